Context: an optimization exercise on an open-source flow, tuned for small area, a short achievable clock period and few clock cycles per item. The choices shown serve that exercise and are no tape-out recipe.
RTL that was checked went through simulation tests only; none was proved equivalent to the original.
The runs stand in the order in which they began. Some may have run side by side, so a run need not build on the results above it, and the first need not be the original design.
The series may have gaps, and a smaller design here may also do less where the tests do not look.
No functional check of the RTL was part of runs 4 to 6, 10, 11 and 15.
The clock cells of runs 9 to 17 come from the design's own scripts or RTL, not from TritonCTS.
No driver is modelled on the clock port, so clock power and skew are understated where the tree is cut down; a real chip needs a root buffer or a tree.
Power figures rest on the tool's default switching activity, not on a simulated workload.

===== config.mk =====
export PLATFORM = sky130hd
export DESIGN_NAME = data_mem_ctrl
export DESIGN_NICKNAME = data_mem_ctrl
export VERILOG_FILES = /design/flow/design.v
export SDC_FILE = /design/flow/constraint.sdc
export NUM_CORES = 4
export LEC_CHECK = 0
export CAP_MARGIN = 20
export CORE_MARGIN = 2
export CORE_UTILIZATION = 50
export PLACE_DENSITY = 0.6
export SLEW_MARGIN = 20

===== constraint.sdc =====
create_clock -name core_clock -period 3.6 [get_ports {clk}]
set_input_delay 0.7200 -clock core_clock [delete_from_list [all_inputs] [get_ports {clk}]]
set_output_delay 0.7200 -clock core_clock [all_outputs]
set_load 0.01 [all_outputs]

===== design.v =====
module data_mem_ctrl #(
  parameter int Height     = 64,
  parameter int Length     = 32,
  parameter int WaitStates = 0
) (
  input  logic                                        clk,
  input  logic                                        rst_n,
  input  logic                                        reqValid,
  output logic                                        reqReady,
  input  logic                                        writeEnable,
  input  logic [2:0]                                  funct3,
  input  logic [$clog2(Height)+$clog2(Length/8)-1:0]  address,
  input  logic [Length-1:0]                           dataIn,
  output logic                                        respValid,
  output logic [Length-1:0]                           dataOut,
  output logic                                        error
);
  logic ready_q, v0_q, v1_q, v2_q;
  logic accept;
  assign accept    = reqValid && ready_q;
  assign reqReady  = ready_q;
  assign respValid = v2_q;
  always_ff @(posedge clk or negedge rst_n) begin
    if (!rst_n) begin
      ready_q <= 1'b0;
      v0_q    <= 1'b0;
      v1_q    <= 1'b0;
      v2_q    <= 1'b0;
    end else begin
      ready_q <= 1'b1;
      v0_q    <= accept;
      v1_q    <= v0_q;
      v2_q    <= v1_q;
    end
  end
  logic       st_legal, ld_legal;
  logic [1:0] lane;
  logic [3:0] be;
  logic [31:0] wd;
  logic [7:0] hi_dec, lo_dec;
  always_comb begin
    st_legal = writeEnable && !funct3[2] && (funct3[1:0] != 2'b11);
    ld_legal = !writeEnable && (funct3 != 3'b011) && (funct3 != 3'b110) &&
               (funct3 != 3'b111);
    lane = address[1:0];
    if (funct3[1:0] == 2'b01) lane[0] = 1'b0;
    if (funct3[1]) lane = 2'b00;
    case (funct3[1:0])
      2'b00:   be = 4'b0001 << lane;
      2'b01:   be = lane[1] ? 4'b1100 : 4'b0011;
      default: be = 4'b1111;
    endcase
    wd[7:0]   = dataIn[7:0];
    wd[15:8]  = (funct3[1:0] == 2'b00) ? dataIn[7:0] : dataIn[15:8];
    wd[23:16] = funct3[1] ? dataIn[23:16] : dataIn[7:0];
    wd[31:24] = funct3[1] ? dataIn[31:24] :
                (funct3[0] ? dataIn[15:8] : dataIn[7:0]);
    hi_dec = 8'b1 << address[7:5];
    lo_dec = 8'b1 << address[4:2];
  end
  logic [7:0]  hi_q, lo_q;
  logic [3:0]  wbe_q;
  logic [31:0] wd_q;
  logic [1:0]  lane_q;
  logic        byte_q, half_q, uns_q, zero_q, err_q;
  always_ff @(posedge clk) begin
    hi_q   <= hi_dec;
    lo_q   <= lo_dec;
    wbe_q  <= (accept && st_legal) ? be : 4'b0000;
    wd_q   <= wd;
    lane_q <= lane;
    byte_q <= (funct3[1:0] == 2'b00);
    half_q <= (funct3[1:0] == 2'b01);
    uns_q  <= funct3[2];
    zero_q <= !ld_legal;
    err_q  <= !(st_legal || ld_legal);
  end
  logic [31:0] mem [64];
  logic [31:0] rd;
  always_comb begin
    rd = '0;
    for (int h = 0; h < 8; h++) begin
      logic [31:0] part;
      part = '0;
      for (int l = 0; l < 8; l++)
        part = part | (mem[h*8+l] & {32{lo_q[l]}});
      rd = rd | (part & {32{hi_q[h]}});
    end
  end
  always_ff @(posedge clk) begin
    for (int h = 0; h < 8; h++)
      for (int l = 0; l < 8; l++)
        for (int b = 0; b < 4; b++)
          if (hi_q[h] && lo_q[l] && wbe_q[b])
            mem[h*8+l][b*8 +: 8] <= wd_q[b*8 +: 8];
  end
  logic [31:0] rd_q;
  logic [1:0]  lane1_q;
  logic        byte1_q, half1_q, uns1_q, zero1_q, err1_q;
  always_ff @(posedge clk) begin
    rd_q    <= rd;
    lane1_q <= lane_q;
    byte1_q <= byte_q;
    half1_q <= half_q;
    uns1_q  <= uns_q;
    zero1_q <= zero_q;
    err1_q  <= err_q;
  end
  logic [7:0]  b0, b1;
  logic        sgn;
  logic [31:0] ld;
  always_comb begin
    case (lane1_q)
      2'd0:    b0 = rd_q[7:0];
      2'd1:    b0 = rd_q[15:8];
      2'd2:    b0 = rd_q[23:16];
      default: b0 = rd_q[31:24];
    endcase
    b1  = lane1_q[1] ? rd_q[31:24] : rd_q[15:8];
    sgn = !uns1_q && (byte1_q ? b0[7] : b1[7]);
    if (byte1_q)      ld = {{24{sgn}}, b0};
    else if (half1_q) ld = {{16{sgn}}, b1, b0};
    else              ld = rd_q;
    if (zero1_q) ld = '0;
  end
  always_ff @(posedge clk) begin
    dataOut <= ld;
    error   <= err1_q;
  end
endmodule

===== run.sh =====
#!/bin/bash
# synth_recipe.tcl (not shown) runs the flow's synth.tcl, then flattens the netlist and writes it again
# the make line also repeats each setting of config.mk as NAME=value (left out here)
make -C /OpenROAD-flow-scripts/flow DESIGN_CONFIG=/design/flow/config.mk WORK_HOME=/design/flow/orfs CLKGATE_MAP_FILE= SYNTH_SCRIPT=/design/flow/synth_recipe.tcl finish

==> run notes, run 1 <==
number of antenna violations at the first check in global routing=7; CP max stage cell=dfxtp_4; Worst Setup Start Kind=flop; outcome=no timing/DRC/antenna violations; share of final-layout standard cells stronger than drive strength 1=10.5%; TritonCTS clock tree=built; Worst-Margin Slew=1.09 ns; count of maximum capacitance violations=0; RSZ-0062 raised after global routing=no; RePlAce Congestion=0.802; kind of critical path=flop to flop; Design Area, Final=0.0889 mm2; input/output buffers=81; final worst-path cycle share=69.7%; count of warnings emitted by yosys=2; Core Box Area=0.156 mm2; cts hold-fix bufs=0; Critical Path, Cell by Cell=buf_12, a22oi_1, nand4_1, a22oi_1, nand4_1; utilization of the core after routing=56.8%; I/O pin cnt=82; layout net count=4503; starting DRC count in detailed routing=5407; total gr overflow=0; Arrival @ worst endpoint=3.15 ns; number of optimization iterations in the first detailed-route pass=6; Required @ worst endpoint=4.24 ns; largest driver fanout on the critical path=57; Total GRT Usage=25.2%; Syn Nets=4439; Gates resized, CTS repair=0; Routed Wire Length=205000 um; fmax=399 MHz; number of flops mapped to enable cells by yosys=2048; DR vias=43600; vias per cell=6.52; worst min-delay path category=primary input to asynchronous set/reset pin; number of global-route vias before repair=42100; fill cell instance count of the final layout=11800; total count of max-transition violations in the final report=0; final-layout setup total negative slack=0 ns; post-synth cell types=35; CP Capture Type=flop; Pwr Density=582 mW/mm2; sequential-to-total area share from yosys stat=81.4%; global-route wire length before repair=299000 um; post-placement cell area=0.0823 mm2; Area Overhead vs Synth=12.7%; Starting Density=50.4%; # Post-CTS Setup Buffers=0; area enclosed by the die boundary=0.161 mm2; Post-DRT Antenna Nets=0; pin count of the biggest net entering global routing=70; setup skew after layout=0.0266 ns; Max-slew headroom=27.0%; hold violation total from the final report=0; worst vdd rail ir drop=0.433 mV; width of the die=401 um; post-synthesis register bit count=2183; post-detailed-placement half-perimeter wirelength=119000 um; crit-path max cell delay=0.62 ns; final setup violation count=0; vertical extent of the die=401 um; worst-skew pair later-pin latency=0.82 ns; Std-Cell Rows=145; clock root buffer master=clkbuf_16; TritonCTS sink count=2183; synthesized area divided by synthesized cell count=18.0 um2; min cycle time layout=2.51 ns; total standard cell area after synthesis=0.0789 mm2; detailed-route wire length per cell=30.7 um; Most used DFF post-synth=edfxtp_1; TritonCTS buffer count=207; leakage power=28.3 nW; clock slew seen by the registers of the worst setup and hold paths=0.06 ns; async set-or-reset flop fraction in the synthesized netlist=0.183%; H-tree levels=4; maximum clock insertion buffer count=3; DRC errors left=0; synthesized instance count=4392
critical path: cells and delay by family (launching register included):
family / cells / cell delay [ns]
buffers and inverters: 1 / 0.32
DFF: 1 / 0.62
and+or+nand+nor: 2 / 0.49
AOI/OAI and AO/OA: 2 / 0.78
synth_stat cells, drive strengths merged, types with 8 or more instances:
library cell  number  area [um2]
a211oi             8        60.1
a21o              17         128
a22oi           1160        8710
and3             266        1660
buf              128         619
clkbuf           226         848
dfxtp            131        2620
edfxtp          2048       61500
mux2              24         270
mux2i              9        90.1
nand2             13        48.8
nand4            288        1800
nor2              25        93.8
o21ai             10        50.0
metal layers:
layer	GRT usage [%]	vias to the layer above	share of wire, %
li1	-	18600	-
met3	3.62	279	7.8
met2	38.5	1919	46
met5	0	-	0.0063
met4	6.14	2	2.2
met1	38.3	22800	44
report_power, final:
group | leakage, nW | switching [W] | internal (W)
Combinational | 5.53 | 0.00122 | 0.000627
Clock | 3.20 | 0.00904 | 0.0121
Sequential | 19.6 | 0.000696 | 0.0280
final timing paths:
kind / startpoint / cells after the start / to / slack [ns]
max in group asynchronous: rst_n / 1 / v0_q / 3.35
hold reg to reg: zero_q / 0 / zero1_q / 0.33
min in group core_clock: zero_q / 0 / zero1_q / 0.33
setup reg to reg: lo_q[2] / 5 / rd_q[8] / 1.09
hold / removal: rst_n / 1 / v2_q / 0.09
setup / recovery: lo_q[2] / 5 / rd_q[8] / 1.09
through the flow:
step,instances,hold WS [ns],total power (W),setup WS (ns)
after global placement,6305,0.312,0.0311,1.04
after CTS,6682,0.0455,0.0519,1.07
after floorplan,4392,0.310,0.0298,1.85
after global routing,6682,0.0673,0.0531,1.07
after detailed placement,6305,0.316,0.0311,1.08
final,6686,0.0938,0.0517,1.09
registers in the layout (all words and copies together), names as in the netlist, 2 cells and up:
signal / flops
dataOut: 32
hi_q: 8
lane1_q: 2
lane_q: 2
lo_q: 8
mem: 2048
rd_q: 32
wbe_q: 4
wd_q: 32
cells by family after synthesis:
kind of cell	share of synthesized area (%)
AOI/OAI and AO/OA	11.4
other	0.00475
and+or+nand+nor	4.79
buffers and inverters	1.86
DFF	81.4
muxes	0.485
cells in the final DEF, fill, tap and decap left out, drive strengths merged, types with 2 or more instances in the layout:
cell type and n:
nor3b 6, a22o 7, a21o 17, mux2i 9, nor3 3, and2 2, nand2 13, diode 4
mux2 24, nand4 288, nand2b 2, clkbuf 294, dfrtp 4, bufinv 11, o21ai 10, and3 266
and3b 4, nor2b 4, clkdlybuf4s50 81, inv 3, a22oi 1160, a211oi 8, dfxtp 131, nor2 25
buf 128, clkinv 66, clkinvlp 3, edfxtp 2048
cell type report:
cell class / count / area [um2] / area share, %
multi-input combinational: 1855 / 13200 / 14.8
sequential: 2183 / 64300 / 72.4
timing repair buffer: 209 / 2210 / 2.49
clock buffer: 294 / 5890 / 6.63
clock inverter: 83 / 673 / 0.757
antenna: 4 / 10.0 / 0.0113
tap: 2058 / 2570 / 2.90
Testbench counts, summed over its fixed seeds: cycles 16,024, items 16,000.
==> run 2: changes to the inputs <==
--- a/design.v
+++ b/design.v
@@ -59,13 +59,14 @@
     lo_dec = 8'b1 << address[4:2];
   end
-  logic [7:0]  hi_q, lo_q;
-  logic [3:0]  wbe_q;
+  logic [7:0]  hir_q, hiw_q;
+  logic [7:0]  lo_q [4];
   logic [31:0] wd_q;
   logic [1:0]  lane_q;
   logic        byte_q, half_q, uns_q, zero_q, err_q;
   always_ff @(posedge clk) begin
-    hi_q   <= hi_dec;
-    lo_q   <= lo_dec;
-    wbe_q  <= (accept && st_legal) ? be : 4'b0000;
+    hir_q  <= hi_dec;
+    hiw_q  <= (accept && st_legal) ? hi_dec : 8'b0;
+    for (int b = 0; b < 4; b++)
+      lo_q[b] <= (accept && st_legal && !be[b]) ? 8'b0 : lo_dec;
     wd_q   <= wd;
     lane_q <= lane;
@@ -84,6 +85,7 @@
       part = '0;
       for (int l = 0; l < 8; l++)
-        part = part | (mem[h*8+l] & {32{lo_q[l]}});
-      rd = rd | (part & {32{hi_q[h]}});
+        for (int b = 0; b < 4; b++)
+          part[b*8 +: 8] = part[b*8 +: 8] | (mem[h*8+l][b*8 +: 8] & {8{lo_q[b][l]}});
+      rd = rd | (part & {32{hir_q[h]}});
     end
   end
@@ -92,5 +94,5 @@
       for (int l = 0; l < 8; l++)
         for (int b = 0; b < 4; b++)
-          if (hi_q[h] && lo_q[l] && wbe_q[b])
+          if (hiw_q[h] && lo_q[b][l])
             mem[h*8+l][b*8 +: 8] <= wd_q[b*8 +: 8];
   end
--- a/config.mk
+++ b/config.mk
@@ -10,3 +10,4 @@
 export CORE_UTILIZATION = 50
 export PLACE_DENSITY = 0.6
+export SETUP_SLACK_MARGIN = 1.6
 export SLEW_MARGIN = 20
==> run notes, run 2 <==
total count of max-transition violations in the final report=0 (unchanged); TritonCTS clock tree=built; synthesized area divided by synthesized cell count=17.9 um2 (-0.51%); worst r2r path cells=4 (-1); area enclosed by the die boundary=0.162 mm2 (+0.77%); leakage power=28.2 nW (-0.55%); synthesized instance count=4449 (+1.3%); post-synthesis register bit count=2211 (+1.3%); Std-Cell Rows=146 (+0.69%); fmax=482 MHz (+21%); worst vdd rail ir drop=0.536 mV (+24%); Required @ worst endpoint=2.88 ns (-1.36 ns); vertical extent of the die=403 um (+0.39%); width of the die=403 um (+0.39%); cell with the most instances after synthesis=edfxtp_1; kind of critical path=flop to output pin; worst-skew pair later-pin latency=0.85 ns (+0.03 ns); clock slew seen by the registers of the worst setup and hold paths=0.06 ns (about the same); highest-count cells in the layout ignoring fill and taps=2048 x edfxtp_1, 1133 x a22oi_1, 289 x nand4_1; RePlAce Congestion=0.799 (-0.37%); leading cell types by total area after synthesis=edfxtp_1 77%, a22oi_1 11%, dfxtp_1 4.0%; global-route wire length before repair=309000 um (+3.4%); hold violation total from the final report=0 (unchanged); final setup violation count=0 (unchanged); Post-DRT Antenna Nets=0 (unchanged); Total GRT Usage=26.3% (+1.2 points); largest area contributor in the netlist=edfxtp_1; I/O pin cnt=82 (unchanged); worst path bufs/invs=1 (unchanged); largest register by flop count=mem; critical path depth in cells=1 (-4); input/output buffers=81 (unchanged); TritonCTS sink count=2211 (+1.3%); Worst-Margin Slew=1.16 ns (+0.0629 ns); number of optimization iterations in the first detailed-route pass=5 (-1); RSZ-0062 raised after global routing=yes; pin count of the biggest net entering global routing=73 (+4.3%); vias per cell=6.45 (-1.2%); detailed-route wire length per cell=31.8 um (+3.4%); Critical Path, Cell by Cell=buf_6; Final WS setup=1.53 ns (+0.433 ns); commonest non-fill, non-tap cell in the layout=edfxtp_1; number of antenna violations at the first check in global routing=9 (+2); Largest register FFs=2048 (unchanged); final worst-path cycle share=57.6% (-12 points); Area Overhead vs Synth=13.8%; CP Capture Type=output pin; Starting Density=50.3% (-0.19 points); post-detailed-placement half-perimeter wirelength=122000 um (+2.1%); sequential-to-total area share from yosys stat=81.5% (about the same); post-synth cell types=40 (+14%); CP max stage cell=dfxtp_4; total standard cell area after synthesis=0.0795 mm2 (+0.78%); setup skew after layout=0.0284 ns (+0.00180 ns); TritonCTS buffer count=214 (+3.4%); cts hold-fix bufs=0 (unchanged); Arrival @ worst endpoint=1.35 ns (-1.80 ns); DRC errors left=0 (unchanged); maximum clock insertion buffer count=3 (unchanged); DR vias=44000 (+0.88%); layout net count=4606 (+2.3%); post-placement cell area=0.0827 mm2 (+0.48%); outcome=no timing/DRC/antenna violations; Core Box Area=0.158 mm2 (+1.2%); gate family responsible for the most delay along the worst path=flip-flops; Most used DFF post-synth=edfxtp_1; number of flops mapped to enable cells by yosys=2048 (unchanged); starting DRC count in detailed routing=6142 (+14%); commonest cells in the synthesized netlist=2048 x edfxtp_1, 1159 x a22oi_1, 289 x nand4_1; share of the synthesized area in the top cell type=77.4% (-0.60 points); clock root buffer master=clkbuf_16; async set-or-reset flop fraction in the synthesized netlist=0.181% (-0.0023 points); Syn Nets=4496 (+1.3%); count of maximum capacitance violations=0 (unchanged); H-tree levels=4 (unchanged); Design Area, Final=0.0905 mm2 (+1.8%); Max-slew headroom=22.8% (-4.2 points); total gr overflow=0 (unchanged); worst slack at placement=0.732 ns (-0.351 ns); Routed Wire Length=217000 um (+5.5%); Worst Setup Start Kind=flop; number of global-route vias before repair=43000 (+2.2%); count of warnings emitted by yosys=3 (+1); final-layout setup total negative slack=0 ns (unchanged); worst min-delay path category=primary input to asynchronous set/reset pin; crit-path max cell delay=0.41 ns (-0.21 ns); share of final-layout standard cells stronger than drive strength 1=14.1% (+3.6 points); min cycle time layout=2.07 ns (-0.433 ns); Pwr Density=591 mW/mm2 (+1.5%); largest driver fanout on the critical path=1 (-98%)
[run 2: changes by cell type in the layout (fill, tap and decap cells not counted), sizes merged, moves of 8 or more]
cell,previous run,this run
a21o,17,2
a21oi,1,21
nand2,13,33
clkdlybuf4s50,81,46
bufinv,11,19
and3,266,8
and2,2,257
clkinv,66,79
dfxtp,131,159
inv,3,11
nor2,25,59
buf,128,169
[run 2: worst paths after layout]
check,slack [ns],startpoint,end
min reg2reg,0.33,byte_q,byte1_q
max in group asynchronous,3.35,rst_n,v0_q
max,1.53,dataOut[15],dataOut[15]
min,0.08,rst_n,ready_q
max reg2reg,1.53,rd_q[31],dataOut[10]
min in group core_clock,0.33,byte_q,byte1_q
[run 2: routing by layer]
layer / up-vias / track usage, % / part of all wire, %
met4: 10 / 6.27 / 2.0
met5: - / 0 / 0.042
met3: 270 / 5.97 / 9.6
li1: 18700 / - / -
met1: 22900 / 39.2 / 43
met2: 2125 / 39.8 / 46
[run 2: where the power goes]
part / internal (W) / total (W) / switching, W
clock network: 0.0130 / 0.0225 / 0.00947
logic: 0.000633 / 0.00183 / 0.00120
registers: 0.0284 / 0.0291 / 0.000776
[run 2: final cells by class]
cell class	instances	area [um2]
inverters	3	11.3
diodes	4	10.0
fillers	11900	67700
clock buffers	295	6020
flip-flops and latches	2211	65000
repair buffers	215	2180
clock inverters	111	1050
multi-input cells	1914	13600
well taps	2072	2590
[run 2: cells by family after synthesis]
group	Yosys count	share of synthesized area (%)
other cells	1	0.00472
buf+inv	324	1.63
simple gates	672	5.01
mux	33	0.469
compound gates	1208	11.4
flops	2211	81.5
[run 2: stage by stage]
step | hold WS, ns | util, % | total power [W] | std cells
finish | 0.0813 | 57.2 | 0.0534 | 6825
detailed placement | 0.312 | 52.3 | 0.0314 | 6392
global placement | 0.312 | 52.3 | 0.0313 | 6392
CTS | 0.0220 | 57.0 | 0.0536 | 6816
global route | 0.0794 | 57.2 | 0.0547 | 6821
floorplan | 0.310 | - | 0.0302 | 4449
[run 2: what timing repair did]
item / 4_1_cts / 5_1_grt
endpoints found under the setup margin: 940 / 157
setup buffers: 18 / 5
resized for setup: 203 / 51
pin swaps: 0 / 2
Testbench counts for the RTL of run 2, summed over its fixed seeds: cycles 16,024, items 16,000.
==> run 3: changes to the inputs <==
--- a/config.mk
+++ b/config.mk
@@ -8,6 +8,8 @@
 export CAP_MARGIN = 20
 export CORE_MARGIN = 2
-export CORE_UTILIZATION = 50
-export PLACE_DENSITY = 0.6
+export CORE_UTILIZATION = 65
+export CTS_CLUSTER_DIAMETER = 40
+export CTS_CLUSTER_SIZE = 24
+export PLACE_DENSITY = 0.75
 export SETUP_SLACK_MARGIN = 1.6
 export SLEW_MARGIN = 20
==> run notes, run 3 <==
post-synth cell types=40 (unchanged); pin count of the biggest net entering global routing=73 (unchanged); worst vdd rail ir drop=0.641 mV (+20%); count of maximum capacitance violations=0 (unchanged); number of optimization iterations in the first detailed-route pass=6 (+1); sequential-to-total area share from yosys stat=81.5% (unchanged); starting DRC count in detailed routing=6955 (+13%); width of the die=354 um (-12%); min cycle time layout=2.10 ns (+0.0216 ns); global-route wire length before repair=290000 um (-6.4%); total gr overflow=0 (unchanged); Critical Path, Cell by Cell=buf_6; Inst Count DP=5924 (-7.3%); TritonCTS sink count=2211 (unchanged); synthesized instance count=4449 (unchanged); largest driver fanout on the critical path=1 (unchanged); largest area contributor in the netlist=edfxtp_1; largest family of logic cells by synthesized area=compound AO/OA/AOI/OAI gates; Core Box Area=0.122 mm2 (-23%); total count of max-transition violations in the final report=0 (unchanged); adder and majority gate portion of the synthesized area=0% (unchanged); Crit Reg-Reg Startpoint=lo_q[0][2]; final-layout setup total negative slack=0 ns (unchanged); Syn Nets=4496 (unchanged); total standard cell area after synthesis=0.0795 mm2 (unchanged); post-synthesis register bit count=2211 (unchanged); input/output buffers=81 (unchanged); layout net count=4548 (-1.3%); Pwr Density=592 mW/mm2 (+0.23%); Clock Power Share=41.7% (-0.4 points); share of final-layout standard cells stronger than drive strength 1=13.9% (-0.18 points); leakage power=27.8 nW (-1.3%); xor-xnor portion of the synthesized cell area=0% (unchanged); outcome=no timing/DRC/antenna violations; number of flops mapped to enable cells by yosys=2048 (unchanged); CP max stage cell=dfxtp_4; beginning of the critical path=dataOut[1]; vertical extent of the die=354 um (-12%); share of total power consumed by net switching=22.9% (+1.5 points); commonest non-fill, non-tap cell in the layout=edfxtp_1; final worst-path cycle share=58.2% (+0.60 points); RSZ-0062 raised after global routing=yes; area enclosed by the die boundary=0.125 mm2 (-23%); kind of critical path=flop to output pin; final setup violation count=0 (unchanged); fill cell instance count of the final layout=6855 (-42%); async set-or-reset flop fraction in the synthesized netlist=0.181% (unchanged); Max-slew headroom=22.8% (about the same); Arrival @ worst endpoint=1.38 ns (+0.03 ns); maximum clock insertion buffer count=3 (unchanged); critical path depth in cells=1 (unchanged); Area Overhead vs Synth=12.3%; basic-gate share of the synthesized area counting and, or, nand and nor cells=5.01% (unchanged); fmax=477 MHz (-1.0%); worst r2r path cells=5 (+1); count of warnings emitted by yosys=3 (unchanged); Starting Density=65.4% (+15 points); fraction of the mapped netlist area in compound gates=11.4% (unchanged); Worst-Margin Slew=1.16 ns (-0.000169 ns); I/O pin cnt=82 (unchanged); net switching power=0.0121 W (+5.8%); Total GRT Usage=31.7% (+5.4 points); post-detailed-placement half-perimeter wirelength=116000 um (-4.9%); TritonCTS clock tree=built; Seq pwr share=55.0% (+0.5 points); highest-count cells in the layout ignoring fill and taps=2048 x edfxtp_1, 1144 x a22oi_1, 289 x nand4_1; detailed-route wire length per cell=31.6 um (-0.46%); largest register by flop count=mem; RePlAce Congestion=0.835 (+4.5%); Std-Cell Rows=128 (-12%); gate family responsible for the most delay along the worst path=flip-flops; number of global-route vias before repair=42500 (-1.1%); clock slew seen by the registers of the worst setup and hold paths=0.08 ns (+0.02 ns); hold violation total from the final report=0 (unchanged); DRC errors left=0 (unchanged); Required @ worst endpoint=2.88 ns (about the same); setup skew after layout=0.0496 ns (+0.0212 ns); minimum setup slack among reg-to-reg paths=1.61 ns (+0.08 ns); crit-path max cell delay=0.42 ns (about the same); worst flop-to-flop path endpoint=rd_q[0]; CP Capture Type=output pin; commonest cells in the synthesized netlist=2048 x edfxtp_1, 1159 x a22oi_1, 289 x nand4_1; worst path bufs/invs=1 (unchanged); post-route insts no fill=6301 (-7.7%); number of antenna violations at the first check in global routing=13 (+4); Worst Setup Start Kind=flop; synthesized area divided by synthesized cell count=17.9 um2 (unchanged); leading cell types by total area after synthesis=edfxtp_1 77%, a22oi_1 11%, dfxtp_1 4.0%; capturing instance or port of the critical path=dataOut[1]; clock root buffer master=clkbuf_16; worst-skew pair later-pin latency=0.84 ns (about the same); multiplexer share of the synthesized area=0.469% (unchanged); part of the total power dissipated in combinational logic=3.2% (-0.2 points); H-tree levels=4 (unchanged); vias per cell=7.06 (+9.5%); worst min-delay path category=primary input to asynchronous set/reset pin; Largest register FFs=2048 (unchanged); cell with the most instances after synthesis=edfxtp_1; Most used DFF post-synth=edfxtp_1; share of the synthesized area in the top cell type=77.4% (unchanged); Post-DRT Antenna Nets=0 (unchanged); DR vias=44500 (+1.1%); Routed Wire Length=199000 um (-8.1%); cell-internal power=0.0408 W (-3.0%); TritonCTS buffer count=199 (-7.0%)
-- run 3: routing by layer --
layer	up-vias	wire length, um	track usage, %
met4	20	5280	8.93
met1	22600	76200	47.1
met5	-	111	0
met2	2992	91000	47.0
li1	18500	-	-
met3	360	26600	8.71
-- run 3: area by class of cell --
class / instances / area [um2] / area share, %
Sequential cell: 2211 / 65000 / 72.8
Antenna cell: 1 / 2.50 / 0.00280
Tap cell: 1625 / 2030 / 2.28
Clock buffer: 213 / 5200 / 5.82
Clock inverter: 162 / 1780 / 1.99
Inverter: 3 / 11.3 / 0.0126
Timing Repair Buffer: 172 / 1720 / 1.93
Multi-Input combinational cell: 1914 / 13500 / 15.1
-- run 3: power groups by stage --
stage               registers, W  logic, W  clock network [W]
CTS                       0.0291   0.00165             0.0221
floorplan                 0.0292  0.000940                  0
global placement          0.0296   0.00160                  0
detailed placement        0.0297   0.00164                  0
finish                    0.0291   0.00170             0.0221
global route              0.0291   0.00179             0.0231
-- run 3: how the worst min path moves through the flow --
| stage | end | slack, ns | depth (start not counted) |
|---|---|---|---|
| 5_1_grt | v2_q | 0.11 | 1 |
| 4_1_cts | ready_q | 0.07 | 1 |
| 3_5_place_dp | error | 0.32 | 0 |
| 2_1_floorplan | byte1_q | 0.31 | 0 |
| 3_3_place_gp | err1_q | 0.31 | 0 |
| 6_report | v0_q | 0.11 | 1 |
-- run 3: metrics by stage --
| step | setup WS [ns] | power, W | utilization [%] | cell area [um2] | hold WS, ns |
|---|---|---|---|---|---|
| final | 1.50 | 0.0529 | 73.5 | 89300 | 0.108 |
| after global routing | 1.49 | 0.0540 | 73.5 | 89300 | 0.109 |
| after floorplan | 1.97 | 0.0302 | - | 79500 | 0.310 |
| after detailed placement | 0.956 | 0.0313 | 67.5 | 82100 | 0.315 |
| after CTS | 1.35 | 0.0529 | 73.3 | 89100 | 0.0742 |
| after global placement | 0.991 | 0.0312 | 67.5 | 82100 | 0.312 |
-- run 3: logic make-up (layout without fill, tap and decap cells) --
family / Yosys count / in the layout
compound gates: 1208 / 1208
flops: 2211 / 2211
simple gates: 672 / 672
buf+inv: 324 / 550
other cells: 1 / 2
mux: 33 / 33
-- run 3: timing repair --
action,4_1_cts,5_1_grt
cloned,0,0
hold buffers,0,0
endpoints found under the setup margin,956,271
setup buffers,0,1
resized for setup,210,37
pin swaps,2,1
==> run 4: changes to the inputs <==
==> design.v (replaced) <==
module data_mem_ctrl #(
  parameter int Height     = 64,
  parameter int Length     = 32,
  parameter int WaitStates = 0
) (
  input  logic                                        clk,
  input  logic                                        rst_n,
  input  logic                                        reqValid,
  output logic                                        reqReady,
  input  logic                                        writeEnable,
  input  logic [2:0]                                  funct3,
  input  logic [$clog2(Height)+$clog2(Length/8)-1:0]  address,
  input  logic [Length-1:0]                           dataIn,
  output logic                                        respValid,
  output logic [Length-1:0]                           dataOut,
  output logic                                        error
);
  logic ready_q, v0_q, v1_q, v2_q;
  logic accept;
  assign accept    = reqValid && ready_q;
  assign reqReady  = ready_q;
  assign respValid = v2_q;
  always_ff @(posedge clk or negedge rst_n) begin
    if (!rst_n) begin
      ready_q <= 1'b0;
      v0_q    <= 1'b0;
      v1_q    <= 1'b0;
      v2_q    <= 1'b0;
    end else begin
      ready_q <= 1'b1;
      v0_q    <= accept;
      v1_q    <= v0_q;
      v2_q    <= v1_q;
    end
  end
  logic        st_legal, ld_legal, st_go;
  logic [1:0]  lane;
  logic [3:0]  be;
  logic [31:0] wd;
  logic [7:0]  hi_dec, lo_dec;
  always_comb begin
    st_legal = writeEnable && !funct3[2] && (funct3[1:0] != 2'b11);
    ld_legal = !writeEnable && (funct3 != 3'b011) && (funct3 != 3'b110) &&
               (funct3 != 3'b111);
    st_go    = accept && st_legal;
    lane = address[1:0];
    if (funct3[1:0] == 2'b01) lane[0] = 1'b0;
    if (funct3[1]) lane = 2'b00;
    case (funct3[1:0])
      2'b00:   be = 4'b0001 << lane;
      2'b01:   be = lane[1] ? 4'b1100 : 4'b0011;
      default: be = 4'b1111;
    endcase
    wd[7:0]   = dataIn[7:0];
    wd[15:8]  = (funct3[1:0] == 2'b00) ? dataIn[7:0] : dataIn[15:8];
    wd[23:16] = funct3[1] ? dataIn[23:16] : dataIn[7:0];
    wd[31:24] = funct3[1] ? dataIn[31:24] :
                (funct3[0] ? dataIn[15:8] : dataIn[7:0]);
    hi_dec = 8'b1 << address[7:5];
    lo_dec = 8'b1 << address[4:2];
  end
  logic [31:0] mem [64];
  logic [31:0] rd;
  always_ff @(posedge clk) begin
    for (int h = 0; h < 8; h++)
      for (int l = 0; l < 8; l++)
        for (int b = 0; b < 4; b++)
          if (st_go && hi_dec[h] && lo_dec[l] && be[b])
            mem[h*8+l][b*8 +: 8] <= wd[b*8 +: 8];
  end
  logic [7:0]  hi_q, lo_q;
  logic [1:0]  lane0_q;
  logic        byte0_q, half0_q, uns0_q, zero0_q, err0_q;
  always_ff @(posedge clk) begin
    hi_q    <= hi_dec;
    lo_q    <= lo_dec;
    lane0_q <= lane;
    byte0_q <= (funct3[1:0] == 2'b00);
    half0_q <= (funct3[1:0] == 2'b01);
    uns0_q  <= funct3[2];
    zero0_q <= !ld_legal;
    err0_q  <= !(st_legal || ld_legal);
  end
  always_comb begin
    rd = '0;
    for (int h = 0; h < 8; h++) begin
      logic [31:0] part;
      part = '0;
      for (int l = 0; l < 8; l++)
        part = part | (mem[h*8+l] & {32{lo_q[l]}});
      rd = rd | (part & {32{hi_q[h]}});
    end
  end
  logic [31:0] rd_q;
  logic [1:0]  lane_q;
  logic        byte_q, half_q, uns_q, zero_q, err_q;
  always_ff @(posedge clk) begin
    rd_q   <= rd;
    lane_q <= lane0_q;
    byte_q <= byte0_q;
    half_q <= half0_q;
    uns_q  <= uns0_q;
    zero_q <= zero0_q;
    err_q  <= err0_q;
  end
  logic [7:0]  b0, b1;
  logic        sgn;
  logic [31:0] ld;
  always_comb begin
    case (lane_q)
      2'd0:    b0 = rd_q[7:0];
      2'd1:    b0 = rd_q[15:8];
      2'd2:    b0 = rd_q[23:16];
      default: b0 = rd_q[31:24];
    endcase
    b1  = lane_q[1] ? rd_q[31:24] : rd_q[15:8];
    sgn = !uns_q && (byte_q ? b0[7] : b1[7]);
    if (byte_q)      ld = {{24{sgn}}, b0};
    else if (half_q) ld = {{16{sgn}}, b1, b0};
    else             ld = rd_q;
    if (zero_q) ld = '0;
  end
  always_ff @(posedge clk) begin
    dataOut <= ld;
    error   <= err_q;
  end
endmodule
==> flow/run.sh (new file) <==
#!/bin/bash
# Standard layout (standard.sh) with one change: the clock tree is
# built with larger sink clusters and without dummy balancing loads.
set -euo pipefail
bash standard.sh \
  "CTS_ARGS=-sink_clustering_enable -repair_clock_nets -dont_use_dummy_load -sink_clustering_size 30 -sink_clustering_max_diameter 60" \
  finish > standard_finish.log 2>&1
==> standard.sh (new file) <==
#!/bin/bash
# synth_recipe.tcl (not shown) runs the flow's synth.tcl, then flattens the netlist and writes it again
# the make line also repeats each setting of config.mk as NAME=value (left out here)
make -C /OpenROAD-flow-scripts/flow DESIGN_CONFIG=/design/flow/config.mk WORK_HOME=/design/flow/orfs CLKGATE_MAP_FILE= SYNTH_SCRIPT=/design/flow/synth_recipe.tcl "${@:-finish}"
--- a/config.mk
+++ b/config.mk
@@ -9,7 +9,5 @@
 export CORE_MARGIN = 2
 export CORE_UTILIZATION = 65
-export CTS_CLUSTER_DIAMETER = 40
-export CTS_CLUSTER_SIZE = 24
 export PLACE_DENSITY = 0.75
-export SETUP_SLACK_MARGIN = 1.6
+export SETUP_SLACK_MARGIN = 1.65
 export SLEW_MARGIN = 20
removed: run.sh
==> run notes, run 4 <==
TritonCTS sink count=2147 (-2.9%); crit-path max cell delay=0.47 ns (+0.05 ns); H-tree levels=4 (unchanged); Worst Setup Start Kind=flop; final worst-path cycle share=65.5% (+7.3 points); worst-skew pair later-pin latency=0.81 ns (-0.03 ns); share of final-layout standard cells stronger than drive strength 1=26.8% (+13 points); maximum clock insertion buffer count=3 (unchanged); post-detailed-placement half-perimeter wirelength=125000 um (+8.3%); number of optimization iterations in the first detailed-route pass=7 (+1); clock root buffer master=clkbuf_16; count of warnings emitted by yosys=2 (-1); Final WS setup=1.24 ns (-0.263 ns); vertical extent of the die=349 um (-1.3%); largest driver fanout on the critical path=50 (+49); total gr overflow=0 (unchanged); DR vias=49300 (+11%); kind of critical path=flop to flop; synthesized area divided by synthesized cell count=17.8 um2 (-0.20%); number of antenna violations at the first check in global routing=17 (+4); top flop regs=mem (2048), dataOut (32), rd_q (32); commonest cells in the synthesized netlist=2048 x edfxtp_1, 1159 x a22oi_1, 288 x nand4_1; post-synthesis register bit count=2147 (-2.9%); CP max stage cell=nand4_1; total standard cell area after synthesis=0.0774 mm2 (-2.6%); TritonCTS clock tree=built; clock slew seen by the registers of the worst setup and hold paths=0.10 ns (+0.02 ns); Pwr Density=483 mW/mm2 (-18%); input/output buffers=81 (unchanged); largest area contributor in the netlist=edfxtp_1; commonest non-fill, non-tap cell in the layout=edfxtp_1; outcome=no timing/DRC/antenna violations; synthesized instance count=4340 (-2.4%); area of all sequential standard cells=0.0636 mm2 (-2.3%); Std-Cell Rows=126 (-1.6%); Worst-Margin Slew=0.978 ns (-0.179 ns); TritonCTS buffer count=131 (-34%); starting DRC count in detailed routing=9356 (+35%); vias per cell=7.70 (+9.1%); I/O pin cnt=82 (unchanged); worst vdd rail ir drop=0.534 mV (-17%); final-layout setup total negative slack=0 ns (unchanged); Routed Wire Length=244000 um (+23%); cts hold-fix bufs=0 (unchanged); fill cell instance count of the final layout=5593 (-18%); area occupied by multi-input gates=0.0157 mm2 (+16%); Crit Reg-Reg Startpoint=lo_q[5]; Area Overhead vs Synth=19.7%; Syn Nets=4387 (-2.4%); post-synth cell types=38 (-5.0%); min cycle time layout=2.36 ns (+0.263 ns); DRC errors left=0 (unchanged); beginning of the critical path=lo_q[5]; Max-slew headroom=34.8% (+12 points); setup skew after layout=0.0909 ns (+0.0413 ns); async set-or-reset flop fraction in the synthesized netlist=0.186% (+0.0054 points); post-placement cell area=0.0827 mm2 (+0.71%); RSZ-0062 raised after global routing=yes; leakage power=28.6 nW (+3.1%); worst min-delay path category=primary input to asynchronous set/reset pin; layout net count=4900 (+7.7%); fmax=424 MHz (-11%); detailed-route wire length per cell=38.2 um (+21%); share of the synthesized area in the top cell type=79.5% (+2.1 points); Post-DRT Antenna Nets=0 (unchanged); CP Capture Type=flop; worst slack at placement=0.207 ns (-0.749 ns); Core Box Area=0.118 mm2 (-2.9%); number of flops mapped to enable cells by yosys=2048 (unchanged); area enclosed by the die boundary=0.122 mm2 (-2.6%); hold violation total from the final report=0 (unchanged); Critical Path, Cell by Cell=buf_12, buf_12, a22oi_1, nand4_1, a22oi_1, nand4_1; Starting Density=65.5% (+0.14 points); global-route wire length before repair=321000 um (+11%); pin count of the biggest net entering global routing=76 (+4.1%); Arrival @ worst endpoint=2.81 ns (+1.43 ns); width of the die=349 um (-1.3%); cell with the most instances after synthesis=edfxtp_1; total count of max-transition violations in the final report=0 (unchanged); count of maximum capacitance violations=0 (unchanged); sequential-to-total area share from yosys stat=82.0% (+0.56 points); RePlAce Congestion=0.908 (+8.8%); largest register by flop count=mem; Design Area, Final=0.0926 mm2 (+3.7%); leading cell types by total area after synthesis=edfxtp_1 79%, a22oi_1 11%, dfxtp_1 2.5%; number of global-route vias before repair=45600 (+7.2%); final setup violation count=0 (unchanged); Largest register FFs=2048 (unchanged); Total GRT Usage=37.0% (+5.3 points); worst r2r path cells=6 (+1); highest-count cells in the layout ignoring fill and taps=2048 x edfxtp_1, 959 x a22oi_1, 288 x nand4_1; Most used DFF post-synth=edfxtp_1; Required @ worst endpoint=4.05 ns (+1.17 ns)
## run 4: cell type report
cell class	count	share of cell area, %
diodes	7	0.0189
flip-flops and latches	2147	68.6
inverters	1	0.00405
clock buffers	131	3.54
well taps	1536	2.07
multi-input cells	1900	17.0
repair buffers	672	8.78
## run 4: report_power, final
part	internal, W	leakage, nW	switching [W]	total, W
clock network	0.00647	1.61	0.00758	0.0140
registers	0.0276	19.3	0.000207	0.0278
logic	0.000840	7.74	0.00211	0.00295
## run 4: routing by layer
layer	track usage (%)	routed length, um	vias to the layer above
met5	0	237	-
met4	17.1	16000	18
met3	10.4	40600	1042
met2	55.4	108000	5087
met1	51.3	79300	24100
li1	-	-	19000
## run 4: cells by family (layout without fill, tap and decap cells)
group                  Yosys count  after routing  share of synthesized area [%]
other                            1              8                        0.00485
muxes                           34             34                          0.495
AOI/OAI and AO/OA             1207           1209                           11.7
buffers and inverters          295            804                           1.49
DFF                           2147           2147                           82.0
and+or+nand+nor                656            656                           4.26
## run 4: worst paths after layout
path	slack, ns	endpoint
worst min register to register	0.33	byte_q
worst max register to register	1.24	rd_q[15]
worst max-delay path	1.24	rd_q[15]
min in group core_clock	0.27	uns0_q
worst min-delay path	0.13	v1_q
max in group asynchronous	3.31	ready_q
## run 4: critical path, delay by kind of cell (launching register included)
kind | cells | cell delay, ns
compound gates | 2 | 0.55
flops | 1 | 0.37
buf+inv | 2 | 0.33
simple gates | 2 | 0.76
## run 4: timing repair
action / 4_1_cts / 5_1_grt
pin swaps: 75 / 177
cloned: 16 / 18
resized for setup: 561 / 653
setup buffers: 75 / 76
setup endpoints to repair: 3161 / 2778
## run 4: per-stage QoR
stage / std cells / hold WS [ns] / total power [W] / util [%]
after floorplan: 4340 / 0.310 / 0.0293 / -
after global placement: 6070 / 0.310 / 0.0306 / 70.0
after detailed placement: 6071 / 0.314 / 0.0307 / 70.0
after CTS: 6293 / 0.112 / 0.0441 / 75.4
after global routing: 6388 / 0.133 / 0.0455 / 78.4
final: 6394 / 0.128 / 0.0448 / 78.5
==> run 5: changes to the inputs <==
--- a/design.v
+++ b/design.v
@@ -16,17 +16,15 @@
   output logic                                        error
 );
-  logic ready_q, v0_q, v1_q, v2_q;
+  logic v0_q, v1_q, v2_q;
   logic accept;
-  assign accept    = reqValid && ready_q;
-  assign reqReady  = ready_q;
+  assign reqReady  = rst_n;
+  assign accept    = reqValid && rst_n;
   assign respValid = v2_q;
   always_ff @(posedge clk or negedge rst_n) begin
     if (!rst_n) begin
-      ready_q <= 1'b0;
       v0_q    <= 1'b0;
       v1_q    <= 1'b0;
       v2_q    <= 1'b0;
     end else begin
-      ready_q <= 1'b1;
       v0_q    <= accept;
       v1_q    <= v0_q;
@@ -59,4 +57,5 @@
     hi_dec = 8'b1 << address[7:5];
     lo_dec = 8'b1 << address[4:2];
+    rlane  = ld_legal ? be : 4'b0000;
   end
   logic [31:0] mem [64];
@@ -69,10 +68,13 @@
             mem[h*8+l][b*8 +: 8] <= wd[b*8 +: 8];
   end
-  logic [7:0]  hi_q, lo_q;
+  logic [7:0]  hi_q;
+  logic [7:0]  lo_q [4];
+  logic [3:0]  rlane;
   logic [1:0]  lane0_q;
   logic        byte0_q, half0_q, uns0_q, zero0_q, err0_q;
   always_ff @(posedge clk) begin
     hi_q    <= hi_dec;
-    lo_q    <= lo_dec;
+    for (int b = 0; b < 4; b++)
+      lo_q[b] <= rlane[b] ? lo_dec : 8'b0;
     lane0_q <= lane;
     byte0_q <= (funct3[1:0] == 2'b00);
@@ -88,5 +90,6 @@
       part = '0;
       for (int l = 0; l < 8; l++)
-        part = part | (mem[h*8+l] & {32{lo_q[l]}});
+        for (int b = 0; b < 4; b++)
+          part[b*8 +: 8] = part[b*8 +: 8] | (mem[h*8+l][b*8 +: 8] & {8{lo_q[b][l]}});
       rd = rd | (part & {32{hi_q[h]}});
     end
==> run notes, run 5 <==
TritonCTS buffer count=133 (+1.5%); leading cell types by total area after synthesis=edfxtp_1 79%, a22oi_1 11%, dfxtp_1 3.1%; Starting Density=65.3% (-0.24 points); Total GRT Usage=35.3% (-1.8 points); basic-gate share of the synthesized area counting and, or, nand and nor cells=4.53% (+0.27 points); I/O pin cnt=82 (unchanged); share of total power consumed by net switching=20.6% (-1.5 points); area enclosed by the die boundary=0.123 mm2 (+0.82%); clock slew seen by the registers of the worst setup and hold paths=0.10 ns (about the same); Worst Setup Start Kind=flop; TritonCTS sink count=2170 (+1.1%); number of flops mapped to enable cells by yosys=2048 (unchanged); Most used DFF post-synth=edfxtp_1; total standard cell area after synthesis=0.0780 mm2 (+0.83%); multiplexer share of the synthesized area=0.478% (-0.017 points); utilization of the core after routing=73.7% (-4.7 points); RSZ-0062 raised after global routing=yes; Syn Nets=4475 (+2.0%); fraction of the mapped netlist area in compound gates=11.6% (-0.14 points); vias per cell=7.30 (-5.3%); post-synth cell types=37 (-2.6%); worst hold slack=0.170 ns (+0.0420 ns); Pwr Density=497 mW/mm2 (+2.9%); commonest cells in the synthesized netlist=2048 x edfxtp_1, 1159 x a22oi_1, 308 x nor2_1; cell with the most instances after synthesis=edfxtp_1; vertical extent of the die=350 um (+0.41%); largest driver fanout on the critical path=32 (-36%); kind of critical path=flop to flop; width of the die=350 um (+0.41%); clock root buffer master=clkbuf_16; adder and majority gate portion of the synthesized area=0% (unchanged); worst min-delay path category=primary input to flop; fmax=480 MHz (+13%); post-route insts no fill=6332 (-0.97%); DRC errors left=0 (unchanged); TritonCTS clock tree=built; final-layout setup total negative slack=0 ns (unchanged); total chip power=0.0438 W (-2.2%); Routed Wire Length=218000 um (-11%); net switching power=0.00903 W (-8.7%); Required @ worst endpoint=4.25 ns (+0.20 ns); count of maximum capacitance violations=0 (unchanged); fill cell instance count of the final layout=6784 (+21%); commonest non-fill, non-tap cell in the layout=edfxtp_1; maximum clock insertion buffer count=3 (unchanged); worst-skew pair later-pin latency=0.78 ns (-0.03 ns); share of final-layout standard cells stronger than drive strength 1=19.4% (-7.4 points); outcome=no timing/DRC/antenna violations; final worst-path cycle share=57.9% (-7.6 points); async set-or-reset flop fraction in the synthesized netlist=0.138% (-0.048 points); number of global-route vias before repair=44500 (-2.3%); largest family of logic cells by synthesized area=compound AO/OA/AOI/OAI gates; RePlAce Congestion=0.937 (+3.3%); layout net count=4765 (-2.8%); final setup violation count=0 (unchanged); pin count of the biggest net entering global routing=65 (-14%); min cycle time layout=2.09 ns (-0.274 ns); post-detailed-placement half-perimeter wirelength=129000 um (+3.0%); Seq pwr share=63.8% (+1.8 points); Core Box Area=0.119 mm2 (+1.2%); met3 usage=11.2% (+0.79 points); cell-internal power=0.0348 W (-0.28%); Area Overhead vs Synth=12.9%; detailed-route wire length per cell=34.4 um (-10%); global-route wire length before repair=308000 um (-3.9%); Inst Count DP=6147 (+1.3%); Clock Power Share=32.0% (+0.6 points); count of warnings emitted by yosys=3 (+1); share of the synthesized area in the top cell type=78.8% (-0.66 points); total count of max-transition violations in the final report=0 (unchanged); Worst-Margin Slew=1.25 ns (+0.274 ns); number of optimization iterations in the first detailed-route pass=6 (-1); setup skew after layout=0.0672 ns (-0.0237 ns); beginning of the critical path=hi_q[2]; Crit Reg-Reg Startpoint=hi_q[2]; input/output buffers=81 (unchanged); largest register by flop count=mem; Std-Cell Rows=127 (+0.79%); Post-DRT Antenna Nets=0 (unchanged); total gr overflow=0 (unchanged); number of antenna violations at the first check in global routing=14 (-3); layer with the highest usage after global routing=met2; Arrival @ worst endpoint=2.74 ns (-0.07 ns); met1 usage in global routing=49.0% (-2.3 points); HP Start=funct3[2]; hold violation total from the final report=0 (unchanged); DR vias=46200 (-6.2%); leakage power=26.5 nW (-7.6%); starting DRC count in detailed routing=8044 (-14%); highest-count cells in the layout ignoring fill and taps=2048 x edfxtp_1, 1099 x a22oi_1, 293 x buf_4; worst vdd rail ir drop=0.560 mV (+4.7%); xor-xnor portion of the synthesized cell area=0% (unchanged); GR Layer Usage met2=52.9% (-2.4 points); sequential-to-total area share from yosys stat=82.0% (-0.094 points); Largest register FFs=2048 (unchanged); CP Capture Type=flop; synthesized area divided by synthesized cell count=17.6 um2 (-1.2%); part of the total power dissipated in combinational logic=4.1% (-2.5 points); H-tree levels=4 (unchanged); post-synthesis register bit count=2170 (+1.1%); Max-slew headroom=16.5% (-18 points); synthesized instance count=4428 (+2.0%); largest area contributor in the netlist=edfxtp_1
[run 5: changes by cell type after synthesis, sizes merged, moves of 3 or more]
cell     delta
nand2      +23
nand3b      +3
a2bb2oi     +7
a21oi      +17
dfxtp      +24
a22o        -7
clkbuf     -17
buf        +21
a21o       -15
nor2       +32
[run 5: path summary, 6_finish.rpt]
check	to	slack [ns]	depth (start not counted)
setup / recovery	rd_q[9]	1.51	2
hold / removal	uns0_q	0.17	1
setup reg to reg	rd_q[9]	1.51	2
hold reg to reg	err_q	0.32	0
max in group asynchronous	v0_q	2.63	3
min in group asynchronous	v1_q	0.67	3
[run 5: cells by family (layout without fill, tap and decap cells)]
kind of cell	Yosys count	count (layout)
simple gates	716	716
flops	2170	2170
buf+inv	300	588
other cells	0	4
compound gates	1209	1209
mux	33	33
[run 5: what timing repair did]
item,CTS,global route
pin swaps,31,31
gates cloned,1,1
endpoints found under the setup margin,3108,2305
hold buffers,1,0
setup buffers,29,16
hold endpoints to repair,3,0
gates resized for setup,452,81
[run 5: layout make-up]
cell class | count | area (um2) | area share, %
inverter | 2 | 7.51 | 0.00852
clock buffer | 133 | 3330 | 3.78
tap | 1612 | 2020 | 2.29
sequential | 2170 | 64100 | 72.8
antenna | 4 | 10.0 | 0.0114
timing repair buffer | 453 | 4140 | 4.70
multi-input combinational | 1958 | 14500 | 16.4
[run 5: power by group through the flow]
stage	Combinational (W)	Clock [W]	Sequential [W]
floorplan	0.000767	0	0.0284
global placement	0.00160	0	0.0286
detailed placement	0.00164	0	0.0286
CTS	0.00171	0.0140	0.0280
global route	0.00186	0.0148	0.0280
finish	0.00182	0.0140	0.0280
[run 5: routing by layer]
layer  vias up  routed length (um)
li1      18800                   -
met1     23000               76400
met2      3801               99300
met3       554               32800
met4        18                9020
met5         -                 103
[run 5: critical path, cell delays in order, from the launching register on]
cell	delay, ns
dfxtp_2	1.18
a22oi_1	0.41
nand4_1	0.35
[run 5: metrics by stage]
stage          setup slack, ns  cell area, um2
6_report                  1.51           88100
4_1_cts                   1.53           87700
5_1_grt                   1.49           88100
3_3_place_gp            0.0881           82900
2_1_floorplan             1.29           78500
3_5_place_dp            0.0602           82900
==> run 6: changes to the inputs <==
--- a/config.mk
+++ b/config.mk
@@ -6,8 +6,9 @@
 export NUM_CORES = 4
 export LEC_CHECK = 0
+export ABC_AREA = 1
 export CAP_MARGIN = 20
 export CORE_MARGIN = 2
-export CORE_UTILIZATION = 65
-export PLACE_DENSITY = 0.75
+export CORE_UTILIZATION = 55
+export PLACE_DENSITY = 0.65
 export SETUP_SLACK_MARGIN = 1.65
 export SLEW_MARGIN = 20
==> run notes, run 6 <==
highest-count cells in the layout ignoring fill and taps=2595 x nand2_1, 2048 x edfxtp_1, 430 x nor2_1; setup skew after layout=0.0787 ns (+0.0114 ns); post-synthesis register bit count=2170 (unchanged); maximum clock insertion buffer count=3 (unchanged); synthesized area divided by synthesized cell count=12.7 um2 (-28%); Critical Path, Cell by Cell=buf_8, nand2_1, nand3b_1, nor2_4, buf_12, buf_12, buf_4, nand3_1, buf_4, nor2_2, buf_6; starting DRC count in detailed routing=8010 (-0.42%); post-route insts no fill=8847 (+40%); pin count of the biggest net entering global routing=65 (unchanged); Routed Wire Length=251000 um (+16%); share of the synthesized area in the top cell type=75.0% (-3.8 points); Inst Count DP=8608 (+40%); vertical extent of the die=390 um (+11%); area of all sequential standard cells=0.0641 mm2 (about the same); crit-path max cell delay=0.25 ns (-0.93 ns); RePlAce Congestion=0.933 (-0.44%); worst slack at placement=-0.0621 ns (-0.122 ns); final worst-path cycle share=56.3% (-1.7 points); post-synth cell types=27 (-27%); part of the total power dissipated in combinational logic=4.5% (+0.4 points); number of flops mapped to enable cells by yosys=2048 (unchanged); total chip power=0.0445 W (+1.6%); Post-DRT Antenna Nets=0 (unchanged); largest area contributor in the netlist=edfxtp_1; total count of max-transition violations in the final report=0 (unchanged); TritonCTS buffer count=138 (+3.8%); Most used DFF post-synth=edfxtp_1; number of optimization iterations in the first detailed-route pass=7 (+1); number of antenna violations at the first check in global routing=16 (+2); area enclosed by the die boundary=0.152 mm2 (+24%); worst-skew pair later-pin latency=0.81 ns (+0.03 ns); commonest cells in the synthesized netlist=2606 x nand2_1, 2048 x edfxtp_1, 465 x nor2_1; clock slew seen by the registers of the worst setup and hold paths=0.07 ns (-0.03 ns); minimum setup slack among reg-to-reg paths=1.65 ns (+0.14 ns); utilization of the core after routing=63.5% (-10 points); share of total power consumed by net switching=21.1% (+0.50 points); capturing instance or port of the critical path=mem[61][20]; Largest register FFs=2048 (unchanged); Required @ worst endpoint=4.08 ns (-0.17 ns); area occupied by multi-input gates=0.0174 mm2 (+20%); input/output buffers=81 (unchanged); total standard cell area after synthesis=0.0820 mm2 (+5.0%); largest register by flop count=mem; H-tree levels=4 (unchanged); RSZ-0062 raised after global routing=yes; TritonCTS sink count=2170 (unchanged); beginning of the critical path=funct3[1]; Seq pwr share=62.9% (-0.9 points); Syn Nets=6495 (+45%); CP Capture Type=flop; cell-internal power=0.0351 W (+0.97%); clock root buffer master=clkbuf_16; outcome=no timing/DRC/antenna violations; Std-Cell Rows=141 (+11%); Total GRT Usage=32.8% (-2.5 points); Worst Setup Start Kind=primary input; Worst-Margin Slew=1.13 ns (-0.120 ns); layout net count=6952 (+46%); commonest non-fill, non-tap cell in the layout=nand2_1; async set-or-reset flop fraction in the synthesized netlist=0.138% (unchanged); Arrival @ worst endpoint=2.51 ns (-0.23 ns); Clock Power Share=32.6% (+0.6 points); leading cell types by total area after synthesis=edfxtp_1 75%, nand2_1 12%, dfxtp_1 2.9%; count of maximum capacitance violations=0 (unchanged); Final WS setup=1.57 ns (+0.0598 ns); fill cell instance count of the final layout=11100 (+63%); share of final-layout standard cells stronger than drive strength 1=13.7% (-5.6 points); worst flop-to-flop path endpoint=rd_q[29]; sequential-to-total area share from yosys stat=78.0% (-3.9 points); Starting Density=55.4% (-9.9 points); min cycle time layout=2.03 ns (-0.0598 ns); CP max stage cell=buf_4; post-detailed-placement half-perimeter wirelength=155000 um (+20%); worst min-delay path category=primary input to flop; global-route wire length before repair=354000 um (+15%); largest driver fanout on the critical path=8 (-75%); leakage power=32.4 nW (+23%); synthesized instance count=6448 (+46%); Core Box Area=0.148 mm2 (+24%); cell with the most instances after synthesis=nand2_1; TritonCTS clock tree=built; net switching power=0.00940 W (+4.1%); Area Overhead vs Synth=14.6%; Crit Reg-Reg Startpoint=lo_q[3][1]; number of global-route vias before repair=50300 (+13%); hold violation total from the final report=0 (unchanged); worst r2r path cells=7 (+5); DR vias=53600 (+16%); total gr overflow=0 (unchanged); worst vdd rail ir drop=0.426 mV (-24%); DRC errors left=0 (unchanged); Pwr Density=474 mW/mm2 (-4.7%); fmax=494 MHz (+3.0%); vias per cell=6.05 (-17%); I/O pin cnt=82 (unchanged); kind of critical path=primary input to flop; detailed-route wire length per cell=28.4 um (-17%); Max-slew headroom=24.6% (+8.0 points); final setup violation count=0 (unchanged); count of warnings emitted by yosys=3 (unchanged); width of the die=390 um (+11%)
==> run 6: cells by family (layout without fill, tap and decap cells) <==
family | after synthesis | in the layout | synth area share, %
other | 0 | 14 | 0
buffers and inverters | 375 | 828 | 1.87
DFF | 2170 | 2170 | 78.0
AOI/OAI and AO/OA | 240 | 242 | 1.52
and+or+nand+nor | 3663 | 3663 | 18.6
==> run 6: how the worst min path moves through the flow <==
stage                          from      to  cells past startpoint
final                     funct3[2]  uns0_q                      1
after global routing      funct3[2]  uns0_q                      1
after CTS                 funct3[2]  uns0_q                      1
after detailed placement      err_q   error                      0
after global placement      half0_q  half_q                      0
after floorplan             byte0_q  byte_q                      0
==> run 6: layout make-up <==
cell class,instances,area share [%]
flip-flops and latches,2170,68.3
multi-input cells,3905,18.5
repair buffers,610,6.58
clock buffers,138,3.68
well taps,1930,2.57
inverters,79,0.344
diodes,14,0.0373
repair inverters,1,0.00666
==> run 6: worst max-delay path: cells and delay by family <==
| kind | cells | cell delay, ns |
|---|---|---|
| and+or+nand+nor | 5 | 0.76 |
| buffers and inverters | 6 | 0.99 |
==> run 6: routing by layer <==
layer / global-route usage (%) / vias to the layer above / part of all wire [%]
li1: - / 23300 / -
met3: 7.56 / 520 / 12
met4: 13.2 / 12 / 4.4
met1: 46.9 / 26500 / 39
met5: 0 / - / 0.080
met2: 49.0 / 3328 / 45
==> run 6: power by group through the flow <==
stage          combinational [W]  clock (W)  sequential, W
2_1_floorplan           0.000791          0         0.0284
3_3_place_gp             0.00173          0         0.0286
3_5_place_dp             0.00174          0         0.0286
4_1_cts                  0.00192     0.0146         0.0280
5_1_grt                  0.00211     0.0155         0.0280
6_report                 0.00202     0.0145         0.0280
==> run 6: timing repair <==
item	4_1_cts	5_1_grt
endpoints found under the hold margin	3	0
resized for setup	390	107
pin swaps	29	10
endpoints found under the setup margin	3002	2472
cloned	12	4
hold buffers	1	0
setup buffers	57	13
==> run 6: metrics by stage <==
stage / setup TNS, ns / hold slack, ns / cell area, um2
3_5_place_dp: -2.08 / 0.315 / 88000
5_1_grt: 0 / 0.0390 / 93900
3_3_place_gp: -1.99 / 0.313 / 88000
2_1_floorplan: 0 / 0.310 / 82100
6_report: 0 / 0.0550 / 93900
4_1_cts: 0 / 0.123 / 93300
==> run 7: changes to the inputs <==
==> design.v: back to that of run 2 <==
--- a/config.mk
+++ b/config.mk
@@ -6,9 +6,8 @@
 export NUM_CORES = 4
 export LEC_CHECK = 0
-export ABC_AREA = 1
 export CAP_MARGIN = 20
 export CORE_MARGIN = 2
-export CORE_UTILIZATION = 55
-export PLACE_DENSITY = 0.65
-export SETUP_SLACK_MARGIN = 1.65
+export CORE_UTILIZATION = 65
+export PLACE_DENSITY = 0.75
+export SETUP_SLACK_MARGIN = 1.6
 export SLEW_MARGIN = 20
==> run notes, run 7 <==
global-route wire length before repair=282000 um (-20%); Arrival @ worst endpoint=1.32 ns (-1.19 ns); detailed-route wire length per cell=32.3 um (+14%); H-tree levels=4 (unchanged); largest driver fanout on the critical path=1 (-7); post-detailed-placement half-perimeter wirelength=116000 um (-25%); maximum clock insertion buffer count=3 (unchanged); number of antenna violations at the first check in global routing=11 (-5); count of warnings emitted by yosys=3 (unchanged); Clock Power Share=31.2% (-1.4 points); Syn Nets=4496 (-31%); highest-count cells in the layout ignoring fill and taps=2048 x edfxtp_1, 1138 x a22oi_1, 289 x nand4_1; final-layout setup total negative slack=0 ns (unchanged); worst min-delay path category=primary input to asynchronous set/reset pin; layout net count=4490 (-35%); leakage power=26.1 nW (-20%); crit-path max cell delay=0.40 ns (+0.15 ns); Post-DRT Antenna Nets=0 (unchanged); pin count of the biggest net entering global routing=73 (+12%); input/output buffers=81 (unchanged); TritonCTS buffer count=132 (-4.3%); final setup violation count=0 (unchanged); Largest register FFs=2048 (unchanged); RePlAce Congestion=0.835 (-11%); Worst-Margin Slew=1.16 ns (+0.0239 ns); worst hold slack=0.195 ns (+0.140 ns); Core Box Area=0.122 mm2 (-18%); CP Capture Type=output pin; synthesized instance count=4449 (-31%); TritonCTS clock tree=built; Max-slew headroom=23.0% (-1.6 points); area enclosed by the die boundary=0.125 mm2 (-18%); Seq pwr share=64.9% (+2.0 points); cell-internal power=0.0354 W (+0.88%); Worst Setup Start Kind=flop; total standard cell area after synthesis=0.0795 mm2 (-3.0%); kind of critical path=flop to output pin; vertical extent of the die=354 um (-9.3%); starting DRC count in detailed routing=7110 (-11%); worst vdd rail ir drop=0.594 mV (+39%); width of the die=354 um (-9.3%); largest register by flop count=mem; synthesized area divided by synthesized cell count=17.9 um2 (+41%); cts hold-fix bufs=0 (-1); worst-skew pair later-pin latency=0.77 ns (-0.04 ns); share of final-layout standard cells stronger than drive strength 1=9.71% (-4.0 points); Starting Density=65.4% (+10 points); Inst Count DP=5924 (-31%); outcome=no timing/DRC/antenna violations; sequential-to-total area share from yosys stat=81.5% (+3.5 points); share of total power consumed by net switching=20.8% (-0.28 points); share of the synthesized area in the top cell type=77.4% (+2.3 points); largest area contributor in the netlist=edfxtp_1; hold violation total from the final report=0 (unchanged); number of optimization iterations in the first detailed-route pass=8 (+1); Area Overhead vs Synth=7.84%; count of maximum capacitance violations=0 (unchanged); post-synthesis register bit count=2211 (+1.9%); final worst-path cycle share=56.7% (+0.47 points); gate family responsible for the most delay along the worst path=flip-flops; I/O pin cnt=82 (unchanged); total gr overflow=0 (unchanged); vias per cell=7.19 (+19%); Critical Path, Cell by Cell=buf_2; commonest non-fill, non-tap cell in the layout=edfxtp_1; total count of max-transition violations in the final report=0 (unchanged); TritonCTS sink count=2211 (+1.9%); min cycle time layout=2.04 ns (+0.0170 ns); fmax=490 MHz (-0.83%); post-synth cell types=40 (+48%); CP max stage cell=dfxtp_4; Required @ worst endpoint=2.88 ns (-1.20 ns); post-route insts no fill=6068 (-31%); DRC errors left=0 (unchanged); async set-or-reset flop fraction in the synthesized netlist=0.181% (+0.043 points); clock slew seen by the registers of the worst setup and hold paths=0.09 ns (+0.02 ns); DR vias=43600 (-19%); cell with the most instances after synthesis=edfxtp_1; clock root buffer master=clkbuf_16; net switching power=0.00933 W (-0.78%); Routed Wire Length=196000 um (-22%); worst path bufs/invs=1 (-5); number of flops mapped to enable cells by yosys=2048 (unchanged); leading cell types by total area after synthesis=edfxtp_1 77%, a22oi_1 11%, dfxtp_1 4.0%; number of global-route vias before repair=41300 (-18%); Total GRT Usage=30.9% (-1.9 points); Pwr Density=522 mW/mm2 (+10%); part of the total power dissipated in combinational logic=3.8% (-0.7 points); Std-Cell Rows=128 (-9.2%); commonest cells in the synthesized netlist=2048 x edfxtp_1, 1159 x a22oi_1, 289 x nand4_1; RSZ-0062 raised after global routing=yes; Most used DFF post-synth=edfxtp_1; setup skew after layout=0.0648 ns (-0.0139 ns)
run 7: cell count changes in the layout (fill, tap and decap cells not counted), sizes merged, moves of 63 or more:
cell,before,now
nand3b,67,4
inv,76,3
o21ai,187,10
a22oi,0,1159
nand3,184,2
nor2,468,59
and2,0,257
nand2,2606,33
buf,563,134
run 7: worst paths after layout:
path                               to  cells past startpoint  slack, ns        from
setup / recovery           dataOut[1]                      1       1.56  dataOut[1]
hold / removal                   v0_q                      1       0.19       rst_n
setup reg to reg             rd_q[22]                      5       1.61  lo_q[2][4]
hold reg to reg               byte1_q                      0       0.30      byte_q
max in group asynchronous        v2_q                      1       3.25       rst_n
min in group core_clock       byte1_q                      0       0.30      byte_q
run 7: worst register-to-register path: stages (launching register included):
cell     delay (ns)
dfxtp_4        0.50
buf_4          0.31
a22oi_1        0.27
nand4_1        0.17
a22oi_2        0.41
nand4_1        0.16
run 7: layout make-up:
cell class | instances | area [um2]
flip-flops and latches | 2211 | 65000
repair buffers | 181 | 1800
diodes | 2 | 5.00
multi-input cells | 1914 | 13600
well taps | 1625 | 2030
fillers | 7325 | 35800
inverters | 3 | 11.3
clock buffers | 132 | 3300
run 7: routing by layer:
layer  part of all wire, %  up-vias  GRT usage [%]  wire length (um)
met2                    46     2938           46.0             89800
met5                 0.035        -              0                69
met4                   2.3       12           7.69              4550
met3                    13      279           7.51             25400
met1                    39    22200           46.9             76000
li1                      -    18200              -                 -
run 7: power groups by stage:
stage                     Clock (W)  Combinational (W)  Sequential (W)
after floorplan                   0           0.000940          0.0292
after global placement            0            0.00160          0.0296
after detailed placement          0            0.00164          0.0297
after CTS                    0.0140            0.00164          0.0291
after global routing         0.0148            0.00181          0.0291
final                        0.0140            0.00172          0.0291
run 7: timing repair:
action	in CTS	in global routing
setup buffers	0	10
gates resized for setup	199	33
setup endpoints to repair	962	200
pin swaps	2	3
run 7: metrics by stage:
step                      setup slack, ns  util (%)  instance area (um2)  power (W)
after global routing                 1.51      70.5                85700     0.0457
after detailed placement            0.956      67.5                82100     0.0313
after CTS                            1.37      70.3                85400     0.0447
after global placement              0.991      67.5                82100     0.0312
after floorplan                      1.97         -                79500     0.0302
final                                1.56      70.5                85700     0.0447
run 7: kinds of logic (layout without fill, tap and decap cells):
logic type,after synthesis,after routing,synth area share [%]
buffers and inverters,324,316,1.63
AOI/OAI and AO/OA,1208,1208,11.4
muxes,33,33,0.469
DFF,2211,2211,81.5
other,1,3,0.00472
and+or+nand+nor,672,672,5.01
Testbench counts for the RTL of run 7, summed over its fixed seeds: cycles 16,024, items 16,000.
==> run 8: changes to the inputs <==
==> flow/run.sh (replaced) <==
#!/bin/bash
# Standard layout (standard.sh) with one change: the clock tree is a
# hand-built two-level tree (flow/manual_cts.tcl, run as the PRE_CTS hook)
# instead of TritonCTS's three-level H-tree.
set -euo pipefail
here=$(pwd)
bash standard.sh "PRE_CTS_TCL=$here/flow/cts_hook.tcl" MCTS_LEAF_MAX=28 MCTS_NROOT=4 \
  finish > standard_finish.log 2>&1
==> flow/cts_hook.tcl (new file) <==
# PRE_CTS_TCL hook: build the two-level clock tree of manual_cts.tcl in place
# of TritonCTS; the rest of ORFS's cts step (legalization, timing repair) runs
# unchanged on it.
source [file join [file dirname [info script]] manual_cts.tcl]
mcts_build
set_propagated_clock [all_clocks]
rename clock_tree_synthesis orfs_unused_clock_tree_synthesis
proc clock_tree_synthesis {args} {
  puts "clock tree built by manual_cts.tcl; TritonCTS not run"
}
==> flow/manual_cts.tcl (new file) <==
# Two-level clock tree built by hand: the clock port drives NROOT root
# buffers; each root drives a group of leaf buffers; each leaf buffer drives a
# compact cluster of at most LEAF_MAX flip-flop clock pins. Clusters come from
# recursive bisection of the sink locations, buffers sit at their loads'
# centroids, and detailed placement legalizes them afterwards.
set mcts_leaf_max  [expr {[info exists ::env(MCTS_LEAF_MAX)] ? $::env(MCTS_LEAF_MAX) : 28}]
set mcts_nroot     [expr {[info exists ::env(MCTS_NROOT)] ? $::env(MCTS_NROOT) : 4}]
set mcts_buf       sky130_fd_sc_hd__clkbuf_16

proc mcts_split {items k} {
  # items: list of {x y payload}; split into k groups of near-equal size by
  # recursive bisection along the longer side of the bounding box.
  if {$k <= 1} { return [list $items] }
  set xs {}; set ys {}
  foreach it $items { lappend xs [lindex $it 0]; lappend ys [lindex $it 1] }
  set xs [lsort -integer $xs]; set ys [lsort -integer $ys]
  set dx [expr {[lindex $xs end] - [lindex $xs 0]}]
  set dy [expr {[lindex $ys end] - [lindex $ys 0]}]
  set idx [expr {$dx >= $dy ? 0 : 1}]
  set sorted [lsort -integer -index $idx $items]
  set k1 [expr {$k / 2}]
  set k2 [expr {$k - $k1}]
  set n [llength $sorted]
  set n1 [expr {int(round(double($n) * $k1 / $k))}]
  set a [lrange $sorted 0 [expr {$n1 - 1}]]
  set b [lrange $sorted $n1 end]
  return [concat [mcts_split $a $k1] [mcts_split $b $k2]]
}

proc mcts_centroid {items} {
  set sx 0; set sy 0
  foreach it $items { set sx [expr {$sx + [lindex $it 0]}]; set sy [expr {$sy + [lindex $it 1]}] }
  set n [llength $items]
  return [list [expr {$sx / $n}] [expr {$sy / $n}]]
}

proc mcts_build {} {
  global mcts_leaf_max mcts_nroot mcts_buf
  set db [ord::get_db]
  set block [ord::get_db_block]
  set master [$db findMaster $mcts_buf]
  set clk_port [get_full_name [lindex [sta::get_property [lindex [all_clocks] 0] sources] 0]]
  set clk_net [[$block findBTerm $clk_port] getNet]
  set sinks {}
  foreach it [$clk_net getITerms] {
    set inst [$it getInst]
    set bb [$inst getBBox]
    set x [expr {([$bb xMin] + [$bb xMax]) / 2}]
    set y [expr {([$bb yMin] + [$bb yMax]) / 2}]
    lappend sinks [list $x $y $it]
  }
  set n [llength $sinks]
  set nleaf [expr {int(ceil(double($n) / $mcts_leaf_max))}]
  # keep the leaf count a multiple of the root count
  set nleaf [expr {int(ceil(double($nleaf) / $mcts_nroot)) * $mcts_nroot}]
  puts "MCTS: $n sinks, $nleaf leaf buffers, $mcts_nroot root buffers"
  # Roots first split the sinks into regions, then each region into leaves.
  set regions [mcts_split $sinks $mcts_nroot]
  set li 0
  set ri 0
  foreach reg $regions {
    set rnet [odb::dbNet_create $block "clknet_mroot_$ri"]
    $rnet setSigType CLOCK
    set rbuf [odb::dbInst_create $block $master "clkbuf_mroot_$ri"]
    set leaves [mcts_split $reg [expr {$nleaf / $mcts_nroot}]]
    set lcents {}
    foreach lf $leaves {
      set lnet [odb::dbNet_create $block "clknet_mleaf_$li"]
      $lnet setSigType CLOCK
      set lbuf [odb::dbInst_create $block $master "clkbuf_mleaf_$li"]
      foreach s $lf {
        set it [lindex $s 2]
        $it disconnect
        $it connect $lnet
      }
      [$lbuf findITerm X] connect $lnet
      [$lbuf findITerm A] connect $rnet
      set c [mcts_centroid $lf]
      $lbuf setLocation [lindex $c 0] [lindex $c 1]
      $lbuf setPlacementStatus PLACED
      lappend lcents [list [lindex $c 0] [lindex $c 1] $lbuf]
      incr li
    }
    [$rbuf findITerm X] connect $rnet
    [$rbuf findITerm A] connect $clk_net
    set c [mcts_centroid $lcents]
    $rbuf setLocation [lindex $c 0] [lindex $c 1]
    $rbuf setPlacementStatus PLACED
    incr ri
  }
  $clk_net setSigType CLOCK
}
--- a/config.mk
+++ b/config.mk
@@ -10,4 +10,4 @@
 export CORE_UTILIZATION = 65
 export PLACE_DENSITY = 0.75
-export SETUP_SLACK_MARGIN = 1.6
+export SETUP_SLACK_MARGIN = 1.75
 export SLEW_MARGIN = 20
==> run notes, run 8 <==
outcome=aborted with a tool error; Last stage=clock tree synthesis; first error line in the log=Error: cts.tcl, 6 can't read "mcts_buf": no such variable; post-synth cell types=40 (unchanged); number of flops mapped to enable cells by yosys=2048 (unchanged); worst slack at placement=0.956 ns (unchanged); I/O pin cnt=82 (unchanged); async set-or-reset flop fraction in the synthesized netlist=0.181% (unchanged); largest area contributor in the netlist=edfxtp_1; commonest cells in the synthesized netlist=2048 x edfxtp_1, 1159 x a22oi_1, 289 x nand4_1; cell with the most instances after synthesis=edfxtp_1; share of the synthesized area in the top cell type=77.4% (unchanged); Std-Cell Rows=128 (unchanged); width of the die=354 um (unchanged); Most used DFF post-synth=edfxtp_1; leading cell types by total area after synthesis=edfxtp_1 77%, a22oi_1 11%, dfxtp_1 4.0%; post-detailed-placement half-perimeter wirelength=116000 um (unchanged); vertical extent of the die=354 um (unchanged); synthesized instance count=4449 (unchanged); input/output buffers=81 (unchanged); synthesized area divided by synthesized cell count=17.9 um2 (unchanged); total standard cell area after synthesis=0.0795 mm2 (unchanged); RePlAce Congestion=0.835 (unchanged); Starting Density=65.4% (unchanged); Syn Nets=4496 (unchanged); post-synthesis register bit count=2211 (unchanged); count of warnings emitted by yosys=3 (unchanged); sequential-to-total area share from yosys stat=81.5% (unchanged)
==> run 8: cell counts after synthesis <==
No cell type changed its count.
==> run 8: power by group through the flow <==
stage	combinational, W	clock [W]	sequential, W
after floorplan	0.000940	0	0.0292
after detailed placement	0.00164	0	0.0297
after global placement	0.00160	0	0.0296
==> run 8: kinds of logic after synthesis <==
family,count (synthesis),share of synthesized area [%]
AO/OA/AOI/OAI,1208,11.4
buffers and inverters,324,1.63
flip-flops,2211,81.5
multiplexers,33,0.469
other,1,0.00472
AND/OR/NAND/NOR,672,5.01
==> run 8: worst max-delay path by stage <==
stage	from	end	slack [ns]	depth (start not counted)
3_3_place_gp	funct3[0]	lo_q[0][4]	0.99	6
2_1_floorplan	funct3[1]	lo_q[2][0]	1.97	4
3_5_place_dp	funct3[0]	lo_q[2][2]	0.96	6
==> run 8: per-stage QoR <==
| step | instance area (um2) | std cells |
|---|---|---|
| 2_1_floorplan | 79500 | 4449 |
| 3_3_place_gp | 82100 | 5923 |
| 3_5_place_dp | 82100 | 5924 |
==> run 9: changes to the inputs <==
--- a/flow/manual_cts.tcl
+++ b/flow/manual_cts.tcl
@@ -4,7 +4,7 @@
 # recursive bisection of the sink locations, buffers sit at their loads'
 # centroids, and detailed placement legalizes them afterwards.
-set mcts_leaf_max  [expr {[info exists ::env(MCTS_LEAF_MAX)] ? $::env(MCTS_LEAF_MAX) : 28}]
-set mcts_nroot     [expr {[info exists ::env(MCTS_NROOT)] ? $::env(MCTS_NROOT) : 4}]
-set mcts_buf       sky130_fd_sc_hd__clkbuf_16
+set ::mcts_leaf_max  [expr {[info exists ::env(MCTS_LEAF_MAX)] ? $::env(MCTS_LEAF_MAX) : 28}]
+set ::mcts_nroot     [expr {[info exists ::env(MCTS_NROOT)] ? $::env(MCTS_NROOT) : 4}]
+set ::mcts_buf       sky130_fd_sc_hd__clkbuf_16
 
 proc mcts_split {items k} {
==> run notes, run 9 <==
outcome=no timing/DRC/antenna violations; highest-count cells in the layout ignoring fill and taps=2048 x edfxtp_1, 1115 x a22oi_1, 289 x nand4_1; worst vdd rail ir drop=0.489 mV; width of the die=354 um (unchanged); Critical Path, Cell by Cell=mux4_2, nand2b_1, a21o_1, nor2_1; largest driver fanout on the critical path=8; Arrival @ worst endpoint=2.31 ns; beginning of the critical path=rd_q[31]; Pwr Density=492 mW/mm2; Crit Reg-Reg Startpoint=rd_q[31]; detailed-route wire length per cell=32.8 um; share of the synthesized area in the top cell type=77.4% (unchanged); Worst Setup Start Kind=flop; number of antenna violations at the first check in global routing=12; Max-slew headroom=25.1%; CP max stage cell=dfxtp_1; leakage power=25.7 nW; setup skew after layout=0.0189 ns; count of warnings emitted by yosys=3 (unchanged); worst-skew pair later-pin latency=0.58 ns; DRC errors left=0; Final WS setup=1.69 ns; CP Capture Type=flop; final worst-path cycle share=53.1%; utilization of the core after routing=70.0%; min cycle time layout=1.91 ns; Area Overhead vs Synth=7.01%; layout net count=4467; Post-DRT Antenna Nets=0; largest area contributor in the netlist=edfxtp_1; total gr overflow=0; final-layout setup total negative slack=0 ns; post-synth cell types=40 (unchanged); sequential-to-total area share from yosys stat=81.5% (unchanged); Starting Density=65.4% (unchanged); worst min-delay path category=primary input to asynchronous set/reset pin; crit-path max cell delay=0.56 ns; worst slack at placement=0.956 ns (unchanged); post-detailed-placement half-perimeter wirelength=116000 um (unchanged); pin count of the biggest net entering global routing=73; Most used DFF post-synth=edfxtp_1; clock slew seen by the registers of the worst setup and hold paths=0.10 ns; total standard cell area after synthesis=0.0795 mm2 (unchanged); input/output buffers=81 (unchanged); number of global-route vias before repair=41000; Core Box Area=0.122 mm2; largest register by flop count=mem; vertical extent of the die=354 um (unchanged); DR vias=43700; count of maximum capacitance violations=0; Syn Nets=4496 (unchanged); total count of max-transition violations in the final report=0; hold violation total from the final report=0; Total GRT Usage=30.7%; area enclosed by the die boundary=0.125 mm2; Largest register FFs=2048; kind of critical path=flop to flop; total chip power=0.0419 W; RSZ-0062 raised after global routing=yes; synthesized area divided by synthesized cell count=17.9 um2 (unchanged); async set-or-reset flop fraction in the synthesized netlist=0.181% (unchanged); post-synthesis register bit count=2211 (unchanged); Required @ worst endpoint=4.00 ns; cell with the most instances after synthesis=edfxtp_1; Std-Cell Rows=128 (unchanged); commonest non-fill, non-tap cell in the layout=edfxtp_1; leading cell types by total area after synthesis=edfxtp_1 77%, a22oi_1 11%, dfxtp_1 4.0%; worst r2r path cells=4; global-route wire length before repair=283000 um; number of optimization iterations in the first detailed-route pass=6; starting DRC count in detailed routing=7173; synthesized instance count=4449 (unchanged); worst hold slack=0.338 ns; I/O pin cnt=82 (unchanged); RePlAce Congestion=0.835 (unchanged); vias per cell=7.23; number of flops mapped to enable cells by yosys=2048 (unchanged); final setup violation count=0; fmax=523 MHz; Routed Wire Length=199000 um; share of final-layout standard cells stronger than drive strength 1=10.4%; commonest cells in the synthesized netlist=2048 x edfxtp_1, 1159 x a22oi_1, 289 x nand4_1; Worst-Margin Slew=1.12 ns
## run 9: cell counts after synthesis
No cell type changed its count.
## run 9: kinds of logic (layout without fill, tap and decap cells)
group | count (synthesis) | in the layout | synth area share, %
AND/OR/NAND/NOR | 672 | 672 | 5.01
AO/OA/AOI/OAI | 1208 | 1208 | 11.4
other | 1 | 4 | 0.00472
flip-flops | 2211 | 2211 | 81.5
buffers and inverters | 324 | 293 | 1.63
multiplexers | 33 | 33 | 0.469
## run 9: repair_timing
action / in CTS / in global routing
gates resized for setup: 205 / 66
setup buffers: 14 / 20
setup endpoints to repair: 1539 / 239
hold buffers: 0 / 0
pin swaps: 8 / 11
gates cloned: 0 / 1
## run 9: cell type report
cell class | count | area (um2)
Antenna cell | 3 | 7.51
Buffer | 84 | 2100
Fill cell | 7429 | 36500
Inverter | 3 | 11.3
Multi-Input combinational cell | 1914 | 13700
Sequential cell | 2211 | 65000
Tap cell | 1625 | 2030
Timing Repair Buffer | 206 | 2190
## run 9: critical path, delay by kind of cell, from the launching register on
| family | cells | cell delay, ns |
|---|---|---|
| DFF | 1 | 0.56 |
| muxes | 1 | 0.33 |
| AOI/OAI and AO/OA | 1 | 0.28 |
| and+or+nand+nor | 2 | 0.57 |
## run 9: layer usage
layer	wire length, um	share of wire, %	track usage, %	up-vias
li1	-	-	-	18200
met2	90900	46	46.2	2985
met1	76800	39	47.2	22300
met5	80	0.040	0	-
met4	4840	2.4	6.55	14
met3	26000	13	6.53	264
## run 9: final timing paths
| kind | end | slack [ns] |
|---|---|---|
| hold reg to reg | error | 0.34 |
| max in group asynchronous | v1_q | 3.10 |
| setup / recovery | dataOut[13] | 1.69 |
| hold / removal | v0_q | 0.34 |
| min in group core_clock | error | 0.34 |
| setup reg to reg | dataOut[13] | 1.69 |
## run 9: through the flow
step                      instances  area [um2]
final                          6046       85100
after global routing           6043       85100
after CTS                      6022       84600
after detailed placement       5924       82100
after global placement         5923       82100
after floorplan                4449       79500
## run 9: power breakdown
group / internal [W] / total, W / switching, W
clock network: 0.00414 / 0.0110 / 0.00687
logic: 0.000630 / 0.00183 / 0.00120
registers: 0.0283 / 0.0290 / 0.000720
total: 0.0331 / 0.0419 / 0.00879
==> run 10: changes to the inputs <==
--- a/design.v
+++ b/design.v
@@ -60,5 +60,5 @@
   end
   logic [7:0]  hir_q, hiw_q;
-  logic [7:0]  lo_q [4];
+  logic [7:0]  lo_q [4][2];
   logic [31:0] wd_q;
   logic [1:0]  lane_q;
@@ -68,5 +68,6 @@
     hiw_q  <= (accept && st_legal) ? hi_dec : 8'b0;
     for (int b = 0; b < 4; b++)
-      lo_q[b] <= (accept && st_legal && !be[b]) ? 8'b0 : lo_dec;
+      for (int g = 0; g < 2; g++)
+        lo_q[b][g] <= (be[b] && (address[7] == g[0])) ? lo_dec : 8'b0;
     wd_q   <= wd;
     lane_q <= lane;
@@ -86,5 +87,5 @@
       for (int l = 0; l < 8; l++)
         for (int b = 0; b < 4; b++)
-          part[b*8 +: 8] = part[b*8 +: 8] | (mem[h*8+l][b*8 +: 8] & {8{lo_q[b][l]}});
+          part[b*8 +: 8] = part[b*8 +: 8] | (mem[h*8+l][b*8 +: 8] & {8{lo_q[b][h/4][l]}});
       rd = rd | (part & {32{hir_q[h]}});
     end
@@ -94,5 +95,5 @@
       for (int l = 0; l < 8; l++)
         for (int b = 0; b < 4; b++)
-          if (hiw_q[h] && lo_q[b][l])
+          if (hiw_q[h] && lo_q[b][h/4][l])
             mem[h*8+l][b*8 +: 8] <= wd_q[b*8 +: 8];
   end
==> flow/run.sh (replaced) <==
#!/bin/bash
# Standard layout (standard.sh) with two changes: the clock tree is a
# hand-built two-level tree (flow/manual_cts.tcl, run as the PRE_CTS hook)
# instead of TritonCTS's three-level H-tree, and the port buffers start as
# plain buffers (buf_4) rather than delay cells, so timing repair can size them.
set -euo pipefail
here=$(pwd)
bash standard.sh "PRE_CTS_TCL=$here/flow/cts_hook.tcl" MCTS_LEAF_MAX=28 MCTS_NROOT=4 \
  "BUFFER_PORTS_ARGS=-buffer_cell sky130_fd_sc_hd__buf_4" \
  finish > standard_finish.log 2>&1
--- a/config.mk
+++ b/config.mk
@@ -10,4 +10,4 @@
 export CORE_UTILIZATION = 65
 export PLACE_DENSITY = 0.75
-export SETUP_SLACK_MARGIN = 1.75
+export SETUP_SLACK_MARGIN = 1.8
 export SLEW_MARGIN = 20
==> run notes, run 10 <==
width of the die=356 um (+0.53%); DR vias=43700 (-0.050%); adder and majority gate portion of the synthesized area=0% (unchanged); largest register by flop count=mem; share of the synthesized area in the top cell type=76.5% (-0.83 points); Final WS setup=1.77 ns (+0.0811 ns); Starting Density=65.3% (-0.15 points); largest area contributor in the netlist=edfxtp_1; Critical Path, Cell by Cell=buf_4, a22oi_1, nand4_1, a22oi_1, nand4_1; crit-path max cell delay=0.47 ns (-0.09 ns); vertical extent of the die=356 um (+0.53%); largest driver fanout on the critical path=36 (+28); setup skew after layout=0.0394 ns (+0.0205 ns); Clock Power Share=27.1% (+0.8 points); gate family responsible for the most delay along the worst path=compound AO/OA/AOI/OAI gates; xor-xnor portion of the synthesized cell area=0% (unchanged); total gr overflow=0 (unchanged); Area Overhead vs Synth=6.38%; Max-slew headroom=21.6% (-3.5 points); post-synth cell types=42 (+5.0%); Pwr Density=489 mW/mm2 (-0.57%); final worst-path cycle share=50.8% (-2.3 points); top flop regs=mem (2048), lo_q (64); CP Capture Type=flop; Seq pwr share=70.0% (+0.7 points); Required @ worst endpoint=4.05 ns (+0.05 ns); min cycle time layout=1.83 ns (-0.0811 ns); post-detailed-placement half-perimeter wirelength=119000 um (+3.2%); sequential-to-total area share from yosys stat=81.4% (about the same); number of optimization iterations in the first detailed-route pass=6 (unchanged); synthesized instance count=4529 (+1.8%); commonest non-fill, non-tap cell in the layout=edfxtp_1; count of warnings emitted by yosys=3 (unchanged); worst slack at placement=1.29 ns (+0.336 ns); RePlAce Congestion=0.856 (+2.5%); Core Box Area=0.123 mm2 (+1.3%); detailed-route wire length per cell=31.4 um (-4.3%); worst-skew pair later-pin latency=0.60 ns (+0.02 ns); Post-DRT Antenna Nets=0 (unchanged); clock slew seen by the registers of the worst setup and hold paths=0.10 ns (about the same); post-synthesis register bit count=2243 (+1.4%); share of total power consumed by net switching=20.3% (-0.74 points); fmax=547 MHz (+4.4%); final-layout setup total negative slack=0 ns (unchanged); share of final-layout standard cells stronger than drive strength 1=11.7% (+1.3 points); part of the total power dissipated in combinational logic=2.9% (-1.5 points); async set-or-reset flop fraction in the synthesized netlist=0.178% (-0.0026 points); multiplexer share of the synthesized area=0.464% (-0.0050 points); Worst-Margin Slew=1.18 ns (+0.0530 ns); leading cell types by total area after synthesis=edfxtp_1 77%, a22oi_1 11%, dfxtp_1 4.8%; worst path bufs/invs=1 (+1); DRC errors left=0 (unchanged); number of flops mapped to enable cells by yosys=2048 (unchanged); fraction of the mapped netlist area in compound gates=11.3% (-0.13 points); count of maximum capacitance violations=0 (unchanged); highest-count cells in the layout ignoring fill and taps=2048 x edfxtp_1, 1121 x a22oi_1, 288 x nand4_1; basic-gate share of the synthesized area counting and, or, nand and nor cells=5.13% (+0.12 points); Arrival @ worst endpoint=2.28 ns (-0.03 ns); cell-internal power=0.0334 W (+0.85%); Routed Wire Length=193000 um (-2.6%); Total GRT Usage=30.0% (-0.69 points); input/output buffers=81 (unchanged); worst vdd rail ir drop=0.519 mV (+6.1%); area occupied by multi-input gates=0.0138 mm2 (+0.93%); area of all sequential standard cells=0.0656 mm2 (+0.90%); commonest cells in the synthesized netlist=2048 x edfxtp_1, 1159 x a22oi_1, 288 x nand4_1; worst min-delay path category=primary input to flop; number of global-route vias before repair=41700 (+1.9%); Syn Nets=4576 (+1.8%); hold violation total from the final report=0 (unchanged); Worst Setup Start Kind=flop; net switching power=0.00847 W (-3.6%); I/O pin cnt=82 (unchanged); final setup violation count=0 (unchanged); number of antenna violations at the first check in global routing=12 (unchanged); vias per cell=7.11 (-1.8%); Largest register FFs=2048 (unchanged); leakage power=26.0 nW (+0.96%); starting DRC count in detailed routing=6827 (-4.8%); fill cell instance count of the final layout=7587 (+2.1%); Std-Cell Rows=129 (+0.78%); kind of critical path=flop to flop; Most used DFF post-synth=edfxtp_1; total count of max-transition violations in the final report=0 (unchanged); total standard cell area after synthesis=0.0804 mm2 (+1.1%); outcome=no timing/DRC/antenna violations; pin count of the biggest net entering global routing=65 (-11%); layout net count=4561 (+2.1%); global-route wire length before repair=281000 um (-0.67%); CP max stage cell=a22oi_1; RSZ-0062 raised after global routing=yes; cell with the most instances after synthesis=edfxtp_1; area enclosed by the die boundary=0.126 mm2 (+1.1%); synthesized area divided by synthesized cell count=17.7 um2 (-0.70%); largest family of logic cells by synthesized area=compound AO/OA/AOI/OAI gates; utilization of the core after routing=69.4% (-0.57 points)
run 10: kinds of logic after synthesis:
family | after synthesis
AOI/OAI and AO/OA | 1209
buffers and inverters | 333
DFF | 2243
muxes | 33
other | 1
and+or+nand+nor | 710
run 10: layer usage:
layer	part of all wire, %	vias up	track usage [%]	routed length [um]
met5	0.036	-	0	70
li1	-	18400	-	-
met2	46	2887	46.2	89800
met3	13	294	6.14	25300
met1	38	22100	45.0	73300
met4	2.5	12	6.86	4910
run 10: worst paths after layout:
path | start | cells past startpoint | slack (ns) | endpoint
worst max-delay path | lo_q[5][3] | 5 | 1.77 | rd_q[21]
max in group asynchronous | rst_n | 2 | 3.03 | v2_q
min in group asynchronous | rst_n | 2 | 0.47 | ready_q
worst min-delay path | dataIn[6] | 1 | 0.33 | wd_q[6]
worst min register to register | err_q | 0 | 0.34 | err1_q
worst max register to register | lo_q[5][3] | 5 | 1.77 | rd_q[21]
run 10: timing repair:
action,4_1_cts,5_1_grt
setup buffers,2,3
endpoints found under the setup margin,1331,508
gates resized for setup,61,104
pin swaps,3,12
endpoints found under the hold margin,4,0
hold buffers,1,0
run 10: power groups by stage:
stage	Sequential [W]	Clock, W	Combinational (W)
final	0.0293	0.0113	0.00122
after detailed placement	0.0299	0	0.00117
after CTS	0.0293	0.0113	0.00119
after floorplan	0.0295	0	0.000632
after global placement	0.0299	0	0.00113
after global routing	0.0293	0.0121	0.00130
run 10: area by class of cell:
| class | count | area share [%] |
|---|---|---|
| repair buffers | 225 | 2.07 |
| multi-input cells | 1953 | 16.2 |
| diodes | 2 | 0.00585 |
| plain buffers | 88 | 2.58 |
| well taps | 1637 | 2.40 |
| inverters | 3 | 0.0132 |
| flip-flops and latches | 2243 | 76.8 |
run 10: stage by stage:
stage | area [um2] | power, W | std cells | hold slack [ns]
6_report | 85500 | 0.0418 | 6151 | 0.329
5_1_grt | 85500 | 0.0427 | 6149 | 0.306
4_1_cts | 85200 | 0.0418 | 6146 | 0.298
3_5_place_dp | 82800 | 0.0310 | 6055 | 0.312
3_3_place_gp | 82700 | 0.0310 | 6053 | 0.312
2_1_floorplan | 80400 | 0.0302 | 4529 | 0.310
==> run 11: changes to the inputs <==
--- a/design.v
+++ b/design.v
@@ -59,15 +59,15 @@
     lo_dec = 8'b1 << address[4:2];
   end
-  logic [7:0]  hir_q, hiw_q;
-  logic [7:0]  lo_q [4][2];
+  logic [7:0]  hirn_q, hiwn_q;
+  logic [7:0]  lon_q [4][2];
   logic [31:0] wd_q;
   logic [1:0]  lane_q;
   logic        byte_q, half_q, uns_q, zero_q, err_q;
   always_ff @(posedge clk) begin
-    hir_q  <= hi_dec;
-    hiw_q  <= (accept && st_legal) ? hi_dec : 8'b0;
+    hirn_q <= ~hi_dec;
+    hiwn_q <= (accept && st_legal) ? ~hi_dec : 8'hff;
     for (int b = 0; b < 4; b++)
       for (int g = 0; g < 2; g++)
-        lo_q[b][g] <= (be[b] && (address[7] == g[0])) ? lo_dec : 8'b0;
+        lon_q[b][g] <= (be[b] && (address[7] == g[0])) ? ~lo_dec : 8'hff;
     wd_q   <= wd;
     lane_q <= lane;
@@ -81,12 +81,12 @@
   logic [31:0] rd;
   always_comb begin
-    rd = '0;
+    rd = '1;
     for (int h = 0; h < 8; h++) begin
       logic [31:0] part;
-      part = '0;
+      part = '1;
       for (int l = 0; l < 8; l++)
         for (int b = 0; b < 4; b++)
-          part[b*8 +: 8] = part[b*8 +: 8] | (mem[h*8+l][b*8 +: 8] & {8{lo_q[b][h/4][l]}});
-      rd = rd | (part & {32{hir_q[h]}});
+          part[b*8 +: 8] = part[b*8 +: 8] & (mem[h*8+l][b*8 +: 8] | {8{lon_q[b][h/4][l]}});
+      rd = rd & (part | {32{hirn_q[h]}});
     end
   end
@@ -95,5 +95,5 @@
       for (int l = 0; l < 8; l++)
         for (int b = 0; b < 4; b++)
-          if (hiw_q[h] && lo_q[b][h/4][l])
+          if (!hiwn_q[h] && !lon_q[b][h/4][l])
             mem[h*8+l][b*8 +: 8] <= wd_q[b*8 +: 8];
   end
==> run notes, run 11 <==
commonest cells in the synthesized netlist=2048 x edfxtp_1, 1144 x o22ai_1, 279 x nor2_1; kind of critical path=flop to flop; largest area contributor in the netlist=edfxtp_1; share of the synthesized area in the top cell type=77.3% (+0.76 points); Design Area, Final=0.0871 mm2 (+1.9%); Syn Nets=4575 (-0.022%); Required @ worst endpoint=4.10 ns (+0.05 ns); number of flops mapped to enable cells by yosys=2048 (unchanged); minimum setup slack among reg-to-reg paths=1.72 ns (-0.05 ns); pin count of the biggest net entering global routing=65 (unchanged); starting DRC count in detailed routing=8523 (+25%); Starting Density=65.5% (+0.21 points); detailed-route wire length per cell=33.4 um (+6.3%); outcome=no timing/DRC/antenna violations; vias per cell=7.30 (+2.7%); top flop regs=mem (2048), lon_q (64); total gr overflow=0 (unchanged); RePlAce Congestion=0.884 (+3.3%); final-layout setup total negative slack=0 ns (unchanged); synthesized area divided by synthesized cell count=17.6 um2 (-0.96%); Worst-Margin Slew=1.30 ns (+0.128 ns); post-placement cell area=0.0813 mm2 (-1.8%); RSZ-0062 raised after global routing=yes; DRC errors left=0 (unchanged); fmax=532 MHz (-2.7%); Final WS setup=1.72 ns (-0.0505 ns); min cycle time layout=1.88 ns (+0.0505 ns); leading cell types by total area after synthesis=edfxtp_1 77%, o22ai_1 9.0%, dfxtp_1 4.8%; worst slack at placement=0.851 ns (-0.441 ns); setup skew after layout=0.0167 ns (-0.0228 ns); worst-skew pair later-pin latency=0.59 ns (about the same); Area Overhead vs Synth=9.43%; DR vias=45800 (+4.8%); Pwr Density=486 mW/mm2 (-0.69%); Std-Cell Rows=128 (-0.78%); post-detailed-placement half-perimeter wirelength=125000 um (+5.0%); total standard cell area after synthesis=0.0796 mm2 (-0.98%); hold violation total from the final report=0 (unchanged); vertical extent of the die=354 um (-0.49%); Worst Setup Start Kind=flop; Largest register FFs=2048 (unchanged); post-synth cell types=45 (+7.1%); largest register by flop count=mem; hold endpoint=uns_q; count of warnings emitted by yosys=3 (unchanged); Arrival @ worst endpoint=2.38 ns (+0.10 ns); hold depth=1 (unchanged); Crit Reg-Reg Startpoint=hirn_q[2]; final worst-path cycle share=52.2% (+1.4 points); fill cell instance count of the final layout=7058 (-7.0%); Routed Wire Length=210000 um (+8.5%); clock slew seen by the registers of the worst setup and hold paths=0.10 ns (about the same); I/O pin cnt=82 (unchanged); leakage power=26.4 nW (+1.7%); Post-DRT Antenna Nets=0 (unchanged); worst flop-to-flop path endpoint=rd_q[2]; Most used DFF post-synth=edfxtp_1; HP Start=funct3[2]; worst min-delay path category=primary input to flop; commonest non-fill, non-tap cell in the layout=edfxtp_1; async set-or-reset flop fraction in the synthesized netlist=0.178% (unchanged); final setup violation count=0 (unchanged); total count of max-transition violations in the final report=0 (unchanged); sequential-to-total area share from yosys stat=82.2% (+0.81 points); Core Box Area=0.122 mm2 (-1.3%); share of final-layout standard cells stronger than drive strength 1=19.3% (+7.6 points); count of maximum capacitance violations=0 (unchanged); number of optimization iterations in the first detailed-route pass=6 (unchanged); largest driver fanout on the critical path=17 (-53%); global-route wire length before repair=293000 um (+4.2%); CP Capture Type=flop; cell with the most instances after synthesis=edfxtp_1; post-synthesis register bit count=2243 (unchanged); layout net count=4702 (+3.1%); area enclosed by the die boundary=0.125 mm2 (-0.97%); worst r2r path cells=3 (-2); width of the die=354 um (-0.49%); Max-slew headroom=10.5% (-11 points); synthesized instance count=4528 (-0.022%); input/output buffers=81 (unchanged); number of antenna violations at the first check in global routing=12 (unchanged); number of global-route vias before repair=42700 (+2.4%); highest-count cells in the layout ignoring fill and taps=2048 x edfxtp_1, 1112 x o22ai_1, 262 x buf_4; worst vdd rail ir drop=0.545 mV (+4.9%); Total GRT Usage=31.7% (+1.7 points)
## run 11: per-stage QoR
step / util (%) / std cells / total power, W / hold slack (ns)
6_report: 71.6 / 6279 / 0.0423 / 0.275
5_1_grt: 71.6 / 6278 / 0.0431 / 0.272
4_1_cts: 70.2 / 6207 / 0.0420 / 0.266
3_3_place_gp: 66.8 / 6077 / 0.0312 / 0.311
3_5_place_dp: 66.9 / 6080 / 0.0312 / 0.314
2_1_floorplan: - / 4528 / 0.0303 / 0.310
## run 11: worst max-delay path, cell delays in order (launching register included)
cell and delay (ns):
dfxtp_2 0.75, buf_4 0.45, o22ai_1 0.29, nor4_2 0.31
## run 11: report_power, final
group	internal [W]	total, W	switching [W]	leakage [nW]
Combinational	0.000629	0.00165	0.00102	5.25
Clock	0.00433	0.0114	0.00708	1.08
Sequential	0.0286	0.0293	0.000641	20.1
## run 11: kinds of logic after synthesis
| kind of cell | share of synthesized area, % |
|---|---|
| compound gates | 9.65 |
| buf+inv | 2.96 |
| flops | 82.2 |
| mux | 0.469 |
| other cells | 0.00471 |
| simple gates | 4.70 |
## run 11: how the worst max path moves through the flow
stage                 from          end  slack (ns)  cells after the start
6_report         hirn_q[2]      rd_q[2]        1.72                      3
5_1_grt        lon_q[0][5]      rd_q[6]        1.72                      5
4_1_cts        lon_q[2][7]     rd_q[15]        1.68                      5
3_5_place_dp   lon_q[2][3]     rd_q[15]        0.85                      6
3_3_place_gp   lon_q[2][3]     rd_q[15]        0.94                      6
2_1_floorplan   address[3]  lon_q[0][2]        1.89                      3
## run 11: metal layers
metal / track usage [%] / part of all wire [%]
met1: 46.5 / 35
met2: 48.8 / 47
met3: 6.76 / 15
met4: 9.17 / 3.5
met5: 0 / 0.021
## run 11: repair_timing
item / CTS / global route
setup buffers: 37 / 56
resized for setup: 349 / 194
setup endpoints to repair: 1030 / 573
gates cloned: 1 / 15
hold buffers: 1 / 0
hold endpoints to repair: 4 / 0
pin swaps: 16 / 51
## run 11: cell type report
cell class | instances | area [um2] | area share [%]
Timing Repair Buffer | 368 | 3800 | 4.37
Tap cell | 1625 | 2030 | 2.33
Multi-Input combinational cell | 1954 | 13200 | 15.2
Sequential cell | 2243 | 65800 | 75.6
Antenna cell | 1 | 2.50 | 0.00287
Buffer | 88 | 2200 | 2.53
==> run 12: changes to the inputs <==
--- a/design.v
+++ b/design.v
@@ -59,15 +59,14 @@
     lo_dec = 8'b1 << address[4:2];
   end
-  logic [7:0]  hirn_q, hiwn_q;
-  logic [7:0]  lon_q [4][2];
+  logic [7:0]  hir_q, hiw_q;
+  logic [7:0]  lo_q [4];
   logic [31:0] wd_q;
   logic [1:0]  lane_q;
   logic        byte_q, half_q, uns_q, zero_q, err_q;
   always_ff @(posedge clk) begin
-    hirn_q <= ~hi_dec;
-    hiwn_q <= (accept && st_legal) ? ~hi_dec : 8'hff;
+    hir_q  <= hi_dec;
+    hiw_q  <= (accept && st_legal) ? hi_dec : 8'b0;
     for (int b = 0; b < 4; b++)
-      for (int g = 0; g < 2; g++)
-        lon_q[b][g] <= (be[b] && (address[7] == g[0])) ? ~lo_dec : 8'hff;
+      lo_q[b] <= (accept && st_legal && !be[b]) ? 8'b0 : lo_dec;
     wd_q   <= wd;
     lane_q <= lane;
@@ -81,12 +80,12 @@
   logic [31:0] rd;
   always_comb begin
-    rd = '1;
+    rd = '0;
     for (int h = 0; h < 8; h++) begin
       logic [31:0] part;
-      part = '1;
+      part = '0;
       for (int l = 0; l < 8; l++)
         for (int b = 0; b < 4; b++)
-          part[b*8 +: 8] = part[b*8 +: 8] & (mem[h*8+l][b*8 +: 8] | {8{lon_q[b][h/4][l]}});
-      rd = rd & (part | {32{hirn_q[h]}});
+          part[b*8 +: 8] = part[b*8 +: 8] | (mem[h*8+l][b*8 +: 8] & {8{lo_q[b][l]}});
+      rd = rd | (part & {32{hir_q[h]}});
     end
   end
@@ -95,5 +94,5 @@
       for (int l = 0; l < 8; l++)
         for (int b = 0; b < 4; b++)
-          if (!hiwn_q[h] && !lon_q[b][h/4][l])
+          if (hiw_q[h] && lo_q[b][l])
             mem[h*8+l][b*8 +: 8] <= wd_q[b*8 +: 8];
   end
==> run notes, run 12 <==
share of final-layout standard cells stronger than drive strength 1=13.2% (-6.1 points); commonest cells in the synthesized netlist=2048 x edfxtp_1, 1159 x a22oi_1, 289 x nand4_1; basic-gate share of the synthesized area counting and, or, nand and nor cells=5.01% (+0.31 points); Arrival @ worst endpoint=2.35 ns (-0.03 ns); total count of max-transition violations in the final report=0 (unchanged); total gr overflow=0 (unchanged); kind of critical path=flop to flop; RePlAce Congestion=0.854 (-3.4%); largest driver fanout on the critical path=32 (+15); Starting Density=65.4% (about the same); global-route wire length before repair=293000 um (+0.23%); crit-path max cell delay=1.14 ns (+0.39 ns); RSZ-0062 raised after global routing=yes; Pwr Density=491 mW/mm2 (+1.1%); CP max stage cell=dfxtp_2; post-detailed-placement half-perimeter wirelength=122000 um (-2.7%); total standard cell area after synthesis=0.0795 mm2 (about the same); number of antenna violations at the first check in global routing=15 (+3); width of the die=354 um (about the same); Syn Nets=4496 (-1.7%); Std-Cell Rows=128 (unchanged); number of optimization iterations in the first detailed-route pass=8 (+2); xor-xnor portion of the synthesized cell area=0% (unchanged); leading cell types by total area after synthesis=edfxtp_1 77%, a22oi_1 11%, dfxtp_1 4.0%; Area Overhead vs Synth=7.91%; worst slack at placement=1.24 ns (+0.389 ns); synthesized instance count=4449 (-1.7%); detailed-route wire length per cell=34.1 um (+2.0%); share of the synthesized area in the top cell type=77.4% (about the same); number of flops mapped to enable cells by yosys=2048 (unchanged); largest family of logic cells by synthesized area=compound AO/OA/AOI/OAI gates; largest register by flop count=mem; Worst Setup Start Kind=flop; Core Box Area=0.122 mm2 (unchanged); Final WS setup=1.76 ns (+0.0422 ns); adder and majority gate portion of the synthesized area=0% (unchanged); vias per cell=7.30 (about the same); Post-DRT Antenna Nets=0 (unchanged); final setup violation count=0 (unchanged); hold violation total from the final report=0 (unchanged); sequential-to-total area share from yosys stat=81.5% (-0.73 points); CP Capture Type=flop; Most used DFF post-synth=edfxtp_1; setup skew after layout=0.0235 ns (+0.00678 ns); Largest register FFs=2048 (unchanged); worst hold slack=0.266 ns (-0.00873 ns); Max-slew headroom=18.3% (+7.7 points); synthesized area divided by synthesized cell count=17.9 um2 (+1.7%); post-synth cell types=40 (-11%); post-synthesis register bit count=2211 (-1.4%); fmax=544 MHz (+2.3%); commonest non-fill, non-tap cell in the layout=edfxtp_1; cell with the most instances after synthesis=edfxtp_1; worst min-delay path category=primary input to flop; Worst-Margin Slew=1.23 ns (-0.0788 ns); count of maximum capacitance violations=0 (unchanged); layout net count=4519 (-3.9%); I/O pin cnt=82 (unchanged); clock slew seen by the registers of the worst setup and hold paths=0.10 ns (about the same); DRC errors left=0 (unchanged); starting DRC count in detailed routing=8335 (-2.2%); final-layout setup total negative slack=0 ns (unchanged); leakage power=26.1 nW (-0.97%); Required @ worst endpoint=4.11 ns (about the same); DR vias=44500 (-2.8%); count of warnings emitted by yosys=3 (unchanged); Total GRT Usage=32.0% (+0.36 points); Critical Path, Cell by Cell=a22oi_1, nand4_1; worst vdd rail ir drop=0.540 mV (-0.89%); fill cell instance count of the final layout=7252 (+2.7%); input/output buffers=81 (unchanged); pin count of the biggest net entering global routing=73 (+12%); vertical extent of the die=354 um (about the same); outcome=no timing/DRC/antenna violations; final worst-path cycle share=51.1% (-1.2 points); area enclosed by the die boundary=0.125 mm2 (about the same); Routed Wire Length=208000 um (-0.93%); gate family responsible for the most delay along the worst path=flip-flops; multiplexer share of the synthesized area=0.469% (about the same); worst path bufs/invs=0 (-1); largest area contributor in the netlist=edfxtp_1; async set-or-reset flop fraction in the synthesized netlist=0.181% (+0.0026 points); worst-skew pair later-pin latency=0.58 ns (about the same); highest-count cells in the layout ignoring fill and taps=2048 x edfxtp_1, 1097 x a22oi_1, 289 x nand4_1; min cycle time layout=1.84 ns (-0.0422 ns); number of global-route vias before repair=42000 (-1.7%); fraction of the mapped netlist area in compound gates=11.4% (+1.8 points)
[run 12: cells by family (layout without fill, tap and decap cells)]
logic type             count (synthesis)  in the layout
AO/OA/AOI/OAI                       1208           1208
buffers and inverters                324            345
multiplexers                          33             33
AND/OR/NAND/NOR                      672            672
flip-flops                          2211           2211
other                                  1              4
[run 12: repair_timing]
action | 4_1_cts | 5_1_grt
hold endpoints to repair | 4 | 0
gates resized for setup | 123 | 77
hold buffers | 1 | 0
pin swaps | 11 | 26
setup endpoints to repair | 1746 | 690
setup buffers | 29 | 49
cloned | 1 | 0
[run 12: where the power goes]
group	total (W)	internal [W]	switching (W)	leakage (nW)
Combinational	0.00206	0.000694	0.00137	5.27
Sequential	0.0290	0.0283	0.000658	19.8
Clock	0.0111	0.00414	0.00698	1.04
[run 12: final timing paths]
path	startpoint	end	slack [ns]	depth (start not counted)
worst min register to register	lane_q[0]	lane1_q[0]	0.33	0
min in group asynchronous	rst_n	v1_q	0.46	2
max in group asynchronous	rst_n	v0_q	3.05	2
worst max register to register	hir_q[7]	rd_q[26]	1.76	2
worst max-delay path	hir_q[7]	rd_q[26]	1.76	2
worst min-delay path	funct3[2]	uns_q	0.27	1
[run 12: area by class of cell]
cell class	instances	area, um2	area share (%)
flip-flops and latches	2211	65000	75.8
multi-input cells	1914	13900	16.2
repair buffers	258	2780	3.23
plain buffers	84	2100	2.45
well taps	1625	2030	2.37
inverters	3	11.3	0.0131
diodes	3	7.51	0.00875
[run 12: metrics by stage]
stage                     area (um2)  utilization [%]  total power, W  cells
after CTS                      84900             69.9          0.0419   6046
after detailed placement       81900             67.4          0.0313   5931
final                          85800             70.6          0.0421   6098
after global placement         81900             67.4          0.0313   5931
after global routing           85800             70.6          0.0430   6095
after floorplan                79500                -          0.0302   4449
[run 12: layer usage]
metal	wire, um	vias to the layer above	part of all wire [%]	global-route usage (%)
met2	94600	3346	46	47.8
met1	77800	22600	37	48.5
met3	29600	334	14	8.05
li1	-	18300	-	-
met5	46	-	0.022	0
met4	5750	8	2.8	7.61
Testbench counts for the RTL of run 12, summed over its fixed seeds: cycles 16,024, items 16,000.
==> run 13: changes to the inputs <==
--- a/config.mk
+++ b/config.mk
@@ -8,6 +8,6 @@
 export CAP_MARGIN = 20
 export CORE_MARGIN = 2
-export CORE_UTILIZATION = 65
-export PLACE_DENSITY = 0.75
+export CORE_UTILIZATION = 72
+export PLACE_DENSITY = 0.82
 export SETUP_SLACK_MARGIN = 1.8
 export SLEW_MARGIN = 20
==> run notes, run 13 <==
post-synth cell types=40 (unchanged); vias per cell=7.72 (+5.7%); area enclosed by the die boundary=0.113 mm2 (-9.6%); pin count of the biggest net entering global routing=73 (unchanged); number of global-route vias before repair=42900 (+2.0%); Post-DRT Antenna Nets=0 (unchanged); CP Capture Type=flop; Core Box Area=0.109 mm2 (-10%); DRC errors left=0 (unchanged); commonest non-fill, non-tap cell in the layout=edfxtp_1; kind of critical path=flop to flop; share of final-layout standard cells stronger than drive strength 1=13.3% (+0.075 points); commonest cells in the synthesized netlist=2048 x edfxtp_1, 1159 x a22oi_1, 289 x nand4_1; layout net count=4524 (+0.11%); Syn Nets=4496 (unchanged); Total GRT Usage=36.1% (+4.1 points); final worst-path cycle share=53.0% (+1.9 points); detailed-route wire length per cell=35.6 um (+4.5%); sequential-to-total area share from yosys stat=81.5% (unchanged); synthesized area divided by synthesized cell count=17.9 um2 (unchanged); Std-Cell Rows=121 (-5.5%); Worst Setup Start Kind=flop; worst min-delay path category=flop to flop; count of maximum capacitance violations=0 (unchanged); Pwr Density=493 mW/mm2 (+0.36%); I/O pin cnt=82 (unchanged); Starting Density=72.8% (+7.4 points); Required @ worst endpoint=4.03 ns (-0.08 ns); async set-or-reset flop fraction in the synthesized netlist=0.181% (unchanged); vertical extent of the die=336 um (-4.9%); largest driver fanout on the critical path=15 (-53%); Area Overhead vs Synth=7.64%; fmax=525 MHz (-3.6%); Design Area, Final=0.0856 mm2 (-0.25%); Largest register FFs=2048 (unchanged); width of the die=336 um (-4.9%); Routed Wire Length=212000 um (+2.0%); post-detailed-placement half-perimeter wirelength=122000 um (about the same); worst vdd rail ir drop=0.521 mV (-3.4%); worst hold slack=0.318 ns (+0.0516 ns); number of flops mapped to enable cells by yosys=2048 (unchanged); synthesized instance count=4449 (unchanged); post-synthesis register bit count=2211 (unchanged); outcome=no timing/DRC/antenna violations; global-route wire length before repair=294000 um (+0.34%); largest area contributor in the netlist=edfxtp_1; final setup violation count=0 (unchanged); utilization of the core after routing=78.4% (+7.8 points); total count of max-transition violations in the final report=0 (unchanged); number of antenna violations at the first check in global routing=19 (+4); DR vias=46000 (+3.2%); share of the synthesized area in the top cell type=77.4% (unchanged); leakage power=26.1 nW (about the same); leading cell types by total area after synthesis=edfxtp_1 77%, a22oi_1 11%, dfxtp_1 4.0%; Most used DFF post-synth=edfxtp_1; Arrival @ worst endpoint=2.34 ns (about the same); Max-slew headroom=27.6% (+9.3 points); hold violation total from the final report=0 (unchanged); number of optimization iterations in the first detailed-route pass=8 (unchanged); clock slew seen by the registers of the worst setup and hold paths=0.12 ns (+0.02 ns); input/output buffers=81 (unchanged); worst slack at placement=1.30 ns (+0.0570 ns); min cycle time layout=1.91 ns (+0.0683 ns); largest register by flop count=mem; RePlAce Congestion=0.902 (+5.7%); worst-skew pair later-pin latency=0.59 ns (about the same); post-placement cell area=0.0816 mm2 (-0.35%); Worst-Margin Slew=1.09 ns (-0.140 ns); setup skew after layout=0.0384 ns (+0.0149 ns); starting DRC count in detailed routing=9273 (+11%); highest-count cells in the layout ignoring fill and taps=2048 x edfxtp_1, 1092 x a22oi_1, 289 x nand4_1; total gr overflow=0 (unchanged); count of warnings emitted by yosys=3 (unchanged); RSZ-0062 raised after global routing=yes; final-layout setup total negative slack=0 ns (unchanged); total standard cell area after synthesis=0.0795 mm2 (unchanged); cell with the most instances after synthesis=edfxtp_1; Final WS setup=1.69 ns (-0.0683 ns)
## run 13: layout make-up
class,instances,area [um2]
antenna,3,7.51
buffer,84,2100
fill,5282,23600
inverter,3,11.3
multi-input combinational,1914,13900
sequential,2211,65000
tap,1476,1850
timing repair buffer,263,2710
## run 13: power breakdown
| part | switching [W] | internal, W |
|---|---|---|
| Sequential | 0.000717 | 0.0283 |
| Combinational | 0.00136 | 0.000685 |
| Clock | 0.00698 | 0.00414 |
| Total | 0.00905 | 0.0331 |
## run 13: cells by family after synthesis
kind of cell	after synthesis	synth area share (%)
other	1	0.00472
muxes	33	0.469
DFF	2211	81.5
AOI/OAI and AO/OA	1208	11.4
and+or+nand+nor	672	5.01
buffers and inverters	324	1.63
## run 13: per-stage QoR
stage	instances	power, W
finish	5954	0.0422
global route	5951	0.0429
CTS	5899	0.0417
detailed placement	5783	0.0313
global placement	5783	0.0312
floorplan	4449	0.0302
## run 13: final timing paths
kind	startpoint	endpoint	slack (ns)	cells after the start
setup / recovery	lo_q[2][4]	rd_q[17]	1.69	5
hold / removal	byte_q	byte1_q	0.32	0
setup reg to reg	lo_q[2][4]	rd_q[17]	1.69	5
hold reg to reg	byte_q	byte1_q	0.32	0
max in group asynchronous	rst_n	v1_q	3.02	2
min in group asynchronous	rst_n	ready_q	0.48	2
## run 13: per-layer routing
layer  GRT usage [%]  part of all wire [%]  vias up
li1                -                     -    18300
met1            51.9                    33    22800
met2            54.1                    45     4333
met3            10.8                    17      610
met4            12.1                   4.6       14
met5               0                 0.041        -
## run 13: worst max-delay path, stage by stage (launching register included)
cell	delay [ns]
dfxtp_4	0.47
buf_4	0.20
a22oi_1	0.24
nand4_1	0.29
a22oi_2	0.41
nand4_1	0.15
## run 13: timing repair
item	4_1_cts	5_1_grt
gates resized for setup	118	85
hold endpoints to repair	4	0
pin swaps	11	23
gates cloned	0	0
hold buffers	1	0
setup buffers	31	52
endpoints found under the setup margin	1923	531
==> run 14: changes to the inputs <==
--- a/design.v
+++ b/design.v
@@ -59,5 +59,6 @@
     lo_dec = 8'b1 << address[4:2];
   end
-  logic [7:0]  hir_q, hiw_q;
+  logic [7:0]  hir_q [4];
+  logic [7:0]  hiw_q;
   logic [7:0]  lo_q [4];
   logic [31:0] wd_q;
@@ -65,5 +66,6 @@
   logic        byte_q, half_q, uns_q, zero_q, err_q;
   always_ff @(posedge clk) begin
-    hir_q  <= hi_dec;
+    for (int b = 0; b < 4; b++)
+      hir_q[b] <= (be[b] && !writeEnable) ? hi_dec : 8'b0;
     hiw_q  <= (accept && st_legal) ? hi_dec : 8'b0;
     for (int b = 0; b < 4; b++)
@@ -87,5 +89,6 @@
         for (int b = 0; b < 4; b++)
           part[b*8 +: 8] = part[b*8 +: 8] | (mem[h*8+l][b*8 +: 8] & {8{lo_q[b][l]}});
-      rd = rd | (part & {32{hir_q[h]}});
+      for (int b = 0; b < 4; b++)
+        rd[b*8 +: 8] = rd[b*8 +: 8] | (part[b*8 +: 8] & {8{hir_q[b][h]}});
     end
   end
--- a/flow/run.sh
+++ b/flow/run.sh
@@ -1,4 +1,5 @@
 #!/bin/bash
-# Standard layout (standard.sh) with two changes: the clock tree is a
+# Standard layout (standard.sh) with three changes: the output
+# registers are pulled next to their port buffers (flow/pull_regs.tcl), and
 # hand-built two-level tree (flow/manual_cts.tcl, run as the PRE_CTS hook)
 # instead of TritonCTS's three-level H-tree, and the port buffers start as
==> flow/cts_hook.tcl (replaced) <==
# PRE_CTS_TCL hook: pull the output registers next to their port buffers,
# then build the two-level clock tree of manual_cts.tcl in place of
# TritonCTS; the rest of ORFS's cts step (legalization, timing repair) runs
# unchanged on it.
source [file join [file dirname [info script]] pull_regs.tcl]
source [file join [file dirname [info script]] manual_cts.tcl]
mcts_pull_output_regs
mcts_build
set_propagated_clock [all_clocks]
rename clock_tree_synthesis orfs_unused_clock_tree_synthesis
proc clock_tree_synthesis {args} {
  puts "clock tree built by manual_cts.tcl; TritonCTS not run"
}
==> flow/pull_regs.tcl (new file) <==
# Move each flip-flop that drives an output port's buffer next to that
# buffer (the later detailed placement legalizes it), so the register to
# output wire is short.
proc mcts_pull_output_regs {} {
  set block [ord::get_db_block]
  set moved 0
  foreach bt [$block getBTerms] {
    if {[$bt getIoType] != "OUTPUT"} { continue }
    set net [$bt getNet]
    if {$net == "NULL"} { continue }
    set drv ""
    foreach it [$net getITerms] { if {[$it isOutputSignal]} { set drv $it } }
    if {$drv == ""} { continue }
    set buf [$drv getInst]
    set in_it ""
    foreach it [$buf getITerms] { if {[$it isInputSignal]} { set in_it $it } }
    if {$in_it == ""} { continue }
    set n2 [$in_it getNet]
    if {$n2 == "NULL" || [llength [$n2 getITerms]] > 4} { continue }
    set src ""
    foreach it [$n2 getITerms] { if {[$it isOutputSignal]} { set src $it } }
    if {$src == ""} { continue }
    set reg [$src getInst]
    if {![[$reg getMaster] isSequential]} { continue }
    set bb [$buf getBBox]
    $reg setLocation [$bb xMin] [$bb yMin]
    incr moved
  }
  puts "pulled $moved output registers next to their port buffers"
}
--- a/config.mk
+++ b/config.mk
@@ -8,6 +8,6 @@
 export CAP_MARGIN = 20
 export CORE_MARGIN = 2
-export CORE_UTILIZATION = 72
-export PLACE_DENSITY = 0.82
-export SETUP_SLACK_MARGIN = 1.8
+export CORE_UTILIZATION = 65
+export PLACE_DENSITY = 0.75
+export SETUP_SLACK_MARGIN = 1.85
 export SLEW_MARGIN = 20
==> run notes, run 14 <==
share of the synthesized area in the top cell type=76.7% (-0.66 points); highest-count cells in the layout ignoring fill and taps=2048 x edfxtp_1, 1053 x a22oi_1, 288 x nand4_1; count of maximum capacitance violations=0 (unchanged); area occupied by multi-input gates=0.0143 mm2 (+2.8%); CP max stage cell=dfxtp_4; fmax=551 MHz (+5.0%); Std-Cell Rows=128 (+5.8%); synthesized instance count=4521 (+1.6%); CP Capture Type=flop; Total GRT Usage=31.6% (-4.5 points); pin count of the biggest net entering global routing=73 (unchanged); total chip power=0.0422 W (about the same); net switching power=0.00886 W (-2.1%); clock slew seen by the registers of the worst setup and hold paths=0.11 ns (about the same); starting DRC count in detailed routing=7255 (-22%); Pwr Density=487 mW/mm2 (-1.3%); area of all sequential standard cells=0.0655 mm2 (+0.74%); Core Box Area=0.122 mm2 (+12%); post-synth cell types=41 (+2.5%); Arrival @ worst endpoint=2.26 ns (-0.08 ns); vertical extent of the die=355 um (+5.6%); outcome=no timing/DRC/antenna violations; DR vias=44800 (-2.7%); leakage power=26.4 nW (+0.95%); number of optimization iterations in the first detailed-route pass=6 (-2); total standard cell area after synthesis=0.0802 mm2 (+0.86%); Seq pwr share=69.0% (+0.2 points); RSZ-0062 raised after global routing=yes; count of warnings emitted by yosys=4 (+1); largest register by flop count=mem; RePlAce Congestion=0.858 (-4.9%); layout net count=4575 (+1.1%); leading cell types by total area after synthesis=edfxtp_1 77%, a22oi_1 11%, dfxtp_1 4.6%; worst-skew pair later-pin latency=0.58 ns (about the same); final setup violation count=0 (unchanged); Worst Setup Start Kind=flop; utilization of the core after routing=71.0% (-7.4 points); global-route wire length before repair=293000 um (-0.59%); Largest register FFs=2048 (unchanged); synthesized area divided by synthesized cell count=17.7 um2 (-0.75%); worst hold slack=0.281 ns (-0.0374 ns); share of total power consumed by net switching=21.0% (-0.45 points); detailed-route wire length per cell=33.4 um (-6.1%); commonest cells in the synthesized netlist=2048 x edfxtp_1, 1159 x a22oi_1, 288 x nand4_1; Required @ worst endpoint=4.04 ns (about the same); sequential-to-total area share from yosys stat=81.4% (-0.095 points); post-synthesis register bit count=2235 (+1.1%); async set-or-reset flop fraction in the synthesized netlist=0.179% (-0.0019 points); worst min-delay path category=primary input to flop; Max-slew headroom=18.9% (-8.7 points); min cycle time layout=1.82 ns (-0.0906 ns); part of the total power dissipated in combinational logic=4.6% (-0.2 points); Routed Wire Length=206000 um (-3.0%); largest driver fanout on the critical path=21 (+6); final-layout setup total negative slack=0 ns (unchanged); commonest non-fill, non-tap cell in the layout=edfxtp_1; hold depth=1 (+1); setup skew after layout=0.0251 ns (-0.0133 ns); DRC errors left=0 (unchanged); vias per cell=7.27 (-5.8%); number of flops mapped to enable cells by yosys=2048 (unchanged); Starting Density=65.7% (-7.1 points); worst r2r path cells=5 (unchanged); cell with the most instances after synthesis=edfxtp_1; total gr overflow=0 (unchanged); post-detailed-placement half-perimeter wirelength=119000 um (-2.3%); gate family responsible for the most delay along the worst path=compound AO/OA/AOI/OAI gates; kind of critical path=flop to flop; hold violation total from the final report=0 (unchanged); width of the die=355 um (+5.6%); crit-path max cell delay=0.45 ns (-0.02 ns); Critical Path, Cell by Cell=buf_4, a22oi_1, nand4_1, a22oi_1, nand4_1; worst path bufs/invs=1 (unchanged); Most used DFF post-synth=edfxtp_1; number of global-route vias before repair=42800 (-0.19%); share of final-layout standard cells stronger than drive strength 1=15.5% (+2.2 points); Syn Nets=4568 (+1.6%); critical path depth in cells=5 (unchanged); I/O pin cnt=82 (unchanged); Worst-Margin Slew=1.20 ns (+0.118 ns); area enclosed by the die boundary=0.126 mm2 (+12%); Post-DRT Antenna Nets=0 (unchanged); final worst-path cycle share=50.4% (-2.5 points); number of antenna violations at the first check in global routing=12 (-7); fill cell instance count of the final layout=7376 (+40%); Clock Power Share=26.4% (about the same); worst vdd rail ir drop=0.558 mV (+7.1%); cell-internal power=0.0333 W (+0.55%); largest area contributor in the netlist=edfxtp_1; Area Overhead vs Synth=8.09%; total count of max-transition violations in the final report=0 (unchanged); input/output buffers=81 (unchanged)
run 14: cell count changes in the layout (fill, tap and decap cells not counted), moves of 5 or more:
cell,change
and2_1,-60
and2_2,+60
buf_4,-43
a22oi_1,-39
a22oi_2,+39
nor2_1,+32
buf_6,+31
dfxtp_2,+24
buf_12,+10
dfxtp_1,+8
dfxtp_4,-8
nor3_1,-6
buf_16,-5
run 14: path summary, 6_finish.rpt:
| kind | endpoint | from | slack [ns] |
|---|---|---|---|
| setup / recovery | rd_q[1] | lo_q[0][5] | 1.78 |
| hold / removal | wd_q[4] | dataIn[4] | 0.28 |
| setup reg to reg | rd_q[1] | lo_q[0][5] | 1.78 |
| hold reg to reg | err1_q | err_q | 0.34 |
| max in group asynchronous | v0_q | rst_n | 3.03 |
| min in group asynchronous | ready_q | rst_n | 0.48 |
run 14: kinds of logic after synthesis:
kind of cell / synth area share (%)
AO/OA/AOI/OAI: 11.3
buffers and inverters: 1.68
flip-flops: 81.4
multiplexers: 0.465
other: 0.00468
AND/OR/NAND/NOR: 5.16
run 14: power by group through the flow:
| stage | combinational [W] | clock [W] | sequential, W |
|---|---|---|---|
| floorplan | 0.000875 | 0 | 0.0294 |
| global placement | 0.00152 | 0 | 0.0298 |
| detailed placement | 0.00156 | 0 | 0.0298 |
| CTS | 0.00177 | 0.0111 | 0.0291 |
| global route | 0.00201 | 0.0119 | 0.0291 |
| finish | 0.00193 | 0.0111 | 0.0291 |
run 14: cell type report:
cell class | count | area share [%]
multi-input cells | 1951 | 16.5
flip-flops and latches | 2235 | 75.6
plain buffers | 84 | 2.43
repair buffers | 254 | 3.17
inverters | 2 | 0.00866
well taps | 1625 | 2.35
diodes | 4 | 0.0115
run 14: per-stage QoR:
| step | cell area (um2) | std cells | worst slack, ns |
|---|---|---|---|
| after CTS | 85800 | 6117 | 1.77 |
| after global placement | 82400 | 5981 | 1.07 |
| final | 86700 | 6155 | 1.78 |
| after floorplan | 80200 | 4521 | 1.91 |
| after global routing | 86700 | 6151 | 1.75 |
| after detailed placement | 82400 | 5981 | 1.03 |
run 14: routing by layer:
metal | GRT usage, % | up-vias | part of all wire (%)
met3 | 6.79 | 355 | 13
met4 | 7.83 | 16 | 2.8
met1 | 46.9 | 22800 | 37
met2 | 48.8 | 3131 | 47
met5 | 0 | - | 0.081
li1 | - | 18400 | -
run 14: what timing repair did:
action                                  4_1_cts  5_1_grt
hold buffers                                  1        0
setup buffers                                51       34
pin swaps                                    18       41
gates resized for setup                     203      156
hold endpoints to repair                      4        0
endpoints found under the setup margin     1864      580
Testbench counts for the RTL of run 14, summed over its fixed seeds: cycles 16,024, items 16,000.
==> run 15: changes to the inputs <==
--- a/design.v
+++ b/design.v
@@ -16,17 +16,15 @@
   output logic                                        error
 );
-  logic ready_q, v0_q, v1_q, v2_q;
+  logic v0_q, v1_q, v2_q;
   logic accept;
-  assign accept    = reqValid && ready_q;
-  assign reqReady  = ready_q;
+  assign reqReady  = rst_n;
+  assign accept    = reqValid && rst_n;
   assign respValid = v2_q;
   always_ff @(posedge clk or negedge rst_n) begin
     if (!rst_n) begin
-      ready_q <= 1'b0;
       v0_q    <= 1'b0;
       v1_q    <= 1'b0;
       v2_q    <= 1'b0;
     end else begin
-      ready_q <= 1'b1;
       v0_q    <= accept;
       v1_q    <= v0_q;
==> flow/run.sh (replaced) <==
#!/bin/bash
# Standard layout (standard.sh) with three changes: the output
# registers are pulled next to their port buffers (flow/pull_regs.tcl); the
# clock tree is a hand-built two-level tree (flow/manual_cts.tcl), both run as
# the PRE_CTS hook (flow/cts_hook.tcl) instead of TritonCTS's three-level
# H-tree; and the port buffers start as plain buffers (buf_4) rather than
# delay cells, so timing repair can size them.
set -euo pipefail
here=$(pwd)
bash standard.sh "PRE_CTS_TCL=$here/flow/cts_hook.tcl" MCTS_LEAF_MAX=28 MCTS_NROOT=4 \
  "BUFFER_PORTS_ARGS=-buffer_cell sky130_fd_sc_hd__buf_4" \
  finish > standard_finish.log 2>&1
==> run notes, run 15 <==
count of warnings emitted by yosys=4 (unchanged); vias per cell=7.27 (about the same); post-detailed-placement half-perimeter wirelength=122000 um (+2.1%); Std-Cell Rows=128 (unchanged); hold violation total from the final report=0 (unchanged); DR vias=44800 (+0.14%); fill cell instance count of the final layout=7392 (+0.22%); leading cell types by total area after synthesis=edfxtp_1 77%, a22oi_1 11%, dfxtp_1 4.6%; clock slew seen by the registers of the worst setup and hold paths=0.10 ns (about the same); number of flops mapped to enable cells by yosys=2048 (unchanged); worst-skew pair later-pin latency=0.58 ns (about the same); final worst-path cycle share=50.2% (-0.26 points); layout net count=4588 (+0.28%); CP Capture Type=output pin; number of global-route vias before repair=42300 (-1.2%); Syn Nets=4567 (-0.022%); fmax=554 MHz (+0.52%); leakage power=26.3 nW (-0.40%); width of the die=355 um (about the same); Starting Density=65.7% (about the same); global-route wire length before repair=293000 um (about the same); post-synthesis register bit count=2234 (-0.045%); largest register by flop count=mem; commonest non-fill, non-tap cell in the layout=edfxtp_1; I/O pin cnt=82 (unchanged); share of final-layout standard cells stronger than drive strength 1=15.6% (+0.13 points); min cycle time layout=1.81 ns (-0.00936 ns); Critical Path, Cell by Cell=buf_6; input/output buffers=81 (unchanged); gate family responsible for the most delay along the worst path=flip-flops; total standard cell area after synthesis=0.0802 mm2 (about the same); Core Box Area=0.122 mm2 (unchanged); crit-path max cell delay=0.39 ns (-0.06 ns); total gr overflow=0 (unchanged); count of maximum capacitance violations=0 (unchanged); RSZ-0062 raised after global routing=yes; setup skew after layout=0.0181 ns (-0.00690 ns); kind of critical path=flop to output pin; share of the synthesized area in the top cell type=76.7% (about the same); Worst Setup Start Kind=flop; worst vdd rail ir drop=0.543 mV (-2.7%); post-placement cell area=0.0825 mm2 (+0.11%); Area Overhead vs Synth=8.09% (about the same); synthesized instance count=4520 (-0.022%); largest area contributor in the netlist=edfxtp_1; Routed Wire Length=207000 um (+0.44%); number of antenna violations at the first check in global routing=11 (-1); vertical extent of the die=355 um (about the same); post-synth cell types=40 (-2.4%); final setup violation count=0 (unchanged); DRC errors left=0 (unchanged); starting DRC count in detailed routing=7401 (+2.0%); total count of max-transition violations in the final report=0 (unchanged); detailed-route wire length per cell=33.5 um (+0.26%); async set-or-reset flop fraction in the synthesized netlist=0.134% (-0.045 points); largest driver fanout on the critical path=1 (-95%); Most used DFF post-synth=edfxtp_1; Pwr Density=487 mW/mm2 (about the same); Design Area, Final=0.0866 mm2 (about the same); Worst-Margin Slew=1.22 ns (+0.0164 ns); Arrival @ worst endpoint=1.09 ns (-1.17 ns); Required @ worst endpoint=2.88 ns (-1.16 ns); pin count of the biggest net entering global routing=73 (unchanged); final-layout setup total negative slack=0 ns (unchanged); sequential-to-total area share from yosys stat=81.4% (about the same); number of optimization iterations in the first detailed-route pass=8 (+2); synthesized area divided by synthesized cell count=17.7 um2 (about the same); cell with the most instances after synthesis=edfxtp_1; Total GRT Usage=31.6% (about the same); highest-count cells in the layout ignoring fill and taps=2048 x edfxtp_1, 1074 x a22oi_1, 288 x nand4_1; Post-DRT Antenna Nets=0 (unchanged); CP max stage cell=dfrtp_1; worst path bufs/invs=1 (unchanged); RePlAce Congestion=0.853 (-0.62%); area enclosed by the die boundary=0.126 mm2 (about the same); Largest register FFs=2048 (unchanged); outcome=no timing/DRC/antenna violations; worst min-delay path category=primary input to flop; Max-slew headroom=17.8% (-1.1 points); commonest cells in the synthesized netlist=2048 x edfxtp_1, 1159 x a22oi_1, 288 x nand4_1
## run 15: changes by cell type in the layout (fill, tap and decap cells not counted), sizes merged
| cell | before | now |
|---|---|---|
| buf | 251 | 264 |
| a21o | 2 | 3 |
| clkbuf | 86 | 87 |
| dfrtp | 4 | 3 |
| conb | 1 | 0 |
| diode | 4 | 2 |
## run 15: path summary, 6_finish.rpt
| kind | slack (ns) | to | startpoint | cells after the start |
|---|---|---|---|---|
| hold reg to reg | 0.34 | err1_q | err_q | 0 |
| setup / recovery | 1.79 | respValid | v2_q | 1 |
| hold / removal | 0.28 | wd_q[5] | dataIn[5] | 1 |
| max in group asynchronous | 2.98 | v0_q | rst_n | 2 |
| setup reg to reg | 1.84 | mem[43][18] | hiw_q[5] | 2 |
| min in group asynchronous | 0.48 | v2_q | rst_n | 2 |
## run 15: per-layer routing
layer | track usage (%) | vias up | share of wire (%)
met4 | 8.47 | 14 | 3.1
met5 | 0 | - | 0.047
met2 | 48.6 | 3198 | 46
met1 | 46.2 | 22800 | 37
met3 | 7.51 | 360 | 14
li1 | - | 18500 | -
## run 15: what timing repair did
action | 4_1_cts | 5_1_grt
gates resized for setup | 196 | 134
gates cloned | 1 | 2
pin swaps | 19 | 24
setup buffers | 30 | 49
hold buffers | 1 | 0
hold endpoints to repair | 3 | 0
setup endpoints to repair | 1882 | 652
## run 15: final cells by class
| type | instances | area, um2 | area share, % |
|---|---|---|---|
| buffer | 84 | 2100 | 2.43 |
| sequential | 2234 | 65500 | 75.6 |
| inverter | 2 | 7.51 | 0.00866 |
| timing repair buffer | 268 | 2830 | 3.26 |
| multi-input combinational | 1951 | 14200 | 16.4 |
| tap | 1625 | 2030 | 2.35 |
| antenna | 2 | 5.00 | 0.00578 |
## run 15: metrics by stage
stage / instances / hold WS, ns / setup WS (ns) / total power [W] / utilization [%]
floorplan: 4520 / 0.310 / 1.91 / 0.0303 / -
global placement: 5996 / 0.314 / 1.38 / 0.0313 / 67.6
detailed placement: 5996 / 0.316 / 1.31 / 0.0314 / 67.6
CTS: 6112 / 0.259 / 1.78 / 0.0420 / 70.2
global route: 6164 / 0.271 / 1.78 / 0.0431 / 71.0
finish: 6166 / 0.276 / 1.79 / 0.0422 / 71.0
## run 15: kinds of logic after synthesis
kind of cell	synth area share [%]
flip-flops	81.4
AO/OA/AOI/OAI	11.3
AND/OR/NAND/NOR	5.16
buffers and inverters	1.69
multiplexers	0.465
## run 15: power breakdown
group | total (W) | internal, W | switching, W
clock | 0.0112 | 0.00414 | 0.00701
sequential | 0.0292 | 0.0285 | 0.000635
combinational | 0.00188 | 0.000643 | 0.00123
total | 0.0422 | 0.0333 | 0.00888
==> run 16: changes to the inputs <==
--- a/design.v
+++ b/design.v
@@ -16,15 +16,17 @@
   output logic                                        error
 );
-  logic v0_q, v1_q, v2_q;
+  logic ready_q, v0_q, v1_q, v2_q;
   logic accept;
-  assign reqReady  = rst_n;
-  assign accept    = reqValid && rst_n;
+  assign accept    = reqValid && ready_q;
+  assign reqReady  = ready_q;
   assign respValid = v2_q;
   always_ff @(posedge clk or negedge rst_n) begin
     if (!rst_n) begin
+      ready_q <= 1'b0;
       v0_q    <= 1'b0;
       v1_q    <= 1'b0;
       v2_q    <= 1'b0;
     end else begin
+      ready_q <= 1'b1;
       v0_q    <= accept;
       v1_q    <= v0_q;
==> run notes, run 16 <==
worst-skew pair later-pin latency=0.58 ns (about the same); DRC errors left=0 (unchanged); count of warnings emitted by yosys=4 (unchanged); Worst-Margin Slew=1.20 ns (-0.0164 ns); leakage power=26.4 nW (+0.41%); utilization of the core after routing=71.0% (about the same); fill cell instance count of the final layout=7376 (-0.22%); worst path bufs/invs=1 (unchanged); final worst-path cycle share=50.4% (+0.26 points); worst hold slack=0.281 ns (+0.00505 ns); width of the die=355 um (about the same); Inst Count DP=5981 (-0.25%); share of total power consumed by net switching=21.0% (about the same); I/O pin cnt=82 (unchanged); total standard cell area after synthesis=0.0802 mm2 (about the same); async set-or-reset flop fraction in the synthesized netlist=0.179% (+0.045 points); net switching power=0.00886 W (-0.13%); outcome=no timing/DRC/antenna violations; Crit Reg-Reg Startpoint=lo_q[0][5]; synthesized instance count=4521 (+0.022%); Syn Nets=4568 (+0.022%); post-synthesis register bit count=2235 (+0.045%); Arrival @ worst endpoint=2.26 ns (+1.17 ns); area enclosed by the die boundary=0.126 mm2 (about the same); Core Box Area=0.122 mm2 (unchanged); post-detailed-placement half-perimeter wirelength=119000 um (-2.1%); Routed Wire Length=206000 um (-0.44%); DR vias=44800 (-0.14%); cell-internal power=0.0333 W (about the same); vias per cell=7.27 (about the same); number of antenna violations at the first check in global routing=12 (+1); detailed-route wire length per cell=33.4 um (-0.26%); post-route insts no fill=6155 (-0.18%); worst vdd rail ir drop=0.558 mV (+2.7%); number of optimization iterations in the first detailed-route pass=6 (-2); worst r2r path cells=5 (+3); global-route wire length before repair=293000 um (about the same); layout net count=4575 (-0.28%); commonest cells in the synthesized netlist=2048 x edfxtp_1, 1159 x a22oi_1, 288 x nand4_1; Starting Density=65.7% (about the same); CP max stage cell=dfxtp_4; HP Start=dataIn[4]; share of the synthesized area in the top cell type=76.7% (about the same); fmax=551 MHz (-0.52%); Post-DRT Antenna Nets=0 (unchanged); clock slew seen by the registers of the worst setup and hold paths=0.11 ns (about the same); largest driver fanout on the critical path=21 (+20); starting DRC count in detailed routing=7255 (-2.0%); part of the total power dissipated in combinational logic=4.6% (+0.2 points); capturing instance or port of the critical path=rd_q[1]; CP Capture Type=flop; RePlAce Congestion=0.858 (+0.62%); beginning of the critical path=lo_q[0][5]; Critical Path, Cell by Cell=buf_4, a22oi_1, nand4_1, a22oi_1, nand4_1; cell with the most instances after synthesis=edfxtp_1; commonest non-fill, non-tap cell in the layout=edfxtp_1; count of maximum capacitance violations=0 (unchanged); total count of max-transition violations in the final report=0 (unchanged); largest area contributor in the netlist=edfxtp_1; Required @ worst endpoint=4.04 ns (+1.16 ns); final setup violation count=0 (unchanged); total chip power=0.0422 W (about the same); post-synth cell types=41 (+2.5%); synthesized area divided by synthesized cell count=17.7 um2 (about the same); hold violation total from the final report=0 (unchanged); highest-count cells in the layout ignoring fill and taps=2048 x edfxtp_1, 1053 x a22oi_1, 288 x nand4_1; Pwr Density=487 mW/mm2 (about the same); leading cell types by total area after synthesis=edfxtp_1 77%, a22oi_1 11%, dfxtp_1 4.6%; Seq pwr share=69.0% (about the same); critical path depth in cells=5 (+4); share of final-layout standard cells stronger than drive strength 1=15.5% (-0.13 points); largest register by flop count=mem; worst flop-to-flop path endpoint=rd_q[1]; Total GRT Usage=31.6% (about the same); number of global-route vias before repair=42800 (+1.2%); Area Overhead vs Synth=8.09% (about the same); Max-slew headroom=18.9% (+1.1 points); minimum setup slack among reg-to-reg paths=1.78 ns (-0.06 ns); crit-path max cell delay=0.45 ns (+0.06 ns); worst min-delay path category=primary input to flop; Clock Power Share=26.4% (about the same); min cycle time layout=1.82 ns (+0.00936 ns); Most used DFF post-synth=edfxtp_1; kind of critical path=flop to flop; RSZ-0062 raised after global routing=yes; sequential-to-total area share from yosys stat=81.4% (about the same); input/output buffers=81 (unchanged); Worst Setup Start Kind=flop; Largest register FFs=2048 (unchanged); Std-Cell Rows=128 (unchanged); setup skew after layout=0.0251 ns (+0.00690 ns); final-layout setup total negative slack=0 ns (unchanged); total gr overflow=0 (unchanged); pin count of the biggest net entering global routing=73 (unchanged); gate family responsible for the most delay along the worst path=compound AO/OA/AOI/OAI gates; vertical extent of the die=355 um (about the same); number of flops mapped to enable cells by yosys=2048 (unchanged)
run 16: cell count changes in the layout (fill, tap and decap cells not counted), moves of 2 or more:
cell,before,now
a22oi_1,1074,1053
dfxtp_4,44,41
buf_8,15,19
buf_12,24,29
buf_16,8,5
a22oi_2,85,106
dfxtp_2,63,66
buf_4,163,138
buf_6,54,60
and2_1,143,157
diode_2,2,4
and2_2,114,100
clkbuf_16,86,84
nor2_2,5,3
run 16: how the worst min path moves through the flow:
stage                      end  cells past startpoint
floorplan              byte1_q                      0
global placement    lane1_q[0]                      0
CTS                      uns_q                      1
global route           wd_q[4]                      1
detailed placement       error                      0
finish                 wd_q[4]                      1
run 16: cells by family after synthesis:
kind of cell	synth area share (%)
DFF	81.4
AOI/OAI and AO/OA	11.3
and+or+nand+nor	5.16
buffers and inverters	1.68
muxes	0.465
other	0.00468
run 16: area by class of cell:
cell class                      count  area (um2)  share of cell area [%]
Sequential cell                  2235       65500                    75.6
Inverter                            2        7.51                 0.00866
Buffer                             84        2100                    2.43
Antenna cell                        4        10.0                  0.0115
Tap cell                         1625        2030                    2.35
Timing Repair Buffer              254        2750                    3.17
Multi-Input combinational cell   1951       14300                    16.5
run 16: per-layer routing:
metal | global-route usage, % | routed length (um)
met4 | 7.83 | 5810
met2 | 48.8 | 96600
met3 | 6.79 | 27300
met1 | 46.9 | 75800
met5 | 0 | 167
run 16: repair_timing:
item                       in CTS  in global routing
setup buffers                  51                 34
hold buffers                    1                  0
resized for setup             203                156
setup endpoints to repair    1864                580
pin swaps                      18                 41
hold endpoints to repair        4                  0
run 16: through the flow:
stage | setup WS (ns) | instance area [um2]
after detailed placement | 1.03 | 82400
after global placement | 1.07 | 82400
after CTS | 1.77 | 85800
after floorplan | 1.91 | 80200
after global routing | 1.75 | 86700
final | 1.78 | 86700
run 16: power groups by stage:
stage / clock network, W / registers (W) / logic (W)
2_1_floorplan: 0 / 0.0294 / 0.000875
3_3_place_gp: 0 / 0.0298 / 0.00152
3_5_place_dp: 0 / 0.0298 / 0.00156
4_1_cts: 0.0111 / 0.0291 / 0.00177
5_1_grt: 0.0119 / 0.0291 / 0.00201
6_report: 0.0111 / 0.0291 / 0.00193
Testbench counts for the RTL of run 16, summed over its fixed seeds: cycles 16,024, items 16,000.
==> run 17: changes to the inputs <==
--- a/design.v
+++ b/design.v
@@ -61,5 +61,5 @@
   logic [7:0]  hir_q [4];
   logic [7:0]  hiw_q;
-  logic [7:0]  lo_q [4];
+  logic [7:0]  lo_q [4][2];
   logic [31:0] wd_q;
   logic [1:0]  lane_q;
@@ -70,5 +70,6 @@
     hiw_q  <= (accept && st_legal) ? hi_dec : 8'b0;
     for (int b = 0; b < 4; b++)
-      lo_q[b] <= (accept && st_legal && !be[b]) ? 8'b0 : lo_dec;
+      for (int g = 0; g < 2; g++)
+        lo_q[b][g] <= (be[b] && (address[7] == g[0])) ? lo_dec : 8'b0;
     wd_q   <= wd;
     lane_q <= lane;
@@ -88,5 +89,5 @@
       for (int l = 0; l < 8; l++)
         for (int b = 0; b < 4; b++)
-          part[b*8 +: 8] = part[b*8 +: 8] | (mem[h*8+l][b*8 +: 8] & {8{lo_q[b][l]}});
+          part[b*8 +: 8] = part[b*8 +: 8] | (mem[h*8+l][b*8 +: 8] & {8{lo_q[b][h/4][l]}});
       for (int b = 0; b < 4; b++)
         rd[b*8 +: 8] = rd[b*8 +: 8] | (part[b*8 +: 8] & {8{hir_q[b][h]}});
@@ -97,5 +98,5 @@
       for (int l = 0; l < 8; l++)
         for (int b = 0; b < 4; b++)
-          if (hiw_q[h] && lo_q[b][l])
+          if (hiw_q[h] && lo_q[b][h/4][l])
             mem[h*8+l][b*8 +: 8] <= wd_q[b*8 +: 8];
   end
==> run notes, run 17 <==
outcome=no timing/DRC/antenna violations; Area Overhead vs Synth=6.69%; post-detailed-placement half-perimeter wirelength=125000 um (+4.7%); Critical Path, Cell by Cell=buf_6; I/O pin cnt=82 (unchanged); DRC errors left=0 (unchanged); layer with the highest usage after global routing=met2; worst-skew pair later-pin latency=0.58 ns (about the same); RSZ-0062 raised after global routing=yes; post-synth cell types=41 (unchanged); minimum setup slack among reg-to-reg paths=1.82 ns (+0.04 ns); Required @ worst endpoint=2.88 ns (-1.16 ns); total standard cell area after synthesis=0.0810 mm2 (+1.1%); Core Box Area=0.124 mm2 (+1.3%); Post-DRT Antenna Nets=0 (unchanged); worst slack at placement=1.45 ns (+0.424 ns); width of the die=357 um (+0.53%); number of antenna violations at the first check in global routing=13 (+1); Final WS setup=1.79 ns (+0.00391 ns); setup skew after layout=0.0190 ns (-0.00603 ns); Syn Nets=4647 (+1.7%); total gr overflow=0 (unchanged); cell with the most instances after synthesis=edfxtp_1; detailed-route wire length per cell=32.1 um (-3.9%); Worst Setup Start Kind=flop; global-route wire length before repair=287000 um (-1.8%); kind of critical path=flop to output pin; starting DRC count in detailed routing=7109 (-2.0%); hold endpoint=wd_q[4]; worst min-delay path category=primary input to flop; largest driver fanout on the critical path=2 (-90%); async set-or-reset flop fraction in the synthesized netlist=0.176% (-0.0025 points); worst flop-to-flop path endpoint=rd_q[15]; largest area contributor in the netlist=edfxtp_1; leakage power=26.2 nW (-0.73%); Pwr Density=486 mW/mm2 (about the same); commonest cells in the synthesized netlist=2048 x edfxtp_1, 1159 x a22oi_1, 288 x nand4_1; CP Capture Type=output pin; largest register by flop count=mem; post-synthesis register bit count=2267 (+1.4%); final worst-path cycle share=50.3% (-0.11 points); worst r2r path cells=5 (unchanged); DR vias=44400 (-0.75%); leading cell types by total area after synthesis=edfxtp_1 76%, a22oi_1 11%, dfxtp_1 5.3%; top flop regs=mem (2048), lo_q (64); Max-slew headroom=27.9% (+9.0 points); RePlAce Congestion=0.927 (+8.0%); total count of max-transition violations in the final report=0 (unchanged); Starting Density=65.5% (-0.16 points); vertical extent of the die=357 um (+0.53%); final setup violation count=0 (unchanged); Arrival @ worst endpoint=1.09 ns (-1.17 ns); share of final-layout standard cells stronger than drive strength 1=13.6% (-1.9 points); fmax=552 MHz (+0.22%); Crit Reg-Reg Startpoint=lo_q[3][2]; Design Area, Final=0.0865 mm2 (-0.24%); worst hold slack=0.274 ns (-0.00664 ns); Total GRT Usage=30.7% (-0.92 points); Worst-Margin Slew=1.08 ns (-0.123 ns); crit-path max cell delay=0.40 ns (-0.05 ns); area enclosed by the die boundary=0.128 mm2 (+1.1%); clock slew seen by the registers of the worst setup and hold paths=0.10 ns (about the same); Most used DFF post-synth=edfxtp_1; HP Start=dataIn[4]; gate family responsible for the most delay along the worst path=flip-flops; worst path bufs/invs=1 (unchanged); input/output buffers=81 (unchanged); count of maximum capacitance violations=0 (unchanged); fill cell instance count of the final layout=7566 (+2.6%); highest-count cells in the layout ignoring fill and taps=2048 x edfxtp_1, 1089 x a22oi_1, 288 x nand4_1; commonest non-fill, non-tap cell in the layout=edfxtp_1; Largest register FFs=2048 (unchanged); GR Layer Usage met2=46.5% (-2.3 points); synthesized instance count=4600 (+1.7%); layout net count=4605 (+0.66%); sequential-to-total area share from yosys stat=81.3% (about the same); share of the synthesized area in the top cell type=75.9% (-0.81 points); synthesized area divided by synthesized cell count=17.6 um2 (-0.67%); Routed Wire Length=199000 um (-3.2%); pin count of the biggest net entering global routing=65 (-11%); utilization of the core after routing=69.9% (-1.1 points); hold violation total from the final report=0 (unchanged); met3 usage=6.54% (-0.25 points); worst vdd rail ir drop=0.514 mV (-7.9%); hold depth=1 (unchanged); number of optimization iterations in the first detailed-route pass=8 (+2); vias per cell=7.17 (-1.5%); met1 usage in global routing=46.4% (-0.45 points); min cycle time layout=1.81 ns (-0.00391 ns); post-placement cell area=0.0832 mm2 (+1.0%); number of flops mapped to enable cells by yosys=2048 (unchanged); final-layout setup total negative slack=0 ns (unchanged); count of warnings emitted by yosys=4 (unchanged); number of global-route vias before repair=42100 (-1.5%); CP max stage cell=dfrtp_1; Std-Cell Rows=129 (+0.78%)
[run 17: what timing repair did]
| item | 4_1_cts | 5_1_grt |
|---|---|---|
| endpoints found under the setup margin | 1506 | 708 |
| cloned | 0 | 0 |
| hold endpoints to repair | 4 | 0 |
| setup buffers | 0 | 8 |
| pin swaps | 8 | 25 |
| hold buffers | 1 | 0 |
| gates resized for setup | 164 | 176 |
[run 17: cell type report]
type | instances | area, um2 | area share [%]
diodes | 6 | 15.0 | 0.0174
well taps | 1637 | 2050 | 2.37
repair buffers | 212 | 1840 | 2.13
flip-flops and latches | 2267 | 66100 | 76.5
multi-input cells | 1989 | 14200 | 16.5
plain buffers | 88 | 2200 | 2.55
[run 17: worst max-delay path by stage]
stage	startpoint	end	slack (ns)	cells after the start
after floorplan	address[3]	lo_q[7][1]	1.97	4
after global placement	hiw_q[2]	mem[19][11]	1.48	2
after detailed placement	lo_q[5][5]	rd_q[18]	1.45	5
after CTS	lo_q[3][1]	rd_q[9]	1.74	5
after global routing	ready_q	reqReady	1.76	1
final	ready_q	reqReady	1.79	1
[run 17: power by group]
| group | internal [W] | switching [W] |
|---|---|---|
| logic | 0.000376 | 0.000834 |
| registers | 0.0289 | 0.000557 |
| clock network | 0.00433 | 0.00709 |
[run 17: routing by layer]
metal | share of wire, % | vias to the layer above
met4 | 3.1 | 10
met2 | 46 | 2938
met5 | 0.029 | -
li1 | - | 18600
met3 | 13 | 337
met1 | 38 | 22600
[run 17: kinds of logic (layout without fill, tap and decap cells)]
family	after synthesis	count (layout)	share of synthesized area (%)
flops	2267	2267	81.3
compound gates	1208	1208	11.2
simple gates	747	747	5.28
buf+inv	344	300	1.76
mux	33	33	0.460
other cells	1	7	0.00463
[run 17: through the flow]
stage | total power [W] | std cells
detailed placement | 0.0312 | 6096
CTS | 0.0420 | 6185
global placement | 0.0311 | 6096
floorplan | 0.0304 | 4600
finish | 0.0421 | 6199
global route | 0.0430 | 6194
Testbench counts for the RTL of run 17, summed over its fixed seeds: cycles 16,024, items 16,000.

[separate check: timing with driven ports]
In the flow no input, the clock included, has a driving cell. The finished layouts below were timed again as built, in two steps.
Step 1, drivers: a clkbuf_16 drives clk and a buf_2 each remaining input, both assumed.
Step 2, shift: input delay + t, output delay - t, t = (earliest + latest rising clock arrival at the registers) / 2. This alone moves slack from input paths to output paths.
a / b / c = no drivers / after step 1 / after step 2; a / b = the first two.
run | shift t [ns] | setup WS [ns] | hold WS [ns] | worst data-port slew with drivers (ns) | cell pins on the clock port's net
run 1 | 0.889 | 1.092 / 1.053 / 1.022 | 0.094 / 0.041 / 0.334 | 0.10 | 1
run 2 | 0.910 | 1.525 / 1.446 / 0.787 | 0.081 / 0.029 / 0.326 | 0.18 | 1
run 3 | 0.903 | 1.504 / 1.422 / 0.828 | 0.108 / 0.054 / 0.331 | 0.18 | 1
run 4 | 0.835 | 1.241 / 1.241 / 0.578 | 0.128 / 0.084 / 0.326 | 0.15 | 1
run 5 | 0.838 | 1.515 / 1.442 / 0.771 | 0.170 / 0.112 / 0.322 | 0.20 | 1
run 6 | 0.868 | 1.574 / 1.506 / 0.695 | 0.055 / -0.009 / 0.318 | 0.16 | 1
run 7 | 0.825 | 1.557 / 1.474 / 0.883 | 0.195 / 0.139 / 0.302 | 0.17 | 1
run 9 | 0.738 | 1.689 / 1.578 / 1.195 | 0.338 / 0.199 / 0.338 | 0.19 | 4
run 10 | 0.742 | 1.770 / 1.617 / 1.320 | 0.329 / 0.201 / 0.335 | 0.36 | 4
run 11 | 0.753 | 1.720 / 1.585 / 0.990 | 0.275 / 0.125 / 0.333 | 0.20 | 4
run 12 | 0.732 | 1.762 / 1.602 / 1.401 | 0.266 / 0.136 / 0.333 | 0.17 | 4
run 13 | 0.742 | 1.694 / 1.569 / 1.270 | 0.318 / 0.189 / 0.318 | 0.21 | 4
run 14 | 0.740 | 1.784 / 1.612 / 1.399 | 0.281 / 0.134 / 0.340 | 0.18 | 4
run 15 | 0.736 | 1.794 / 1.623 / 1.325 | 0.276 / 0.136 / 0.338 | 0.21 | 4
run 16 | 0.740 | 1.784 / 1.612 / 1.399 | 0.281 / 0.134 / 0.340 | 0.18 | 4
run 17 | 0.748 | 1.788 / 1.611 / 1.277 | 0.274 / 0.125 / 0.344 | 0.19 | 4
After both steps every run listed still meets setup and hold. The setup slack of run 6, which loses most, moves by -0.068 ns with the drivers and by -0.879 ns with both steps.
